What follows belongs to an exercise in optimizing a design on an open flow for small area, a short achievable clock period and few clock cycles; a production flow would make more cautious choices.
At most, simulation tests tie the RTL to the original design; equivalence was not proved.
Order is by start time. A run may have started before the one above it ended, and the first run may already hold edits.
Not every run is shown, and edits may drop behaviour that the tests do not exercise.
Function not checked in runs 2 to 6, 14 and 20: the RTL went through the layout flow alone.

**config.mk**
```make
export PLATFORM = sky130hd
export DESIGN_NAME = mm_sys_top
export DESIGN_NICKNAME = mm_sys_top
export VERILOG_FILES = /design/flow/design.v
export SDC_FILE = /design/flow/constraint.sdc
export NUM_CORES = 4
export LEC_CHECK = 0
export CAP_MARGIN = 20
export CELL_PAD_IN_SITES_DETAIL_PLACEMENT = 1
export CORE_MARGIN = 2
export CORE_UTILIZATION = 30
export PLACE_DENSITY = 0.4
export SLEW_MARGIN = 20
export SYNTH_MEMORY_MAX_BITS = 16384
```
**design.v**
```verilog
`default_nettype none
package mm_types_pkg;
  typedef logic [3:0] dim_t;
  typedef logic [7:0] byte_t;
  typedef logic signed [31:0] result_t;
  typedef union packed {
    byte_t [3:0] lanes;   
    struct packed {
      logic [15:0] hi;    
      logic [15:0] lo;    
    } dims;
  } mem_word_u;
endpackage
`default_nettype wire
`default_nettype none
package mm_map_pkg;
  typedef logic [7:0] addr_t;   
  localparam int MEM_WORDS = 256;
  localparam addr_t FM_BASE  = 8'd0;     
  localparam addr_t WM_BASE  = 8'd32;    
  localparam addr_t OUT_BASE = 8'd128;   
  localparam addr_t ADDR_COM1 = 8'd64;   
  localparam addr_t ADDR_COM2 = 8'd65;   
  localparam addr_t ADDR_FLAG = 8'd66;
  localparam logic [31:0] FLAG_START  = 32'd1;
  localparam logic [31:0] FLAG_FINISH = 32'd2;
endpackage
`default_nettype wire
`timescale 1ns/1ps
`default_nettype none
module mm_sys_top (
  input  wire                          arm_clk,
  input  wire                          rst,
  input  wire                          job_valid,
  input  wire [3:0]                    job_m,
  input  wire [3:0]                    job_n,
  input  wire [3:0]                    job_p,
  input  wire                          data_valid,
  input  wire [31:0]                   data_word,
  output logic                         result_valid,
  output logic [31:0]                  result_data,
  output logic                         busy,
  output logic                         done
);
  localparam logic [1:0] PH_F = 2'd0;   
  localparam logic [1:0] PH_W = 2'd1;   
  localparam logic [1:0] PH_O = 2'd2;   
  localparam logic [1:0] PH_E = 2'd3;   
  logic [1:0] phase;
  logic [2:0] mm1, nm1, pm1;   
  logic [2:0] k, i, j;
  logic       g;
  logic       v1, last1;
  logic [7:0][7:0][7:0] fr;   
  logic [7:0][7:0][7:0] wc;   
  wire accept = job_valid & ~busy;
  wire f_two  = mm1[2];    
  wire w_two  = pm1[2];    
  wire ld_f   = busy & (phase == PH_F) & data_valid;
  wire ld_w   = busy & (phase == PH_W) & data_valid;
  wire issue  = busy & (phase == PH_O);
  wire last0  = (i == mm1) & (j == pm1);
  always_ff @(posedge arm_clk or posedge rst) begin
    if (rst) begin
      busy         <= 1'b0;
      done         <= 1'b0;
      phase        <= PH_F;
      v1           <= 1'b0;
      last1        <= 1'b0;
      result_valid <= 1'b0;
    end else begin
      v1           <= issue;
      last1        <= issue & last0;
      result_valid <= v1;
      done         <= last1;
      if (accept) begin
        busy  <= 1'b1;
        phase <= PH_F;
      end else if (last1) begin
        busy <= 1'b0;
      end
      if (ld_f && (g == f_two) && (k == nm1)) phase <= PH_W;
      if (ld_w && (g == w_two) && (k == nm1)) phase <= PH_O;
      if (issue && last0) phase <= PH_E;
    end
  end
  always_ff @(posedge arm_clk) begin
    if (accept) begin
      mm1 <= job_m[2:0] - 3'd1;
      nm1 <= job_n[2:0] - 3'd1;
      pm1 <= job_p[2:0] - 3'd1;
      k   <= 3'd0;
      g   <= 1'b0;
      i   <= 3'd0;
      j   <= 3'd0;
    end
    if (ld_f || ld_w) begin
      if (g == (ld_f ? f_two : w_two)) begin
        g <= 1'b0;
        k <= (k == nm1) ? 3'd0 : k + 3'd1;
      end else begin
        g <= 1'b1;
      end
    end
    if (issue) begin
      if (j == pm1) begin
        j <= 3'd0;
        i <= i + 3'd1;
      end else begin
        j <= j + 3'd1;
      end
    end
  end
  always_ff @(posedge arm_clk) begin
    for (int l = 0; l < 4; l++) begin
      for (int h = 0; h < 2; h++) begin
        if (ld_f && g == h[0]) begin
          fr[4*h+l][0] <= data_word[8*l +: 8];
          for (int q = 1; q < 8; q++) fr[4*h+l][q] <= fr[4*h+l][q-1];
        end
        if (ld_w && g == h[0]) begin
          wc[4*h+l][0] <= data_word[8*l +: 8];
          for (int q = 1; q < 8; q++) wc[4*h+l][q] <= wc[4*h+l][q-1];
        end
      end
    end
  end
  logic [7:0][7:0]  frow, wcol;
  logic [7:0][15:0] prod_r;
  logic signed [18:0] sum;
  assign frow = fr[i];
  assign wcol = wc[j];
  for (genvar q = 0; q < 8; q++) begin : g_mul
    wire signed [8:0]  fop  = {1'b0, frow[q] & {8{q <= nm1}}};   
    wire signed [7:0]  wop  = wcol[q];
    wire signed [15:0] prod = fop * wop;
    always_ff @(posedge arm_clk) prod_r[q] <= prod;
  end
  always_comb begin
    sum = '0;
    for (int q = 0; q < 8; q++) sum = sum + {{3{prod_r[q][15]}}, prod_r[q]};
  end
  always_ff @(posedge arm_clk) result_data <= {{13{sum[18]}}, sum};
endmodule
`default_nettype wire
```
**constraint.sdc**
```tcl
create_clock -name core_clock -period 10.0 [get_ports {arm_clk}]
set_input_delay 2.0000 -clock core_clock [delete_from_list [all_inputs] [get_ports {arm_clk}]]
set_output_delay 2.0000 -clock core_clock [all_outputs]
set_load 0.01 [all_outputs]
```
**run.sh**
```bash
#!/bin/bash
# synth_recipe.tcl (not shown) runs the flow's synth.tcl, then flattens the netlist and writes it again
# the make line also repeats each setting of config.mk as NAME=value (left out here)
make -C /OpenROAD-flow-scripts/flow DESIGN_CONFIG=/design/flow/config.mk WORK_HOME=/design/flow/orfs CLKGATE_MAP_FILE= SYNTH_SCRIPT=/design/flow/synth_recipe.tcl finish
```
==> results of run 1 <==
-- worst min path at each step --
stage,start,to
after floorplan,v1$_DFF_PP0_,result_valid$_DFF_PP0_
after detailed placement,v1$_DFF_PP0_,result_valid$_DFF_PP0_
after CTS,v1$_DFF_PP0_,result_valid$_DFF_PP0_
after global routing,v1$_DFF_PP0_,result_valid$_DFF_PP0_
after global placement,v1$_DFF_PP0_,result_valid$_DFF_PP0_
final,v1$_DFF_PP0_,result_valid$_DFF_PP0_
-- flip-flops by register name (all words and copies together) (netlist names) --
name,count
fr,512
k,3
pm1,3
prod_r,128
result_valid,1
phase,2
g,1
done,1
result_data,19
busy,1
nm1,3
v1,1
wc,512
j,3
i,3
mm1,3
last1,1
-- worst max-delay path: cells and delay by family (launching register included) --
| family | cells | cell delay [ps] |
|---|---|---|
| muxes | 2 | 1140 |
| AOI/OAI and AO/OA | 2 | 390 |
| xor gates and xnor gates | 1 | 410 |
| DFF | 1 | 950 |
| buffers and inverters | 5 | 710 |
| adders and majority gates | 5 | 2230 |
| and+or+nand+nor | 4 | 1050 |
-- final cells by class --
class                           count  area, um^2
Timing Repair Buffer              158        1484
Multi-Input combinational cell   2243       25770
Fill cell                       21710      137200
Clock buffer                      181        3814
Antenna cell                        4       10.01
Tap cell                         2805        3510
Clock inverter                     80       912.1
Inverter                          607        2278
Sequential cell                  1197       34390
-- through the flow --
stage / setup WS [ps] / utilization
final: 2886 / 0.3447
after global routing: 2408 / 0.3447
after CTS: 2574 / 0.3446
after detailed placement: 2597 / 0.3220
after global placement: 2592 / 0.3219
after floorplan: 518.6 / -
-- cells in the final DEF (no fill, tap or decap), types with 24 or more instances in the layout --
cell,synthesis,layout
a21o_1,32,32
mux4_2,241,241
edfxtp_1,1037,1037
clkinv_2,0,24
dfxtp_1,153,150
inv_1,607,607
ha_1,345,345
nor2_1,409,408
xnor2_1,93,93
mux2i_2,3,31
nand2b_1,51,51
mux2i_1,98,68
or2_2,84,84
nor2b_1,28,28
a21oi_1,58,58
buf_4,27,71
clkbuf_1,42,31
xor2_1,28,28
fa_1,395,395
clkdlybuf4s50_1,0,79
nand2_1,61,61
o21ai_0,54,54
clkbuf_16,0,145
-- kinds of logic after synthesis --
family	synth area share
multiplexers	0.1139
AO/OA/AOI/OAI	0.02389
flip-flops	0.5451
buffers and inverters	0.04887
AND/OR/NAND/NOR	0.05756
adder cells (fa/ha/maj)	0.1938
XOR/XNOR	0.01680
-- metal layers --
metal / track usage / vias to the layer above / part of all wire
met5: 0 / - / 0.00014
met4: 0.03506 / 4 / 0.018
met3: 0.02326 / 168 / 0.034
met2: 0.2565 / 413 / 0.48
met1: 0.2112 / 17060 / 0.47
li1: - / 15071 / -
==> metrics.cfg, run 1 <==
[clock_tree]
cts_buffers = 144
htree_levels = 4
clk_latency_ps = 810
path_clk_slew_ps = 50
postCtsSetupBuffers = 0
root_buffer = clkbuf_16
hold_buffers = 0
cts_tree = built
cts.sinks = 1197
clk_path_buf_depth = 3
cts_resized = 0

[sta]
max_freq_mhz = 140.6
finalCritPeriodShare = 0.7114
fin_setup_tns_ps = 0
finalCriticalPeriod_ps = 7114
hold_slack_ps = 354.3
max_slew_margin = 0.1982
worst_clock_skew_ps = 51.86
hold_viol_final = 0
setup_viol = 0
worstMarginPinSlew_ps = 1203
slew_viol_final = 0
rsz0062_at_grt = no

[critical_path]
critPathCapture = prod_r[95]$_DFF_P_
crit_path_end_kind = flip-flop
cpPeakStageDelay_ps = 950
crit_chain = buf_4 > mux4_2 > mux2i_1 > or2_1 > nor2_1 > fa_1 > inv_1 > fa_1 > inv_1 > fa_1 > inv_1 > fa_1 > inv_1 > ha_1 > or4_1 > o221a_2 > nand3_1 > a21oi_1 > xnor2_1
critPathArrivalTime_ps = 7760
cp_max_fo = 43
r2r_cells = 19
critical_path_class = reg -> reg
r2r_end = prod_r[95]$_DFF_P_
timing.rr.start = i[0]$_DFF_P_
crit_path_start_kind = flip-flop
r2r_slack_ps = 2890
critPathRequiredTime_ps = 10640
crit_path_top_delay_cell = dfxtp_4
setup.worst_path.start = i[0]$_DFF_P_

[routing]
drc = 0
post_drt_wl_per_cell_um = 22.31
drt_iter0_drc = 1829
ant_nets = 0
via_per_inst = 4.497
via_count = 32716
first_pass_iters = 5
wl_mm = 162.3

[die]
die_height_um = 462.5
dieArea_um2 = 213900
rows = 168
io_pins = 83
core_um2 = 209400
fp.dieW_um = 462.5
initial_utilization = 0.3012

[hold_path]
whs_path_depth = 0
worstHoldPathType = reg -> reg

[logic_synthesis]
syn-cell-area_um2 = 63070
syn_avg_cell_area_um2 = 15.10
ys_seq_elements = 1197
yosysTopAreaCell = edfxtp_1
syn_inst = 4177
synth.most_common_cell = edfxtp_1
ys_warn_count = 1
async_flop_share = 0.005848
syn-num-nets = 4965
synth-edff-count = 1037
ys_types = 73
yosys.area.top_type_share = 0.4938
synth.area.top_cells = edfxtp_1 49%, fa_1 13%, mux4_2 8.6%
seq_area_frac_synth = 0.5451
synth_common_cells = 1,037 x edfxtp_1, 607 x inv_1, 409 x nor2_1, 395 x fa_1, 345 x ha_1
synth-main-ff-cell = edfxtp_1

[job]
maxCapViolations = 0

[cells_and_area]
area_growth_pct = 14.43
nNetsFinal = 5139
stdcell_count = 7275
drive_above_1_share = 0.1556
postLayoutCellArea_um2 = 72160

[grt]
grt_pass1_wl_mm = 243.2
grt.total_usage = 0.1539
grt_overflow = 0
grt_pass1_vias = 37035
grt_max_degree = 165
antenna_found_initial = 20

[placement]
post-dp-hpwl_mm = 123.5
gp_congestion = 0.7579
port_buffers = 79
dpl_cell_area_um2 = 67420
place_inst = 7010

[run_status]
status = finished clean

Testbench counts, summed over its fixed seeds: cycles 5,204.
Power of run 1 is not shown: default switching activity piles up to over one toggle a cycle in this logic, so the estimate is an artifact.
## Run 2: large edit since run 1, in outline
design.v: 145 -> 3361 lines; modules unchanged: 0
  mm_engine: new, 3207 lines, shown in part
  mm_sys_top: edited, 114 -> 120 lines
  code outside the modules changed too, not shown
==> module mm_engine as of run 2, first 133 of 3207 lines <==
module mm_engine (
  input  wire        clk,
  input  wire [63:0] f,
  input  wire [63:0] w,
  output wire [18:0] res
);
  wire pp1;
  wire pp2;
  wire pp3;
  wire pp4;
  wire pp5;
  wire pp6;
  wire pp7;
  wire pp8;
  wire pp9;
  wire pp10;
  wire pp11;
  wire pp12;
  wire pp13;
  wire pp14;
  wire pp15;
  wire pp16;
  wire pp17;
  wire pp18;
  wire pp19;
  wire pp20;
  wire pp21;
  wire pp22;
  wire pp23;
  wire pp24;
  wire pp25;
  wire pp26;
  wire pp27;
  wire pp28;
  wire pp29;
  wire pp30;
  wire pp31;
  wire pp32;
  wire pp33;
  wire pp34;
  wire pp35;
  wire pp36;
  wire pp37;
  wire pp38;
  wire pp39;
  wire pp40;
  wire pp41;
  wire pp42;
  wire pp43;
  wire pp44;
  wire pp45;
  wire pp46;
  wire pp47;
  wire pp48;
  wire pp49;
  wire pp50;
  wire pp51;
  wire pp52;
  wire pp53;
  wire pp54;
  wire pp55;
  wire pp56;
  wire pp57;
  wire pp58;
  wire pp59;
  wire pp60;
  wire pp61;
  wire pp62;
  wire pp63;
  wire pp64;
  wire pp65;
  wire pp66;
  wire pp67;
  wire pp68;
  wire pp69;
  wire pp70;
  wire pp71;
  wire pp72;
  wire pp73;
  wire pp74;
  wire pp75;
  wire pp76;
  wire pp77;
  wire pp78;
  wire pp79;
  wire pp80;
  wire pp81;
  wire pp82;
  wire pp83;
  wire pp84;
  wire pp85;
  wire pp86;
  wire pp87;
  wire pp88;
  wire pp89;
  wire pp90;
  wire pp91;
  wire pp92;
  wire pp93;
  wire pp94;
  wire pp95;
  wire pp96;
  wire pp97;
  wire pp98;
  wire pp99;
  wire pp100;
  wire pp101;
  wire pp102;
  wire pp103;
  wire pp104;
  wire pp105;
  wire pp106;
  wire pp107;
  wire pp108;
  wire pp109;
  wire pp110;
  wire pp111;
  wire pp112;
  wire pp113;
  wire pp114;
  wire pp115;
  wire pp116;
  wire pp117;
  wire pp118;
  wire pp119;
  wire pp120;
  wire pp121;
  wire pp122;
  wire pp123;
  wire pp124;
  wire pp125;
  wire pp126;
  wire pp127;
==> module mm_sys_top, changes in run 2 <==
@@ -73,12 +73,8 @@
       end
     end
     if (issue) begin
-      if (j == pm1) begin
-        j <= 3'd0;
-        i <= i + 3'd1;
-      end else begin
-        j <= j + 3'd1;
-      end
+      i <= i_s;
+      j <= j_s;
     end
   end
   always_ff @(posedge arm_clk) begin
@@ -95,20 +91,30 @@
       end
     end
   end
-  logic [7:0][7:0]  frow, wcol;
-  logic [7:0][15:0] prod_r;
-  logic signed [18:0] sum;
-  assign frow = fr[i];
-  assign wcol = wc[j];
-  for (genvar q = 0; q < 8; q++) begin : g_mul
-    wire signed [8:0]  fop  = {1'b0, frow[q] & {8{q <= nm1}}};   
-    wire signed [7:0]  wop  = wcol[q];
-    wire signed [15:0] prod = fop * wop;
-    always_ff @(posedge arm_clk) prod_r[q] <= prod;
+  logic [7:0][7:0] frow_r, wcol_r;
+  logic [2:0]      i_s, j_s;
+  logic [7:0]      kmask;
+  always_comb begin
+    i_s = i;
+    j_s = j;
+    if (issue) begin
+      if (j == pm1) begin
+        j_s = 3'd0;
+        i_s = i + 3'd1;
+      end else begin
+        j_s = j + 3'd1;
+      end
+    end
   end
-  always_comb begin
-    sum = '0;
-    for (int q = 0; q < 8; q++) sum = sum + {{3{prod_r[q][15]}}, prod_r[q]};
+  for (genvar q = 0; q < 8; q++) begin : g_mask
+    assign kmask[q] = (q <= nm1);   
   end
+  always_ff @(posedge arm_clk) begin
+    for (int q = 0; q < 8; q++) frow_r[q] <= fr[i_s][q] & {8{kmask[q]}};
+    if (ld_w && !g) wcol_r <= {wc[0][6:0], data_word[7:0]};
+    else            wcol_r <= wc[j_s];
+  end
+  logic [18:0] sum;
+  mm_engine u_dot (.clk(arm_clk), .f(frow_r), .w(wcol_r), .res(sum));
   always_ff @(posedge arm_clk) result_data <= {{13{sum[18]}}, sum};
 endmodule
==> run 2 against run 1 <==
Still clean on timing, DRC and antenna. Synthesized cell count rose by 9.2%. Register-to-register slack better by 2400 ps. Sequential cell count rose by 98. Critical path type is now in -> reg. Critical endpoint is now wcol_r[31]$_DFF_P_.
==> metrics.cfg, run 2 <==
[run_status]
status = finished clean

[routing]
ant_nets = 0  ; unchanged
drt_iter0_drc = 2257  ; +23%
met2_length_mm = 88.67  ; +14%
wl_mm = 190.2  ; +17%
wl_met1_mm = 89.77  ; +18%
drc = 0  ; unchanged
post_drt_wl_per_cell_um = 25.43  ; +14%
routed.top_layer = met5
via_count = 35879  ; +9.7%
first_pass_iters = 5  ; unchanged
wl_met3_mm = 7.019  ; +28%
via_per_inst = 4.797  ; +6.7%

[cells_and_area]
drive_above_1_share = 0.06876  ; -0.08686
nNetsFinal = 5228  ; +1.7%
layout_commonest_cell = edfxtp_1
top_regs = fr (512), wc (512)
postLayoutCellArea_um2 = 70730  ; -2.0%
area_growth_pct = 14.66
layout_common_cells = 1,040 x edfxtp_1, 662 x nand2_1, 542 x inv_1, 477 x fa_1, 302 x and2_1
fill_cells = 21268  ; -2.0%

[critical_path]
r2r_slack_ps = 5290  ; +2400 ps
cp_max_fo = 95  ; +120%
r2r_cells = 13  ; -6
critPathRequiredTime_ps = 10700  ; +60 ps
timing.rr.start = u_dot.r1379$_DFF_P_
r2r_end = result_data[17]$_DFF_P_
crit_path_end_kind = flip-flop
critical_path_class = in -> reg
critPathArrivalTime_ps = 5590  ; -2170 ps
crit_path_start_kind = input pin

[logic_synthesis]
synth_compound_area_frac = 0.06337  ; +0.03948
muxShareOfSynthArea = 0.03783  ; -0.07611
syn_inst = 4561  ; +9.2%
synth_comb_area_leader = adder cells
synth-main-ff-cell = edfxtp_1
synth.area.top_cells = edfxtp_1 51%, fa_1 15%, dfxtp_1 8.0%
synthAdderAreaFrac = 0.1633  ; -0.03051
yosysTopAreaCell = edfxtp_1
async_flop_share = 0.005405  ; -0.0004425
synth.most_common_cell = edfxtp_1
seq_area_frac_synth = 0.5896  ; +0.04450
syn-num-nets = 5128  ; +3.3%
synthXorXnorAreaFrac = 0.005091  ; -0.01171
syn_avg_cell_area_um2 = 13.52  ; -10%
yosys.area_share.simple = 0.09375  ; +0.03620
ys_types = 70  ; -4.1%
synth-edff-count = 1040  ; +0.29%
synth_common_cells = 1,040 x edfxtp_1, 664 x nand2_1, 542 x inv_1, 477 x fa_1, 304 x and2_1
ys_seq_elements = 1295  ; +8.2%
yosys.area.top_type_share = 0.5063  ; +0.01252
syn-cell-area_um2 = 61680  ; -2.2%
ys_warn_count = 2  ; +1

[placement]
post-dp-hpwl_mm = 136.9  ; +11%
port_buffers = 79  ; unchanged
gp_congestion = 0.7958  ; +5.0%
dpl_cell_area_um2 = 65670  ; -2.6%

[grt]
grt_overflow = 0  ; unchanged
grt_max_degree = 154  ; -6.7%
grt_pass1_vias = 38984  ; +5.3%
antenna_found_initial = 11  ; -45%
grt.total_usage = 0.1817  ; +0.02780
grt_pass1_wl_mm = 275.5  ; +13%

[clock_tree]
cts_resized = 0  ; unchanged
root_buffer = clkbuf_16
cts_buffers = 151  ; +4.9%
cts_tree = built
hold_buffers = 0  ; unchanged
cts.sinks = 1295  ; +8.2%
clk_path_buf_depth = 3  ; unchanged
postCtsSetupBuffers = 0  ; unchanged
htree_levels = 4  ; unchanged
clk_latency_ps = 820  ; about the same
path_clk_slew_ps = 60  ; about the same

[sta]
finalCriticalPeriod_ps = 4899  ; -2215 ps
hold_viol_final = 0  ; unchanged
slew_viol_final = 0  ; unchanged
max_slew_margin = 0.2532  ; +0.05504
worst_clock_skew_ps = 63.02  ; +11.16 ps
worstMarginPinSlew_ps = 1120  ; -82.56 ps
setup_viol = 0  ; unchanged
fin_setup_tns_ps = 0  ; unchanged
max_freq_mhz = 204.1  ; +45%
rsz0062_at_grt = no
finalCritPeriodShare = 0.4899  ; -0.2215

[hold_path]
holdPathEnd = result_valid$_DFF_PP0_
hold_start = v1$_DFF_PP0_
whs_path_depth = 0  ; unchanged
worstHoldPathType = reg -> reg

[die]
rows = 166  ; -1.2%
io_pins = 83  ; unchanged
die_height_um = 457.4  ; -1.1%
core_um2 = 204600  ; -2.3%
initial_utilization = 0.3015  ; about the same
fp.dieW_um = 457.4  ; -1.1%
dieArea_um2 = 209300  ; -2.2%

[job]
maxCapViolations = 0  ; unchanged

[run 2: logic make-up (layout without fill, tap and decap cells)]
family	count (synthesis)	in the layout
buffers and inverters	730	954
other	0	6
flip-flops	1295	1295
adder cells (fa/ha/maj)	519	519
AO/OA/AOI/OAI	542	542
AND/OR/NAND/NOR	1217	1217
multiplexers	223	223
XOR/XNOR	35	35
[run 2: cell type report]
type / instances / area, um^2 / area share
Clock inverter: 70 / 797.0 / 0.01127
Timing Repair Buffer: 134 / 1236 / 0.01748
Tap cell: 2688 / 3363 / 0.04755
Antenna cell: 6 / 15.01 / 0.0002123
Sequential cell: 1295 / 36370 / 0.5142
Multi-Input combinational cell: 2536 / 22660 / 0.3204
Clock buffer: 207 / 4240 / 0.05995
Inverter: 543 / 2046 / 0.02892
[run 2: worst max-delay path by stage]
| stage | startpoint | to | slack [ps] | cells after the start |
|---|---|---|---|---|
| 5_1_grt | data_valid | wcol_r[15]$_DFF_P_ | 4880 | 9 |
| 2_1_floorplan | data_valid | wc[256]$_DFFE_PP_ | 1190 | 3 |
| 3_5_place_dp | data_valid | wcol_r[31]$_DFF_P_ | 4190 | 9 |
| 4_1_cts | data_valid | wcol_r[31]$_DFF_P_ | 5060 | 9 |
| 3_3_place_gp | data_valid | wcol_r[33]$_DFF_P_ | 4200 | 9 |
| 6_report | data_valid | wcol_r[31]$_DFF_P_ | 5100 | 9 |
[run 2: per-stage QoR]
| step | hold WS (ps) | setup slack (ps) | utilization | std cells |
|---|---|---|---|---|
| floorplan | 331.2 | 1187 | - | 4561 |
| global placement | 353.7 | 4199 | 0.3210 | 7196 |
| detailed placement | 353.1 | 4195 | 0.3210 | 7196 |
| CTS | 365.6 | 5059 | 0.3456 | 7473 |
| global route | 380.0 | 4876 | 0.3457 | 7474 |
| finish | 356.5 | 5101 | 0.3457 | 7479 |
[run 2: critical path, stage by stage]
cell and delay [ps]:
clkdlybuf4s50_1 500, nand2_1 70, nor2_1 280, nand3b_1 270, inv_8 560, or4_2 590, nand2b_2 750, a21oi_1 120
a2111o_1 410
[run 2: per-layer routing]
metal,vias up,global-route usage
li1,16004,-
met4,2,0.05420
met1,18938,0.2545
met3,262,0.02243
met2,673,0.2944
met5,-,0
Power of run 2 is left out for the same reason.
==> inputs of run 3 (changes only) <==
--- a/config.mk
+++ b/config.mk
@@ -5,10 +5,12 @@
 export SDC_FILE = /design/flow/constraint.sdc
 export NUM_CORES = 4
 export LEC_CHECK = 0
+export ABC_CLOCK_PERIOD_IN_PS = 3000
 export CAP_MARGIN = 20
 export CELL_PAD_IN_SITES_DETAIL_PLACEMENT = 1
 export CORE_MARGIN = 2
 export CORE_UTILIZATION = 30
 export PLACE_DENSITY = 0.4
+export SETUP_SLACK_MARGIN = 5
 export SLEW_MARGIN = 20
 export SYNTH_MEMORY_MAX_BITS = 16384
==> run 3 against run 2 <==
Synthesized area is the same. Core utilization is essentially flat. Synthesized cell count is the same. Cell count grew 0.12%. Register-to-register slack gained 70 ps. Worst setup slack gained 100 ps.
==> metrics.cfg, run 3 <==
[logic_synthesis]
syn_inst = 4561  ; unchanged
ys_warn_count = 2  ; unchanged
ys_types = 70  ; unchanged
ys_seq_elements = 1295  ; unchanged
synth_common_cells = 1,040 x edfxtp_1, 664 x nand2_1, 542 x inv_1, 477 x fa_1, 304 x and2_1
syn_avg_cell_area_um2 = 13.52  ; unchanged
yosys.area.top_type_share = 0.5063  ; unchanged
async_flop_share = 0.005405  ; unchanged
synth.most_common_cell = edfxtp_1
synth-edff-count = 1040  ; unchanged
synth-main-ff-cell = edfxtp_1
syn-cell-area_um2 = 61680  ; unchanged
syn-num-nets = 5128  ; unchanged
synth.area.top_cells = edfxtp_1 51%, fa_1 15%, dfxtp_1 8.0%
seq_area_frac_synth = 0.5896  ; unchanged
yosysTopAreaCell = edfxtp_1

[run_status]
status = finished clean

[clock_tree]
clk_path_buf_depth = 3  ; unchanged
path_clk_slew_ps = 60  ; about the same
htree_levels = 4  ; unchanged
clk_latency_ps = 810  ; about the same
root_buffer = clkbuf_16
hold_buffers = 0  ; unchanged
cts.sinks = 1295  ; unchanged
cts_tree = built
cts_buffers = 152  ; +0.66%

[grt]
grt.total_usage = 0.1834  ; +0.001771
grt_pass1_wl_mm = 276.8  ; +0.48%
grt_pass1_vias = 38303  ; -1.7%
antenna_found_initial = 14  ; +3
grt_max_degree = 150  ; -2.6%
grt_overflow = 0  ; unchanged

[sta]
finalCriticalPeriod_ps = 4795  ; -104.1 ps
slew_viol_final = 0  ; unchanged
hold_viol_final = 0  ; unchanged
finalCritPeriodShare = 0.4795  ; -0.01041
worst_clock_skew_ps = 63.51  ; +0.4922 ps
setup_viol = 0  ; unchanged
fin_setup_tns_ps = 0  ; unchanged
max_slew_margin = 0.3010  ; +0.04772
max_freq_mhz = 208.5  ; +2.2%
worstMarginPinSlew_ps = 1049  ; -71.59 ps
rsz0062_at_grt = no

[cells_and_area]
top_regs = fr (512), wc (512)
nNetsFinal = 5234  ; +0.11%
area_growth_pct = 14.77  ; about the same
layout_common_cells = 1,040 x edfxtp_1, 661 x nand2_1, 542 x inv_1, 477 x fa_1, 302 x and2_1
drive_above_1_share = 0.06799  ; -0.0007690
layout_commonest_cell = edfxtp_1

[routing]
drc = 0  ; unchanged
first_pass_iters = 6  ; +1
wl_mm = 191.5  ; +0.72%
drt_iter0_drc = 2552  ; +13%
ant_nets = 0  ; unchanged
via_count = 35733  ; -0.41%
via_per_inst = 4.772  ; -0.53%
post_drt_wl_per_cell_um = 25.58  ; +0.60%

[critical_path]
timing.rr.start = wcol_r[7]$_DFF_P_
critPathRequiredTime_ps = 10680  ; -20 ps
critPathArrivalTime_ps = 5470  ; -120 ps
r2r_end = u_dot.r1425$_DFF_P_
r2r_cells = 11  ; -2
r2r_slack_ps = 5360  ; +70 ps
setup.worst_path.start = data_valid
critical_path_class = in -> reg
cp_max_fo = 78  ; -18%
crit_path_start_kind = input pin
critPathCapture = wcol_r[40]$_DFF_P_
crit_path_end_kind = flip-flop

[die]
io_pins = 83  ; unchanged
die_height_um = 457.4  ; unchanged
dieArea_um2 = 209300  ; unchanged
fp.dieW_um = 457.4  ; unchanged
initial_utilization = 0.3015  ; unchanged
rows = 166  ; unchanged
core_um2 = 204600  ; unchanged

[placement]
port_buffers = 79  ; unchanged
post-dp-hpwl_mm = 136.8  ; -0.10%
gp_congestion = 0.8067  ; +1.4%

[hold_path]
worstHoldPathType = reg -> reg

[job]
maxCapViolations = 0  ; unchanged

-- run 3: cell count changes in the layout (fill, tap and decap cells not counted), moves of 2 or more --
cell        change
buf_4           +4
clkbuf_16       +3
inv_6           -5
clkinvlp_4      +2
clkinv_2        -6
clkbuf_8        -6
clkbuf_1       +17
-- run 3: stage by stage --
step	worst slack (ps)	util	cells	hold slack (ps)	cell area, um^2
finish	5205	0.3460	7488	372.3	70790
global route	5006	0.3460	7484	376.8	70780
CTS	5078	0.3459	7483	373.3	70770
detailed placement	4133	0.3211	7197	357.6	65700
global placement	4180	0.3211	7197	355.9	65690
floorplan	1289	-	4561	331.2	61700
-- run 3: repair_timing --
| item | 4_1_cts | 5_1_grt |
|---|---|---|
| pin swaps | 1 | 0 |
| resized for setup | 1 | 3 |
| setup buffers | 4 | 0 |
| endpoints found under the setup margin | 23 | 13 |
-- run 3: logic make-up (layout without fill, tap and decap cells) --
family	after synthesis	in the layout	share of synthesized area
AOI/OAI and AO/OA	542	542	0.06337
xor gates and xnor gates	35	35	0.005091
adders and majority gates	519	519	0.1633
buffers and inverters	730	964	0.04702
DFF	1295	1295	0.5896
muxes	223	223	0.03783
other	0	5	0
and+or+nand+nor	1217	1217	0.09375
-- run 3: layout make-up --
class / count / area, um^2
Fill cell: 21323 / 133800
Sequential cell: 1295 / 36370
Multi-Input combinational cell: 2536 / 22680
Clock buffer: 221 / 4297
Tap cell: 2688 / 3363
Inverter: 543 / 2046
Timing Repair Buffer: 139 / 1286
Clock inverter: 61 / 738.2
Antenna cell: 5 / 12.51
-- run 3: worst min path at each step --
stage,start,end,slack [ps],cells after the start
after CTS,v1$_DFF_PP0_,result_valid$_DFF_PP0_,370,0
after detailed placement,v1$_DFF_PP0_,result_valid$_DFF_PP0_,360,0
after floorplan,v1$_DFF_PP0_,result_valid$_DFF_PP0_,330,0
after global placement,v1$_DFF_PP0_,result_valid$_DFF_PP0_,360,0
after global routing,v1$_DFF_PP0_,result_valid$_DFF_PP0_,380,0
final,v1$_DFF_PP0_,result_valid$_DFF_PP0_,370,0
-- run 3: routing by layer --
layer | GRT usage | wire [um] | vias to the layer above
met5 | 0 | 32 | -
met4 | 0.04972 | 4461 | 4
met3 | 0.02408 | 6864 | 226
met2 | 0.2952 | 89300 | 649
met1 | 0.2597 | 90870 | 18847
li1 | - | - | 16007
-- run 3: worst max-delay path, stage by stage --
cell	delay, ps
clkdlybuf4s50_1	490
nand2_1	70
nor2_1	300
nand3b_1	120
buf_4	260
inv_8	420
or4_2	480
nand2b_2	750
a21oi_1	110
a2111o_1	420
Power of run 3 is left out for the same reason.
==> inputs of run 4 (changes only) <==
--- a/design.v
+++ b/design.v
@@ -1316,94 +1316,94 @@
   wire c1280;
   wire s1281;
   wire c1282;
-  wire s1283;
-  wire c1284;
-  wire s1285;
-  wire c1286;
-  wire s1287;
-  wire c1288;
-  wire s1289;
-  wire c1290;
-  wire s1291;
-  wire c1292;
-  wire s1293;
-  wire c1294;
-  wire s1295;
-  wire c1296;
-  wire s1297;
-  wire c1298;
-  wire s1299;
-  wire c1300;
-  wire s1301;
-  wire c1302;
-  wire s1303;
-  wire c1304;
-  wire s1305;
-  wire c1306;
-  wire s1307;
-  wire c1308;
-  wire s1309;
-  wire c1310;
-  wire s1311;
-  wire c1312;
-  wire s1313;
-  wire c1314;
-  wire s1315;
-  wire c1316;
-  wire s1317;
-  wire c1318;
-  wire s1319;
-  wire c1320;
-  wire s1321;
-  wire c1322;
-  wire s1323;
-  wire c1324;
-  wire s1325;
-  wire c1326;
-  wire s1327;
-  wire c1328;
-  wire s1329;
-  wire c1330;
-  wire s1331;
-  wire c1332;
-  wire s1333;
-  wire c1334;
-  wire s1335;
-  wire c1336;
-  wire s1337;
-  wire c1338;
-  wire s1339;
-  wire c1340;
-  wire s1341;
-  wire c1342;
-  wire s1343;
-  wire c1344;
-  wire s1345;
-  wire c1346;
-  wire s1347;
-  wire c1348;
-  wire s1349;
-  wire c1350;
-  wire s1351;
-  wire c1352;
-  wire s1353;
-  wire c1354;
-  wire s1355;
-  wire c1356;
-  wire s1357;
-  wire c1358;
-  wire s1359;
-  wire c1360;
-  wire s1361;
-  wire c1362;
-  wire s1363;
-  wire c1364;
-  wire s1365;
-  wire c1366;
-  wire s1367;
-  wire c1368;
-  wire s1369;
-  wire c1370;
+  logic r1283;
+  logic r1284;
+  logic r1285;
+  logic r1286;
+  logic r1287;
+  logic r1288;
+  logic r1289;
+  logic r1290;
+  logic r1291;
+  logic r1292;
+  logic r1293;
+  logic r1294;
+  logic r1295;
+  logic r1296;
+  logic r1297;
+  logic r1298;
+  logic r1299;
+  logic r1300;
+  logic r1301;
+  logic r1302;
+  logic r1303;
+  logic r1304;
+  logic r1305;
+  logic r1306;
+  logic r1307;
+  logic r1308;
+  logic r1309;
+  logic r1310;
+  logic r1311;
+  logic r1312;
+  logic r1313;
+  logic r1314;
+  logic r1315;
+  logic r1316;
+  logic r1317;
+  logic r1318;
+  logic r1319;
+  logic r1320;
+  logic r1321;
+  logic r1322;
+  logic r1323;
+  logic r1324;
+  logic r1325;
+  logic r1326;
+  logic r1327;
+  logic r1328;
+  logic r1329;
+  logic r1330;
+  logic r1331;
+  logic r1332;
+  logic r1333;
+  logic r1334;
+  logic r1335;
+  logic r1336;
+  logic r1337;
+  logic r1338;
+  logic r1339;
+  logic r1340;
+  logic r1341;
+  logic r1342;
+  logic r1343;
+  logic r1344;
+  logic r1345;
+  logic r1346;
+  logic r1347;
+  logic r1348;
+  logic r1349;
+  logic r1350;
+  logic r1351;
+  logic r1352;
+  logic r1353;
+  logic r1354;
+  logic r1355;
+  logic r1356;
+  logic r1357;
+  logic r1358;
+  logic r1359;
+  logic r1360;
+  logic r1361;
+  logic r1362;
+  logic r1363;
+  logic r1364;
+  logic r1365;
+  logic r1366;
+  logic r1367;
+  logic r1368;
+  logic r1369;
+  logic r1370;
   logic r1371;
   logic r1372;
   logic r1373;
@@ -1457,181 +1457,224 @@
   logic r1421;
   logic r1422;
   logic r1423;
-  logic r1424;
-  logic r1425;
-  logic r1426;
-  logic r1427;
-  logic r1428;
-  logic r1429;
-  logic r1430;
-  logic r1431;
-  logic r1432;
-  logic r1433;
-  logic r1434;
-  logic r1435;
-  logic r1436;
-  logic r1437;
-  logic r1438;
-  logic r1439;
-  logic r1440;
-  logic r1441;
-  logic r1442;
-  logic r1443;
-  logic r1444;
-  logic r1445;
-  logic r1446;
-  logic r1447;
-  logic r1448;
-  logic r1449;
-  logic r1450;
-  logic r1451;
-  logic r1452;
-  logic r1453;
-  logic r1454;
-  logic r1455;
-  logic r1456;
-  logic r1457;
-  logic r1458;
-  logic r1459;
-  logic r1460;
-  logic r1461;
-  logic r1462;
-  logic r1463;
-  logic r1464;
-  logic r1465;
-  logic r1466;
-  logic r1467;
-  logic r1468;
-  wire s1469;
-  wire c1470;
-  wire s1471;
-  wire c1472;
-  wire s1473;
-  wire c1474;
-  wire s1475;
-  wire c1476;
-  wire s1477;
-  wire c1478;
-  wire s1479;
-  wire c1480;
-  wire s1481;
-  wire c1482;
-  wire s1483;
-  wire c1484;
-  wire s1485;
-  wire c1486;
-  wire s1487;
-  wire c1488;
-  wire s1489;
-  wire c1490;
-  wire s1491;
-  wire c1492;
-  wire s1493;
-  wire c1494;
-  wire s1495;
-  wire c1496;
-  wire s1497;
-  wire c1498;
-  wire s1499;
-  wire c1500;
-  wire s1501;
-  wire c1502;
-  wire s1503;
-  wire c1504;
-  wire s1505;
-  wire c1506;
-  wire s1507;
-  wire c1508;
-  wire s1509;
-  wire c1510;
-  wire s1511;
-  wire c1512;
-  wire s1513;
-  wire c1514;
-  wire s1515;
-  wire c1516;
-  wire s1517;
-  wire c1518;
-  wire s1519;
-  wire c1520;
-  wire s1521;
-  wire c1522;
-  wire s1523;
-  wire c1524;
-  wire s1525;
-  wire c1526;
-  wire s1527;
-  wire c1528;
-  wire s1529;
-  wire c1530;
-  wire s1531;
-  wire c1532;
-  wire s1533;
-  wire c1534;
-  wire s1535;
-  wire c1536;
-  wire s1537;
-  wire c1538;
-  wire s1539;
-  wire c1540;
-  wire s1541;
-  wire c1542;
-  wire s1543;
-  wire c1544;
-  wire s1545;
-  wire c1546;
-  wire s1547;
-  wire c1548;
-  wire s1549;
-  wire c1550;
-  wire s1551;
-  wire c1552;
-  wire s1553;
-  wire c1554;
-  wire s1555;
-  wire c1556;
-  wire s1557;
-  wire c1558;
-  wire s1559;
-  wire c1560;
-  wire s1561;
-  wire c1562;
-  wire s1563;
-  wire c1564;
-  wire s1565;
-  wire c1566;
-  wire s1567;
-  wire c1568;
-  wire s1569;
-  wire c1570;
-  wire s1571;
-  wire c1572;
-  wire s1573;
-  wire c1574;
-  wire s1575;
-  wire c1576;
-  wire s1577;
-  wire c1578;
-  wire s1579;
-  wire c1580;
-  wire s1581;
-  wire c1582;
-  wire s1583;
-  wire c1584;
-  wire s1585;
-  wire c1586;
-  wire s1587;
-  wire c1588;
-  wire s1589;
-  wire c1590;
-  wire s1591;
-  wire c1592;
-  wire s1593;
-  wire c1594;
-  wire s1595;
-  wire c1596;
-  wire s1597;
-  wire c1598;
+  wire s1424;
+  wire c1425;
+  wire s1426;
+  wire c1427;
+  wire s1428;
+  wire c1429;
+  wire s1430;
+  wire c1431;
+  wire s1432;
+  wire c1433;
+  wire s1434;
+  wire c1435;
+  wire s1436;
+  wire c1437;
+  wire s1438;
+  wire c1439;
+  wire s1440;
+  wire c1441;
+  wire s1442;
+  wire c1443;
+  wire s1444;
+  wire c1445;
+  wire s1446;
+  wire c1447;
+  wire s1448;
+  wire c1449;
+  wire s1450;
+  wire c1451;
+  wire s1452;
+  wire c1453;
+  wire s1454;
+  wire c1455;
+  wire s1456;
+  wire c1457;
+  wire s1458;
+  wire c1459;
+  wire s1460;
+  wire c1461;
+  wire s1462;
+  wire c1463;
+  wire s1464;
+  wire c1465;
+  wire s1466;
+  wire c1467;
+  wire s1468;
+  wire c1469;
+  wire s1470;
+  wire c1471;
+  wire s1472;
+  wire c1473;
+  wire s1474;
+  wire c1475;
+  wire s1476;
+  wire c1477;
+  wire s1478;
+  wire c1479;
+  wire s1480;
+  wire c1481;
+  wire s1482;
+  wire c1483;
+  wire s1484;
+  wire c1485;
+  wire s1486;
+  wire c1487;
+  wire s1488;
+  wire c1489;
+  wire s1490;
+  wire c1491;
+  wire s1492;
+  wire c1493;
+  wire s1494;
+  wire c1495;
+  wire s1496;
+  wire c1497;
+  wire s1498;
+  wire c1499;
+  wire s1500;
+  wire c1501;
+  wire s1502;
+  wire c1503;
+  wire s1504;
+  wire c1505;
+  wire s1506;
+  wire c1507;
+  wire s1508;
+  wire c1509;
+  wire s1510;
+  wire c1511;
+  wire s1512;
+  wire c1513;
+  wire s1514;
+  wire c1515;
+  wire s1516;
+  wire c1517;
+  wire s1518;
+  wire c1519;
+  wire s1520;
+  wire c1521;
+  wire s1522;
+  wire c1523;
+  wire s1524;
+  wire c1525;
+  wire s1526;
+  wire c1527;
+  wire s1528;
+  wire c1529;
+  wire s1530;
+  wire c1531;
+  wire s1532;
+  wire c1533;
+  wire s1534;
+  wire c1535;
+  wire s1536;
+  wire c1537;
+  wire s1538;
+  wire c1539;
+  wire s1540;
+  wire c1541;
+  wire s1542;
+  wire c1543;
+  wire s1544;
+  wire c1545;
+  wire s1546;
+  wire c1547;
+  wire s1548;
+  wire c1549;
+  wire s1550;
+  wire c1551;
+  wire s1552;
+  wire c1553;
+  wire s1554;
+  wire c1555;
+  wire s1556;
+  wire c1557;
+  wire s1558;
+  wire c1559;
+  wire s1560;
+  wire c1561;
+  wire s1562;
+  wire c1563;
+  wire s1564;
+  wire c1565;
+  wire s1566;
+  wire c1567;
+  wire s1568;
+  wire c1569;
+  wire s1570;
+  wire c1571;
+  wire s1572;
+  wire c1573;
+  wire s1574;
+  wire c1575;
+  wire s1576;
+  wire c1577;
+  wire s1578;
+  wire c1579;
+  wire s1580;
+  wire c1581;
+  wire s1582;
+  wire c1583;
+  wire s1584;
+  wire c1585;
+  wire s1586;
+  wire c1587;
+  wire s1588;
+  wire c1589;
+  wire s1590;
+  wire c1591;
+  wire s1592;
+  wire c1593;
+  wire s1594;
+  wire c1595;
+  wire s1596;
+  wire c1597;
+  wire s1598;
+  wire c1599;
+  wire s1600;
+  wire c1601;
+  wire s1602;
+  wire c1603;
+  wire s1604;
+  wire c1605;
+  wire s1606;
+  wire c1607;
+  wire s1608;
+  wire c1609;
+  wire s1610;
+  wire c1611;
+  wire s1612;
+  wire c1613;
+  wire s1614;
+  wire c1615;
+  wire s1616;
+  wire c1617;
+  wire s1618;
+  wire c1619;
+  wire s1620;
+  wire c1621;
+  wire s1622;
+  wire c1623;
+  wire s1624;
+  wire c1625;
+  wire s1626;
+  wire c1627;
+  wire s1628;
+  wire c1629;
+  wire s1630;
+  wire c1631;
+  wire s1632;
+  wire c1633;
+  wire s1634;
+  wire c1635;
+  wire s1636;
+  wire c1637;
+  wire s1638;
+  wire c1639;
+  wire s1640;
+  wire c1641;
   assign pp1 = f[0] & w[0];
   assign pp2 = f[0] & w[1];
   assign pp3 = f[0] & w[2];
@@ -2914,326 +2957,369 @@
   assign c1280 = (c1028 & c1160) | (c1028 & c1162) | (c1160 & c1162);
   assign s1281 = c1164 ^ c1166 ^ c1168;
   assign c1282 = (c1164 & c1166) | (c1164 & c1168) | (c1166 & c1168);
-  assign s1283 = pp1 ^ pp65 ^ pp129;
-  assign c1284 = (pp1 & pp65) | (pp1 & pp129) | (pp65 & pp129);
-  assign s1285 = s1177 ^ s1179 ^ pp265;
-  assign c1286 = (s1177 & s1179) | (s1177 & pp265) | (s1179 & pp265);
-  assign s1287 = pp322 ^ pp329 ^ pp386;
-  assign c1288 = (pp322 & pp329) | (pp322 & pp386) | (pp329 & pp386);
-  assign s1289 = s1181 ^ s1183 ^ s1185;
-  assign c1290 = (s1181 & s1183) | (s1181 & s1185) | (s1183 & s1185);
-  assign s1291 = pp458 ^ pp465 ^ c1030;
-  assign c1292 = (pp458 & pp465) | (pp458 & c1030) | (pp465 & c1030);
-  assign s1293 = c1032 ^ c1178;
-  assign c1294 = c1032 & c1178;
-  assign s1295 = s1187 ^ s1189 ^ s1191;
-  assign c1296 = (s1187 & s1189) | (s1187 & s1191) | (s1189 & s1191);
-  assign s1297 = s1193 ^ c1038 ^ c1040;
-  assign c1298 = (s1193 & c1038) | (s1193 & c1040) | (c1038 & c1040);
-  assign s1299 = c1182 ^ c1184 ^ c1186;
-  assign c1300 = (c1182 & c1184) | (c1182 & c1186) | (c1184 & c1186);
-  assign s1301 = s1195 ^ s1197 ^ s1199;
-  assign c1302 = (s1195 & s1197) | (s1195 & s1199) | (s1197 & s1199);
-  assign s1303 = s1201 ^ c1050 ^ c1188;
-  assign c1304 = (s1201 & c1050) | (s1201 & c1188) | (c1050 & c1188);
-  assign s1305 = c1190 ^ c1192 ^ c1194;
-  assign c1306 = (c1190 & c1192) | (c1190 & c1194) | (c1192 & c1194);
-  assign s1307 = s1203 ^ s1205 ^ s1207;
-  assign c1308 = (s1203 & s1205) | (s1203 & s1207) | (s1205 & s1207);
-  assign s1309 = s1209 ^ c1062 ^ c1196;
-  assign c1310 = (s1209 & c1062) | (s1209 & c1196) | (c1062 & c1196);
-  assign s1311 = c1198 ^ c1200 ^ c1202;
-  assign c1312 = (c1198 & c1200) | (c1198 & c1202) | (c1200 & c1202);
-  assign s1313 = s1211 ^ s1213 ^ s1215;
-  assign c1314 = (s1211 & s1213) | (s1211 & s1215) | (s1213 & s1215);
-  assign s1315 = s1217 ^ c1074 ^ c1204;
-  assign c1316 = (s1217 & c1074) | (s1217 & c1204) | (c1074 & c1204);
-  assign s1317 = c1206 ^ c1208 ^ c1210;
-  assign c1318 = (c1206 & c1208) | (c1206 & c1210) | (c1208 & c1210);
-  assign s1319 = s1219 ^ s1221 ^ s1223;
-  assign c1320 = (s1219 & s1221) | (s1219 & s1223) | (s1221 & s1223);
-  assign s1321 = s1225 ^ c1086 ^ c1212;
-  assign c1322 = (s1225 & c1086) | (s1225 & c1212) | (c1086 & c1212);
-  assign s1323 = c1214 ^ c1216 ^ c1218;
-  assign c1324 = (c1214 & c1216) | (c1214 & c1218) | (c1216 & c1218);
-  assign s1325 = s1227 ^ s1229 ^ s1231;
-  assign c1326 = (s1227 & s1229) | (s1227 & s1231) | (s1229 & s1231);
-  assign s1327 = s1233 ^ c1098 ^ c1220;
-  assign c1328 = (s1233 & c1098) | (s1233 & c1220) | (c1098 & c1220);
-  assign s1329 = c1222 ^ c1224 ^ c1226;
-  assign c1330 = (c1222 & c1224) | (c1222 & c1226) | (c1224 & c1226);
-  assign s1331 = s1235 ^ s1237 ^ s1239;
-  assign c1332 = (s1235 & s1237) | (s1235 & s1239) | (s1237 & s1239);
-  assign s1333 = s1241 ^ c1110 ^ c1228;
-  assign c1334 = (s1241 & c1110) | (s1241 & c1228) | (c1110 & c1228);
-  assign s1335 = c1230 ^ c1232 ^ c1234;
-  assign c1336 = (c1230 & c1232) | (c1230 & c1234) | (c1232 & c1234);
-  assign s1337 = s1243 ^ s1245 ^ s1247;
-  assign c1338 = (s1243 & s1245) | (s1243 & s1247) | (s1245 & s1247);
-  assign s1339 = s1249 ^ c1122 ^ c1236;
-  assign c1340 = (s1249 & c1122) | (s1249 & c1236) | (c1122 & c1236);
-  assign s1341 = c1238 ^ c1240 ^ c1242;
-  assign c1342 = (c1238 & c1240) | (c1238 & c1242) | (c1240 & c1242);
-  assign s1343 = s1251 ^ s1253 ^ s1255;
-  assign c1344 = (s1251 & s1253) | (s1251 & s1255) | (s1253 & s1255);
-  assign s1345 = s1257 ^ c1134 ^ c1244;
-  assign c1346 = (s1257 & c1134) | (s1257 & c1244) | (c1134 & c1244);
-  assign s1347 = c1246 ^ c1248 ^ c1250;
-  assign c1348 = (c1246 & c1248) | (c1246 & c1250) | (c1248 & c1250);
-  assign s1349 = s1259 ^ s1261 ^ s1263;
-  assign c1350 = (s1259 & s1261) | (s1259 & s1263) | (s1261 & s1263);
-  assign s1351 = s1265 ^ c1146 ^ c1252;
-  assign c1352 = (s1265 & c1146) | (s1265 & c1252) | (c1146 & c1252);
-  assign s1353 = c1254 ^ c1256 ^ c1258;
-  assign c1354 = (c1254 & c1256) | (c1254 & c1258) | (c1256 & c1258);
-  assign s1355 = s1267 ^ s1269 ^ s1271;
-  assign c1356 = (s1267 & s1269) | (s1267 & s1271) | (s1269 & s1271);
-  assign s1357 = s1273 ^ c1158 ^ c1260;
-  assign c1358 = (s1273 & c1158) | (s1273 & c1260) | (c1158 & c1260);
-  assign s1359 = c1262 ^ c1264 ^ c1266;
-  assign c1360 = (c1262 & c1264) | (c1262 & c1266) | (c1264 & c1266);
-  assign s1361 = s1275 ^ s1277 ^ s1279;
-  assign c1362 = (s1275 & s1277) | (s1275 & s1279) | (s1277 & s1279);
-  assign s1363 = s1281 ^ c1170 ^ c1268;
-  assign c1364 = (s1281 & c1170) | (s1281 & c1268) | (c1170 & c1268);
-  assign s1365 = c1270 ^ c1272 ^ c1274;
-  assign c1366 = (c1270 & c1272) | (c1270 & c1274) | (c1272 & c1274);
-  assign s1367 = c1172 ^ c1174 ^ c1176;
-  assign c1368 = (c1172 & c1174) | (c1172 & c1176) | (c1174 & c1176);
-  assign s1369 = c1276 ^ c1278 ^ c1280;
-  assign c1370 = (c1276 & c1278) | (c1276 & c1280) | (c1278 & c1280);
-  assign s1469 = r1371 ^ r1372 ^ r1373;
-  assign c1470 = (r1371 & r1372) | (r1371 & r1373) | (r1372 & r1373);
-  assign s1471 = r1377 ^ r1378 ^ r1379;
-  assign c1472 = (r1377 & r1378) | (r1377 & r1379) | (r1378 & r1379);
-  assign s1473 = r1380 ^ r1381;
-  assign c1474 = r1380 & r1381;
-  assign s1475 = r1383 ^ r1384 ^ r1385;
-  assign c1476 = (r1383 & r1384) | (r1383 & r1385) | (r1384 & r1385);
-  assign s1477 = r1386 ^ r1387 ^ r1388;
-  assign c1478 = (r1386 & r1387) | (r1386 & r1388) | (r1387 & r1388);
-  assign s1479 = r1389 ^ r1390 ^ r1391;
-  assign c1480 = (r1389 & r1390) | (r1389 & r1391) | (r1390 & r1391);
-  assign s1481 = r1392 ^ r1393 ^ r1394;
-  assign c1482 = (r1392 & r1393) | (r1392 & r1394) | (r1393 & r1394);
-  assign s1483 = r1395 ^ r1396 ^ r1397;
-  assign c1484 = (r1395 & r1396) | (r1395 & r1397) | (r1396 & r1397);
-  assign s1485 = r1398 ^ r1399 ^ r1400;
-  assign c1486 = (r1398 & r1399) | (r1398 & r1400) | (r1399 & r1400);
-  assign s1487 = r1401 ^ r1402 ^ r1403;
-  assign c1488 = (r1401 & r1402) | (r1401 & r1403) | (r1402 & r1403);
-  assign s1489 = r1404 ^ r1405 ^ r1406;
-  assign c1490 = (r1404 & r1405) | (r1404 & r1406) | (r1405 & r1406);
-  assign s1491 = r1407 ^ r1408 ^ r1409;
-  assign c1492 = (r1407 & r1408) | (r1407 & r1409) | (r1408 & r1409);
-  assign s1493 = r1410 ^ r1411 ^ r1412;
-  assign c1494 = (r1410 & r1411) | (r1410 & r1412) | (r1411 & r1412);
-  assign s1495 = r1413 ^ r1414 ^ r1415;
-  assign c1496 = (r1413 & r1414) | (r1413 & r1415) | (r1414 & r1415);
-  assign s1497 = r1416 ^ r1417 ^ r1418;
-  assign c1498 = (r1416 & r1417) | (r1416 & r1418) | (r1417 & r1418);
-  assign s1499 = r1419 ^ r1420 ^ r1421;
-  assign c1500 = (r1419 & r1420) | (r1419 & r1421) | (r1420 & r1421);
-  assign s1501 = r1422 ^ r1423 ^ r1424;
-  assign c1502 = (r1422 & r1423) | (r1422 & r1424) | (r1423 & r1424);
-  assign s1503 = r1425 ^ r1426 ^ r1427;
-  assign c1504 = (r1425 & r1426) | (r1425 & r1427) | (r1426 & r1427);
-  assign s1505 = r1428 ^ r1429 ^ r1430;
-  assign c1506 = (r1428 & r1429) | (r1428 & r1430) | (r1429 & r1430);
-  assign s1507 = r1431 ^ r1432 ^ r1433;
-  assign c1508 = (r1431 & r1432) | (r1431 & r1433) | (r1432 & r1433);
-  assign s1509 = r1434 ^ r1435 ^ r1436;
-  assign c1510 = (r1434 & r1435) | (r1434 & r1436) | (r1435 & r1436);
-  assign s1511 = r1437 ^ r1438 ^ r1439;
-  assign c1512 = (r1437 & r1438) | (r1437 & r1439) | (r1438 & r1439);
-  assign s1513 = r1440 ^ r1441 ^ r1442;
-  assign c1514 = (r1440 & r1441) | (r1440 & r1442) | (r1441 & r1442);
-  assign s1515 = r1443 ^ r1444 ^ r1445;
-  assign c1516 = (r1443 & r1444) | (r1443 & r1445) | (r1444 & r1445);
-  assign s1517 = r1446 ^ r1447 ^ r1448;
-  assign c1518 = (r1446 & r1447) | (r1446 & r1448) | (r1447 & r1448);
-  assign s1519 = r1449 ^ r1450 ^ r1451;
-  assign c1520 = (r1449 & r1450) | (r1449 & r1451) | (r1450 & r1451);
-  assign s1521 = r1452 ^ r1453 ^ r1454;
-  assign c1522 = (r1452 & r1453) | (r1452 & r1454) | (r1453 & r1454);
-  assign s1523 = r1455 ^ r1456 ^ r1457;
-  assign c1524 = (r1455 & r1456) | (r1455 & r1457) | (r1456 & r1457);
-  assign s1525 = r1458 ^ r1459 ^ r1460;
-  assign c1526 = (r1458 & r1459) | (r1458 & r1460) | (r1459 & r1460);
-  assign s1527 = r1461 ^ r1462 ^ r1463;
-  assign c1528 = (r1461 & r1462) | (r1461 & r1463) | (r1462 & r1463);
-  assign s1529 = r1464 ^ r1465 ^ r1466;
-  assign c1530 = (r1464 & r1465) | (r1464 & r1466) | (r1465 & r1466);
-  assign s1531 = s1469 ^ r1374;
-  assign c1532 = s1469 & r1374;
-  assign s1533 = s1471 ^ s1473 ^ r1382;
-  assign c1534 = (s1471 & s1473) | (s1471 & r1382) | (s1473 & r1382);
-  assign s1535 = s1475 ^ s1477 ^ c1472;
-  assign c1536 = (s1475 & s1477) | (s1475 & c1472) | (s1477 & c1472);
-  assign s1537 = s1479 ^ s1481 ^ c1476;
-  assign c1538 = (s1479 & s1481) | (s1479 & c1476) | (s1481 & c1476);
-  assign s1539 = s1483 ^ s1485 ^ c1480;
-  assign c1540 = (s1483 & s1485) | (s1483 & c1480) | (s1485 & c1480);
-  assign s1541 = s1487 ^ s1489 ^ c1484;
-  assign c1542 = (s1487 & s1489) | (s1487 & c1484) | (s1489 & c1484);
-  assign s1543 = s1491 ^ s1493 ^ c1488;
-  assign c1544 = (s1491 & s1493) | (s1491 & c1488) | (s1493 & c1488);
-  assign s1545 = s1495 ^ s1497 ^ c1492;
-  assign c1546 = (s1495 & s1497) | (s1495 & c1492) | (s1497 & c1492);
-  assign s1547 = s1499 ^ s1501 ^ c1496;
-  assign c1548 = (s1499 & s1501) | (s1499 & c1496) | (s1501 & c1496);
-  assign s1549 = s1503 ^ s1505 ^ c1500;
-  assign c1550 = (s1503 & s1505) | (s1503 & c1500) | (s1505 & c1500);
-  assign s1551 = s1507 ^ s1509 ^ c1504;
-  assign c1552 = (s1507 & s1509) | (s1507 & c1504) | (s1509 & c1504);
-  assign s1553 = s1511 ^ s1513 ^ c1508;
-  assign c1554 = (s1511 & s1513) | (s1511 & c1508) | (s1513 & c1508);
-  assign s1555 = s1515 ^ s1517 ^ c1512;
-  assign c1556 = (s1515 & s1517) | (s1515 & c1512) | (s1517 & c1512);
-  assign s1557 = s1519 ^ s1521 ^ c1516;
-  assign c1558 = (s1519 & s1521) | (s1519 & c1516) | (s1521 & c1516);
-  assign s1559 = s1523 ^ s1525 ^ c1520;
-  assign c1560 = (s1523 & s1525) | (s1523 & c1520) | (s1525 & c1520);
-  assign s1561 = s1527 ^ s1529 ^ c1524;
-  assign c1562 = (s1527 & s1529) | (s1527 & c1524) | (s1529 & c1524);
-  assign s1563 = r1467 ^ r1468 ^ c1528;
-  assign c1564 = (r1467 & r1468) | (r1467 & c1528) | (r1468 & c1528);
-  assign s1565 = s1531 ^ r1375;
-  assign c1566 = s1531 & r1375;
-  assign s1567 = s1533 ^ c1470 ^ c1532;
-  assign c1568 = (s1533 & c1470) | (s1533 & c1532) | (c1470 & c1532);
-  assign s1569 = s1535 ^ c1474 ^ c1534;
-  assign c1570 = (s1535 & c1474) | (s1535 & c1534) | (c1474 & c1534);
-  assign s1571 = s1537 ^ c1478 ^ c1536;
-  assign c1572 = (s1537 & c1478) | (s1537 & c1536) | (c1478 & c1536);
-  assign s1573 = s1539 ^ c1482 ^ c1538;
-  assign c1574 = (s1539 & c1482) | (s1539 & c1538) | (c1482 & c1538);
-  assign s1575 = s1541 ^ c1486 ^ c1540;
-  assign c1576 = (s1541 & c1486) | (s1541 & c1540) | (c1486 & c1540);
-  assign s1577 = s1543 ^ c1490 ^ c1542;
-  assign c1578 = (s1543 & c1490) | (s1543 & c1542) | (c1490 & c1542);
-  assign s1579 = s1545 ^ c1494 ^ c1544;
-  assign c1580 = (s1545 & c1494) | (s1545 & c1544) | (c1494 & c1544);
-  assign s1581 = s1547 ^ c1498 ^ c1546;
-  assign c1582 = (s1547 & c1498) | (s1547 & c1546) | (c1498 & c1546);
-  assign s1583 = s1549 ^ c1502 ^ c1548;
-  assign c1584 = (s1549 & c1502) | (s1549 & c1548) | (c1502 & c1548);
-  assign s1585 = s1551 ^ c1506 ^ c1550;
-  assign c1586 = (s1551 & c1506) | (s1551 & c1550) | (c1506 & c1550);
-  assign s1587 = s1553 ^ c1510 ^ c1552;
-  assign c1588 = (s1553 & c1510) | (s1553 & c1552) | (c1510 & c1552);
-  assign s1589 = s1555 ^ c1514 ^ c1554;
-  assign c1590 = (s1555 & c1514) | (s1555 & c1554) | (c1514 & c1554);
-  assign s1591 = s1557 ^ c1518 ^ c1556;
-  assign c1592 = (s1557 & c1518) | (s1557 & c1556) | (c1518 & c1556);
-  assign s1593 = s1559 ^ c1522 ^ c1558;
-  assign c1594 = (s1559 & c1522) | (s1559 & c1558) | (c1522 & c1558);
-  assign s1595 = s1561 ^ c1526 ^ c1560;
-  assign c1596 = (s1561 & c1526) | (s1561 & c1560) | (c1526 & c1560);
-  assign s1597 = s1563 ^ c1530 ^ c1562;
-  assign c1598 = (s1563 & c1530) | (s1563 & c1562) | (c1530 & c1562);
+  assign s1424 = r1283 ^ r1284 ^ r1285;
+  assign c1425 = (r1283 & r1284) | (r1283 & r1285) | (r1284 & r1285);
+  assign s1426 = r1291 ^ r1292 ^ r1293;
+  assign c1427 = (r1291 & r1292) | (r1291 & r1293) | (r1292 & r1293);
+  assign s1428 = r1294 ^ r1295 ^ r1296;
+  assign c1429 = (r1294 & r1295) | (r1294 & r1296) | (r1295 & r1296);
+  assign s1430 = r1300 ^ r1301 ^ r1302;
+  assign c1431 = (r1300 & r1301) | (r1300 & r1302) | (r1301 & r1302);
+  assign s1432 = r1303 ^ r1304 ^ r1305;
+  assign c1433 = (r1303 & r1304) | (r1303 & r1305) | (r1304 & r1305);
+  assign s1434 = r1306 ^ r1307;
+  assign c1435 = r1306 & r1307;
+  assign s1436 = r1309 ^ r1310 ^ r1311;
+  assign c1437 = (r1309 & r1310) | (r1309 & r1311) | (r1310 & r1311);
+  assign s1438 = r1312 ^ r1313 ^ r1314;
+  assign c1439 = (r1312 & r1313) | (r1312 & r1314) | (r1313 & r1314);
+  assign s1440 = r1315 ^ r1316 ^ r1317;
+  assign c1441 = (r1315 & r1316) | (r1315 & r1317) | (r1316 & r1317);
+  assign s1442 = r1318 ^ r1319 ^ r1320;
+  assign c1443 = (r1318 & r1319) | (r1318 & r1320) | (r1319 & r1320);
+  assign s1444 = r1321 ^ r1322 ^ r1323;
+  assign c1445 = (r1321 & r1322) | (r1321 & r1323) | (r1322 & r1323);
+  assign s1446 = r1324 ^ r1325 ^ r1326;
+  assign c1447 = (r1324 & r1325) | (r1324 & r1326) | (r1325 & r1326);
+  assign s1448 = r1327 ^ r1328 ^ r1329;
+  assign c1449 = (r1327 & r1328) | (r1327 & r1329) | (r1328 & r1329);
+  assign s1450 = r1330 ^ r1331 ^ r1332;
+  assign c1451 = (r1330 & r1331) | (r1330 & r1332) | (r1331 & r1332);
+  assign s1452 = r1333 ^ r1334 ^ r1335;
+  assign c1453 = (r1333 & r1334) | (r1333 & r1335) | (r1334 & r1335);
+  assign s1454 = r1336 ^ r1337 ^ r1338;
+  assign c1455 = (r1336 & r1337) | (r1336 & r1338) | (r1337 & r1338);
+  assign s1456 = r1339 ^ r1340 ^ r1341;
+  assign c1457 = (r1339 & r1340) | (r1339 & r1341) | (r1340 & r1341);
+  assign s1458 = r1342 ^ r1343 ^ r1344;
+  assign c1459 = (r1342 & r1343) | (r1342 & r1344) | (r1343 & r1344);
+  assign s1460 = r1345 ^ r1346 ^ r1347;
+  assign c1461 = (r1345 & r1346) | (r1345 & r1347) | (r1346 & r1347);
+  assign s1462 = r1348 ^ r1349 ^ r1350;
+  assign c1463 = (r1348 & r1349) | (r1348 & r1350) | (r1349 & r1350);
+  assign s1464 = r1351 ^ r1352 ^ r1353;
+  assign c1465 = (r1351 & r1352) | (r1351 & r1353) | (r1352 & r1353);
+  assign s1466 = r1354 ^ r1355 ^ r1356;
+  assign c1467 = (r1354 & r1355) | (r1354 & r1356) | (r1355 & r1356);
+  assign s1468 = r1357 ^ r1358 ^ r1359;
+  assign c1469 = (r1357 & r1358) | (r1357 & r1359) | (r1358 & r1359);
+  assign s1470 = r1360 ^ r1361 ^ r1362;
+  assign c1471 = (r1360 & r1361) | (r1360 & r1362) | (r1361 & r1362);
+  assign s1472 = r1363 ^ r1364 ^ r1365;
+  assign c1473 = (r1363 & r1364) | (r1363 & r1365) | (r1364 & r1365);
+  assign s1474 = r1366 ^ r1367 ^ r1368;
+  assign c1475 = (r1366 & r1367) | (r1366 & r1368) | (r1367 & r1368);
+  assign s1476 = r1369 ^ r1370 ^ r1371;
+  assign c1477 = (r1369 & r1370) | (r1369 & r1371) | (r1370 & r1371);
+  assign s1478 = r1372 ^ r1373 ^ r1374;
+  assign c1479 = (r1372 & r1373) | (r1372 & r1374) | (r1373 & r1374);
+  assign s1480 = r1375 ^ r1376 ^ r1377;
+  assign c1481 = (r1375 & r1376) | (r1375 & r1377) | (r1376 & r1377);
+  assign s1482 = r1378 ^ r1379 ^ r1380;
+  assign c1483 = (r1378 & r1379) | (r1378 & r1380) | (r1379 & r1380);
+  assign s1484 = r1381 ^ r1382 ^ r1383;
+  assign c1485 = (r1381 & r1382) | (r1381 & r1383) | (r1382 & r1383);
+  assign s1486 = r1384 ^ r1385 ^ r1386;
+  assign c1487 = (r1384 & r1385) | (r1384 & r1386) | (r1385 & r1386);
+  assign s1488 = r1387 ^ r1388 ^ r1389;
+  assign c1489 = (r1387 & r1388) | (r1387 & r1389) | (r1388 & r1389);
+  assign s1490 = r1390 ^ r1391 ^ r1392;
+  assign c1491 = (r1390 & r1391) | (r1390 & r1392) | (r1391 & r1392);
+  assign s1492 = r1393 ^ r1394 ^ r1395;
+  assign c1493 = (r1393 & r1394) | (r1393 & r1395) | (r1394 & r1395);
+  assign s1494 = r1396 ^ r1397 ^ r1398;
+  assign c1495 = (r1396 & r1397) | (r1396 & r1398) | (r1397 & r1398);
+  assign s1496 = r1399 ^ r1400 ^ r1401;
+  assign c1497 = (r1399 & r1400) | (r1399 & r1401) | (r1400 & r1401);
+  assign s1498 = r1402 ^ r1403 ^ r1404;
+  assign c1499 = (r1402 & r1403) | (r1402 & r1404) | (r1403 & r1404);
+  assign s1500 = r1405 ^ r1406 ^ r1407;
+  assign c1501 = (r1405 & r1406) | (r1405 & r1407) | (r1406 & r1407);
+  assign s1502 = r1408 ^ r1409 ^ r1410;
+  assign c1503 = (r1408 & r1409) | (r1408 & r1410) | (r1409 & r1410);
+  assign s1504 = r1411 ^ r1412 ^ r1413;
+  assign c1505 = (r1411 & r1412) | (r1411 & r1413) | (r1412 & r1413);
+  assign s1506 = r1414 ^ r1415 ^ r1416;
+  assign c1507 = (r1414 & r1415) | (r1414 & r1416) | (r1415 & r1416);
+  assign s1508 = r1417 ^ r1418 ^ r1419;
+  assign c1509 = (r1417 & r1418) | (r1417 & r1419) | (r1418 & r1419);
+  assign s1510 = r1420 ^ r1421 ^ r1422;
+  assign c1511 = (r1420 & r1421) | (r1420 & r1422) | (r1421 & r1422);
+  assign s1512 = s1424 ^ r1286 ^ r1287;
+  assign c1513 = (s1424 & r1286) | (s1424 & r1287) | (r1286 & r1287);
+  assign s1514 = s1426 ^ s1428 ^ r1297;
+  assign c1515 = (s1426 & s1428) | (s1426 & r1297) | (s1428 & r1297);
+  assign s1516 = r1298 ^ r1299;
+  assign c1517 = r1298 & r1299;
+  assign s1518 = s1430 ^ s1432 ^ s1434;
+  assign c1519 = (s1430 & s1432) | (s1430 & s1434) | (s1432 & s1434);
+  assign s1520 = r1308 ^ c1427 ^ c1429;
+  assign c1521 = (r1308 & c1427) | (r1308 & c1429) | (c1427 & c1429);
+  assign s1522 = s1436 ^ s1438 ^ s1440;
+  assign c1523 = (s1436 & s1438) | (s1436 & s1440) | (s1438 & s1440);
+  assign s1524 = c1431 ^ c1433 ^ c1435;
+  assign c1525 = (c1431 & c1433) | (c1431 & c1435) | (c1433 & c1435);
+  assign s1526 = s1442 ^ s1444 ^ s1446;
+  assign c1527 = (s1442 & s1444) | (s1442 & s1446) | (s1444 & s1446);
+  assign s1528 = c1437 ^ c1439 ^ c1441;
+  assign c1529 = (c1437 & c1439) | (c1437 & c1441) | (c1439 & c1441);
+  assign s1530 = s1448 ^ s1450 ^ s1452;
+  assign c1531 = (s1448 & s1450) | (s1448 & s1452) | (s1450 & s1452);
+  assign s1532 = c1443 ^ c1445 ^ c1447;
+  assign c1533 = (c1443 & c1445) | (c1443 & c1447) | (c1445 & c1447);
+  assign s1534 = s1454 ^ s1456 ^ s1458;
+  assign c1535 = (s1454 & s1456) | (s1454 & s1458) | (s1456 & s1458);
+  assign s1536 = c1449 ^ c1451 ^ c1453;
+  assign c1537 = (c1449 & c1451) | (c1449 & c1453) | (c1451 & c1453);
+  assign s1538 = s1460 ^ s1462 ^ s1464;
+  assign c1539 = (s1460 & s1462) | (s1460 & s1464) | (s1462 & s1464);
+  assign s1540 = c1455 ^ c1457 ^ c1459;
+  assign c1541 = (c1455 & c1457) | (c1455 & c1459) | (c1457 & c1459);
+  assign s1542 = s1466 ^ s1468 ^ s1470;
+  assign c1543 = (s1466 & s1468) | (s1466 & s1470) | (s1468 & s1470);
+  assign s1544 = c1461 ^ c1463 ^ c1465;
+  assign c1545 = (c1461 & c1463) | (c1461 & c1465) | (c1463 & c1465);
+  assign s1546 = s1472 ^ s1474 ^ s1476;
+  assign c1547 = (s1472 & s1474) | (s1472 & s1476) | (s1474 & s1476);
+  assign s1548 = c1467 ^ c1469 ^ c1471;
+  assign c1549 = (c1467 & c1469) | (c1467 & c1471) | (c1469 & c1471);
+  assign s1550 = s1478 ^ s1480 ^ s1482;
+  assign c1551 = (s1478 & s1480) | (s1478 & s1482) | (s1480 & s1482);
+  assign s1552 = c1473 ^ c1475 ^ c1477;
+  assign c1553 = (c1473 & c1475) | (c1473 & c1477) | (c1475 & c1477);
+  assign s1554 = s1484 ^ s1486 ^ s1488;
+  assign c1555 = (s1484 & s1486) | (s1484 & s1488) | (s1486 & s1488);
+  assign s1556 = c1479 ^ c1481 ^ c1483;
+  assign c1557 = (c1479 & c1481) | (c1479 & c1483) | (c1481 & c1483);
+  assign s1558 = s1490 ^ s1492 ^ s1494;
+  assign c1559 = (s1490 & s1492) | (s1490 & s1494) | (s1492 & s1494);
+  assign s1560 = c1485 ^ c1487 ^ c1489;
+  assign c1561 = (c1485 & c1487) | (c1485 & c1489) | (c1487 & c1489);
+  assign s1562 = s1496 ^ s1498 ^ s1500;
+  assign c1563 = (s1496 & s1498) | (s1496 & s1500) | (s1498 & s1500);
+  assign s1564 = c1491 ^ c1493 ^ c1495;
+  assign c1565 = (c1491 & c1493) | (c1491 & c1495) | (c1493 & c1495);
+  assign s1566 = s1502 ^ s1504 ^ s1506;
+  assign c1567 = (s1502 & s1504) | (s1502 & s1506) | (s1504 & s1506);
+  assign s1568 = c1497 ^ c1499 ^ c1501;
+  assign c1569 = (c1497 & c1499) | (c1497 & c1501) | (c1499 & c1501);
+  assign s1570 = s1508 ^ s1510 ^ r1423;
+  assign c1571 = (s1508 & s1510) | (s1508 & r1423) | (s1510 & r1423);
+  assign s1572 = c1503 ^ c1505 ^ c1507;
+  assign c1573 = (c1503 & c1505) | (c1503 & c1507) | (c1505 & c1507);
+  assign s1574 = s1512 ^ r1288;
+  assign c1575 = s1512 & r1288;
+  assign s1576 = s1514 ^ s1516 ^ c1425;
+  assign c1577 = (s1514 & s1516) | (s1514 & c1425) | (s1516 & c1425);
+  assign s1578 = s1518 ^ s1520 ^ c1515;
+  assign c1579 = (s1518 & s1520) | (s1518 & c1515) | (s1520 & c1515);
+  assign s1580 = s1522 ^ s1524 ^ c1519;
+  assign c1581 = (s1522 & s1524) | (s1522 & c1519) | (s1524 & c1519);
+  assign s1582 = s1526 ^ s1528 ^ c1523;
+  assign c1583 = (s1526 & s1528) | (s1526 & c1523) | (s1528 & c1523);
+  assign s1584 = s1530 ^ s1532 ^ c1527;
+  assign c1585 = (s1530 & s1532) | (s1530 & c1527) | (s1532 & c1527);
+  assign s1586 = s1534 ^ s1536 ^ c1531;
+  assign c1587 = (s1534 & s1536) | (s1534 & c1531) | (s1536 & c1531);
+  assign s1588 = s1538 ^ s1540 ^ c1535;
+  assign c1589 = (s1538 & s1540) | (s1538 & c1535) | (s1540 & c1535);
+  assign s1590 = s1542 ^ s1544 ^ c1539;
+  assign c1591 = (s1542 & s1544) | (s1542 & c1539) | (s1544 & c1539);
+  assign s1592 = s1546 ^ s1548 ^ c1543;
+  assign c1593 = (s1546 & s1548) | (s1546 & c1543) | (s1548 & c1543);
+  assign s1594 = s1550 ^ s1552 ^ c1547;
+  assign c1595 = (s1550 & s1552) | (s1550 & c1547) | (s1552 & c1547);
+  assign s1596 = s1554 ^ s1556 ^ c1551;
+  assign c1597 = (s1554 & s1556) | (s1554 & c1551) | (s1556 & c1551);
+  assign s1598 = s1558 ^ s1560 ^ c1555;
+  assign c1599 = (s1558 & s1560) | (s1558 & c1555) | (s1560 & c1555);
+  assign s1600 = s1562 ^ s1564 ^ c1559;
+  assign c1601 = (s1562 & s1564) | (s1562 & c1559) | (s1564 & c1559);
+  assign s1602 = s1566 ^ s1568 ^ c1563;
+  assign c1603 = (s1566 & s1568) | (s1566 & c1563) | (s1568 & c1563);
+  assign s1604 = s1570 ^ s1572 ^ c1567;
+  assign c1605 = (s1570 & s1572) | (s1570 & c1567) | (s1572 & c1567);
+  assign s1606 = c1509 ^ c1511 ^ c1571;
+  assign c1607 = (c1509 & c1511) | (c1509 & c1571) | (c1511 & c1571);
+  assign s1608 = s1574 ^ r1289;
+  assign c1609 = s1574 & r1289;
+  assign s1610 = s1576 ^ c1513 ^ c1575;
+  assign c1611 = (s1576 & c1513) | (s1576 & c1575) | (c1513 & c1575);
+  assign s1612 = s1578 ^ c1517 ^ c1577;
+  assign c1613 = (s1578 & c1517) | (s1578 & c1577) | (c1517 & c1577);
+  assign s1614 = s1580 ^ c1521 ^ c1579;
+  assign c1615 = (s1580 & c1521) | (s1580 & c1579) | (c1521 & c1579);
+  assign s1616 = s1582 ^ c1525 ^ c1581;
+  assign c1617 = (s1582 & c1525) | (s1582 & c1581) | (c1525 & c1581);
+  assign s1618 = s1584 ^ c1529 ^ c1583;
+  assign c1619 = (s1584 & c1529) | (s1584 & c1583) | (c1529 & c1583);
+  assign s1620 = s1586 ^ c1533 ^ c1585;
+  assign c1621 = (s1586 & c1533) | (s1586 & c1585) | (c1533 & c1585);
+  assign s1622 = s1588 ^ c1537 ^ c1587;
+  assign c1623 = (s1588 & c1537) | (s1588 & c1587) | (c1537 & c1587);
+  assign s1624 = s1590 ^ c1541 ^ c1589;
+  assign c1625 = (s1590 & c1541) | (s1590 & c1589) | (c1541 & c1589);
+  assign s1626 = s1592 ^ c1545 ^ c1591;
+  assign c1627 = (s1592 & c1545) | (s1592 & c1591) | (c1545 & c1591);
+  assign s1628 = s1594 ^ c1549 ^ c1593;
+  assign c1629 = (s1594 & c1549) | (s1594 & c1593) | (c1549 & c1593);
+  assign s1630 = s1596 ^ c1553 ^ c1595;
+  assign c1631 = (s1596 & c1553) | (s1596 & c1595) | (c1553 & c1595);
+  assign s1632 = s1598 ^ c1557 ^ c1597;
+  assign c1633 = (s1598 & c1557) | (s1598 & c1597) | (c1557 & c1597);
+  assign s1634 = s1600 ^ c1561 ^ c1599;
+  assign c1635 = (s1600 & c1561) | (s1600 & c1599) | (c1561 & c1599);
+  assign s1636 = s1602 ^ c1565 ^ c1601;
+  assign c1637 = (s1602 & c1565) | (s1602 & c1601) | (c1565 & c1601);
+  assign s1638 = s1604 ^ c1569 ^ c1603;
+  assign c1639 = (s1604 & c1569) | (s1604 & c1603) | (c1569 & c1603);
+  assign s1640 = s1606 ^ c1573 ^ c1605;
+  assign c1641 = (s1606 & c1573) | (s1606 & c1605) | (c1573 & c1605);
   always_ff @(posedge clk) begin
-    r1371 <= s1283;
-    r1372 <= pp193;
-    r1373 <= pp257;
-    r1374 <= pp321;
-    r1375 <= pp385;
-    r1376 <= pp449;
-    r1377 <= s1285;
-    r1378 <= s1287;
-    r1379 <= pp393;
-    r1380 <= pp450;
-    r1381 <= pp457;
-    r1382 <= c1284;
-    r1383 <= s1289;
-    r1384 <= s1291;
-    r1385 <= s1293;
-    r1386 <= c1180;
-    r1387 <= c1286;
-    r1388 <= c1288;
-    r1389 <= s1295;
-    r1390 <= s1297;
-    r1391 <= s1299;
-    r1392 <= c1290;
-    r1393 <= c1292;
-    r1394 <= c1294;
-    r1395 <= s1301;
-    r1396 <= s1303;
-    r1397 <= s1305;
-    r1398 <= c1296;
-    r1399 <= c1298;
-    r1400 <= c1300;
-    r1401 <= s1307;
-    r1402 <= s1309;
-    r1403 <= s1311;
-    r1404 <= c1302;
-    r1405 <= c1304;
-    r1406 <= c1306;
-    r1407 <= s1313;
-    r1408 <= s1315;
-    r1409 <= s1317;
-    r1410 <= c1308;
-    r1411 <= c1310;
-    r1412 <= c1312;
-    r1413 <= s1319;
-    r1414 <= s1321;
-    r1415 <= s1323;
-    r1416 <= c1314;
-    r1417 <= c1316;
-    r1418 <= c1318;
-    r1419 <= s1325;
-    r1420 <= s1327;
-    r1421 <= s1329;
-    r1422 <= c1320;
-    r1423 <= c1322;
-    r1424 <= c1324;
-    r1425 <= s1331;
-    r1426 <= s1333;
-    r1427 <= s1335;
-    r1428 <= c1326;
-    r1429 <= c1328;
-    r1430 <= c1330;
-    r1431 <= s1337;
-    r1432 <= s1339;
-    r1433 <= s1341;
-    r1434 <= c1332;
-    r1435 <= c1334;
-    r1436 <= c1336;
-    r1437 <= s1343;
-    r1438 <= s1345;
-    r1439 <= s1347;
-    r1440 <= c1338;
-    r1441 <= c1340;
-    r1442 <= c1342;
-    r1443 <= s1349;
-    r1444 <= s1351;
-    r1445 <= s1353;
-    r1446 <= c1344;
-    r1447 <= c1346;
-    r1448 <= c1348;
-    r1449 <= s1355;
-    r1450 <= s1357;
-    r1451 <= s1359;
-    r1452 <= c1350;
-    r1453 <= c1352;
-    r1454 <= c1354;
-    r1455 <= s1361;
-    r1456 <= s1363;
-    r1457 <= s1365;
-    r1458 <= c1356;
-    r1459 <= c1358;
-    r1460 <= c1360;
-    r1461 <= s1367;
-    r1462 <= s1369;
-    r1463 <= c1282;
-    r1464 <= c1362;
-    r1465 <= c1364;
-    r1466 <= c1366;
-    r1467 <= c1368;
-    r1468 <= c1370;
+    r1283 <= pp1;
+    r1284 <= pp65;
+    r1285 <= pp129;
+    r1286 <= pp193;
+    r1287 <= pp257;
+    r1288 <= pp321;
+    r1289 <= pp385;
+    r1290 <= pp449;
+    r1291 <= s1177;
+    r1292 <= s1179;
+    r1293 <= pp265;
+    r1294 <= pp322;
+    r1295 <= pp329;
+    r1296 <= pp386;
+    r1297 <= pp393;
+    r1298 <= pp450;
+    r1299 <= pp457;
+    r1300 <= s1181;
+    r1301 <= s1183;
+    r1302 <= s1185;
+    r1303 <= pp458;
+    r1304 <= pp465;
+    r1305 <= c1030;
+    r1306 <= c1032;
+    r1307 <= c1178;
+    r1308 <= c1180;
+    r1309 <= s1187;
+    r1310 <= s1189;
+    r1311 <= s1191;
+    r1312 <= s1193;
+    r1313 <= c1038;
+    r1314 <= c1040;
+    r1315 <= c1182;
+    r1316 <= c1184;
+    r1317 <= c1186;
+    r1318 <= s1195;
+    r1319 <= s1197;
+    r1320 <= s1199;
+    r1321 <= s1201;
+    r1322 <= c1050;
+    r1323 <= c1188;
+    r1324 <= c1190;
+    r1325 <= c1192;
+    r1326 <= c1194;
+    r1327 <= s1203;
+    r1328 <= s1205;
+    r1329 <= s1207;
+    r1330 <= s1209;
+    r1331 <= c1062;
+    r1332 <= c1196;
+    r1333 <= c1198;
+    r1334 <= c1200;
+    r1335 <= c1202;
+    r1336 <= s1211;
+    r1337 <= s1213;
+    r1338 <= s1215;
+    r1339 <= s1217;
+    r1340 <= c1074;
+    r1341 <= c1204;
+    r1342 <= c1206;
+    r1343 <= c1208;
+    r1344 <= c1210;
+    r1345 <= s1219;
+    r1346 <= s1221;
+    r1347 <= s1223;
+    r1348 <= s1225;
+    r1349 <= c1086;
+    r1350 <= c1212;
+    r1351 <= c1214;
+    r1352 <= c1216;
+    r1353 <= c1218;
+    r1354 <= s1227;
+    r1355 <= s1229;
+    r1356 <= s1231;
+    r1357 <= s1233;
+    r1358 <= c1098;
+    r1359 <= c1220;
+    r1360 <= c1222;
+    r1361 <= c1224;
+    r1362 <= c1226;
+    r1363 <= s1235;
+    r1364 <= s1237;
+    r1365 <= s1239;
+    r1366 <= s1241;
+    r1367 <= c1110;
+    r1368 <= c1228;
+    r1369 <= c1230;
+    r1370 <= c1232;
+    r1371 <= c1234;
+    r1372 <= s1243;
+    r1373 <= s1245;
+    r1374 <= s1247;
+    r1375 <= s1249;
+    r1376 <= c1122;
+    r1377 <= c1236;
+    r1378 <= c1238;
+    r1379 <= c1240;
+    r1380 <= c1242;
+    r1381 <= s1251;
+    r1382 <= s1253;
+    r1383 <= s1255;
+    r1384 <= s1257;
+    r1385 <= c1134;
+    r1386 <= c1244;
+    r1387 <= c1246;
+    r1388 <= c1248;
+    r1389 <= c1250;
+    r1390 <= s1259;
+    r1391 <= s1261;
+    r1392 <= s1263;
+    r1393 <= s1265;
+    r1394 <= c1146;
+    r1395 <= c1252;
+    r1396 <= c1254;
+    r1397 <= c1256;
+    r1398 <= c1258;
+    r1399 <= s1267;
+    r1400 <= s1269;
+    r1401 <= s1271;
+    r1402 <= s1273;
+    r1403 <= c1158;
+    r1404 <= c1260;
+    r1405 <= c1262;
+    r1406 <= c1264;
+    r1407 <= c1266;
+    r1408 <= s1275;
+    r1409 <= s1277;
+    r1410 <= s1279;
+    r1411 <= s1281;
+    r1412 <= c1170;
+    r1413 <= c1268;
+    r1414 <= c1270;
+    r1415 <= c1272;
+    r1416 <= c1274;
+    r1417 <= c1172;
+    r1418 <= c1174;
+    r1419 <= c1176;
+    r1420 <= c1276;
+    r1421 <= c1278;
+    r1422 <= c1280;
+    r1423 <= c1282;
   end
-  assign res = {1'b1, c1564, s1597, s1595, s1593, s1591, s1589, s1587, s1585, s1583, s1581, s1579, s1577, s1575, s1573, s1571, s1569, s1567, s1565}
-             + {1'b0, c1598, c1596, c1594, c1592, c1590, c1588, c1586, c1584, c1582, c1580, c1578, c1576, c1574, c1572, c1570, c1568, c1566, r1376};
+  assign res = {1'b1, c1607, s1640, s1638, s1636, s1634, s1632, s1630, s1628, s1626, s1624, s1622, s1620, s1618, s1616, s1614, s1612, s1610, s1608}
+             + {1'b0, c1641, c1639, c1637, c1635, c1633, c1631, c1629, c1627, c1625, c1623, c1621, c1619, c1617, c1615, c1613, c1611, c1609, r1290};
 endmodule
 `default_nettype wire
 `timescale 1ns/1ps
@@ -3258,18 +3344,25 @@
   localparam logic [1:0] PH_E = 2'd3;   
   logic [1:0] phase;
   logic [2:0] mm1, nm1, pm1;   
-  logic [2:0] k, i, j;
+  logic [2:0] k;
   logic       g;
+  logic [7:0] fi, fj;          
+  logic       op_last;         
   logic       v1, last1;
   logic [7:0][7:0][7:0] fr;   
   logic [7:0][7:0][7:0] wc;   
-  wire accept = job_valid & ~busy;
-  wire f_two  = mm1[2];    
-  wire w_two  = pm1[2];    
-  wire ld_f   = busy & (phase == PH_F) & data_valid;
-  wire ld_w   = busy & (phase == PH_W) & data_valid;
-  wire issue  = busy & (phase == PH_O);
-  wire last0  = (i == mm1) & (j == pm1);
+  wire accept  = job_valid & ~busy;
+  wire f_two   = mm1[2];    
+  wire w_two   = pm1[2];    
+  wire in_f    = busy & (phase == PH_F);
+  wire in_w    = busy & (phase == PH_W);
+  wire ld_f    = in_f & data_valid;
+  wire ld_w    = in_w & data_valid;
+  wire issue   = busy & (phase == PH_O);
+  wire f_end   = (g == f_two) & (k == nm1);
+  wire w_end   = (g == w_two) & (k == nm1);
+  wire advance = issue | (ld_w & w_end);   
+  wire wrap_j  = |(fj & (8'b1 << pm1));
   always_ff @(posedge arm_clk or posedge rst) begin
     if (rst) begin
       busy         <= 1'b0;
@@ -3280,7 +3373,7 @@
       result_valid <= 1'b0;
     end else begin
       v1           <= issue;
-      last1        <= issue & last0;
+      last1        <= issue & op_last;
       result_valid <= v1;
       done         <= last1;
       if (accept) begin
@@ -3289,9 +3382,9 @@
       end else if (last1) begin
         busy <= 1'b0;
       end
-      if (ld_f && (g == f_two) && (k == nm1)) phase <= PH_W;
-      if (ld_w && (g == w_two) && (k == nm1)) phase <= PH_O;
-      if (issue && last0) phase <= PH_E;
+      if (ld_f && f_end) phase <= PH_W;
+      if (ld_w && w_end) phase <= PH_O;
+      if (issue && op_last) phase <= PH_E;
     end
   end
   always_ff @(posedge arm_clk) begin
@@ -3301,8 +3394,8 @@
       pm1 <= job_p[2:0] - 3'd1;
       k   <= 3'd0;
       g   <= 1'b0;
-      i   <= 3'd0;
-      j   <= 3'd0;
+      fi  <= 8'd1;
+      fj  <= 8'd1;
     end
     if (ld_f || ld_w) begin
       if (g == (ld_f ? f_two : w_two)) begin
@@ -3312,9 +3405,10 @@
         g <= 1'b1;
       end
     end
-    if (issue) begin
-      i <= i_s;
-      j <= j_s;
+    if (advance) begin
+      op_last <= |(fi & (8'b1 << mm1)) & wrap_j;
+      fj      <= wrap_j ? 8'd1 : {fj[6:0], 1'b0};
+      if (wrap_j) fi <= {fi[6:0], 1'b0};
     end
   end
   always_ff @(posedge arm_clk) begin
@@ -3332,27 +3426,23 @@
     end
   end
   logic [7:0][7:0] frow_r, wcol_r;
-  logic [2:0]      i_s, j_s;
+  logic [7:0][7:0] frow, wcol;
   logic [7:0]      kmask;
-  always_comb begin
-    i_s = i;
-    j_s = j;
-    if (issue) begin
-      if (j == pm1) begin
-        j_s = 3'd0;
-        i_s = i + 3'd1;
-      end else begin
-        j_s = j + 3'd1;
-      end
-    end
-  end
   for (genvar q = 0; q < 8; q++) begin : g_mask
     assign kmask[q] = (q <= nm1);   
   end
+  always_comb begin
+    frow = '0;
+    wcol = '0;
+    for (int r = 0; r < 8; r++) begin
+      frow = frow | (fr[r] & {64{fi[r]}});
+      wcol = wcol | (wc[r] & {64{fj[r]}});
+    end
+  end
   always_ff @(posedge arm_clk) begin
-    for (int q = 0; q < 8; q++) frow_r[q] <= fr[i_s][q] & {8{kmask[q]}};
-    if (ld_w && !g) wcol_r <= {wc[0][6:0], data_word[7:0]};
-    else            wcol_r <= wc[j_s];
+    for (int q = 0; q < 8; q++) frow_r[q] <= frow[q] & {8{kmask[q]}};
+    if (issue)          wcol_r <= wcol;
+    else if (ld_w && !g) wcol_r <= {wcol_r[6:0], data_word[7:0]};
   end
   logic [18:0] sum;
   mm_engine u_dot (.clk(arm_clk), .f(frow_r), .w(wcol_r), .res(sum));
==> run 4 against run 3 <==
Still clean on timing, DRC and antenna. Sequential cell count grew 54. Clock-buffer cell count unchanged. Fmax is 6.1% higher. Core utilization grew 0.050 points. Worst setup slack gained 280 ps.
==> metrics.cfg, run 4 <==
[critical_path]
critical_path_class = reg -> reg
critPathArrivalTime_ps = 5250  ; -220 ps
r2r_cells = 14  ; +3
timing.rr.start = u_dot.r1305$_DFF_P_
critPathRequiredTime_ps = 10740  ; +60 ps
r2r_slack_ps = 5480  ; +120 ps
crit_path_start_kind = flip-flop
cp_max_fo = 4  ; -95%
setup.worst_path.start = u_dot.r1305$_DFF_P_
crit_path_end_kind = flip-flop

[die]
io_pins = 83  ; unchanged
die_height_um = 451.4  ; -1.3%
dieArea_um2 = 203700  ; -2.6%
rows = 164  ; -1.2%
initial_utilization = 0.3013  ; about the same
fp.dieW_um = 451.4  ; -1.3%
core_um2 = 199200  ; -2.6%

[cells_and_area]
top_regs = fr (512), wc (512)
layout_common_cells = 1,107 x edfxtp_1, 491 x inv_1, 477 x fa_1, 326 x and2_1, 227 x dfxtp_1
area_growth_pct = 15.00
nNetsFinal = 4611  ; -12%
stdcell_count = 6838  ; -8.7%
layout_commonest_cell = edfxtp_1
drive_above_1_share = 0.07690  ; +0.008917
fin_util = 0.3465  ; +0.0005030

[routing]
first_pass_iters = 5  ; -1
via_per_inst = 4.778  ; +0.12%
via_count = 32671  ; -8.6%
drc = 0  ; unchanged
post_drt_wl_per_cell_um = 25.73  ; +0.58%
drt_iter0_drc = 2100  ; -18%
wl_mm = 175.9  ; -8.1%
ant_nets = 0  ; unchanged

[logic_synthesis]
synth_common_cells = 1,107 x edfxtp_1, 492 x inv_1, 477 x fa_1, 326 x and2_1, 235 x dfxtp_1
synth.most_common_cell = edfxtp_1
ys_warn_count = 2  ; unchanged
ys_types = 59  ; -16%
synth-main-ff-cell = edfxtp_1
ys_seq_elements = 1349  ; +4.2%
syn_inst = 3920  ; -14%
yosysTopAreaCell = edfxtp_1
synth.area.top_cells = edfxtp_1 55%, fa_1 16%, dfxtp_1 7.8%
seq_area_frac_synth = 0.6349  ; +0.04532
syn-num-nets = 4485  ; -13%
syn_avg_cell_area_um2 = 15.32  ; +13%
syn-cell-area_um2 = 60040  ; -2.7%
yosys.area.top_type_share = 0.5537  ; +0.04737
synth-edff-count = 1107  ; +6.4%
async_flop_share = 0.005189  ; -0.0002164

[grt]
grt_overflow = 0  ; unchanged
grt_pass1_vias = 36237  ; -5.4%
grt_max_degree = 150  ; unchanged
grt_pass1_wl_mm = 255.8  ; -7.6%
grt.total_usage = 0.1733  ; -0.01013
antenna_found_initial = 21  ; +7

[sta]
finalCritPeriodShare = 0.4518  ; -0.02774
rsz0062_at_grt = no
setup_viol = 0  ; unchanged
max_slew_margin = 0.2775  ; -0.02341
worst_clock_skew_ps = 31.73  ; -31.78 ps
finalCriticalPeriod_ps = 4518  ; -277.5 ps
max_freq_mhz = 221.3  ; +6.1%
worstMarginPinSlew_ps = 1084  ; +35.11 ps
fin_setup_tns_ps = 0  ; unchanged
hold_viol_final = 0  ; unchanged
setup_ws_ps = 5482  ; +277.5 ps
slew_viol_final = 0  ; unchanged

[clock_tree]
clk_latency_ps = 800  ; about the same
cts_tree = built
postCtsSetupBuffers = 0  ; -4
path_clk_slew_ps = 60  ; about the same
cts_resized = 0  ; -1
clk_path_buf_depth = 3  ; unchanged
root_buffer = clkbuf_16
hold_buffers = 0  ; unchanged
cts.sinks = 1349  ; +4.2%
cts_buffers = 152  ; unchanged
htree_levels = 4  ; unchanged

[placement]
post-dp-hpwl_mm = 123.3  ; -9.8%
port_buffers = 79  ; unchanged
place_inst = 6547  ; -9.0%
gp_congestion = 0.8044  ; -0.29%
pre_cts_ws_ps = 4619  ; +486.1 ps

[run_status]
status = finished clean

[hold_path]
hold_start = v1$_DFF_PP0_
worstHoldPathType = reg -> reg
whs_path_depth = 0  ; unchanged

[job]
maxCapViolations = 0  ; unchanged

## run 4: final cells by class
type                    count  area [um^2]
fillers                 20314       130200
flip-flops and latches   1349        38150
multi-input cells        1905        19400
clock buffers             221         4287
well taps                2656         3323
inverters                 492         1852
repair buffers            146         1364
clock inverters            61        646.9
diodes                      8        20.02
## run 4: layer usage
| metal | share of wire | track usage | vias to the layer above |
|---|---|---|---|
| li1 | - | - | 14300 |
| met1 | 0.48 | 0.2447 | 17559 |
| met2 | 0.47 | 0.2818 | 614 |
| met3 | 0.037 | 0.02470 | 198 |
| met4 | 0.017 | 0.04071 | 0 |
| met5 | 0 | 0 | - |
## run 4: stage by stage
stage          hold WS [ps]  area, um^2
2_1_floorplan         331.2       60070
4_1_cts               365.6       69000
6_report              361.1       69050
3_5_place_dp          352.4       64070
3_3_place_gp          344.3       64060
5_1_grt               381.2       69030
## run 4: final timing paths
kind | to
max | result_data[18]$_DFF_P_
min | result_valid$_DFF_PP0_
min reg2reg | result_valid$_DFF_PP0_
max reg2reg | result_data[18]$_DFF_P_
max in group asynchronous | last1$_DFF_PP0_
min in group asynchronous | result_valid$_DFF_PP0_
## run 4: worst max-delay path, stage by stage (launching register included)
cell,delay [ps]
dfxtp_1,310
inv_1,50
fa_1,520
inv_1,50
fa_1,480
fa_1,550
inv_1,60
fa_1,530
inv_1,40
ha_1,330
nor2b_1,170
o2111ai_1,460
nand3_1,220
a211oi_1,430
o221a_2,260
## run 4: logic make-up (layout without fill, tap and decap cells)
| kind of cell | count (synthesis) | count (layout) | synth area share |
|---|---|---|---|
| flops | 1349 | 1349 | 0.6349 |
| compound gates | 688 | 688 | 0.09099 |
| buf+inv | 666 | 920 | 0.04289 |
| simple gates | 660 | 660 | 0.05639 |
| fa+ha+maj | 517 | 517 | 0.1674 |
| xor+xnor | 24 | 24 | 0.003501 |
| mux | 16 | 16 | 0.003918 |
| other cells | 0 | 8 | 0 |
Power of run 4 is left out for the same reason.
==> inputs of run 5 (changes only) <==
==> flow/run.sh (new file) <==
#!/bin/bash
set -e
echo "export SETUP_SLACK_MARGIN = 6.3" >> config.mk
bash standard.sh > standard.log 2>&1
==> standard.sh (new file) <==
#!/bin/bash
# synth_recipe.tcl (not shown) runs the flow's synth.tcl, then flattens the netlist and writes it again
# the make line also repeats each setting of config.mk as NAME=value (left out here)
make -C /OpenROAD-flow-scripts/flow DESIGN_CONFIG=/design/flow/config.mk WORK_HOME=/design/flow/orfs CLKGATE_MAP_FILE= SYNTH_SCRIPT=/design/flow/synth_recipe.tcl "${@:-finish}"
--- a/config.mk
+++ b/config.mk
@@ -11,6 +11,6 @@
 export CORE_MARGIN = 2
 export CORE_UTILIZATION = 30
 export PLACE_DENSITY = 0.4
-export SETUP_SLACK_MARGIN = 5
 export SLEW_MARGIN = 20
 export SYNTH_MEMORY_MAX_BITS = 16384
+export SETUP_SLACK_MARGIN = 6.3
removed: run.sh
==> run 5 against run 4 <==
Highest routed layer unchanged. Still clean on timing, DRC and antenna. Final area increased by 2.4%. Critical endpoint is now result_data[17]$_DFF_P_. Clock skew about the same. Worst hold slack got worse by 1.9 ps.
==> metrics.cfg, run 5 <==
[routing]
via_count = 33180  ; +1.6%
drt_iter0_drc = 2189  ; +4.2%
ant_nets = 0  ; unchanged
wl_mm = 181.7  ; +3.3%
via_per_inst = 4.788  ; +0.21%
post_drt_wl_per_cell_um = 26.22  ; +1.9%
drc = 0  ; unchanged
first_pass_iters = 5  ; unchanged

[logic_synthesis]
syn-num-nets = 4485  ; unchanged
syn-cell-area_um2 = 60040  ; unchanged
synth-edff-count = 1107  ; unchanged
synth-main-ff-cell = edfxtp_1
ys_types = 59  ; unchanged
syn_avg_cell_area_um2 = 15.32  ; unchanged
yosysTopAreaCell = edfxtp_1
syn_inst = 3920  ; unchanged
synth.most_common_cell = edfxtp_1
async_flop_share = 0.005189  ; unchanged
synth.area.top_cells = edfxtp_1 55%, fa_1 16%, dfxtp_1 7.8%
ys_seq_elements = 1349  ; unchanged
seq_area_frac_synth = 0.6349  ; unchanged
yosys.area.top_type_share = 0.5537  ; unchanged
ys_warn_count = 2  ; unchanged
synth_common_cells = 1,107 x edfxtp_1, 492 x inv_1, 477 x fa_1, 326 x and2_1, 235 x dfxtp_1

[grt]
grt_pass1_vias = 36776  ; +1.5%
antenna_found_initial = 21  ; unchanged
grt_max_degree = 80  ; -47%
grt.total_usage = 0.1785  ; +0.005217
grt_overflow = 0  ; unchanged
grt_pass1_wl_mm = 262.8  ; +2.7%

[cells_and_area]
drive_above_1_share = 0.1237  ; +0.04684
top_regs = fr (512), wc (512)
layout_commonest_cell = edfxtp_1
fin_util = 0.3550  ; +0.008459
area_growth_pct = 17.81
layout_common_cells = 1,107 x edfxtp_1, 473 x inv_1, 461 x fa_1, 324 x and2_1, 224 x a22oi_1
stdcell_count = 6930  ; +1.3%
nNetsFinal = 4704  ; +2.0%

[sta]
worstMarginPinSlew_ps = 1135  ; +51.07 ps
hold_viol_final = 0  ; unchanged
max_slew_margin = 0.2435  ; -0.03405
fin_setup_tns_ps = 0  ; unchanged
hold_slack_ps = 359.2  ; -1.878 ps
worst_clock_skew_ps = 31.34  ; -0.3937 ps
slew_viol_final = 0  ; unchanged
finalCritPeriodShare = 0.3972  ; -0.05459
finalCriticalPeriod_ps = 3972  ; -545.9 ps
rsz0062_at_grt = yes
setup_viol = 0  ; unchanged
max_freq_mhz = 251.8  ; +14%

[clock_tree]
htree_levels = 4  ; unchanged
cts_buffers = 152  ; unchanged
clk_path_buf_depth = 3  ; unchanged
clk_latency_ps = 800  ; about the same
cts_tree = built
path_clk_slew_ps = 60  ; about the same
root_buffer = clkbuf_16
cts.sinks = 1349  ; unchanged

[placement]
post-dp-hpwl_mm = 123.3  ; unchanged
place_inst = 6547  ; unchanged
port_buffers = 79  ; unchanged
gp_congestion = 0.8044  ; unchanged

[critical_path]
critical_path_class = reg -> reg
cp_max_fo = 4  ; unchanged
crit_buf_inv = 5  ; +1
path_delay_family = adder cells
crit_path_top_delay_cell = fa_1
crit_chain = inv_2 > fa_1 > inv_2 > fa_1 > fa_1 > inv_2 > fa_1 > inv_2 > ha_4 > o211a_4 > a21oi_4 > buf_12 > o31ai_4 > a221oi_2 > xnor2_1
critPathRequiredTime_ps = 10720  ; -20 ps
critPathArrivalTime_ps = 4690  ; -560 ps
crit_path_end_kind = flip-flop
cpPeakStageDelay_ps = 540  ; about the same
crit_path_start_kind = flip-flop

[run_status]
status = finished clean

[hold_path]
worstHoldPathType = reg -> reg

[die]
io_pins = 83  ; unchanged
dieArea_um2 = 203700  ; unchanged
initial_utilization = 0.3013  ; unchanged
rows = 164  ; unchanged
die_height_um = 451.4  ; unchanged
fp.dieW_um = 451.4  ; unchanged
core_um2 = 199200  ; unchanged

[job]
maxCapViolations = 0  ; unchanged

run 5: cell counts after synthesis:
Identical to the previous run, type by type.
run 5: layer usage:
| metal | wire length (um) | vias up | global-route usage | share of wire |
|---|---|---|---|---|
| li1 | - | 14500 | - | - |
| met1 | 86760 | 17837 | 0.2527 | 0.48 |
| met2 | 84810 | 641 | 0.2900 | 0.47 |
| met3 | 7057 | 202 | 0.02652 | 0.039 |
| met4 | 3084 | 0 | 0.03925 | 0.017 |
| met5 | 0 | - | 0 | 0 |
run 5: stage by stage:
stage               cell area (um^2)  worst slack (ps)
floorplan                      60070              3445
global placement               64060              4669
detailed placement             64070              4619
CTS                            70480              5985
global route                   70720              5856
finish                         70730              6028
run 5: cell families (layout without fill, tap and decap cells):
logic type | count (synthesis) | in the layout | synth area share
AOI/OAI and AO/OA | 688 | 688 | 0.09099
xor gates and xnor gates | 24 | 24 | 0.003501
adders and majority gates | 517 | 517 | 0.1674
buffers and inverters | 666 | 1012 | 0.04289
DFF | 1349 | 1349 | 0.6349
muxes | 16 | 16 | 0.003918
other | 0 | 7 | 0
and+or+nand+nor | 660 | 661 | 0.05639
run 5: area by class of cell:
| type | instances | area [um^2] |
|---|---|---|
| flip-flops and latches | 1349 | 38190 |
| clock inverters | 61 | 646.9 |
| repair buffers | 238 | 2482 |
| inverters | 492 | 1852 |
| clock buffers | 221 | 4287 |
| diodes | 7 | 17.52 |
| fillers | 20197 | 128500 |
| multi-input cells | 1906 | 19930 |
| well taps | 2656 | 3323 |
run 5: final timing paths:
path,endpoint,cells after the start,from,slack [ps]
max,result_data[17]$_DFF_P_,15,u_dot.r1303$_DFF_P_,6030
min,result_valid$_DFF_PP0_,0,v1$_DFF_PP0_,360
max reg2reg,result_data[17]$_DFF_P_,15,u_dot.r1303$_DFF_P_,6030
min reg2reg,result_valid$_DFF_PP0_,0,v1$_DFF_PP0_,360
max in group asynchronous,busy$_DFFE_PP0P_,2,rst,8200
min in group asynchronous,result_valid$_DFF_PP0_,2,rst,1490
run 5: what timing repair did:
item                                    in CTS  in global routing
pin swaps                                   83                 51
cloned                                       5                  1
hold endpoints to repair                     0                  0
gates resized for setup                    146                 51
hold buffers                                 0                  0
setup buffers                               77                 11
endpoints found under the setup margin     851                308
Power of run 5 is left out for the same reason.
==> inputs of run 6 (changes only) <==
--- a/design.v
+++ b/design.v
@@ -3349,25 +3349,28 @@
   logic [7:0] fi, fj;          
   logic       op_last;         
   logic       v1, last1;
+  logic       wload;           
   logic [7:0][7:0][7:0] fr;   
   logic [7:0][7:0][7:0] wc;   
   wire accept  = job_valid & ~busy;
   wire f_two   = mm1[2];    
   wire w_two   = pm1[2];    
   wire in_f    = busy & (phase == PH_F);
-  wire in_w    = busy & (phase == PH_W);
   wire ld_f    = in_f & data_valid;
-  wire ld_w    = in_w & data_valid;
-  wire issue   = busy & (phase == PH_O);
+  wire ld_w    = busy & wload & data_valid;
   wire f_end   = (g == f_two) & (k == nm1);
   wire w_end   = (g == w_two) & (k == nm1);
-  wire advance = issue | (ld_w & w_end);   
+  wire w_start = ld_w & (k == nm1) & ~g;
+  wire stall   = wload & fj[4];
+  wire issue   = busy & (phase == PH_O) & ~stall;
+  wire advance = issue | w_start;   
   wire wrap_j  = |(fj & (8'b1 << pm1));
   always_ff @(posedge arm_clk or posedge rst) begin
     if (rst) begin
       busy         <= 1'b0;
       done         <= 1'b0;
       phase        <= PH_F;
+      wload        <= 1'b0;
       v1           <= 1'b0;
       last1        <= 1'b0;
       result_valid <= 1'b0;
@@ -3382,8 +3385,12 @@
       end else if (last1) begin
         busy <= 1'b0;
       end
-      if (ld_f && f_end) phase <= PH_W;
-      if (ld_w && w_end) phase <= PH_O;
+      if (ld_f && f_end) begin
+        phase <= PH_W;
+        wload <= 1'b1;
+      end
+      if (ld_w && w_end) wload <= 1'b0;
+      if (w_start) phase <= PH_O;
       if (issue && op_last) phase <= PH_E;
     end
   end
==> run.sh (new file) <==
#!/bin/bash
# synth_recipe.tcl (not shown) runs the flow's synth.tcl, then flattens the netlist and writes it again
# the make line also repeats each setting of config.mk as NAME=value (left out here)
make -C /OpenROAD-flow-scripts/flow DESIGN_CONFIG=/design/flow/config.mk WORK_HOME=/design/flow/orfs CLKGATE_MAP_FILE= SYNTH_SCRIPT=/design/flow/synth_recipe.tcl finish
--- a/config.mk
+++ b/config.mk
@@ -11,6 +11,6 @@
 export CORE_MARGIN = 2
 export CORE_UTILIZATION = 30
 export PLACE_DENSITY = 0.4
+export SETUP_SLACK_MARGIN = 5
 export SLEW_MARGIN = 20
 export SYNTH_MEMORY_MAX_BITS = 16384
-export SETUP_SLACK_MARGIN = 6.3
removed: flow/run.sh
removed: standard.sh
==> run 6 against run 5 <==
Sequential share of layout area rose by 1.3 points. First-iteration DRC count shrank 5.9%. Synthesized cell count up 0.13%. Via count decreased by 2.0%. Critical endpoint is now result_data[16]$_DFF_P_. Register-to-register slack got worse by 580 ps.
==> metrics.cfg, run 6 <==
[die]
dieArea_um2 = 204000  ; +0.13%
fp.dieW_um = 451.7  ; about the same
initial_utilization = 0.3014  ; about the same
rows = 164  ; unchanged
die_height_um = 451.7  ; about the same
io_pins = 83  ; unchanged
core_um2 = 199500  ; +0.10%

[logic_synthesis]
syn_avg_cell_area_um2 = 15.32  ; about the same
syn-num-nets = 4490  ; +0.11%
synth_compound_area_frac = 0.08976  ; -0.001224
muxShareOfSynthArea = 0.003163  ; -0.0007544
synth.most_common_cell = edfxtp_1
yosys.area_share.simple = 0.05931  ; +0.002922
ys_types = 54  ; -8.5%
ys_seq_elements = 1350  ; +0.074%
ys_warn_count = 2  ; unchanged
async_flop_share = 0.005926  ; +0.0007369
synth-main-ff-cell = edfxtp_1
synth.area.top_cells = edfxtp_1 55%, fa_1 16%, dfxtp_1 7.8%
yosysTopAreaCell = edfxtp_1
syn-cell-area_um2 = 60120  ; +0.13%
yosys.area.top_type_share = 0.5529  ; -0.0007374
synthAdderAreaFrac = 0.1672  ; -0.0002229
synth_comb_area_leader = adder cells
synthXorXnorAreaFrac = 0.003351  ; -0.0001503
syn_inst = 3925  ; +0.13%
synth-edff-count = 1107  ; unchanged
synth_common_cells = 1,107 x edfxtp_1, 490 x inv_1, 477 x fa_1, 352 x a22oi_1, 326 x and2_1
seq_area_frac_synth = 0.6345  ; about the same

[sta]
finalCritPeriodShare = 0.4549  ; +0.05774
max_freq_mhz = 219.8  ; -13%
hold_viol_final = 0  ; unchanged
finalCriticalPeriod_ps = 4549  ; +577.4 ps
max_slew_margin = 0.2270  ; -0.01645
slew_viol_final = 0  ; unchanged
hold_slack_ps = 345.6  ; -13.65 ps
worstMarginPinSlew_ps = 1154  ; +19.30 ps
setup_viol = 0  ; unchanged
worst_clock_skew_ps = 62.39  ; +31.05 ps
fin_setup_tns_ps = 0  ; unchanged
rsz0062_at_grt = no

[routing]
via_count = 32524  ; -2.0%
via_per_inst = 4.762  ; -0.54%
drt_iter0_drc = 2059  ; -5.9%
ant_nets = 0  ; unchanged
post_drt_wl_per_cell_um = 26.26  ; +0.16%
wl_mm = 179.4  ; -1.3%
drc = 0  ; unchanged
first_pass_iters = 5  ; unchanged

[grt]
met2_usage = 0.2808  ; -0.009226
use_met1 = 0.2540  ; +0.001284
top_usage_layer = met2
antenna_found_initial = 10  ; -52%
met3_usage = 0.02158  ; -0.004946
grt_pass1_wl_mm = 260.3  ; -0.97%
grt.total_usage = 0.1761  ; -0.002436
grt_max_degree = 156  ; +95%
grt_pass1_vias = 36035  ; -2.0%
grt_overflow = 0  ; unchanged

[cells_and_area]
nNetsFinal = 4605  ; -2.1%
layout_common_cells = 1,107 x edfxtp_1, 490 x inv_1, 477 x fa_1, 352 x a22oi_1, 326 x and2_1
layout_commonest_cell = edfxtp_1
fill_cells = 20462  ; +1.3%
top_regs = fr (512), wc (512)
area_growth_pct = 14.81
drive_above_1_share = 0.07122  ; -0.05252
multi_input_area_um2 = 19470  ; -2.3%
seqCellArea_um2 = 38180  ; about the same

[critical_path]
timing.rr.start = u_dot.r1293$_DFF_P_
cp.depth = 11  ; -4
cp_max_fo = 3  ; -1
critPathMostFrequentCell = fa_1
r2r_cells = 11  ; -4
r2r_slack_ps = 5450  ; -580 ps
path_delay_family = adder cells
crit_path_start_kind = flip-flop
critical_path_class = reg -> reg
critPathArrivalTime_ps = 5270  ; +580 ps
cpPeakStageDelay_ps = 570  ; +30 ps
critPathRequiredTime_ps = 10720  ; about the same
crit_chain = fa_1 > inv_1 > fa_1 > fa_1 > fa_1 > fa_1 > nand2b_1 > a211oi_1 > o21bai_1 > o31ai_1 > xor2_1
crit_path_top_delay_cell = a211oi_1
crit_buf_inv = 1  ; -4
critPathCapture = result_data[16]$_DFF_P_
r2r_end = result_data[16]$_DFF_P_
crit_path_end_kind = flip-flop
setup.worst_path.start = u_dot.r1293$_DFF_P_

[placement]
gp_congestion = 0.8097  ; +0.66%
port_buffers = 79  ; unchanged
post-dp-hpwl_mm = 127.7  ; +3.6%

[job]
maxCapViolations = 0  ; unchanged

[clock_tree]
postCtsSetupBuffers = 0  ; -100%
cts_resized = 0  ; -100%
cts.sinks = 1350  ; +0.074%
hold_buffers = 0  ; unchanged
cts_buffers = 156  ; +2.6%
root_buffer = clkbuf_16
cts_tree = built
clk_path_buf_depth = 3  ; unchanged
path_clk_slew_ps = 60  ; about the same
htree_levels = 4  ; unchanged
clk_latency_ps = 810  ; about the same

[hold_path]
worstHoldPathType = reg -> reg

[run_status]
status = finished clean

-- run 6: cell count changes in the layout (fill, tap and decap cells not counted), moves of 62 or more --
cell | previous run | this run
a22oi_1 | 224 | 352
buf_4 | 114 | 47
a22o_1 | 145 | 80
nand4_1 | 10 | 75
nor2_1 | 76 | 11
a31oi_1 | 81 | 17
a221oi_1 | 144 | 82
o21a_1 | 2 | 64
-- run 6: how the worst min path moves through the flow --
| stage | start | end | depth (start not counted) |
|---|---|---|---|
| finish | v1$_DFF_PP0_ | result_valid$_DFF_PP0_ | 0 |
| CTS | v1$_DFF_PP0_ | result_valid$_DFF_PP0_ | 0 |
| global route | v1$_DFF_PP0_ | result_valid$_DFF_PP0_ | 0 |
| global placement | v1$_DFF_PP0_ | result_valid$_DFF_PP0_ | 0 |
| detailed placement | v1$_DFF_PP0_ | result_valid$_DFF_PP0_ | 0 |
| floorplan | v1$_DFF_PP0_ | result_valid$_DFF_PP0_ | 0 |
-- run 6: cell families after synthesis --
group | Yosys count
DFF | 1350
AOI/OAI and AO/OA | 695
buffers and inverters | 663
and+or+nand+nor | 663
adders and majority gates | 517
xor gates and xnor gates | 23
muxes | 14
-- run 6: area by class of cell --
class | count | area share
antenna | 4 | 0.0001450
multi-input combinational | 1912 | 0.2822
inverter | 490 | 0.02665
timing repair buffer | 130 | 0.01773
sequential | 1350 | 0.5531
tap | 2656 | 0.04815
clock buffer | 205 | 0.06205
clock inverter | 83 | 0.01001
-- run 6: routing by layer --
layer  vias up  routed length [um]
li1      14330                   -
met1     17364               87440
met5         -                   0
met4         0                3535
met2       621               82470
met3       209                5923
-- run 6: worst reg2reg max path, cell delays in order (launching register included) --
cell and delay [ps]:
dfxtp_1 320, fa_1 530, inv_1 70, fa_1 530
fa_1 530, fa_1 540, fa_1 440, nand2b_1 200
a211oi_1 570, o21bai_1 270, o31ai_1 330, xor2_1 170
-- run 6: through the flow --
stage / instance area (um^2) / instances / utilization / setup WS (ps)
final: 69020 / 6830 / 0.3461 / 5451
after CTS: 69010 / 6826 / 0.3460 / 5330
after floorplan: 60170 / 3925 / - / 2452
after global routing: 69010 / 6827 / 0.3460 / 5201
after detailed placement: 64040 / 6538 / 0.3211 / 4760
after global placement: 64040 / 6538 / 0.3211 / 4789
Power of run 6 is left out for the same reason.
--- run 7: outline of the changes from run 6 ---
design.v: 3458 -> 3314 lines; modules unchanged: 1
  mm_engine: edited, 3293 -> 3149 lines, shown in part
==> module mm_engine, changes in run 7, first 113 of 2524 lines <==
@@ -1286,94 +1286,94 @@
   wire c1280;
   wire s1281;
   wire c1282;
-  logic r1283;
-  logic r1284;
-  logic r1285;
-  logic r1286;
-  logic r1287;
-  logic r1288;
-  logic r1289;
-  logic r1290;
-  logic r1291;
-  logic r1292;
-  logic r1293;
-  logic r1294;
-  logic r1295;
-  logic r1296;
-  logic r1297;
-  logic r1298;
-  logic r1299;
-  logic r1300;
-  logic r1301;
-  logic r1302;
-  logic r1303;
-  logic r1304;
-  logic r1305;
-  logic r1306;
-  logic r1307;
-  logic r1308;
-  logic r1309;
-  logic r1310;
-  logic r1311;
-  logic r1312;
-  logic r1313;
-  logic r1314;
-  logic r1315;
-  logic r1316;
-  logic r1317;
-  logic r1318;
-  logic r1319;
-  logic r1320;
-  logic r1321;
-  logic r1322;
-  logic r1323;
-  logic r1324;
-  logic r1325;
-  logic r1326;
-  logic r1327;
-  logic r1328;
-  logic r1329;
-  logic r1330;
-  logic r1331;
-  logic r1332;
-  logic r1333;
-  logic r1334;
-  logic r1335;
-  logic r1336;
-  logic r1337;
-  logic r1338;
-  logic r1339;
-  logic r1340;
-  logic r1341;
-  logic r1342;
-  logic r1343;
-  logic r1344;
-  logic r1345;
-  logic r1346;
-  logic r1347;
-  logic r1348;
-  logic r1349;
-  logic r1350;
-  logic r1351;
-  logic r1352;
-  logic r1353;
-  logic r1354;
-  logic r1355;
-  logic r1356;
-  logic r1357;
-  logic r1358;
-  logic r1359;
-  logic r1360;
-  logic r1361;
-  logic r1362;
-  logic r1363;
-  logic r1364;
-  logic r1365;
-  logic r1366;
-  logic r1367;
-  logic r1368;
-  logic r1369;
-  logic r1370;
+  wire s1283;
+  wire c1284;
+  wire s1285;
+  wire c1286;
+  wire s1287;
+  wire c1288;
+  wire s1289;
+  wire c1290;
+  wire s1291;
+  wire c1292;
+  wire s1293;
+  wire c1294;
+  wire s1295;
+  wire c1296;
+  wire s1297;
+  wire c1298;
+  wire s1299;
+  wire c1300;
+  wire s1301;
+  wire c1302;
+  wire s1303;
removed: run.sh
==> flow/run.sh (new file) <==
#!/bin/bash
set -e
echo "export SETUP_SLACK_MARGIN = 6.3" >> config.mk
bash standard.sh > standard.log 2>&1
==> standard.sh (new file) <==
#!/bin/bash
# synth_recipe.tcl (not shown) runs the flow's synth.tcl, then flattens the netlist and writes it again
# the make line also repeats each setting of config.mk as NAME=value (left out here)
make -C /OpenROAD-flow-scripts/flow DESIGN_CONFIG=/design/flow/config.mk WORK_HOME=/design/flow/orfs CLKGATE_MAP_FILE= SYNTH_SCRIPT=/design/flow/synth_recipe.tcl "${@:-finish}"
--- a/config.mk
+++ b/config.mk
@@ -11,6 +11,6 @@
 export CORE_MARGIN = 2
 export CORE_UTILIZATION = 30
 export PLACE_DENSITY = 0.4
-export SETUP_SLACK_MARGIN = 5
 export SLEW_MARGIN = 20
 export SYNTH_MEMORY_MAX_BITS = 16384
+export SETUP_SLACK_MARGIN = 6.3
==> run 7 against run 6 <==
Still clean. Clock-buffer cell count is 3 higher. Sequential cell count is 58 lower. Cell count is 0.28% higher. Worst setup slack better by 900 ps. Core utilization is 0.84 points higher. Critical path depth is 1 lower. First-iteration DRC count is 28% higher. Global-route usage is 0.47 points higher. Critical endpoint is now u_dot.r1411$_DFF_P_.
==> metrics.cfg, run 7 <==
[logic_synthesis]
yosysTopAreaCell = edfxtp_1
syn-cell-area_um2 = 59160  ; -1.6%
ys_types = 60  ; +11%
synth-edff-count = 1107  ; unchanged
synth.area.top_cells = edfxtp_1 56%, fa_1 16%, dfxtp_1 6.0%
synth-main-ff-cell = edfxtp_1
async_flop_share = 0.006192  ; +0.0002660
syn_inst = 3894  ; -0.79%
synth_common_cells = 1,107 x edfxtp_1, 549 x inv_1, 479 x fa_1, 384 x and2_1, 353 x a22oi_1
ys_seq_elements = 1292  ; -4.3%
seq_area_frac_synth = 0.6252  ; -0.009334
yosys.area.top_type_share = 0.5619  ; +0.008969
ys_warn_count = 2  ; unchanged
syn-num-nets = 4449  ; -0.91%
syn_avg_cell_area_um2 = 15.19  ; -0.81%
synth.most_common_cell = edfxtp_1

[cells_and_area]
drive_above_1_share = 0.1035  ; +0.03228
area_growth_pct = 17.05
multi_input_area_um2 = 19730  ; +1.3%
layout_common_cells = 1,107 x edfxtp_1, 543 x inv_1, 475 x fa_1, 378 x and2_1, 353 x a22oi_1
nNetsFinal = 4663  ; +1.3%
fill_cells = 19928  ; -2.6%
layout_commonest_cell = edfxtp_1
top_regs = fr (512), wc (512)
fin_util = 0.3544  ; +0.008352
postLayoutCellArea_um2 = 69250  ; +0.33%
seqCellArea_um2 = 37050  ; -2.9%

[critical_path]
r2r_slack_ps = 6350  ; +900 ps
timing.rr.start = wcol_r[22]$_DFFE_PP_
cpPeakStageDelay_ps = 560  ; about the same
crit_chain = buf_4 > nand2_1 > fa_1 > inv_1 > fa_1 > inv_1 > fa_1 > inv_1 > fa_1 > fa_1
crit_path_top_delay_cell = fa_1
critPathMostFrequentCell = fa_1
critical_path_class = reg -> reg
crit_path_end_kind = flip-flop
cp_max_fo = 5  ; +2
critPathRequiredTime_ps = 10640  ; -80 ps
crit_buf_inv = 4  ; +3
path_delay_family = adder cells
setup.worst_path.start = wcol_r[22]$_DFFE_PP_
crit_path_start_kind = flip-flop
critPathArrivalTime_ps = 4290  ; -980 ps

[sta]
finalCritPeriodShare = 0.3648  ; -0.09015
fin_setup_tns_ps = 0  ; unchanged
slew_viol_final = 0  ; unchanged
setup_viol = 0  ; unchanged
finalCriticalPeriod_ps = 3648  ; -901.5 ps
worstMarginPinSlew_ps = 1085  ; -69.36 ps
max_freq_mhz = 274.1  ; +25%
rsz0062_at_grt = yes
worst_clock_skew_ps = 50.61  ; -11.78 ps
max_slew_margin = 0.2735  ; +0.04646
hold_viol_final = 0  ; unchanged
setup_ws_ps = 6352  ; +901.5 ps

[clock_tree]
cts_tree = built
htree_levels = 4  ; unchanged
cts.sinks = 1292  ; -4.3%
path_clk_slew_ps = 60  ; about the same
root_buffer = clkbuf_16
clk_path_buf_depth = 3  ; unchanged
cts_buffers = 146  ; -6.4%
clk_latency_ps = 790  ; -20 ps

[die]
fp.dieW_um = 448.1  ; -0.79%
die_height_um = 448.1  ; -0.79%
initial_utilization = 0.3028  ; +0.001342
rows = 162  ; -1.2%
dieArea_um2 = 200800  ; -1.6%
io_pins = 83  ; unchanged
core_um2 = 195400  ; -2.0%

[routing]
drt_iter0_drc = 2642  ; +28%
wl_mm = 180.4  ; +0.56%
via_count = 32947  ; +1.3%
first_pass_iters = 5  ; unchanged
ant_nets = 0  ; unchanged
post_drt_wl_per_cell_um = 26.34  ; +0.28%
via_per_inst = 4.810  ; +1.0%
drc = 0  ; unchanged

[placement]
dpl_cell_area_um2 = 63070  ; -1.5%
pre_cts_ws_ps = 4795  ; +35.47 ps
post-dp-hpwl_mm = 122.1  ; -4.4%
port_buffers = 79  ; unchanged
gp_congestion = 0.8412  ; +3.9%

[grt]
grt.total_usage = 0.1808  ; +0.004713
grt_overflow = 0  ; unchanged
grt_max_degree = 143  ; -8.3%
grt_pass1_wl_mm = 259.5  ; -0.30%
antenna_found_initial = 26  ; +16
grt_pass1_vias = 36013  ; -0.061%

[hold_path]
worstHoldPathType = reg -> reg
hold_start = v1$_DFF_PP0_

[run_status]
status = finished clean

[job]
maxCapViolations = 0  ; unchanged

run 7: changes by cell type after synthesis, sizes merged, moves of 3 or more:
cell,delta
a211oi,-4
and2,+58
clkbuf,-19
dfxtp,-58
ha,-12
inv,+60
nand2,-60
nor2,+5
nor3,+3
o211ai,-3
o21a,+4
o31ai,-3
run 7: cell type report:
class | instances | area share
diodes | 3 | 0.0001084
clock inverters | 54 | 0.006721
repair buffers | 220 | 0.03583
inverters | 550 | 0.02981
multi-input cells | 1898 | 0.2849
clock buffers | 208 | 0.06015
flip-flops and latches | 1292 | 0.5350
well taps | 2624 | 0.04741
run 7: repair_timing:
action                     4_1_cts  5_1_grt
setup buffers                   70       26
hold buffers                     0        0
gates resized for setup         57       69
setup endpoints to repair      728      299
gates cloned                     3        0
pin swaps                        6       16
run 7: metrics by stage:
step | instances | hold WS [ps]
after floorplan | 3894 | 331.2
after global placement | 6485 | 340.9
after detailed placement | 6485 | 347.9
after CTS | 6820 | 368.1
after global routing | 6847 | 384.9
final | 6849 | 366.6
run 7: cells by family (layout without fill, tap and decap cells):
logic type | count (synthesis) | after routing | synth area share
buffers and inverters | 704 | 1032 | 0.04587
AO/OA/AOI/OAI | 691 | 691 | 0.09189
adder cells (fa/ha/maj) | 507 | 507 | 0.1680
XOR/XNOR | 22 | 22 | 0.003257
other | 0 | 3 | 0
multiplexers | 14 | 14 | 0.003215
AND/OR/NAND/NOR | 664 | 664 | 0.06258
flip-flops | 1292 | 1292 | 0.6252
run 7: final timing paths:
| kind | end | cells past startpoint |
|---|---|---|
| setup / recovery | u_dot.r1411$_DFF_P_ | 10 |
| hold / removal | result_valid$_DFF_PP0_ | 0 |
| setup reg to reg | u_dot.r1411$_DFF_P_ | 10 |
| hold reg to reg | result_valid$_DFF_PP0_ | 0 |
| max in group asynchronous | busy$_DFFE_PP0P_ | 2 |
| min in group asynchronous | result_valid$_DFF_PP0_ | 2 |
run 7: metal layers:
metal | global-route usage | part of all wire
met5 | 0 | 0.00019
met4 | 0.04089 | 0.019
met3 | 0.02888 | 0.048
met2 | 0.2844 | 0.45
met1 | 0.2621 | 0.48
Testbench counts for the RTL of run 7, summed over its fixed seeds: cycles 5,136.
Power of run 7 is left out for the same reason.
==> inputs of run 8 (changes only) <==
==> flow/run.sh (replaced) <==
#!/bin/bash
set -e
echo "export SETUP_SLACK_MARGIN = 6.6" >> config.mk
bash standard.sh > standard.log 2>&1
--- a/config.mk
+++ b/config.mk
@@ -13,4 +13,4 @@
 export PLACE_DENSITY = 0.4
 export SLEW_MARGIN = 20
 export SYNTH_MEMORY_MAX_BITS = 16384
-export SETUP_SLACK_MARGIN = 6.3
+export SETUP_SLACK_MARGIN = 6.6
==> run 8 against run 7 <==
Still clean on timing, DRC and antenna. Synthesized area is the same. Clock-buffer cell count did not move. Critical path depth increased by 1. Cell count grew 1.1%. Sequential share of layout area decreased by 1.0 points. Worst hold slack worse by 4.5 ps. Fmax shrank 0.92%. Synthesized cell count unchanged. Via count increased by 1.1%. Core utilization increased by 0.74 points. Critical endpoint is now u_dot.r1389$_DFF_P_. Highest routed layer unchanged.
==> metrics.cfg, run 8 <==
[routing]
first_pass_iters = 6  ; +1
via_count = 33311  ; +1.1%
drt_iter0_drc = 2553  ; -3.4%
drc = 0  ; unchanged
via_per_inst = 4.813  ; about the same
ant_nets = 0  ; unchanged
wl_mm = 183.5  ; +1.7%
post_drt_wl_per_cell_um = 26.51  ; +0.67%

[grt]
grt_overflow = 0  ; unchanged
grt_max_degree = 108  ; -24%
grt_pass1_vias = 36479  ; +1.3%
grt.total_usage = 0.1830  ; +0.002167
grt_pass1_wl_mm = 262.4  ; +1.1%
antenna_found_initial = 26  ; unchanged

[hold_path]
worstHoldPathType = reg -> reg

[clock_tree]
root_buffer = clkbuf_16
hold_buffers = 0  ; unchanged
clk_latency_ps = 790  ; about the same
cts.sinks = 1292  ; unchanged
cts_tree = built
clk_path_buf_depth = 3  ; unchanged
htree_levels = 4  ; unchanged
cts_buffers = 146  ; unchanged
path_clk_slew_ps = 60  ; about the same

[logic_synthesis]
synth.area.top_cells = edfxtp_1 56%, fa_1 16%, dfxtp_1 6.0%
synth.most_common_cell = edfxtp_1
synth-edff-count = 1107  ; unchanged
syn-num-nets = 4449  ; unchanged
synth_common_cells = 1,107 x edfxtp_1, 549 x inv_1, 479 x fa_1, 384 x and2_1, 353 x a22oi_1
ys_types = 60  ; unchanged
yosysTopAreaCell = edfxtp_1
syn-cell-area_um2 = 59160  ; unchanged
ys_warn_count = 2  ; unchanged
yosys.area.top_type_share = 0.5619  ; unchanged
syn_avg_cell_area_um2 = 15.19  ; unchanged
syn_inst = 3894  ; unchanged
synth-main-ff-cell = edfxtp_1
async_flop_share = 0.006192  ; unchanged
seq_area_frac_synth = 0.6252  ; unchanged
ys_seq_elements = 1292  ; unchanged

[die]
core_um2 = 195400  ; unchanged
fp.dieW_um = 448.1  ; unchanged
rows = 162  ; unchanged
dieArea_um2 = 200800  ; unchanged
io_pins = 83  ; unchanged
die_height_um = 448.1  ; unchanged
initial_utilization = 0.3028  ; unchanged

[cells_and_area]
layout_common_cells = 1,107 x edfxtp_1, 483 x inv_1, 355 x and2_1, 353 x a22oi_1, 340 x fa_1
nNetsFinal = 4733  ; +1.5%
top_regs = fr (512), wc (512)
layout_commonest_cell = edfxtp_1
drive_above_1_share = 0.1843  ; +0.08079
area_growth_pct = 19.50

[critical_path]
critPathArrivalTime_ps = 4380  ; +90 ps
crit_path_start_kind = flip-flop
critical_path_class = reg -> reg
cp_max_fo = 5  ; unchanged
critPathRequiredTime_ps = 10700  ; +60 ps
crit_path_end_kind = flip-flop

[sta]
max_freq_mhz = 271.6  ; -0.92%
finalCritPeriodShare = 0.3682  ; +0.003395
worst_clock_skew_ps = 46.58  ; -4.027 ps
setup_viol = 0  ; unchanged
worstMarginPinSlew_ps = 1139  ; +54.37 ps
rsz0062_at_grt = yes
slew_viol_final = 0  ; unchanged
hold_viol_final = 0  ; unchanged
fin_setup_tns_ps = 0  ; unchanged
finalCriticalPeriod_ps = 3682  ; +33.95 ps
max_slew_margin = 0.2371  ; -0.03641

[run_status]
status = finished clean

[placement]
post-dp-hpwl_mm = 122.1  ; unchanged
port_buffers = 79  ; unchanged
gp_congestion = 0.8412  ; unchanged

[job]
maxCapViolations = 0  ; unchanged

-- run 8: changes by cell type in the layout (fill, tap and decap cells not counted), moves of 30 or more --
cell,previous run,this run
inv_2,7,67
inv_1,543,483
dfxtp_1,144,113
buf_6,5,50
dfxtp_2,24,54
fa_1,475,340
fa_2,4,139
-- run 8: worst paths after layout --
path | endpoint | start | slack, ps | cells after the start
max | u_dot.r1389$_DFF_P_ | wcol_r[30]$_DFFE_PP_ | 6320 | 11
min | result_valid$_DFF_PP0_ | v1$_DFF_PP0_ | 360 | 0
max in group asynchronous | busy$_DFFE_PP0P_ | rst | 8280 | 2
min reg2reg | result_valid$_DFF_PP0_ | v1$_DFF_PP0_ | 360 | 0
min in group asynchronous | result_valid$_DFF_PP0_ | rst | 1460 | 2
max reg2reg | u_dot.r1389$_DFF_P_ | wcol_r[30]$_DFFE_PP_ | 6320 | 11
-- run 8: worst max-delay path, stage by stage (launching register included) --
cell and delay, ps:
edfxtp_1 410, buf_12 160, and2_4 160, fa_2 570, inv_2 40, fa_1 530, inv_2 50, fa_1 550
inv_2 60, fa_2 530, inv_2 40, fa_2 500
-- run 8: through the flow --
stage | instances | hold slack, ps | area (um^2) | util | setup WS, ps
global placement | 6485 | 340.9 | 63070 | 0.3228 | 4828
finish | 6921 | 362.2 | 70700 | 0.3618 | 6318
floorplan | 3894 | 331.2 | 59210 | - | 2452
CTS | 6896 | 368.1 | 70110 | 0.3588 | 6332
detailed placement | 6485 | 347.9 | 63070 | 0.3228 | 4795
global route | 6917 | 384.9 | 70690 | 0.3618 | 6143
-- run 8: cell type report --
cell class,count,area (um^2)
Timing Repair Buffer,290,3388
Antenna cell,5,12.51
Clock inverter,54,465.4
Sequential cell,1292,37090
Inverter,550,2064
Multi-Input combinational cell,1898,20230
Tap cell,2624,3283
Clock buffer,208,4165
Fill cell,19856,124700
-- run 8: per-layer routing --
metal,GRT usage,part of all wire,vias up
li1,-,-,14490
met1,0.2641,0.48,17782
met2,0.2880,0.46,823
met3,0.02959,0.048,212
met4,0.04318,0.020,4
met5,0,0.00019,-
-- run 8: what timing repair did --
action,4_1_cts,5_1_grt
pin swaps,74,103
setup endpoints to repair,1066,752
setup buffers,144,15
gates resized for setup,384,159
gates cloned,5,5
-- run 8: kinds of logic (layout without fill, tap and decap cells) --
| kind of cell | count (synthesis) | in the layout | synth area share |
|---|---|---|---|
| XOR/XNOR | 22 | 22 | 0.003257 |
| flip-flops | 1292 | 1292 | 0.6252 |
| adder cells (fa/ha/maj) | 507 | 507 | 0.1680 |
| AND/OR/NAND/NOR | 664 | 664 | 0.06258 |
| AO/OA/AOI/OAI | 691 | 691 | 0.09189 |
| other | 0 | 5 | 0 |
| multiplexers | 14 | 14 | 0.003215 |
| buffers and inverters | 704 | 1102 | 0.04587 |
Power of run 8 is left out for the same reason.
==> inputs of run 9 (changes only) <==
==> flow/run.sh (replaced) <==
#!/bin/bash
set -e
echo "export SETUP_SLACK_MARGIN = 6.3" >> config.mk
bash standard.sh > standard.log 2>&1
--- a/config.mk
+++ b/config.mk
@@ -10,7 +10,8 @@
 export CELL_PAD_IN_SITES_DETAIL_PLACEMENT = 1
 export CORE_MARGIN = 2
 export CORE_UTILIZATION = 30
+export CTS_CLUSTER_SIZE = 30
 export PLACE_DENSITY = 0.4
 export SLEW_MARGIN = 20
 export SYNTH_MEMORY_MAX_BITS = 16384
-export SETUP_SLACK_MARGIN = 6.6
+export SETUP_SLACK_MARGIN = 6.3
==> run 9 against run 8 <==
Clock skew increased by 4.0 ps. Cell count decreased by 1.0%. Clock-buffer cell count unchanged. Final area decreased by 2.0%. Wire length decreased by 1.7%. Via count decreased by 1.1%. Largest cell class unchanged. Worst setup slack improved by 34 ps. Fmax increased by 0.93%. Die area unchanged. Worst hold slack improved by 4.5 ps.
==> metrics.cfg, run 9 <==
[logic_synthesis]
synth.area.top_cells = edfxtp_1 56%, fa_1 16%, dfxtp_1 6.0%
synth.most_common_cell = edfxtp_1
synth-edff-count = 1107  ; unchanged
synth-main-ff-cell = edfxtp_1
synth_common_cells = 1,107 x edfxtp_1, 549 x inv_1, 479 x fa_1, 384 x and2_1, 353 x a22oi_1
syn-cell-area_um2 = 59160  ; unchanged
async_flop_share = 0.006192  ; unchanged
yosysTopAreaCell = edfxtp_1
syn-num-nets = 4449  ; unchanged
ys_types = 60  ; unchanged
ys_seq_elements = 1292  ; unchanged
syn_avg_cell_area_um2 = 15.19  ; unchanged
yosys.area.top_type_share = 0.5619  ; unchanged
syn_inst = 3894  ; unchanged
seq_area_frac_synth = 0.6252  ; unchanged
ys_warn_count = 2  ; unchanged

[die]
initial_utilization = 0.3028  ; unchanged
dieArea_um2 = 200800  ; unchanged
core_um2 = 195400  ; unchanged
io_pins = 83  ; unchanged
rows = 162  ; unchanged
fp.dieW_um = 448.1  ; unchanged
die_height_um = 448.1  ; unchanged

[sta]
fin_setup_tns_ps = 0  ; unchanged
finalCritPeriodShare = 0.3648  ; -0.003395
finalCriticalPeriod_ps = 3648  ; -33.95 ps
rsz0062_at_grt = yes
worst_clock_skew_ps = 50.61  ; +4.027 ps
slew_viol_final = 0  ; unchanged
setup_viol = 0  ; unchanged
hold_viol_final = 0  ; unchanged
worstMarginPinSlew_ps = 1085  ; -54.37 ps
max_freq_mhz = 274.1  ; +0.93%
max_slew_margin = 0.2735  ; +0.03641

[cells_and_area]
layout_common_cells = 1,107 x edfxtp_1, 543 x inv_1, 475 x fa_1, 378 x and2_1, 353 x a22oi_1
fill_cells = 19928  ; +0.36%
drive_above_1_share = 0.1035  ; -0.08079
fin_util = 0.3544  ; -0.007402
nNetsFinal = 4663  ; -1.5%
top_regs = fr (512), wc (512)
layout_commonest_cell = edfxtp_1
area_growth_pct = 17.05
stdcell_count = 6849  ; -1.0%

[critical_path]
r2r_slack_ps = 6350  ; +30 ps
crit_path_start_kind = flip-flop
path_delay_family = adder cells
cp_max_fo = 5  ; unchanged
timing.rr.start = wcol_r[22]$_DFFE_PP_
critPathMostFrequentCell = fa_1
critical_path_class = reg -> reg
crit_path_end_kind = flip-flop
critPathCapture = u_dot.r1411$_DFF_P_
r2r_end = u_dot.r1411$_DFF_P_
crit_buf_inv = 4  ; -1
critPathRequiredTime_ps = 10640  ; -60 ps
r2r_cells = 10  ; -1
cpPeakStageDelay_ps = 560  ; about the same
critPathArrivalTime_ps = 4290  ; -90 ps
cp.depth = 10  ; -1
crit_chain = buf_4 > nand2_1 > fa_1 > inv_1 > fa_1 > inv_1 > fa_1 > inv_1 > fa_1 > fa_1
crit_path_top_delay_cell = fa_1
setup.worst_path.start = wcol_r[22]$_DFFE_PP_

[routing]
ant_nets = 0  ; unchanged
via_per_inst = 4.810  ; about the same
post_drt_wl_per_cell_um = 26.34  ; -0.67%
via_count = 32947  ; -1.1%
drc = 0  ; unchanged
drt_iter0_drc = 2642  ; +3.5%
wl_mm = 180.4  ; -1.7%
first_pass_iters = 5  ; -1

[clock_tree]
root_buffer = clkbuf_16
cts_tree = built
path_clk_slew_ps = 60  ; about the same
clk_path_buf_depth = 3  ; unchanged
hold_buffers = 0  ; unchanged
htree_levels = 4  ; unchanged
clk_latency_ps = 790  ; about the same
cts.sinks = 1292  ; unchanged
cts_buffers = 146  ; unchanged

[grt]
grt_pass1_wl_mm = 259.5  ; -1.1%
grt.total_usage = 0.1808  ; -0.002167
grt_pass1_vias = 36013  ; -1.3%
grt_overflow = 0  ; unchanged
antenna_found_initial = 26  ; unchanged
grt_max_degree = 143  ; +32%

[placement]
port_buffers = 79  ; unchanged
gp_congestion = 0.8412  ; unchanged
post-dp-hpwl_mm = 122.1  ; unchanged
place_inst = 6485  ; unchanged

[hold_path]
hold_start = v1$_DFF_PP0_
worstHoldPathType = reg -> reg

[job]
maxCapViolations = 0  ; unchanged

[run_status]
status = finished clean

[run 9: cell counts after synthesis]
Identical to the previous run, type by type.
[run 9: metrics by stage]
step                      instance area (um^2)  setup WS, ps  hold WS, ps
after floorplan                          59210          2452        331.2
after global placement                   63070          4828        340.9
after detailed placement                 63070          4795        347.9
after CTS                                68760          6239        368.1
after global routing                     69250          6183        384.9
final                                    69250          6352        366.6
[run 9: cells by family after synthesis]
| logic type | after synthesis | synth area share |
|---|---|---|
| buffers and inverters | 704 | 0.04587 |
| flip-flops | 1292 | 0.6252 |
| adder cells (fa/ha/maj) | 507 | 0.1680 |
| XOR/XNOR | 22 | 0.003257 |
| AO/OA/AOI/OAI | 691 | 0.09189 |
| multiplexers | 14 | 0.003215 |
| AND/OR/NAND/NOR | 664 | 0.06258 |
[run 9: layout make-up]
type	instances	area, um^2	area share
repair buffers	220	2481	0.03583
diodes	3	7.507	0.0001084
clock inverters	54	465.4	0.006721
inverters	550	2064	0.02981
well taps	2624	3283	0.04741
clock buffers	208	4165	0.06015
flip-flops and latches	1292	37050	0.5350
multi-input cells	1898	19730	0.2849
[run 9: timing repair]
| action | CTS | global route |
|---|---|---|
| gates resized for setup | 57 | 69 |
| pin swaps | 6 | 16 |
| gates cloned | 3 | 0 |
| endpoints found under the setup margin | 728 | 299 |
| setup buffers | 70 | 26 |
[run 9: per-layer routing]
metal	routed length, um	track usage
met1	86470	0.2621
met2	81830	0.2844
met3	8638	0.02888
met4	3401	0.04089
met5	34	0
[run 9: worst min path at each step]
stage	to	slack [ps]	cells after the start
after floorplan	result_valid$_DFF_PP0_	330	0
after global placement	result_valid$_DFF_PP0_	340	0
after detailed placement	result_valid$_DFF_PP0_	350	0
after CTS	result_valid$_DFF_PP0_	370	0
after global routing	result_valid$_DFF_PP0_	380	0
final	result_valid$_DFF_PP0_	370	0
[run 9: worst reg2reg max path: stages, from the launching register on]
cell and delay, ps:
edfxtp_1 530, buf_4 190, nand2_1 60, fa_1 520, inv_1 60, fa_1 550
inv_1 100, fa_1 560, inv_1 80, fa_1 420, fa_1 450
Power of run 9 is left out for the same reason.
==> inputs of run 10 (changes only) <==
--- a/config.mk
+++ b/config.mk
@@ -9,9 +9,8 @@
 export CAP_MARGIN = 20
 export CELL_PAD_IN_SITES_DETAIL_PLACEMENT = 1
 export CORE_MARGIN = 2
-export CORE_UTILIZATION = 30
-export CTS_CLUSTER_SIZE = 30
-export PLACE_DENSITY = 0.4
+export CORE_UTILIZATION = 60
+export PLACE_DENSITY = 0.7
 export SLEW_MARGIN = 20
 export SYNTH_MEMORY_MAX_BITS = 16384
 export SETUP_SLACK_MARGIN = 6.3
==> run 10 against run 9 <==
Sequential share of layout area grew 1.4 points. Sequential cell count stayed put. Critical path depth increased by 1.
==> metrics.cfg, run 10 <==
[logic_synthesis]
synth.most_common_cell = edfxtp_1
muxShareOfSynthArea = 0.003215  ; unchanged
synth_comb_area_leader = adder cells
synth.area.top_cells = edfxtp_1 56%, fa_1 16%, dfxtp_1 6.0%
syn-num-nets = 4449  ; unchanged
ys_warn_count = 2  ; unchanged
syn_inst = 3894  ; unchanged
yosysTopAreaCell = edfxtp_1
syn-cell-area_um2 = 59160  ; unchanged
synth-edff-count = 1107  ; unchanged
synth_compound_area_frac = 0.09189  ; unchanged
synthXorXnorAreaFrac = 0.003257  ; unchanged
yosys.area.top_type_share = 0.5619  ; unchanged
ys_seq_elements = 1292  ; unchanged
seq_area_frac_synth = 0.6252  ; unchanged
synth-main-ff-cell = edfxtp_1
syn_avg_cell_area_um2 = 15.19  ; unchanged
async_flop_share = 0.006192  ; unchanged
synth_common_cells = 1,107 x edfxtp_1, 549 x inv_1, 479 x fa_1, 384 x and2_1, 353 x a22oi_1
yosys.area_share.simple = 0.06258  ; unchanged
synthAdderAreaFrac = 0.1680  ; unchanged
ys_types = 60  ; unchanged

[sta]
slew_viol_final = 0  ; unchanged
worstMarginPinSlew_ps = 1173  ; +88.70 ps
finalCriticalPeriod_ps = 4079  ; +431.2 ps
setup_viol = 0  ; unchanged
worst_clock_skew_ps = 64.00  ; +13.39 ps
rsz0062_at_grt = yes
finalCritPeriodShare = 0.4079  ; +0.04312
max_slew_margin = 0.2177  ; -0.05576
hold_viol_final = 0  ; unchanged
max_freq_mhz = 245.2  ; -11%
fin_setup_tns_ps = 0  ; unchanged

[critical_path]
cp_max_fo = 6  ; +1
crit_chain = buf_12 > and2_1 > fa_1 > inv_1 > fa_1 > inv_2 > fa_2 > inv_2 > fa_1 > inv_1 > fa_2
critPathMostFrequentCell = fa_1
cpPeakStageDelay_ps = 630  ; +70 ps
critical_path_class = reg -> reg
critPathRequiredTime_ps = 10680  ; +40 ps
crit_buf_inv = 5  ; +1
path_delay_family = adder cells
crit_path_top_delay_cell = fa_1
critPathArrivalTime_ps = 4760  ; +470 ps
crit_path_end_kind = flip-flop
crit_path_start_kind = flip-flop

[die]
io_pins = 83  ; unchanged
fp.dieW_um = 318.0  ; -29%
initial_utilization = 0.6038  ; +0.3010
dieArea_um2 = 101100  ; -50%
rows = 115  ; -29%
core_um2 = 97990  ; -50%
die_height_um = 318.0  ; -29%

[cells_and_area]
top_regs = fr (512), wc (512)
layout_common_cells = 1,107 x edfxtp_1, 529 x inv_1, 451 x fa_1, 374 x and2_1, 353 x a22oi_1
layout_commonest_cell = edfxtp_1
area_growth_pct = 14.04
postLayoutCellArea_um2 = 67470  ; -2.6%
nNetsFinal = 4676  ; +0.28%
drive_above_1_share = 0.1128  ; +0.009317

[routing]
via_count = 39521  ; +20%
drc = 0  ; unchanged
via_per_inst = 7.153  ; +49%
ant_nets = 0  ; unchanged
drt_iter0_drc = 6380  ; +140%
post_drt_wl_per_cell_um = 39.93  ; +52%
first_pass_iters = 9  ; +4
wl_mm = 220.6  ; +22%

[grt]
grt_pass1_wl_mm = 290.9  ; +12%
grt_overflow = 0  ; unchanged
grt_pass1_vias = 40800  ; +13%
grt.total_usage = 0.4049  ; +0.2241
grt_max_degree = 165  ; +15%
antenna_found_initial = 31  ; +19%

[job]
maxCapViolations = 0  ; unchanged

[hold_path]
worstHoldPathType = reg -> reg

[placement]
post-dp-hpwl_mm = 113.5  ; -7.0%
gp_congestion = 0.9369  ; +11%
port_buffers = 79  ; unchanged
dpl_cell_area_um2 = 61320  ; -2.8%

[clock_tree]
clk_path_buf_depth = 3  ; unchanged
htree_levels = 4  ; unchanged
cts_tree = built
path_clk_slew_ps = 70  ; about the same
cts.sinks = 1292  ; unchanged
root_buffer = clkbuf_16
hold_buffers = 0  ; unchanged
clk_latency_ps = 800  ; about the same
cts_buffers = 132  ; -9.6%

[run_status]
status = finished clean

==> run 10: cell counts after synthesis <==
Identical to the previous run, type by type.
==> run 10: worst paths after layout <==
kind	cells past startpoint	slack, ps	end	start
worst min-delay path	0	390	result_valid$_DFF_PP0_	v1$_DFF_PP0_
worst max register to register	11	5920	u_dot.r1389$_DFF_P_	wcol_r[18]$_DFFE_PP_
min in group asynchronous	2	1620	last1$_DFF_PP0_	rst
max in group asynchronous	2	8020	busy$_DFFE_PP0P_	rst
worst max-delay path	11	5920	u_dot.r1389$_DFF_P_	wcol_r[18]$_DFFE_PP_
worst min register to register	0	390	result_valid$_DFF_PP0_	v1$_DFF_PP0_
==> run 10: cells by family (layout without fill, tap and decap cells) <==
| family | count (synthesis) | count (layout) |
|---|---|---|
| buffers and inverters | 704 | 1027 |
| AOI/OAI and AO/OA | 691 | 691 |
| and+or+nand+nor | 664 | 666 |
| DFF | 1292 | 1292 |
| xor gates and xnor gates | 22 | 22 |
| muxes | 14 | 14 |
| other | 0 | 19 |
| adders and majority gates | 507 | 507 |
==> run 10: area by class of cell <==
class,instances,area [um^2]
Fill cell,8384,30520
Sequential cell,1292,37010
Tap cell,1287,1610
Inverter,550,2064
Multi-Input combinational cell,1900,19880
Timing Repair Buffer,245,2696
Antenna cell,19,47.55
Clock buffer,170,3516
Clock inverter,62,640.6
==> run 10: timing repair <==
action / in CTS / in global routing
gates cloned: 6 / 2
setup buffers: 87 / 37
gates resized for setup: 68 / 102
pin swaps: 13 / 34
endpoints found under the setup margin: 897 / 618
==> run 10: per-layer routing <==
| layer | global-route usage | share of wire |
|---|---|---|
| met5 | 0 | 0.00082 |
| met4 | 0.2268 | 0.075 |
| met3 | 0.1309 | 0.14 |
| met2 | 0.6522 | 0.47 |
| met1 | 0.4849 | 0.31 |
==> run 10: per-stage QoR <==
step	setup slack [ps]	std cells	utilization	hold WS, ps
after floorplan	2452	3894	-	331.2
after global placement	4532	5142	0.6258	340.4
after detailed placement	4414	5142	0.6258	336.5
after CTS	6219	5467	0.6804	368.5
after global routing	5905	5508	0.6881	409.8
final	5921	5525	0.6885	394.2
Power of run 10 is left out for the same reason.
==> inputs of run 11 (changes only) <==
--- a/config.mk
+++ b/config.mk
@@ -10,6 +10,8 @@
 export CELL_PAD_IN_SITES_DETAIL_PLACEMENT = 1
 export CORE_MARGIN = 2
 export CORE_UTILIZATION = 60
+export CTS_CLUSTER_DIAMETER = 80
+export CTS_CLUSTER_SIZE = 20
 export PLACE_DENSITY = 0.7
 export SLEW_MARGIN = 20
 export SYNTH_MEMORY_MAX_BITS = 16384
==> run 11 against run 10 <==
Die area did not move. Sequential share of layout area rose by 1.6 points. Global-route usage fell by 4.3 points. Sequential cell count did not move. Critical endpoint unchanged. Worst setup slack improved by 270 ps. Core utilization fell by 1.9 points. Cell count fell by 2.1%. Synthesized cell count did not move. Register-to-register slack improved by 270 ps.
==> metrics.cfg, run 11 <==
[clock_tree]
path_clk_slew_ps = 100  ; +30 ps
clk_path_buf_depth = 3  ; unchanged
root_buffer = clkbuf_16
cts.sinks = 1292  ; unchanged
cts_buffers = 77  ; -42%
clk_latency_ps = 720  ; -80 ps
cts_tree = built
htree_levels = 3  ; -1
hold_buffers = 0  ; unchanged

[die]
fp.dieW_um = 318.0  ; unchanged
die_height_um = 318.0  ; unchanged
dieArea_um2 = 101100  ; unchanged
core_um2 = 97990  ; unchanged
initial_utilization = 0.6038  ; unchanged
io_pins = 83  ; unchanged
rows = 115  ; unchanged

[critical_path]
critPathArrivalTime_ps = 4400  ; -360 ps
crit_buf_inv = 5  ; unchanged
crit_path_end_kind = flip-flop
cpPeakStageDelay_ps = 610  ; -20 ps
critPathRequiredTime_ps = 10590  ; -90 ps
critical_path_class = reg -> reg
path_delay_family = adder cells
cp_max_fo = 7  ; +1
crit_path_top_delay_cell = fa_2
crit_path_start_kind = flip-flop
crit_chain = buf_6 > and2_4 > fa_1 > inv_1 > fa_1 > inv_2 > fa_2 > inv_1 > fa_2 > inv_1 > fa_1

[cells_and_area]
seqCellArea_um2 = 37020  ; about the same
area_growth_pct = 10.82
layout_commonest_cell = edfxtp_1
fill_cells = 8645  ; +3.1%
layout_common_cells = 1,107 x edfxtp_1, 534 x inv_1, 464 x fa_1, 372 x and2_1, 353 x a22oi_1
postLayoutCellArea_um2 = 65560  ; -2.8%
drive_above_1_share = 0.09206  ; -0.02077
multi_input_area_um2 = 19850  ; -0.18%
top_regs = fr (512), wc (512)
nNetsFinal = 4617  ; -1.3%
fin_util = 0.6691  ; -0.01943

[logic_synthesis]
yosys.area_share.simple = 0.06258  ; unchanged
synth.most_common_cell = edfxtp_1
synth.area.top_cells = edfxtp_1 56%, fa_1 16%, dfxtp_1 6.0%
ys_types = 60  ; unchanged
synth_comb_area_leader = adder cells
synth-main-ff-cell = edfxtp_1
syn_avg_cell_area_um2 = 15.19  ; unchanged
muxShareOfSynthArea = 0.003215  ; unchanged
yosys.area.top_type_share = 0.5619  ; unchanged
yosysTopAreaCell = edfxtp_1
synth_compound_area_frac = 0.09189  ; unchanged
syn-cell-area_um2 = 59160  ; unchanged
synth_common_cells = 1,107 x edfxtp_1, 549 x inv_1, 479 x fa_1, 384 x and2_1, 353 x a22oi_1
seq_area_frac_synth = 0.6252  ; unchanged
synthAdderAreaFrac = 0.1680  ; unchanged
ys_warn_count = 2  ; unchanged
syn_inst = 3894  ; unchanged
async_flop_share = 0.006192  ; unchanged
ys_seq_elements = 1292  ; unchanged
syn-num-nets = 4449  ; unchanged
synthXorXnorAreaFrac = 0.003257  ; unchanged
synth-edff-count = 1107  ; unchanged

[sta]
fin_setup_tns_ps = 0  ; unchanged
hold_slack_ps = 410.2  ; +16.00 ps
max_slew_margin = 0.2344  ; +0.01668
worst_clock_skew_ps = 50.87  ; -13.13 ps
max_freq_mhz = 262.4  ; +7.0%
rsz0062_at_grt = yes
hold_viol_final = 0  ; unchanged
setup_viol = 0  ; unchanged
slew_viol_final = 0  ; unchanged
finalCritPeriodShare = 0.3812  ; -0.02675
worstMarginPinSlew_ps = 1148  ; -25.02 ps
finalCriticalPeriod_ps = 3812  ; -267.5 ps

[grt]
grt_max_degree = 133  ; -19%
grt_overflow = 0  ; unchanged
grt.total_usage = 0.3616  ; -0.04325
grt_pass1_wl_mm = 263.9  ; -9.3%
antenna_found_initial = 23  ; -26%
grt_pass1_vias = 38735  ; -5.1%

[job]
maxCapViolations = 0  ; unchanged

[placement]
post-dp-hpwl_mm = 113.5  ; unchanged
dpl_cell_area_um2 = 61320  ; unchanged
gp_congestion = 0.9369  ; unchanged
port_buffers = 79  ; unchanged

[run_status]
status = finished clean

[routing]
first_pass_iters = 8  ; -1
drc = 0  ; unchanged
wl_mm = 193.1  ; -12%
ant_nets = 0  ; unchanged
via_count = 37093  ; -6.1%
drt_iter0_drc = 5110  ; -20%
via_per_inst = 6.855  ; -4.2%
post_drt_wl_per_cell_um = 35.69  ; -11%

[hold_path]
worstHoldPathType = reg -> reg

-- run 11: logic make-up (layout without fill, tap and decap cells) --
family,after synthesis,in the layout
xor+xnor,22,22
flops,1292,1292
other cells,0,7
compound gates,691,691
buf+inv,704,925
simple gates,664,666
fa+ha+maj,507,507
mux,14,14
-- run 11: cell type report --
| cell class | instances | share of cell area |
|---|---|---|
| diodes | 7 | 0.0002672 |
| clock buffers | 119 | 0.03195 |
| flip-flops and latches | 1292 | 0.5646 |
| repair buffers | 241 | 0.04067 |
| clock inverters | 15 | 0.003740 |
| well taps | 1287 | 0.02456 |
| inverters | 550 | 0.03149 |
| multi-input cells | 1900 | 0.3027 |
-- run 11: layer usage --
| metal | vias to the layer above | global-route usage | part of all wire |
|---|---|---|---|
| met5 | - | 0 | 0.00074 |
| met4 | 20 | 0.1602 | 0.062 |
| met3 | 817 | 0.08044 | 0.12 |
| met2 | 3099 | 0.5994 | 0.48 |
| met1 | 18962 | 0.4616 | 0.34 |
| li1 | 14195 | - | - |
-- run 11: path summary, 6_finish.rpt --
check	depth (start not counted)	endpoint	slack [ps]	from
max	11	u_dot.r1389$_DFF_P_	6190	wcol_r[17]$_DFFE_PP_
min reg2reg	0	done$_DFF_PP0_	410	last1$_DFF_PP0_
min	0	done$_DFF_PP0_	410	last1$_DFF_PP0_
max in group asynchronous	2	busy$_DFFE_PP0P_	8100	rst
max reg2reg	11	u_dot.r1389$_DFF_P_	6190	wcol_r[17]$_DFFE_PP_
min in group asynchronous	2	done$_DFF_PP0_	1600	rst
-- run 11: worst reg2reg max path: cells and delay by family, from the launching register on --
family        cells  cell delay (ps)
flops             1              450
simple gates      1              160
fa+ha+maj         5             2630
buf+inv           5              440
-- run 11: metrics by stage --
step	setup slack [ps]	instances
finish	6188	5411
global route	6186	5405
CTS	6297	5366
detailed placement	4414	5142
global placement	4532	5142
floorplan	2452	3894
-- run 11: what timing repair did --
item                                   in CTS  in global routing
gates cloned                                7                  0
setup endpoints to repair                 984                435
endpoints found under the hold margin       0                  0
pin swaps                                  15                 37
resized for setup                          69                 87
setup buffers                              83                 38
Power of run 11 is left out for the same reason.
==> inputs of run 12 (changes only) <==
--- a/config.mk
+++ b/config.mk
@@ -9,10 +9,9 @@
 export CAP_MARGIN = 20
 export CELL_PAD_IN_SITES_DETAIL_PLACEMENT = 1
 export CORE_MARGIN = 2
-export CORE_UTILIZATION = 60
-export CTS_CLUSTER_DIAMETER = 80
-export CTS_CLUSTER_SIZE = 20
-export PLACE_DENSITY = 0.7
+export CORE_UTILIZATION = 30
+export CTS_BUF_LIST = sky130_fd_sc_hd__clkbuf_8
+export PLACE_DENSITY = 0.4
 export SLEW_MARGIN = 20
 export SYNTH_MEMORY_MAX_BITS = 16384
 export SETUP_SLACK_MARGIN = 6.3
==> run 12 against run 11 <==
Core utilization down 32 points. Via count down 10%. Worst hold slack worse by 41 ps. Register-to-register slack better by 110 ps. Non-clock buffer count down 32. Global-route usage down 18 points. Sequential share of layout area down 2.6 points. Worst setup slack better by 110 ps. Sequential cell count unchanged. Cell count up 29%.
==> metrics.cfg, run 12 <==
[logic_synthesis]
synth-edff-count = 1107  ; unchanged
synth_common_cells = 1,107 x edfxtp_1, 549 x inv_1, 479 x fa_1, 384 x and2_1, 353 x a22oi_1
syn_inst = 3894  ; unchanged
ys_types = 60  ; unchanged
seq_area_frac_synth = 0.6252  ; unchanged
syn-num-nets = 4449  ; unchanged
syn_avg_cell_area_um2 = 15.19  ; unchanged
yosysTopAreaCell = edfxtp_1
syn-cell-area_um2 = 59160  ; unchanged
ys_seq_elements = 1292  ; unchanged
yosys.area.top_type_share = 0.5619  ; unchanged
synth.area.top_cells = edfxtp_1 56%, fa_1 16%, dfxtp_1 6.0%
ys_warn_count = 2  ; unchanged
synth-main-ff-cell = edfxtp_1
async_flop_share = 0.006192  ; unchanged
synth.most_common_cell = edfxtp_1

[clock_tree]
path_clk_slew_ps = 60  ; -40 ps
cts_tree = built
clk_latency_ps = 980  ; +260 ps
htree_levels = 4  ; +1
cts_buffers = 222  ; +190%
cts.sinks = 1292  ; unchanged
root_buffer = clkbuf_8
clk_path_buf_depth = 3  ; unchanged
hold_buffers = 0  ; unchanged

[sta]
slew_viol_final = 0  ; unchanged
fin_setup_tns_ps = 0  ; unchanged
hold_viol_final = 0  ; unchanged
worstMarginPinSlew_ps = 1109  ; -39.17 ps
setup_viol = 0  ; unchanged
rsz0062_at_grt = yes
hold_slack_ps = 369.4  ; -40.77 ps
max_slew_margin = 0.2597  ; +0.02532
finalCriticalPeriod_ps = 3701  ; -110.5 ps
worst_clock_skew_ps = 80.50  ; +29.63 ps
max_freq_mhz = 270.2  ; +3.0%
finalCritPeriodShare = 0.3701  ; -0.01105

[die]
rows = 162  ; +41%
initial_utilization = 0.3028  ; -0.3010
io_pins = 83  ; unchanged
die_height_um = 448.1  ; +41%
dieArea_um2 = 200800  ; +99%
fp.dieW_um = 448.1  ; +41%
core_um2 = 195400  ; +99%

[grt]
antenna_found_initial = 21  ; -8.7%
grt_pass1_wl_mm = 261.0  ; -1.1%
grt_pass1_vias = 36755  ; -5.1%
grt.total_usage = 0.1813  ; -0.1804
grt_max_degree = 149  ; +12%
grt_overflow = 0  ; unchanged

[cells_and_area]
top_regs = fr (512), wc (512)
nNetsFinal = 4728  ; +2.4%
layout_common_cells = 1,107 x edfxtp_1, 623 x inv_1, 471 x fa_1, 378 x and2_1, 353 x a22oi_1
multi_input_area_um2 = 19770  ; -0.38%
layout_commonest_cell = edfxtp_1
area_growth_pct = 16.27
seqCellArea_um2 = 37050  ; about the same
fill_cells = 20158  ; +130%
drive_above_1_share = 0.1184  ; +0.02635

[critical_path]
cp_max_fo = 5  ; -2
critPathRequiredTime_ps = 10790  ; +200 ps
critical_path_class = reg -> reg
critPathArrivalTime_ps = 4490  ; +90 ps
crit_path_start_kind = flip-flop
r2r_cells = 11  ; unchanged
cpPeakStageDelay_ps = 550  ; -60 ps
crit_chain = buf_4 > and2_4 > fa_1 > inv_1 > fa_1 > inv_2 > fa_1 > inv_2 > fa_1 > inv_1 > fa_1
crit_path_top_delay_cell = fa_1
critPathMostFrequentCell = fa_1
crit_path_end_kind = flip-flop
r2r_slack_ps = 6300  ; +110 ps
r2r_end = u_dot.r1389$_DFF_P_
timing.rr.start = wcol_r[22]$_DFFE_PP_

[routing]
first_pass_iters = 5  ; -3
ant_nets = 0  ; unchanged
via_per_inst = 4.766  ; -30%
wl_mm = 181.8  ; -5.9%
post_drt_wl_per_cell_um = 26.01  ; -27%
drt_iter0_drc = 2428  ; -52%
drc = 0  ; unchanged
via_count = 33312  ; -10%

[hold_path]
hold_start = v1$_DFF_PP0_
holdPathEnd = result_valid$_DFF_PP0_
whs_path_depth = 0  ; unchanged
worstHoldPathType = reg -> reg

[job]
maxCapViolations = 0  ; unchanged

[placement]
post-dp-hpwl_mm = 122.1  ; +7.6%
port_buffers = 79  ; unchanged
gp_congestion = 0.8412  ; -10%

[run_status]
status = finished clean

run 12: cell types whose count changed in the layout (fill, tap and decap cells not counted), moves of 8 or more:
cell	before	now
buf_4	107	80
clkbuf_1	41	0
clkbuf_16	77	2
clkbuf_8	2	242
clkdlybuf4s50_1	65	44
clkinv_1	0	57
clkinv_2	0	11
dfxtp_4	1	9
inv_1	534	623
inv_2	16	8
run 12: worst max-delay path by stage:
| stage | cells after the start | slack [ps] | start | end |
|---|---|---|---|---|
| 2_1_floorplan | 3 | 2450 | data_valid | wcol_r[0]$_DFFE_PP_ |
| 3_3_place_gp | 5 | 4830 | data_valid | fr[62]$_DFFE_PP_ |
| 3_5_place_dp | 5 | 4800 | data_valid | fr[126]$_DFFE_PP_ |
| 4_1_cts | 2 | 6210 | result_data[18]$_DFF_P_ | result_data[23] |
| 5_1_grt | 12 | 6180 | u_dot.r1439$_DFF_P_ | result_data[18]$_DFF_P_ |
| 6_report | 11 | 6300 | wcol_r[22]$_DFFE_PP_ | u_dot.r1389$_DFF_P_ |
run 12: stage by stage:
step | cells | utilization | cell area, um^2 | setup WS [ps]
floorplan | 3894 | - | 59210 | 2452
global placement | 6485 | 0.3228 | 63070 | 4828
detailed placement | 6485 | 0.3228 | 63070 | 4795
CTS | 6966 | 0.3497 | 68340 | 6213
global route | 6986 | 0.3520 | 68780 | 6185
finish | 6989 | 0.3520 | 68780 | 6299
run 12: per-layer routing:
layer | global-route usage | part of all wire | vias up
li1 | - | - | 14524
met1 | 0.2613 | 0.48 | 17729
met2 | 0.2839 | 0.45 | 832
met3 | 0.02956 | 0.050 | 225
met4 | 0.04650 | 0.021 | 2
met5 | 0 | 0.000072 | -
run 12: area by class of cell:
type,instances,area share
repair buffers,209,0.03387
multi-input cells,1898,0.2874
inverters,550,0.03001
clock inverters,167,0.01370
clock buffers,242,0.04842
diodes,7,0.0002547
flip-flops and latches,1292,0.5386
well taps,2624,0.04773
run 12: kinds of logic (layout without fill, tap and decap cells):
logic type,after synthesis,in the layout,synth area share
simple gates,664,664,0.06258
compound gates,691,691,0.09189
flops,1292,1292,0.6252
fa+ha+maj,507,507,0.1680
buf+inv,704,1168,0.04587
other cells,0,7,0
xor+xnor,22,22,0.003257
mux,14,14,0.003215
run 12: worst max-delay path: cells and delay by family (launching register included):
family / cells / cell delay [ps]
fa+ha+maj: 5 / 2430
flops: 1 / 530
buf+inv: 5 / 440
simple gates: 1 / 130
run 12: timing repair:
action	4_1_cts	5_1_grt
endpoints found under the setup margin	400	584
resized for setup	94	81
pin swaps	7	13
cloned	1	2
setup buffers	71	14
Power of run 12 is left out for the same reason.
==> inputs of run 13 (changes only) <==
--- a/config.mk
+++ b/config.mk
@@ -10,7 +10,8 @@
 export CELL_PAD_IN_SITES_DETAIL_PLACEMENT = 1
 export CORE_MARGIN = 2
 export CORE_UTILIZATION = 30
-export CTS_BUF_LIST = sky130_fd_sc_hd__clkbuf_8
+export CTS_CLUSTER_DIAMETER = 150
+export CTS_CLUSTER_SIZE = 20
 export PLACE_DENSITY = 0.4
 export SLEW_MARGIN = 20
 export SYNTH_MEMORY_MAX_BITS = 16384
==> run 13 against run 12 <==
Worst hold slack better by 1.1 ps. Clock-buffer cell count is 126 lower. Final area is 2.6% lower. Via count is 2.5% lower. Highest routed layer unchanged.
==> metrics.cfg, run 13 <==
[run_status]
status = finished clean

[grt]
grt_pass1_wl_mm = 256.7  ; -1.6%
grt_max_degree = 143  ; -4.0%
grt_pass1_vias = 35241  ; -4.1%
met3_usage = 0.02103  ; -0.008533
top_usage_layer = met2
antenna_found_initial = 25  ; +19%
grt.total_usage = 0.1785  ; -0.002775
use_met1 = 0.2630  ; +0.001705
grt_overflow = 0  ; unchanged
met2_usage = 0.2834  ; -0.0004409

[cells_and_area]
layout_commonest_cell = edfxtp_1
drive_above_1_share = 0.08278  ; -0.03562
layout_common_cells = 1,107 x edfxtp_1, 539 x inv_1, 473 x fa_1, 376 x and2_1, 353 x a22oi_1
area_growth_pct = 13.19
fill_cells = 20040  ; -0.59%
fin_util = 0.3427  ; -0.009317
top_regs = fr (512), wc (512)
nNetsFinal = 4586  ; -3.0%

[logic_synthesis]
synth-main-ff-cell = edfxtp_1
ys_types = 60  ; unchanged
syn_avg_cell_area_um2 = 15.19  ; unchanged
syn-cell-area_um2 = 59160  ; unchanged
seq_area_frac_synth = 0.6252  ; unchanged
synth-edff-count = 1107  ; unchanged
synth.area.top_cells = edfxtp_1 56%, fa_1 16%, dfxtp_1 6.0%
synth_common_cells = 1,107 x edfxtp_1, 549 x inv_1, 479 x fa_1, 384 x and2_1, 353 x a22oi_1
syn-num-nets = 4449  ; unchanged
yosysTopAreaCell = edfxtp_1
yosys.area.top_type_share = 0.5619  ; unchanged
syn_inst = 3894  ; unchanged
ys_warn_count = 2  ; unchanged
ys_seq_elements = 1292  ; unchanged
synth.most_common_cell = edfxtp_1
async_flop_share = 0.006192  ; unchanged

[critical_path]
crit_path_end_kind = flip-flop
critical_path_class = reg -> reg
path_delay_family = adder cells
cp.depth = 8  ; -3
crit_path_top_delay_cell = edfxtp_1
crit_chain = buf_4 > and2_1 > fa_1 > fa_1 > fa_1 > fa_1 > inv_1 > fa_1
cpPeakStageDelay_ps = 570  ; +20 ps
crit_buf_inv = 2  ; -3
cp_max_fo = 4  ; -1
r2r_end = u_dot.r1412$_DFF_P_
crit_path_start_kind = flip-flop
setup.worst_path.start = wcol_r[47]$_DFFE_PP_
r2r_slack_ps = 6350  ; +50 ps
r2r_cells = 8  ; -3
timing.rr.start = wcol_r[47]$_DFFE_PP_
critPathRequiredTime_ps = 10610  ; -180 ps
critPathCapture = u_dot.r1412$_DFF_P_
critPathMostFrequentCell = fa_1
critPathArrivalTime_ps = 4260  ; -230 ps

[routing]
ant_nets = 0  ; unchanged
post_drt_wl_per_cell_um = 26.61  ; +2.3%
first_pass_iters = 5  ; unchanged
drc = 0  ; unchanged
wl_mm = 178.6  ; -1.8%
via_count = 32473  ; -2.5%
drt_iter0_drc = 2692  ; +11%
via_per_inst = 4.839  ; +1.5%

[clock_tree]
clk_latency_ps = 730  ; -250 ps
cts_buffers = 77  ; -65%
clk_path_buf_depth = 3  ; unchanged
cts_tree = built
root_buffer = clkbuf_16
path_clk_slew_ps = 90  ; +30 ps
cts.sinks = 1292  ; unchanged
htree_levels = 3  ; -1

[hold_path]
worstHoldPathType = reg -> reg
whs_path_depth = 0  ; unchanged

[sta]
finalCritPeriodShare = 0.3647  ; -0.005368
rsz0062_at_grt = yes
hold_viol_final = 0  ; unchanged
setup_ws_ps = 6353  ; +53.68 ps
max_freq_mhz = 274.2  ; +1.5%
worstMarginPinSlew_ps = 1120  ; +10.48 ps
slew_viol_final = 0  ; unchanged
hold_slack_ps = 370.5  ; +1.115 ps
fin_setup_tns_ps = 0  ; unchanged
finalCriticalPeriod_ps = 3647  ; -53.68 ps
worst_clock_skew_ps = 40.29  ; -40.21 ps
setup_viol = 0  ; unchanged
max_slew_margin = 0.2528  ; -0.006993

[die]
dieArea_um2 = 200800  ; unchanged
die_height_um = 448.1  ; unchanged
io_pins = 83  ; unchanged
rows = 162  ; unchanged
initial_utilization = 0.3028  ; unchanged
fp.dieW_um = 448.1  ; unchanged
core_um2 = 195400  ; unchanged

[placement]
post-dp-hpwl_mm = 122.1  ; unchanged
pre_cts_ws_ps = 4795  ; unchanged
gp_congestion = 0.8412  ; unchanged
port_buffers = 79  ; unchanged

[job]
maxCapViolations = 0  ; unchanged

-- run 13: changes by cell type in the layout (fill, tap and decap cells not counted), sizes merged, moves of 4 or more --
| cell | before | now |
|---|---|---|
| clkdlybuf4s15 | 10 | 0 |
| clkbuf | 244 | 117 |
| clkdlybuf4s50 | 44 | 64 |
| buf | 134 | 130 |
| inv | 638 | 556 |
| clkinv | 71 | 8 |
| bufinv | 6 | 0 |
-- run 13: cell families (layout without fill, tap and decap cells) --
family | Yosys count | count (layout) | share of synthesized area
XOR/XNOR | 22 | 22 | 0.003257
AO/OA/AOI/OAI | 691 | 691 | 0.09189
AND/OR/NAND/NOR | 664 | 664 | 0.06258
other | 0 | 4 | 0
multiplexers | 14 | 14 | 0.003215
adder cells (fa/ha/maj) | 507 | 507 | 0.1680
buffers and inverters | 704 | 893 | 0.04587
flip-flops | 1292 | 1292 | 0.6252
-- run 13: timing repair --
item | in CTS | in global routing
cloned | 3 | 0
endpoints found under the setup margin | 735 | 419
hold buffers | 0 | 0
pin swaps | 5 | 21
setup buffers | 66 | 22
resized for setup | 54 | 86
-- run 13: metal layers --
layer  vias to the layer above  routed length, um
met2                       708              81500
li1                      14118                  -
met3                       151               7593
met4                         2               2887
met1                     17494              86600
met5                         -                 12
-- run 13: worst min-delay path by stage --
stage                                        end  slack [ps]         start
after global routing      result_valid$_DFF_PP0_         390  v1$_DFF_PP0_
after floorplan           result_valid$_DFF_PP0_         330  v1$_DFF_PP0_
after detailed placement  result_valid$_DFF_PP0_         350  v1$_DFF_PP0_
final                     result_valid$_DFF_PP0_         370  v1$_DFF_PP0_
after global placement    result_valid$_DFF_PP0_         340  v1$_DFF_PP0_
after CTS                 result_valid$_DFF_PP0_         370  v1$_DFF_PP0_
-- run 13: area by class of cell --
type,instances,area [um^2],share of cell area
Sequential cell,1292,37050,0.5533
Multi-Input combinational cell,1898,19830,0.2961
Clock inverter,15,244.0,0.003644
Timing Repair Buffer,212,2412,0.03602
Antenna cell,4,10.01,0.0001495
Clock buffer,116,2073,0.03096
Inverter,550,2064,0.03083
Tap cell,2624,3283,0.04903
-- run 13: per-stage QoR --
stage | std cells | cell area (um^2)
4_1_cts | 6685 | 66440
3_3_place_gp | 6485 | 63070
3_5_place_dp | 6485 | 63070
2_1_floorplan | 3894 | 59210
5_1_grt | 6708 | 66960
6_report | 6711 | 66960
Power of run 13 is left out for the same reason.
## Run 14: large edit since run 13, in outline
design.v: 3314 -> 3293 lines; modules unchanged: 0
  mm_engine: edited, 3149 -> 3125 lines, shown in part
  mm_sys_top: edited, 131 -> 134 lines
==> module mm_engine, changes in run 14, first 98 of 1736 lines <==
@@ -1374,26 +1374,26 @@
   wire c1368;
   wire s1369;
   wire c1370;
-  logic r1371;
-  logic r1372;
-  logic r1373;
-  logic r1374;
-  logic r1375;
-  logic r1376;
-  logic r1377;
-  logic r1378;
-  logic r1379;
-  logic r1380;
-  logic r1381;
-  logic r1382;
-  logic r1383;
-  logic r1384;
-  logic r1385;
-  logic r1386;
-  logic r1387;
-  logic r1388;
-  logic r1389;
-  logic r1390;
+  wire s1371;
+  wire c1372;
+  wire s1373;
+  wire c1374;
+  wire s1375;
+  wire c1376;
+  wire s1377;
+  wire c1378;
+  wire s1379;
+  wire c1380;
+  wire s1381;
+  wire c1382;
+  wire s1383;
+  wire c1384;
+  wire s1385;
+  wire c1386;
+  wire s1387;
+  wire c1388;
+  wire s1389;
+  wire c1390;
   logic r1391;
   logic r1392;
   logic r1393;
@@ -1457,16 +1457,16 @@
   logic r1451;
   logic r1452;
   logic r1453;
-  wire s1454;
-  wire c1455;
-  wire s1456;
-  wire c1457;
-  wire s1458;
-  wire c1459;
-  wire s1460;
-  wire c1461;
-  wire s1462;
-  wire c1463;
+  logic r1454;
+  logic r1455;
+  logic r1456;
+  logic r1457;
+  logic r1458;
+  logic r1459;
+  logic r1460;
+  logic r1461;
+  logic r1462;
+  logic r1463;
   wire s1464;
   wire c1465;
   wire s1466;
@@ -1561,18 +1561,6 @@
   wire c1555;
   wire s1556;
   wire c1557;
-  wire s1558;
-  wire c1559;
-  wire s1560;
-  wire c1561;
-  wire s1562;
-  wire c1563;
-  wire s1564;
-  wire c1565;
-  wire s1566;
-  wire c1567;
-  wire s1568;
-  wire c1569;
   assign pp1 = f[0] & w[0];
   assign pp2 = f[0] & w[1];
   assign pp3 = f[0] & w[2];
@@ -2319,831 +2307,819 @@
   assign c744 = (s733 & s735) | (s733 & c666) | (s735 & c666);
   assign s745 = c668 ^ c670 ^ s737;
   assign c746 = (c668 & c670) | (c668 & s737) | (c670 & s737);
-  assign s747 = pp106 ^ pp113 ^ pp135;
==> module mm_sys_top, changes in run 14 <==
@@ -21,6 +21,7 @@
   logic [2:0] k;
   logic       g;
   logic [7:0] fi, fj;          
+  logic       ov;              
   logic       op_last;         
   logic       v1, last1;
   logic       wload;           
@@ -35,22 +36,24 @@
   wire f_end   = (g == f_two) & (k == nm1);
   wire w_end   = (g == w_two) & (k == nm1);
   wire w_start = ld_w & (k == nm1) & ~g;
-  wire stall   = wload & fj[4];
-  wire issue   = busy & (phase == PH_O) & ~stall;
-  wire advance = issue | w_start;   
+  wire fetch   = busy & (phase == PH_O) & ~(wload & fj[4]);
+  wire advance = fetch | w_start;   
   wire wrap_j  = |(fj & (8'b1 << pm1));
+  wire last_f  = |(fi & (8'b1 << mm1)) & wrap_j;   
   always_ff @(posedge arm_clk or posedge rst) begin
     if (rst) begin
       busy         <= 1'b0;
       done         <= 1'b0;
       phase        <= PH_F;
       wload        <= 1'b0;
+      ov           <= 1'b0;
       v1           <= 1'b0;
       last1        <= 1'b0;
       result_valid <= 1'b0;
     end else begin
-      v1           <= issue;
-      last1        <= issue & op_last;
+      ov           <= advance;
+      v1           <= ov;
+      last1        <= ov & op_last;
       result_valid <= v1;
       done         <= last1;
       if (accept) begin
@@ -65,7 +68,7 @@
       end
       if (ld_w && w_end) wload <= 1'b0;
       if (w_start) phase <= PH_O;
-      if (issue && op_last) phase <= PH_E;
+      if (advance && last_f) phase <= PH_E;
     end
   end
   always_ff @(posedge arm_clk) begin
@@ -87,7 +90,7 @@
       end
     end
     if (advance) begin
-      op_last <= |(fi & (8'b1 << mm1)) & wrap_j;
+      op_last <= last_f;
       fj      <= wrap_j ? 8'd1 : {fj[6:0], 1'b0};
       if (wrap_j) fi <= {fi[6:0], 1'b0};
     end
@@ -122,8 +125,8 @@
   end
   always_ff @(posedge arm_clk) begin
     for (int q = 0; q < 8; q++) frow_r[q] <= frow[q] & {8{kmask[q]}};
-    if (issue)          wcol_r <= wcol;
-    else if (ld_w && !g) wcol_r <= {wcol_r[6:0], data_word[7:0]};
+    if (ld_w && !g) wcol_r <= {wc[0][6:0], data_word[7:0]};
+    else            wcol_r <= wcol;
   end
   logic [18:0] sum;
   mm_engine u_dot (.clk(arm_clk), .f(frow_r), .w(wcol_r), .res(sum));
==> run 14 against run 13 <==
Sequential cell count fell by 9. First-iteration DRC count fell by 1.9%. Synthesized cell count fell by 1.6%. Core utilization fell by 0.56 points. Non-clock buffer count fell by 64. Synthesized area fell by 2.3%. Wire length fell by 0.15%. Sequential share of layout area rose by 0.99 points. Clock skew rose by 1.8 ps.
==> metrics.cfg, run 14 <==
[die]
fp.dieW_um = 442.9  ; -1.2%
io_pins = 83  ; unchanged
die_height_um = 442.9  ; -1.2%
core_um2 = 192000  ; -1.8%
initial_utilization = 0.3010  ; -0.001733
rows = 161  ; -0.62%
dieArea_um2 = 196200  ; -2.3%

[grt]
grt_overflow = 0  ; unchanged
grt.total_usage = 0.1799  ; +0.001391
grt_max_degree = 80  ; -44%
grt_pass1_wl_mm = 254.5  ; -0.86%
grt_pass1_vias = 34344  ; -2.5%
antenna_found_initial = 9  ; -64%

[sta]
max_freq_mhz = 261.8  ; -4.5%
slew_viol_final = 0  ; unchanged
fin_setup_tns_ps = 0  ; unchanged
setup_viol = 0  ; unchanged
worst_clock_skew_ps = 42.05  ; +1.758 ps
worstMarginPinSlew_ps = 1131  ; +11.77 ps
finalCritPeriodShare = 0.3820  ; +0.01725
max_slew_margin = 0.2422  ; -0.01057
hold_viol_final = 0  ; unchanged
finalCriticalPeriod_ps = 3820  ; +172.5 ps
rsz0062_at_grt = yes

[logic_synthesis]
ys_seq_elements = 1283  ; -0.70%
synth.most_common_cell = edfxtp_1
seq_area_frac_synth = 0.6259  ; +0.0006915
async_flop_share = 0.007015  ; +0.0008229
syn_inst = 3833  ; -1.6%
syn_avg_cell_area_um2 = 15.08  ; -0.76%
synth-edff-count = 1043  ; -5.8%
syn-cell-area_um2 = 57790  ; -2.3%
syn-num-nets = 4388  ; -1.4%
synth-main-ff-cell = edfxtp_1
synth_common_cells = 1,043 x edfxtp_1, 512 x inv_1, 478 x fa_1, 280 x and2_1, 249 x nand2_1
ys_warn_count = 2  ; unchanged
yosysTopAreaCell = edfxtp_1
synth.area.top_cells = edfxtp_1 54%, fa_1 17%, dfxtp_1 8.0%
yosys.area.top_type_share = 0.5419  ; -0.01995
ys_types = 58  ; -3.3%

[placement]
port_buffers = 79  ; unchanged
gp_congestion = 0.8278  ; -1.6%
post-dp-hpwl_mm = 127.2  ; +4.2%

[critical_path]
critPathRequiredTime_ps = 10600  ; about the same
critical_path_class = reg -> reg
cp_max_fo = 3  ; -1
crit_path_start_kind = flip-flop
critPathArrivalTime_ps = 4420  ; +160 ps
crit_path_end_kind = flip-flop

[job]
maxCapViolations = 0  ; unchanged

[clock_tree]
clk_path_buf_depth = 3  ; unchanged
cts_buffers = 75  ; -2.6%
path_clk_slew_ps = 90  ; about the same
root_buffer = clkbuf_16
htree_levels = 3  ; unchanged
clk_latency_ps = 720  ; about the same
cts_tree = built
cts.sinks = 1283  ; -0.70%

[routing]
drc = 0  ; unchanged
ant_nets = 0  ; unchanged
via_per_inst = 4.895  ; +1.2%
wl_mm = 178.3  ; -0.15%
drt_iter0_drc = 2641  ; -1.9%
first_pass_iters = 5  ; unchanged
via_count = 31850  ; -1.9%
post_drt_wl_per_cell_um = 27.41  ; +3.0%

[cells_and_area]
nNetsFinal = 4470  ; -2.5%
layout_common_cells = 1,043 x edfxtp_1, 509 x inv_1, 463 x fa_1, 280 x and2_1, 247 x nand2_1
top_regs = fr (512), wc (512)
layout_commonest_cell = edfxtp_1
drive_above_1_share = 0.08558  ; +0.002795
area_growth_pct = 11.99
fill_cells = 19860  ; -0.90%

[run_status]
status = finished clean

[hold_path]
worstHoldPathType = reg -> reg

==> run 14: cell count changes after synthesis, sizes merged, moves of 64 or more <==
cell	previous run	this run
a22o	80	144
a22oi	353	225
a31oi	18	82
and2	384	280
edfxtp	1107	1043
nand2	161	250
nand4	75	9
o21a	68	2
==> run 14: stage by stage <==
step	hold slack, ps	setup slack, ps	std cells	util	instance area (um^2)
3_5_place_dp	347.0	5009	6339	0.3211	61630
6_report	362.9	6180	6506	0.3371	64720
3_3_place_gp	352.3	4708	6338	0.3209	61610
4_1_cts	366.6	6083	6495	0.3359	64480
5_1_grt	374.1	6090	6499	0.3371	64710
2_1_floorplan	331.2	3191	3833	-	57860
==> run 14: layout make-up <==
cell class              count  area, um^2  area share
clock buffers             126        2100     0.03244
diodes                      7       17.52   0.0002706
repair inverters            1       5.005  0.00007733
flip-flops and latches   1283       36450      0.5632
repair buffers            148        1570     0.02426
clock inverters             9       181.4    0.002803
multi-input cells        1893       19300      0.2983
well taps                2526        3161     0.04883
inverters                 513        1932     0.02985
==> run 14: cells by family (layout without fill, tap and decap cells) <==
group / after synthesis / after routing / share of synthesized area
adder cells (fa/ha/maj): 507 / 507 / 0.1719
flip-flops: 1283 / 1283 / 0.6259
buffers and inverters: 658 / 797 / 0.04388
multiplexers: 8 / 8 / 0.002620
AO/OA/AOI/OAI: 695 / 695 / 0.09517
XOR/XNOR: 22 / 22 / 0.003334
other: 0 / 7 / 0
AND/OR/NAND/NOR: 660 / 661 / 0.05726
==> run 14: final timing paths <==
check | startpoint | to | slack (ps) | cells after the start
max | u_dot.r1432$_DFF_P_ | result_data[17]$_DFF_P_ | 6180 | 14
min | v1$_DFF_PP0_ | result_valid$_DFF_PP0_ | 360 | 0
max reg2reg | u_dot.r1432$_DFF_P_ | result_data[17]$_DFF_P_ | 6180 | 14
min reg2reg | v1$_DFF_PP0_ | result_valid$_DFF_PP0_ | 360 | 0
max in group asynchronous | rst | busy$_DFFE_PP0P_ | 8200 | 2
min in group asynchronous | rst | done$_DFF_PP0_ | 1540 | 2
==> run 14: worst max-delay path, stage by stage, from the launching register on <==
cell and delay, ps:
dfxtp_2 330, inv_2 30, fa_1 520, inv_1 50, fa_2 350, fa_1 480, inv_1 50, fa_1 490
inv_2 50, ha_4 210, and4_4 200, a41oi_2 180, o31a_1 370, a21oi_2 120, a2111oi_4 290
==> run 14: repair_timing <==
| action | 4_1_cts | 5_1_grt |
|---|---|---|
| hold buffers | 0 | 0 |
| cloned | 6 | 0 |
| pin swaps | 7 | 7 |
| endpoints found under the setup margin | 984 | 175 |
| endpoints found under the hold margin | 0 | 0 |
| setup buffers | 15 | 4 |
| resized for setup | 167 | 70 |
==> run 14: layer usage <==
metal,global-route usage,part of all wire,up-vias
li1,-,-,13825
met1,0.2551,0.47,17102
met2,0.2880,0.46,744
met3,0.02946,0.047,179
met4,0.04224,0.022,0
met5,0,0,-
Power of run 14 is left out for the same reason.
--- run 15: outline of the changes from run 14 ---
design.v: 3293 -> 3317 lines; modules unchanged: 1
  mm_engine: edited, 3125 -> 3149 lines, shown in part
==> module mm_engine, changes in run 15, first 99 of 1736 lines <==
@@ -1374,26 +1374,26 @@
   wire c1368;
   wire s1369;
   wire c1370;
-  wire s1371;
-  wire c1372;
-  wire s1373;
-  wire c1374;
-  wire s1375;
-  wire c1376;
-  wire s1377;
-  wire c1378;
-  wire s1379;
-  wire c1380;
-  wire s1381;
-  wire c1382;
-  wire s1383;
-  wire c1384;
-  wire s1385;
-  wire c1386;
-  wire s1387;
-  wire c1388;
-  wire s1389;
-  wire c1390;
+  logic r1371;
+  logic r1372;
+  logic r1373;
+  logic r1374;
+  logic r1375;
+  logic r1376;
+  logic r1377;
+  logic r1378;
+  logic r1379;
+  logic r1380;
+  logic r1381;
+  logic r1382;
+  logic r1383;
+  logic r1384;
+  logic r1385;
+  logic r1386;
+  logic r1387;
+  logic r1388;
+  logic r1389;
+  logic r1390;
   logic r1391;
   logic r1392;
   logic r1393;
@@ -1457,16 +1457,16 @@
   logic r1451;
   logic r1452;
   logic r1453;
-  logic r1454;
-  logic r1455;
-  logic r1456;
-  logic r1457;
-  logic r1458;
-  logic r1459;
-  logic r1460;
-  logic r1461;
-  logic r1462;
-  logic r1463;
+  wire s1454;
+  wire c1455;
+  wire s1456;
+  wire c1457;
+  wire s1458;
+  wire c1459;
+  wire s1460;
+  wire c1461;
+  wire s1462;
+  wire c1463;
   wire s1464;
   wire c1465;
   wire s1466;
@@ -1561,6 +1561,18 @@
   wire c1555;
   wire s1556;
   wire c1557;
+  wire s1558;
+  wire c1559;
+  wire s1560;
+  wire c1561;
+  wire s1562;
+  wire c1563;
+  wire s1564;
+  wire c1565;
+  wire s1566;
+  wire c1567;
+  wire s1568;
+  wire c1569;
   assign pp1 = f[0] & w[0];
   assign pp2 = f[0] & w[1];
   assign pp3 = f[0] & w[2];
@@ -2307,819 +2319,831 @@
   assign c744 = (s733 & s735) | (s733 & c666) | (s735 & c666);
   assign s745 = c668 ^ c670 ^ s737;
   assign c746 = (c668 & c670) | (c668 & s737) | (c670 & s737);
-  assign s747 = s739 ^ s741 ^ s743;
-  assign c748 = (s739 & s741) | (s739 & s743) | (s741 & s743);
==> run 15 against run 14 <==
First-iteration DRC count increased by 2.4%. Sequential share of layout area shrank 0.38 points. Critical path depth down 2. Synthesized area is 1.0% higher. Clock skew down 7.0 ps. Register-to-register slack gained 90 ps. Wire length shrank 0.10%. Die area is 1.0% higher. Final area is 0.80% higher. Core utilization up 0.091 points. Via count up 0.68%. Worst hold slack better by 18 ps.
==> metrics.cfg, run 15 <==
[run_status]
status = finished clean

[critical_path]
setup.worst_path.start = u_dot.r1417$_DFF_P_
critical_path_class = reg -> reg
critPathArrivalTime_ps = 4340  ; -80 ps
crit_path_end_kind = flip-flop
cp_max_fo = 4  ; +1
crit_path_start_kind = flip-flop
timing.rr.start = u_dot.r1417$_DFF_P_
critPathRequiredTime_ps = 10600  ; about the same

[sta]
max_freq_mhz = 267.9  ; +2.3%
worst_clock_skew_ps = 35.08  ; -6.977 ps
fin_setup_tns_ps = 0  ; unchanged
max_slew_margin = 0.2723  ; +0.03012
worstMarginPinSlew_ps = 1088  ; -43.58 ps
setup_viol = 0  ; unchanged
hold_viol_final = 0  ; unchanged
finalCritPeriodShare = 0.3733  ; -0.008678
slew_viol_final = 0  ; unchanged
finalCriticalPeriod_ps = 3733  ; -86.78 ps
rsz0062_at_grt = yes

[logic_synthesis]
synth_comb_area_leader = adder cells
synthXorXnorAreaFrac = 0.003150  ; -0.0001844
syn_inst = 3878  ; +1.2%
ys_types = 62  ; +6.9%
syn_avg_cell_area_um2 = 15.06  ; -0.13%
seq_area_frac_synth = 0.6228  ; -0.003035
ys_warn_count = 2  ; unchanged
synth_common_cells = 1,043 x edfxtp_1, 543 x inv_1, 479 x fa_1, 379 x and2_1, 241 x dfxtp_1
syn-cell-area_um2 = 58390  ; +1.0%
synthAdderAreaFrac = 0.1702  ; -0.001646
synth.area.top_cells = edfxtp_1 54%, fa_1 16%, dfxtp_1 8.3%
synth-edff-count = 1043  ; unchanged
syn-num-nets = 4433  ; +1.0%
synth.most_common_cell = edfxtp_1
yosysTopAreaCell = edfxtp_1
synth-main-ff-cell = edfxtp_1
ys_seq_elements = 1293  ; +0.78%
async_flop_share = 0.006961  ; -0.00005425
muxShareOfSynthArea = 0.002400  ; -0.0002199
yosys.area.top_type_share = 0.5364  ; -0.005597
yosys.area_share.simple = 0.06132  ; +0.004058
synth_compound_area_frac = 0.09473  ; -0.0004473

[clock_tree]
htree_levels = 3  ; unchanged
clk_path_buf_depth = 3  ; unchanged
cts.sinks = 1293  ; +0.78%
clk_latency_ps = 720  ; about the same
root_buffer = clkbuf_16
path_clk_slew_ps = 80  ; about the same
hold_buffers = 0  ; unchanged
cts_tree = built
cts_buffers = 76  ; +1.3%

[grt]
use_met1 = 0.2635  ; +0.008323
grt_max_degree = 79  ; -1.3%
grt.total_usage = 0.1788  ; -0.001075
met3_usage = 0.01665  ; -0.01281
top_usage_layer = met2
antenna_found_initial = 21  ; +12
grt_pass1_wl_mm = 255.6  ; +0.41%
grt_pass1_vias = 34885  ; +1.6%
grt_overflow = 0  ; unchanged
met2_usage = 0.2863  ; -0.001718

[cells_and_area]
nNetsFinal = 4512  ; +0.94%
area_growth_pct = 11.72
layout_common_cells = 1,043 x edfxtp_1, 534 x inv_1, 473 x fa_1, 378 x and2_1, 224 x a22oi_1
fill_cells = 19943  ; +0.42%
top_regs = fr (512), wc (512)
drive_above_1_share = 0.07091  ; -0.01466
layout_commonest_cell = edfxtp_1

[hold_path]
worstHoldPathType = reg -> reg
hold_start = ov$_DFF_PP0_

[placement]
post-dp-hpwl_mm = 125.2  ; -1.5%
gp_congestion = 0.8627  ; +4.2%
port_buffers = 79  ; unchanged

[routing]
wl_mm = 178.1  ; -0.10%
via_count = 32066  ; +0.68%
via_per_inst = 4.894  ; about the same
ant_nets = 0  ; unchanged
drt_iter0_drc = 2704  ; +2.4%
first_pass_iters = 5  ; unchanged
post_drt_wl_per_cell_um = 27.19  ; -0.80%
drc = 0  ; unchanged

[die]
die_height_um = 445.2  ; +0.52%
fp.dieW_um = 445.2  ; +0.52%
rows = 161  ; unchanged
core_um2 = 193000  ; +0.53%
io_pins = 83  ; unchanged
initial_utilization = 0.3026  ; +0.001554
dieArea_um2 = 198200  ; +1.0%

[job]
maxCapViolations = 0  ; unchanged

## run 15: metrics by stage
stage / cell area (um^2) / setup WS (ps) / utilization / cells / hold WS [ps]
floorplan: 58470 / 3166 / - / 3878 / 331.2
CTS: 65030 / 6236 / 0.3370 / 6541 / 386.1
detailed placement: 62210 / 3662 / 0.3223 / 6383 / 372.1
finish: 65240 / 6267 / 0.3381 / 6552 / 381.2
global placement: 62210 / 3714 / 0.3223 / 6383 / 361.9
global route: 65230 / 6164 / 0.3380 / 6547 / 396.1
## run 15: cell type report
| class | count | area [um^2] | share of cell area |
|---|---|---|---|
| flip-flops and latches | 1293 | 36500 | 0.5594 |
| multi-input cells | 1898 | 19680 | 0.3017 |
| well taps | 2526 | 3161 | 0.04845 |
| clock buffers | 131 | 2151 | 0.03297 |
| inverters | 544 | 2046 | 0.03136 |
| repair buffers | 143 | 1569 | 0.02405 |
| clock inverters | 9 | 110.1 | 0.001688 |
| diodes | 7 | 17.52 | 0.0002685 |
| repair inverters | 1 | 7.507 | 0.0001151 |
## run 15: worst max-delay path, cell delays in order, from the launching register on
cell and delay [ps]:
dfxtp_2 330, fa_2 390, fa_1 470, fa_1 490
inv_1 50, fa_1 490, inv_2 50, ha_4 220
or2_2 300, a21oi_4 150, a21oi_4 60, or2_4 280
o311a_1 340
## run 15: worst paths after layout
kind,cells after the start,slack (ps),end
max,12,6270,result_data[17]$_DFF_P_
min,0,380,v1$_DFF_PP0_
max reg2reg,12,6270,result_data[17]$_DFF_P_
min reg2reg,0,380,v1$_DFF_PP0_
max in group asynchronous,2,8200,busy$_DFFE_PP0P_
min in group asynchronous,2,1540,done$_DFF_PP0_
## run 15: cells by family (layout without fill, tap and decap cells)
group	Yosys count	after routing
DFF	1293	1293
AOI/OAI and AO/OA	698	698
buffers and inverters	690	828
and+or+nand+nor	662	665
adders and majority gates	507	507
xor gates and xnor gates	21	21
muxes	7	7
other	0	7
## run 15: repair_timing
action / 4_1_cts / 5_1_grt
gates resized for setup: 129 / 50
endpoints found under the setup margin: 930 / 432
pin swaps: 22 / 15
gates cloned: 6 / 2
setup buffers: 12 / 2
## run 15: per-layer routing
metal	wire, um	share of wire
met3	6447	0.036
met4	2648	0.015
met1	86250	0.48
met5	0	0
met2	82800	0.46
Testbench counts for the RTL of run 15, summed over its fixed seeds: cycles 5,136.
Power of run 15 is left out for the same reason.
==> inputs of run 16 (changes only) <==
==> flow/run.sh (replaced) <==
#!/bin/bash
set -e
echo "export SETUP_SLACK_MARGIN = 6.5" >> config.mk
bash standard.sh > standard.log 2>&1
--- a/config.mk
+++ b/config.mk
@@ -15,4 +15,4 @@
 export PLACE_DENSITY = 0.4
 export SLEW_MARGIN = 20
 export SYNTH_MEMORY_MAX_BITS = 16384
-export SETUP_SLACK_MARGIN = 6.3
+export SETUP_SLACK_MARGIN = 6.5
==> run 16 against run 15 <==
Still clean. Worst hold slack about the same. Wire length increased by 1.5%. Worst setup slack got worse by 5.2 ps. Synthesized cell count unchanged. Cell count increased by 0.79%. Non-clock buffer count increased by 53. Critical path depth increased by 1. Critical path type unchanged.
==> metrics.cfg, run 16 <==
[hold_path]
whs_path_depth = 0  ; unchanged
hold_start = ov$_DFF_PP0_
worstHoldPathType = reg -> reg
holdPathEnd = v1$_DFF_PP0_

[critical_path]
timing.rr.start = u_dot.r1417$_DFF_P_
r2r_cells = 13  ; +1
critical_path_class = reg -> reg
critPathArrivalTime_ps = 4340  ; about the same
critPathRequiredTime_ps = 10610  ; about the same
r2r_slack_ps = 6260  ; about the same
crit_path_end_kind = flip-flop
r2r_end = result_data[17]$_DFF_P_
crit_path_start_kind = flip-flop
cp_max_fo = 4  ; unchanged

[placement]
gp_congestion = 0.8627  ; unchanged
pre_cts_ws_ps = 3662  ; unchanged
dpl_cell_area_um2 = 62210  ; unchanged
port_buffers = 79  ; unchanged
post-dp-hpwl_mm = 125.2  ; unchanged

[sta]
fin_setup_tns_ps = 0  ; unchanged
finalCritPeriodShare = 0.3738  ; +0.0005190
max_slew_margin = 0.2349  ; -0.03738
worst_clock_skew_ps = 39.04  ; +3.969 ps
finalCriticalPeriod_ps = 3738  ; +5.190 ps
max_freq_mhz = 267.5  ; -0.14%
hold_viol_final = 0  ; unchanged
slew_viol_final = 0  ; unchanged
setup_viol = 0  ; unchanged
rsz0062_at_grt = yes
worstMarginPinSlew_ps = 1144  ; +56.04 ps
setup_ws_ps = 6262  ; -5.190 ps

[grt]
grt_overflow = 0  ; unchanged
grt_pass1_vias = 35173  ; +0.83%
grt_max_degree = 79  ; unchanged
grt_pass1_wl_mm = 259.3  ; +1.4%
antenna_found_initial = 24  ; +14%
grt.total_usage = 0.1817  ; +0.002854

[routing]
drt_iter0_drc = 2748  ; +1.6%
via_per_inst = 4.905  ; +0.22%
drc = 0  ; unchanged
wl_mm = 180.9  ; +1.5%
ant_nets = 0  ; unchanged
via_count = 32391  ; +1.0%
first_pass_iters = 5  ; unchanged
post_drt_wl_per_cell_um = 27.39  ; +0.73%

[die]
io_pins = 83  ; unchanged
dieArea_um2 = 198200  ; unchanged
initial_utilization = 0.3026  ; unchanged
die_height_um = 445.2  ; unchanged
fp.dieW_um = 445.2  ; unchanged
rows = 161  ; unchanged
core_um2 = 193000  ; unchanged

[cells_and_area]
nNetsFinal = 4565  ; +1.2%
multi_input_area_um2 = 19820  ; +0.70%
postLayoutCellArea_um2 = 66210  ; +1.5%
drive_above_1_share = 0.1137  ; +0.04279
layout_common_cells = 1,043 x edfxtp_1, 519 x inv_1, 446 x fa_1, 365 x and2_1, 224 x a22oi_1
layout_commonest_cell = edfxtp_1
fill_cells = 19850  ; -0.47%
seqCellArea_um2 = 36660  ; +0.45%
area_growth_pct = 13.38
top_regs = fr (512), wc (512)
fin_util = 0.3431  ; +0.005025

[logic_synthesis]
ys_seq_elements = 1293  ; unchanged
syn-num-nets = 4433  ; unchanged
ys_types = 62  ; unchanged
async_flop_share = 0.006961  ; unchanged
syn_avg_cell_area_um2 = 15.06  ; unchanged
syn_inst = 3878  ; unchanged
seq_area_frac_synth = 0.6228  ; unchanged
synth.area.top_cells = edfxtp_1 54%, fa_1 16%, dfxtp_1 8.3%
synth-edff-count = 1043  ; unchanged
synth.most_common_cell = edfxtp_1
synth-main-ff-cell = edfxtp_1
syn-cell-area_um2 = 58390  ; unchanged
yosys.area.top_type_share = 0.5364  ; unchanged
synth_common_cells = 1,043 x edfxtp_1, 543 x inv_1, 479 x fa_1, 379 x and2_1, 241 x dfxtp_1
yosysTopAreaCell = edfxtp_1
ys_warn_count = 2  ; unchanged

[clock_tree]
cts.sinks = 1293  ; unchanged
root_buffer = clkbuf_16
cts_buffers = 76  ; unchanged
clk_path_buf_depth = 3  ; unchanged
clk_latency_ps = 730  ; about the same
htree_levels = 3  ; unchanged
path_clk_slew_ps = 80  ; about the same
cts_tree = built

[run_status]
status = finished clean

[job]
maxCapViolations = 0  ; unchanged

[run 16: cell types whose count changed in the layout (fill, tap and decap cells not counted), moves of 15 or more]
cell	before	now
dlygate4sd2_1	14	35
dfxtp_2	55	86
fa_1	473	446
dfxtp_1	171	107
inv_2	9	24
fa_2	6	33
clkdlybuf4s50_1	65	44
buf_4	44	78
inv_1	534	519
dfxtp_4	15	48
[run 16: worst max-delay path by stage]
stage                                          to                start
after floorplan                   wc[0]$_DFFE_PP_           data_valid
after global placement          wc[186]$_DFFE_PP_           data_valid
after detailed placement        wc[250]$_DFFE_PP_           data_valid
after CTS                 result_data[17]$_DFF_P_  u_dot.r1417$_DFF_P_
after global routing      result_data[17]$_DFF_P_  u_dot.r1408$_DFF_P_
final                     result_data[17]$_DFF_P_  u_dot.r1417$_DFF_P_
[run 16: worst max-delay path: stages, from the launching register on]
cell and delay [ps]:
dfxtp_2 330, fa_2 480, fa_2 370, fa_1 510, inv_1 50, fa_1 490, inv_2 50, ha_4 230
and3_4 190, nand3_4 110, nor4_4 60, buf_4 170, or2_4 260, o311a_1 340
[run 16: layout make-up]
type,count,area share
flip-flops and latches,1293,0.5537
multi-input cells,1898,0.2993
well taps,2526,0.04774
repair buffers,196,0.03385
clock buffers,131,0.03249
inverters,544,0.03090
clock inverters,9,0.001663
diodes,6,0.0002268
repair inverters,1,0.0001134
[run 16: repair_timing]
action | 4_1_cts | 5_1_grt
hold buffers | 0 | 0
pin swaps | 38 | 37
setup buffers | 47 | 13
gates cloned | 13 | 2
gates resized for setup | 305 | 70
endpoints found under the setup margin | 1013 | 498
[run 16: stage by stage]
stage | instances | hold WS, ps
after global placement | 6383 | 361.9
after CTS | 6583 | 386.1
after detailed placement | 6383 | 372.1
after floorplan | 3878 | 331.2
final | 6604 | 381.3
after global routing | 6600 | 396.1
[run 16: cell families after synthesis]
logic type / share of synthesized area
buffers and inverters: 0.04536
multiplexers: 0.002400
adder cells (fa/ha/maj): 0.1702
XOR/XNOR: 0.003150
AND/OR/NAND/NOR: 0.06132
AO/OA/AOI/OAI: 0.09473
flip-flops: 0.6228
[run 16: layer usage]
| metal | global-route usage | wire length, um |
|---|---|---|
| met1 | 0.2664 | 86820 |
| met2 | 0.2916 | 84200 |
| met3 | 0.01724 | 6732 |
| met4 | 0.03987 | 3099 |
| met5 | 0 | 11 |
Power of run 16 is left out for the same reason.
==> inputs of run 17 (changes only) <==
==> flow/run.sh (replaced) <==
#!/bin/bash
set -e
echo "export SETUP_SLACK_MARGIN = 6.3" >> config.mk
bash standard.sh > standard.log 2>&1
--- a/config.mk
+++ b/config.mk
@@ -5,6 +5,7 @@
 export SDC_FILE = /design/flow/constraint.sdc
 export NUM_CORES = 4
 export LEC_CHECK = 0
+export ABC_AREA = 1
 export ABC_CLOCK_PERIOD_IN_PS = 3000
 export CAP_MARGIN = 20
 export CELL_PAD_IN_SITES_DETAIL_PLACEMENT = 1
@@ -15,4 +16,4 @@
 export PLACE_DENSITY = 0.4
 export SLEW_MARGIN = 20
 export SYNTH_MEMORY_MAX_BITS = 16384
-export SETUP_SLACK_MARGIN = 6.5
+export SETUP_SLACK_MARGIN = 6.3
==> run 17 against run 16 <==
Still clean on timing, DRC and antenna. Non-clock buffer count shrank 62. Critical path depth shrank 3. Clock-buffer cell count shrank 5. First-iteration DRC count shrank 0.80%. Worst setup slack gained 79 ps. Cell count grew 17%. Via count grew 11%. Sequential share of layout area shrank 0.66 points. Highest routed layer unchanged.
==> metrics.cfg, run 17 <==
[critical_path]
crit_buf_inv = 6  ; +3
cpPeakStageDelay_ps = 530  ; +20 ps
crit_path_start_kind = input pin
critPathRequiredTime_ps = 10610  ; about the same
critical_path_class = in -> reg
critPathMostFrequentCell = buf_12
crit_path_top_delay_cell = clkdlybuf4s50_1
crit_chain = clkdlybuf4s50_1 > nand3_4 > nor2_4 > buf_12 > buf_12 > inv_8 > buf_8 > buf_12 > nor2_1 > a31oi_1
crit_path_end_kind = flip-flop
cp_max_fo = 43  ; +39
critPathArrivalTime_ps = 4270  ; -70 ps
path_delay_family = buffers and inverters

[routing]
via_per_inst = 4.656  ; -5.1%
drc = 0  ; unchanged
post_drt_wl_per_cell_um = 23.91  ; -13%
via_count = 35844  ; +11%
first_pass_iters = 5  ; unchanged
wl_mm = 184.1  ; +1.8%
drt_iter0_drc = 2726  ; -0.80%
ant_nets = 0  ; unchanged

[sta]
worstMarginPinSlew_ps = 1114  ; -29.81 ps
finalCriticalPeriod_ps = 3659  ; -79.43 ps
max_slew_margin = 0.2573  ; +0.02235
slew_viol_final = 0  ; unchanged
hold_slack_ps = 362.0  ; -19.30 ps
max_freq_mhz = 273.3  ; +2.2%
finalCritPeriodShare = 0.3659  ; -0.007943
worst_clock_skew_ps = 53.41  ; +14.36 ps
fin_setup_tns_ps = 0  ; unchanged
setup_viol = 0  ; unchanged
rsz0062_at_grt = yes
hold_viol_final = 0  ; unchanged

[logic_synthesis]
syn-cell-area_um2 = 60490  ; +3.6%
yosys.area.top_type_share = 0.5178  ; -0.01854
synth.area.top_cells = edfxtp_1 52%, fa_1 16%, nand2_1 8.4%
syn-num-nets = 5598  ; +26%
ys_warn_count = 2  ; unchanged
ys_seq_elements = 1293  ; unchanged
syn_avg_cell_area_um2 = 11.99  ; -20%
synth-main-ff-cell = edfxtp_1
async_flop_share = 0.006961  ; unchanged
ys_types = 43  ; -31%
yosysTopAreaCell = edfxtp_1
synth-edff-count = 1043  ; unchanged
synth.most_common_cell = nand2_1
seq_area_frac_synth = 0.6013  ; -0.02153
syn_inst = 5043  ; +30%
synth_common_cells = 1,350 x nand2_1, 1,043 x edfxtp_1, 960 x inv_1, 479 x fa_1, 241 x dfxtp_1

[clock_tree]
clk_path_buf_depth = 3  ; unchanged
cts_buffers = 74  ; -2.6%
cts_tree = built
cts.sinks = 1293  ; unchanged
path_clk_slew_ps = 80  ; about the same
clk_latency_ps = 740  ; about the same
hold_buffers = 0  ; unchanged
htree_levels = 3  ; unchanged
root_buffer = clkbuf_16

[run_status]
status = finished clean

[die]
die_height_um = 453.0  ; +1.8%
rows = 164  ; +1.9%
fp.dieW_um = 453.0  ; +1.8%
initial_utilization = 0.3023  ; about the same
core_um2 = 200100  ; +3.7%
io_pins = 83  ; unchanged
dieArea_um2 = 205200  ; +3.5%

[cells_and_area]
nNetsFinal = 5539  ; +21%
drive_above_1_share = 0.06029  ; -0.05341
fin_util = 0.3339  ; -0.009159
layout_common_cells = 1,346 x nand2_1, 1,043 x edfxtp_1, 959 x inv_1, 477 x fa_1, 158 x a221oi_1
top_regs = fr (512), wc (512)
fill_cells = 21528  ; +8.5%
layout_commonest_cell = nand2_1
area_growth_pct = 10.45

[grt]
grt_overflow = 0  ; unchanged
grt.total_usage = 0.1794  ; -0.002301
grt_pass1_vias = 38349  ; +9.0%
antenna_found_initial = 27  ; +13%
grt_max_degree = 82  ; +3.8%
grt_pass1_wl_mm = 266.5  ; +2.8%

[job]
maxCapViolations = 0  ; unchanged

[placement]
post-dp-hpwl_mm = 129.6  ; +3.5%
gp_congestion = 0.8933  ; +3.5%
port_buffers = 79  ; unchanged

[hold_path]
worstHoldPathType = reg -> reg

## run 17: cell count changes after synthesis, sizes merged, moves of 23 or more
cell | previous run | this run
a22oi | 224 | 1
a22o | 144 | 47
a41oi | 40 | 14
inv | 544 | 962
buf | 61 | 117
nand3 | 12 | 57
a21oi | 13 | 98
nand4 | 8 | 50
clkbuf | 85 | 154
nand2 | 146 | 1355
a31oi | 80 | 52
nor2 | 78 | 101
and2 | 379 | 0
## run 17: worst register-to-register path: stages (launching register included)
cell and delay, ps:
dfxtp_2 330, inv_1 50, fa_1 560, fa_1 440
fa_1 500, inv_1 60, fa_1 490, ha_4 320
nand2_2 60, inv_2 70, nand3_4 80, nor3_4 240
nand3_2 140, nand4_1 140, nand2_1 60
## run 17: layout make-up
class,instances,area (um^2),share of cell area
Inverter,962,3621,0.05420
Clock buffer,126,2067,0.03094
Multi-Input combinational cell,2519,19550,0.2927
Clock inverter,8,148.9,0.002229
Antenna cell,1,2.502,0.00003746
Sequential cell,1293,36550,0.5471
Tap cell,2656,3323,0.04974
Timing Repair Buffer,134,1543,0.02309
## run 17: cells by family (layout without fill, tap and decap cells)
kind of cell,Yosys count,count (layout),share of synthesized area
xor gates and xnor gates,18,18,0.002731
DFF,1293,1293,0.6013
buffers and inverters,1233,1230,0.07879
adders and majority gates,507,507,0.1643
AOI/OAI and AO/OA,419,419,0.05068
and+or+nand+nor,1573,1575,0.1022
other,0,1,0
## run 17: final timing paths
check,startpoint,to,slack [ps],cells after the start
min in group asynchronous,rst,phase[0]$_DFFE_PP0P_,1540,2
max reg2reg,u_dot.r1437$_DFF_P_,result_data[17]$_DFF_P_,6380,14
max,data_valid,wcol_r[32]$_DFF_P_,6340,10
min reg2reg,v1$_DFF_PP0_,result_valid$_DFF_PP0_,360,0
max in group asynchronous,rst,busy$_DFFE_PP0P_,8160,2
min,v1$_DFF_PP0_,result_valid$_DFF_PP0_,360,0
## run 17: metrics by stage
| step | std cells | setup slack (ps) | cell area, um^2 |
|---|---|---|---|
| final | 7699 | 6341 | 66810 |
| after global routing | 7699 | 6228 | 66810 |
| after CTS | 7691 | 6167 | 66480 |
| after detailed placement | 7549 | 4266 | 63910 |
| after global placement | 7549 | 4332 | 63900 |
| after floorplan | 5043 | 3605 | 60550 |
## run 17: what timing repair did
| item | 4_1_cts | 5_1_grt |
|---|---|---|
| setup endpoints to repair | 909 | 256 |
| pin swaps | 3 | 9 |
| setup buffers | 2 | 6 |
| gates cloned | 6 | 1 |
| resized for setup | 82 | 105 |
## run 17: per-layer routing
metal / global-route usage / part of all wire / wire, um / vias to the layer above
li1: - / - / - / 16009
met4: 0.04635 / 0.027 / 4949 / 4
met3: 0.03072 / 0.051 / 9309 / 213
met2: 0.2791 / 0.44 / 81410 / 833
met5: 0 / 0.00018 / 34 / -
met1: 0.2582 / 0.48 / 88410 / 18785
Power of run 17 is left out for the same reason.
==> inputs of run 18 (changes only) <==
--- a/config.mk
+++ b/config.mk
@@ -5,14 +5,13 @@
 export SDC_FILE = /design/flow/constraint.sdc
 export NUM_CORES = 4
 export LEC_CHECK = 0
-export ABC_AREA = 1
 export ABC_CLOCK_PERIOD_IN_PS = 3000
 export CAP_MARGIN = 20
 export CELL_PAD_IN_SITES_DETAIL_PLACEMENT = 1
 export CORE_MARGIN = 2
 export CORE_UTILIZATION = 30
-export CTS_CLUSTER_DIAMETER = 150
-export CTS_CLUSTER_SIZE = 20
+export CTS_CLUSTER_DIAMETER = 180
+export CTS_CLUSTER_SIZE = 25
 export PLACE_DENSITY = 0.4
 export SLEW_MARGIN = 20
 export SYNTH_MEMORY_MAX_BITS = 16384
==> run 18 against run 17 <==
Critical path depth up 3. Core utilization up 0.065 points. Fmax down 2.1%. Register-to-register slack worse by 120 ps. Synthesized area down 3.5%. Via count down 11%. Non-clock buffer count up 6. Sequential share of layout area up 1.8 points. Still clean on timing, DRC and antenna. Critical path type is now reg -> reg. Synthesized cell count down 23%. Worst hold slack better by 23 ps. Clock-buffer cell count down 23.
==> metrics.cfg, run 18 <==
[logic_synthesis]
synth_common_cells = 1,043 x edfxtp_1, 543 x inv_1, 479 x fa_1, 379 x and2_1, 241 x dfxtp_1
syn_avg_cell_area_um2 = 15.06  ; +26%
ys_types = 62  ; +44%
seq_area_frac_synth = 0.6228  ; +0.02153
syn-num-nets = 4433  ; -21%
synth.area.top_cells = edfxtp_1 54%, fa_1 16%, dfxtp_1 8.3%
ys_warn_count = 2  ; unchanged
syn-cell-area_um2 = 58390  ; -3.5%
syn_inst = 3878  ; -23%
synth-main-ff-cell = edfxtp_1
synth.most_common_cell = edfxtp_1
yosys.area.top_type_share = 0.5364  ; +0.01854
yosysTopAreaCell = edfxtp_1
synth-edff-count = 1043  ; unchanged
async_flop_share = 0.006961  ; unchanged
ys_seq_elements = 1293  ; unchanged

[placement]
gp_congestion = 0.8627  ; -3.4%
post-dp-hpwl_mm = 125.2  ; -3.4%
port_buffers = 79  ; unchanged
place_inst = 6383  ; -15%
pre_cts_ws_ps = 3662  ; -604.0 ps

[sta]
worstMarginPinSlew_ps = 1074  ; -40.17 ps
setup_ws_ps = 6263  ; -78.41 ps
max_slew_margin = 0.2807  ; +0.02344
max_freq_mhz = 267.6  ; -2.1%
worst_clock_skew_ps = 24.95  ; -28.46 ps
setup_viol = 0  ; unchanged
hold_viol_final = 0  ; unchanged
finalCritPeriodShare = 0.3737  ; +0.007841
fin_setup_tns_ps = 0  ; unchanged
rsz0062_at_grt = yes
slew_viol_final = 0  ; unchanged
finalCriticalPeriod_ps = 3737  ; +78.41 ps

[routing]
wl_mm = 177.3  ; -3.7%
first_pass_iters = 5  ; unchanged
drt_iter0_drc = 2604  ; -4.5%
via_count = 31810  ; -11%
drc = 0  ; unchanged
ant_nets = 0  ; unchanged
post_drt_wl_per_cell_um = 27.22  ; +14%
via_per_inst = 4.885  ; +4.9%

[grt]
grt_pass1_vias = 34641  ; -9.7%
grt_pass1_wl_mm = 254.6  ; -4.4%
grt_max_degree = 79  ; -3.7%
grt.total_usage = 0.1774  ; -0.001978
grt_overflow = 0  ; unchanged
antenna_found_initial = 23  ; -15%

[clock_tree]
clk_path_buf_depth = 3  ; unchanged
cts.sinks = 1293  ; unchanged
hold_buffers = 0  ; unchanged
root_buffer = clkbuf_16
path_clk_slew_ps = 100  ; +20 ps
htree_levels = 2  ; -1
clk_latency_ps = 720  ; -20 ps
cts_tree = built
cts_buffers = 57  ; -23%

[cells_and_area]
fin_util = 0.3346  ; +0.0006530
layout_common_cells = 1,043 x edfxtp_1, 535 x inv_1, 473 x fa_1, 378 x and2_1, 224 x a22oi_1
area_growth_pct = 10.57
top_regs = fr (512), wc (512)
layout_commonest_cell = edfxtp_1
nNetsFinal = 4490  ; -19%
stdcell_count = 6512  ; -15%
drive_above_1_share = 0.06402  ; +0.003729

[hold_path]
worstHoldPathType = reg -> reg

[job]
maxCapViolations = 0  ; unchanged

[critical_path]
critical_path_class = reg -> reg
cp_max_fo = 4  ; -91%
critPathRequiredTime_ps = 10600  ; about the same
crit_chain = fa_2 > fa_2 > fa_1 > inv_1 > fa_1 > inv_2 > ha_4 > and3_4 > nand3_4 > nor4_4 > buf_4 > or2_4 > o311a_1
crit_path_start_kind = flip-flop
crit_path_top_delay_cell = fa_1
crit_path_end_kind = flip-flop
crit_buf_inv = 3  ; -3
path_delay_family = adder cells
cpPeakStageDelay_ps = 510  ; -20 ps
critPathArrivalTime_ps = 4340  ; +70 ps

[die]
dieArea_um2 = 198200  ; -3.4%
core_um2 = 193000  ; -3.5%
initial_utilization = 0.3026  ; about the same
fp.dieW_um = 445.2  ; -1.7%
rows = 161  ; -1.8%
io_pins = 83  ; unchanged
die_height_um = 445.2  ; -1.7%

[run_status]
status = finished clean

-- run 18: changes by cell type after synthesis, sizes merged, moves of 26 or more --
cell    delta
nand3     -45
a22o      +97
a41oi     +26
a31oi     +28
a22oi    +223
nand2   -1209
clkbuf    -69
nand4     -42
and2     +379
inv      -418
buf       -56
a21oi     -85
-- run 18: area by class of cell --
| type | count | area, um^2 |
|---|---|---|
| antenna | 3 | 7.507 |
| clock buffer | 103 | 1609 |
| clock inverter | 4 | 67.56 |
| fill | 19966 | 128400 |
| inverter | 544 | 2046 |
| multi-input combinational | 1898 | 19690 |
| sequential | 1293 | 36490 |
| tap | 2526 | 3161 |
| timing repair buffer | 140 | 1486 |
| timing repair inverter | 1 | 7.507 |
-- run 18: kinds of logic after synthesis --
| logic type | after synthesis | synth area share |
|---|---|---|
| xor gates and xnor gates | 21 | 0.003150 |
| buffers and inverters | 690 | 0.04536 |
| adders and majority gates | 507 | 0.1702 |
| and+or+nand+nor | 662 | 0.06132 |
| DFF | 1293 | 0.6228 |
| AOI/OAI and AO/OA | 698 | 0.09473 |
| muxes | 7 | 0.002400 |
-- run 18: path summary, 6_finish.rpt --
| path | endpoint | slack (ps) | startpoint | cells after the start |
|---|---|---|---|---|
| min reg2reg | v1$_DFF_PP0_ | 390 | ov$_DFF_PP0_ | 0 |
| max | result_data[17]$_DFF_P_ | 6260 | u_dot.r1415$_DFF_P_ | 13 |
| max in group asynchronous | busy$_DFFE_PP0P_ | 8220 | rst | 2 |
| min in group asynchronous | done$_DFF_PP0_ | 1520 | rst | 2 |
| max reg2reg | result_data[17]$_DFF_P_ | 6260 | u_dot.r1415$_DFF_P_ | 13 |
| min | v1$_DFF_PP0_ | 390 | ov$_DFF_PP0_ | 0 |
-- run 18: metrics by stage --
| stage | hold WS, ps | instance area (um^2) |
|---|---|---|
| 2_1_floorplan | 331.2 | 58470 |
| 3_3_place_gp | 361.9 | 62210 |
| 3_5_place_dp | 372.1 | 62210 |
| 4_1_cts | 390.5 | 64400 |
| 5_1_grt | 401.4 | 64560 |
| 6_report | 385.3 | 64570 |
-- run 18: metal layers --
layer,share of wire,vias up,global-route usage
met5,0,-,0
met4,0.014,0,0.02889
met2,0.47,601,0.2873
li1,-,13879,-
met1,0.49,17198,0.2639
met3,0.033,132,0.01364
-- run 18: repair_timing --
action,4_1_cts,5_1_grt
pin swaps,20,12
resized for setup,123,52
setup endpoints to repair,931,500
setup buffers,11,2
cloned,6,0
Power of run 18 is left out for the same reason.
--- run 19: outline of the changes from run 18 ---
design.v: 3317 -> 3299 lines; modules unchanged: 1
  mm_engine: edited, 3149 -> 3131 lines, shown in part
==> module mm_engine, changes in run 19, first 117 of 1911 lines <==
@@ -1374,20 +1374,20 @@
   wire c1368;
   wire s1369;
   wire c1370;
-  logic r1371;
-  logic r1372;
-  logic r1373;
-  logic r1374;
-  logic r1375;
-  logic r1376;
-  logic r1377;
-  logic r1378;
-  logic r1379;
-  logic r1380;
-  logic r1381;
-  logic r1382;
-  logic r1383;
-  logic r1384;
+  wire s1371;
+  wire c1372;
+  wire s1373;
+  wire c1374;
+  wire s1375;
+  wire c1376;
+  wire s1377;
+  wire c1378;
+  wire s1379;
+  wire c1380;
+  wire s1381;
+  wire c1382;
+  wire s1383;
+  wire c1384;
   logic r1385;
   logic r1386;
   logic r1387;
@@ -1457,122 +1457,113 @@
   logic r1451;
   logic r1452;
   logic r1453;
-  wire s1454;
-  wire c1455;
-  wire s1456;
-  wire c1457;
-  wire s1458;
-  wire c1459;
-  wire s1460;
-  wire c1461;
-  wire s1462;
-  wire c1463;
-  wire s1464;
-  wire c1465;
-  wire s1466;
-  wire c1467;
-  wire s1468;
-  wire c1469;
-  wire s1470;
-  wire c1471;
-  wire s1472;
-  wire c1473;
-  wire s1474;
-  wire c1475;
-  wire s1476;
-  wire c1477;
-  wire s1478;
-  wire c1479;
-  wire s1480;
-  wire c1481;
-  wire s1482;
-  wire c1483;
-  wire s1484;
-  wire c1485;
-  wire s1486;
-  wire c1487;
-  wire s1488;
-  wire c1489;
-  wire s1490;
-  wire c1491;
-  wire s1492;
-  wire c1493;
-  wire s1494;
-  wire c1495;
-  wire s1496;
-  wire c1497;
-  wire s1498;
-  wire c1499;
-  wire s1500;
-  wire c1501;
-  wire s1502;
-  wire c1503;
-  wire s1504;
-  wire c1505;
-  wire s1506;
-  wire c1507;
-  wire s1508;
-  wire c1509;
-  wire s1510;
-  wire c1511;
-  wire s1512;
-  wire c1513;
-  wire s1514;
-  wire c1515;
-  wire s1516;
-  wire c1517;
-  wire s1518;
-  wire c1519;
-  wire s1520;
-  wire c1521;
-  wire s1522;
-  wire c1523;
-  wire s1524;
-  wire c1525;
-  wire s1526;
-  wire c1527;
-  wire s1528;
-  wire c1529;
-  wire s1530;
-  wire c1531;
==> run 19 against run 18 <==
Critical endpoint is now result_data[20]. Still clean on timing, DRC and antenna. Fmax rose by 1.5%. Largest cell class unchanged. First-iteration DRC count decreased by 7.9%. Die area shrank 0.73%. Synthesized area decreased by 0.74%. Clock skew increased by 8.8 ps. Critical path depth down 12. Global-route usage shrank 0.77 points.
==> metrics.cfg, run 19 <==
[routing]
first_pass_iters = 5  ; unchanged
wl_mm = 169.4  ; -4.5%
post_drt_wl_per_cell_um = 26.23  ; -3.6%
drc = 0  ; unchanged
drt_iter0_drc = 2398  ; -7.9%
via_count = 31512  ; -0.94%
ant_nets = 0  ; unchanged
via_per_inst = 4.881  ; about the same

[clock_tree]
clk_path_buf_depth = 3  ; unchanged
clk_latency_ps = 730  ; about the same
hold_buffers = 0  ; unchanged
cts_tree = built
path_clk_slew_ps = 100  ; about the same
htree_levels = 2  ; unchanged
cts_buffers = 57  ; unchanged
root_buffer = clkbuf_16
cts.sinks = 1286  ; -0.54%

[logic_synthesis]
synth-main-ff-cell = edfxtp_1
syn-cell-area_um2 = 57960  ; -0.74%
muxShareOfSynthArea = 0.003346  ; +0.0009460
syn_avg_cell_area_um2 = 15.11  ; +0.32%
synth_comb_area_leader = adder cells
async_flop_share = 0.006998  ; +0.00003789
yosysTopAreaCell = edfxtp_1
synthAdderAreaFrac = 0.1713  ; +0.001134
synth-edff-count = 1043  ; unchanged
synth.most_common_cell = edfxtp_1
synth_compound_area_frac = 0.09431  ; -0.0004191
synth.area.top_cells = edfxtp_1 54%, fa_1 17%, dfxtp_1 8.1%
synthXorXnorAreaFrac = 0.003000  ; -0.0001493
ys_warn_count = 2  ; unchanged
yosys.area_share.simple = 0.06033  ; -0.0009909
yosys.area.top_type_share = 0.5403  ; +0.003983
ys_seq_elements = 1286  ; -0.54%
syn-num-nets = 4392  ; -0.92%
ys_types = 61  ; -1.6%
syn_inst = 3837  ; -1.1%
seq_area_frac_synth = 0.6250  ; +0.002207
synth_common_cells = 1,043 x edfxtp_1, 494 x inv_1, 478 x fa_1, 312 x and2_1, 234 x dfxtp_1

[critical_path]
critPathRequiredTime_ps = 8000  ; -2600 ps
crit_path_end_kind = output pin
r2r_slack_ps = 6340  ; +80 ps
crit_path_top_delay_cell = clkdlybuf4s50_1
r2r_cells = 9  ; -4
r2r_end = u_dot.r1431$_DFF_P_
cp_max_fo = 13  ; +9
crit_path_start_kind = flip-flop
critical_path_class = reg -> out
crit_buf_inv = 1  ; -2
cpPeakStageDelay_ps = 550  ; +40 ps
critPathArrivalTime_ps = 1680  ; -2660 ps
timing.rr.start = frow_r[51]$_DFF_P_
crit_chain = clkdlybuf4s50_1
path_delay_family = buffers and inverters

[cells_and_area]
fin_util = 0.3328  ; -0.001768
top_regs = fr (512), wc (512)
nNetsFinal = 4431  ; -1.3%
drive_above_1_share = 0.06906  ; +0.005040
layout_common_cells = 1,043 x edfxtp_1, 490 x inv_1, 470 x fa_1, 312 x and2_1, 225 x a22oi_1
area_growth_pct = 10.34
layout_commonest_cell = edfxtp_1
stdcell_count = 6456  ; -0.86%

[grt]
antenna_found_initial = 23  ; unchanged
grt_overflow = 0  ; unchanged
grt_max_degree = 159  ; +100%
grt.total_usage = 0.1697  ; -0.007700
grt_pass1_vias = 34207  ; -1.3%
grt_pass1_wl_mm = 245.5  ; -3.6%

[sta]
hold_viol_final = 0  ; unchanged
max_freq_mhz = 271.6  ; +1.5%
finalCriticalPeriod_ps = 3681  ; -55.96 ps
setup_viol = 0  ; unchanged
worst_clock_skew_ps = 33.70  ; +8.755 ps
fin_setup_tns_ps = 0  ; unchanged
max_slew_margin = 0.2820  ; +0.001324
finalCritPeriodShare = 0.3681  ; -0.005596
worstMarginPinSlew_ps = 1077  ; +3.026 ps
slew_viol_final = 0  ; unchanged
rsz0062_at_grt = yes

[placement]
post-dp-hpwl_mm = 119.6  ; -4.5%
port_buffers = 79  ; unchanged
place_inst = 6329  ; -0.85%
gp_congestion = 0.8498  ; -1.5%

[hold_path]
whs_path_depth = 0  ; unchanged
worstHoldPathType = reg -> reg
hold_start = v1$_DFF_PP0_
holdPathEnd = result_valid$_DFF_PP0_

[die]
fp.dieW_um = 443.6  ; -0.37%
rows = 161  ; unchanged
core_um2 = 192200  ; -0.42%
initial_utilization = 0.3016  ; -0.0009709
io_pins = 83  ; unchanged
die_height_um = 443.6  ; -0.37%
dieArea_um2 = 196700  ; -0.73%

[run_status]
status = finished clean

[job]
maxCapViolations = 0  ; unchanged

## run 19: metrics by stage
stage          hold WS [ps]  worst slack (ps)  cell area (um^2)
5_1_grt               390.3              6183             63950
3_3_place_gp          345.7              4787             61710
6_report              362.1              6319             63960
2_1_floorplan         331.2              3162             58010
3_5_place_dp          337.3              4772             61710
4_1_cts               369.5              6240             63710
## run 19: timing repair
action / 4_1_cts / 5_1_grt
setup buffers: 8 / 2
pin swaps: 5 / 14
endpoints found under the setup margin: 760 / 417
resized for setup: 101 / 84
cloned: 2 / 2
endpoints found under the hold margin: 0 / 0
## run 19: logic make-up (layout without fill, tap and decap cells)
kind of cell / count (synthesis) / after routing
flip-flops: 1286 / 1286
AO/OA/AOI/OAI: 687 / 687
AND/OR/NAND/NOR: 680 / 681
buffers and inverters: 644 / 730
adder cells (fa/ha/maj): 507 / 507
XOR/XNOR: 19 / 19
multiplexers: 14 / 14
other: 0 / 6
## run 19: metal layers
metal | routed length (um) | global-route usage | share of wire | vias up
li1 | - | - | - | 13759
met1 | 85550 | 0.2599 | 0.51 | 16981
met2 | 75140 | 0.2624 | 0.44 | 634
met3 | 5925 | 0.01623 | 0.035 | 134
met4 | 2723 | 0.03088 | 0.016 | 4
met5 | 21 | 0 | 0.00012 | -
## run 19: cell type report
class | instances | area (um^2)
Clock inverter | 6 | 106.4
Inverter | 494 | 1858
Clock buffer | 101 | 1592
Fill cell | 19959 | 128200
Tap cell | 2526 | 3161
Timing Repair Buffer | 129 | 1373
Multi-Input combinational cell | 1908 | 19430
Sequential cell | 1286 | 36420
Antenna cell | 6 | 15.01
## run 19: worst max-delay path by stage
stage | startpoint | to | slack, ps | cells after the start
after global routing | u_dot.r1429$_DFF_P_ | result_data[16]$_DFF_P_ | 6180 | 14
after detailed placement | data_valid | fr[184]$_DFFE_PP_ | 4770 | 4
after CTS | result_data[18]$_DFF_P_ | result_data[20] | 6240 | 1
after global placement | data_valid | fr[56]$_DFFE_PP_ | 4790 | 4
final | result_data[18]$_DFF_P_ | result_data[20] | 6320 | 1
after floorplan | data_valid | phase[0]$_DFFE_PP0P_ | 3160 | 6
Testbench counts for the RTL of run 19, summed over its fixed seeds: cycles 5,136.
Power of run 19 is left out for the same reason.
==> inputs of run 20 (changes only) <==
==> design.v: back to that of run 14 <==
==> run 20 against run 19 <==
Still clean on timing, DRC and antenna. Sequential share of layout area down 0.25 points. Global-route usage up 0.88 points. Critical path depth increased by 13. Sequential cell count decreased by 3. Worst hold slack better by 7.4 ps. Clock-buffer cell count grew 2. Cell count up 0.68%. Fmax shrank 3.7%. Clock skew grew 19 ps.
==> metrics.cfg, run 20 <==
[sta]
hold_viol_final = 0  ; unchanged
hold_slack_ps = 369.5  ; +7.368 ps
fin_setup_tns_ps = 0  ; unchanged
worst_clock_skew_ps = 52.35  ; +18.65 ps
rsz0062_at_grt = yes
max_freq_mhz = 261.6  ; -3.7%
slew_viol_final = 0  ; unchanged
finalCriticalPeriod_ps = 3823  ; +142.0 ps
worstMarginPinSlew_ps = 1123  ; +45.57 ps
finalCritPeriodShare = 0.3823  ; +0.01420
setup_viol = 0  ; unchanged
max_slew_margin = 0.2482  ; -0.03387

[routing]
first_pass_iters = 5  ; unchanged
via_per_inst = 4.894  ; +0.26%
ant_nets = 0  ; unchanged
drc = 0  ; unchanged
wl_mm = 177.7  ; +4.9%
post_drt_wl_per_cell_um = 27.34  ; +4.2%
drt_iter0_drc = 2548  ; +6.3%
via_count = 31809  ; +0.94%

[logic_synthesis]
yosys.area.top_type_share = 0.5419  ; +0.001614
async_flop_share = 0.007015  ; +0.00001636
syn-cell-area_um2 = 57790  ; -0.30%
syn_inst = 3833  ; -0.10%
syn_avg_cell_area_um2 = 15.08  ; -0.19%
ys_seq_elements = 1283  ; -0.23%
ys_types = 58  ; -4.9%
seq_area_frac_synth = 0.6259  ; +0.0008282
synth-edff-count = 1043  ; unchanged
synth.area.top_cells = edfxtp_1 54%, fa_1 17%, dfxtp_1 8.0%
ys_warn_count = 2  ; unchanged
synth.most_common_cell = edfxtp_1
synth-main-ff-cell = edfxtp_1
synth_common_cells = 1,043 x edfxtp_1, 512 x inv_1, 478 x fa_1, 280 x and2_1, 249 x nand2_1
yosysTopAreaCell = edfxtp_1
syn-num-nets = 4388  ; -0.091%

[die]
core_um2 = 192000  ; -0.11%
die_height_um = 442.9  ; -0.15%
rows = 161  ; unchanged
initial_utilization = 0.3010  ; -0.0005829
dieArea_um2 = 196200  ; -0.29%
fp.dieW_um = 442.9  ; -0.15%
io_pins = 83  ; unchanged

[cells_and_area]
top_regs = fr (512), wc (512)
layout_common_cells = 1,043 x edfxtp_1, 506 x inv_1, 443 x fa_1, 279 x and2_1, 246 x nand2_1
area_growth_pct = 11.45
postLayoutCellArea_um2 = 64410  ; +0.71%
nNetsFinal = 4473  ; +0.95%
layout_commonest_cell = edfxtp_1
fin_util = 0.3355  ; +0.002709
drive_above_1_share = 0.09201  ; +0.02295

[clock_tree]
cts_buffers = 57  ; unchanged
hold_buffers = 0  ; unchanged
cts_tree = built
clk_path_buf_depth = 3  ; unchanged
root_buffer = clkbuf_16
path_clk_slew_ps = 110  ; about the same
cts.sinks = 1283  ; -0.23%
htree_levels = 2  ; unchanged
clk_latency_ps = 740  ; about the same

[placement]
post-dp-hpwl_mm = 127.2  ; +6.3%
gp_congestion = 0.8278  ; -2.6%
port_buffers = 79  ; unchanged
dpl_cell_area_um2 = 61630  ; -0.12%

[grt]
antenna_found_initial = 9  ; -61%
grt_pass1_vias = 34183  ; -0.070%
grt_max_degree = 154  ; -3.1%
grt.total_usage = 0.1785  ; +0.008816
grt_overflow = 0  ; unchanged
grt_pass1_wl_mm = 253.5  ; +3.3%

[critical_path]
critical_path_class = reg -> reg
cp_max_fo = 3  ; -10
critPathRequiredTime_ps = 10600  ; +2600 ps
setup.worst_path.start = u_dot.r1432$_DFF_P_
crit_path_end_kind = flip-flop
timing.rr.start = u_dot.r1432$_DFF_P_
crit_path_start_kind = flip-flop
critPathArrivalTime_ps = 4430  ; +2750 ps

[hold_path]
worstHoldPathType = reg -> reg
hold_start = v1$_DFF_PP0_

[run_status]
status = finished clean

[job]
maxCapViolations = 0  ; unchanged

==> run 20: cell count changes in the layout (fill, tap and decap cells not counted), sizes merged, moves of 7 or more <==
cell           delta
nor2              -8
buf              +38
and2             -32
mux2i             -7
inv              +19
dlygate4sd2       +8
nand2            +27
and3              +9
clkdlybuf4s50     -7
a31o              +7
==> run 20: worst max-delay path: stages, from the launching register on <==
cell and delay (ps):
dfxtp_2 330, inv_2 30, fa_1 520, inv_1 50, fa_2 350, fa_1 480, inv_1 50, fa_1 490
inv_2 50, ha_4 270, and4_4 270, nand2_2 60, o31a_1 360, and3_4 230, a2111oi_4 190
==> run 20: logic make-up after synthesis <==
family	after synthesis	synth area share
DFF	1283	0.6259
AOI/OAI and AO/OA	695	0.09517
and+or+nand+nor	660	0.05726
buffers and inverters	658	0.04388
adders and majority gates	507	0.1719
xor gates and xnor gates	22	0.003334
muxes	8	0.002620
==> run 20: per-layer routing <==
| metal | wire length [um] | up-vias | global-route usage |
|---|---|---|---|
| met5 | 13 | - | 0 |
| met4 | 4041 | 2 | 0.04012 |
| met3 | 7860 | 170 | 0.02355 |
| met2 | 82510 | 705 | 0.2884 |
| met1 | 83300 | 17108 | 0.2553 |
| li1 | - | 13824 | - |
==> run 20: final cells by class <==
| cell class | instances | area (um^2) |
|---|---|---|
| Multi-Input combinational cell | 1893 | 19350 |
| Timing Repair inverter | 1 | 5.005 |
| Inverter | 513 | 1932 |
| Clock inverter | 5 | 67.56 |
| Timing Repair Buffer | 169 | 1742 |
| Sequential cell | 1283 | 36520 |
| Tap cell | 2526 | 3161 |
| Clock buffer | 103 | 1620 |
| Antenna cell | 7 | 17.52 |
| Fill cell | 19897 | 127600 |
==> run 20: through the flow <==
step | setup WS (ps) | cells
after floorplan | 3191 | 3833
after global placement | 4708 | 6338
after detailed placement | 5009 | 6339
after CTS | 6066 | 6468
after global routing | 6084 | 6493
final | 6177 | 6500
==> run 20: path summary, 6_finish.rpt <==
path / end / depth (start not counted) / slack (ps)
worst min register to register: result_valid$_DFF_PP0_ / 0 / 370
min in group asynchronous: done$_DFF_PP0_ / 2 / 1500
max in group asynchronous: busy$_DFFE_PP0P_ / 2 / 8230
worst max register to register: result_data[17]$_DFF_P_ / 14 / 6180
worst min-delay path: result_valid$_DFF_PP0_ / 0 / 370
worst max-delay path: result_data[17]$_DFF_P_ / 14 / 6180
==> run 20: timing repair <==
item | 4_1_cts | 5_1_grt
pin swaps | 8 | 14
setup endpoints to repair | 987 | 224
resized for setup | 183 | 110
endpoints found under the hold margin | 0 | 0
setup buffers | 16 | 24
gates cloned | 5 | 1
Power of run 20 is left out for the same reason.
==> inputs of run 21 (changes only) <==
==> design.v: back to that of run 19 <==
--- a/config.mk
+++ b/config.mk
@@ -10,8 +10,8 @@
 export CELL_PAD_IN_SITES_DETAIL_PLACEMENT = 1
 export CORE_MARGIN = 2
 export CORE_UTILIZATION = 30
-export CTS_CLUSTER_DIAMETER = 180
-export CTS_CLUSTER_SIZE = 25
+export CTS_CLUSTER_DIAMETER = 190
+export CTS_CLUSTER_SIZE = 28
 export PLACE_DENSITY = 0.4
 export SLEW_MARGIN = 20
 export SYNTH_MEMORY_MAX_BITS = 16384
==> run 21 against run 20 <==
Sequential cell count up 3. Fmax up 2.7%. Critical path type is now in -> reg. Still clean on timing, DRC and antenna. Via count down 1.2%. Synthesized cell count up 0.10%. Sequential share of layout area up 0.37 points.
==> metrics.cfg, run 21 <==
[critical_path]
critPathRequiredTime_ps = 10340  ; -260 ps
r2r_end = u_dot.r1431$_DFF_P_
crit_path_end_kind = flip-flop
r2r_cells = 9  ; -5
timing.rr.start = wcol_r[28]$_DFF_P_
setup.worst_path.start = data_valid
critical_path_class = in -> reg
crit_path_start_kind = input pin
r2r_slack_ps = 6360  ; +180 ps
cp_max_fo = 158  ; +155
critPathCapture = fr[79]$_DFFE_PP_
critPathArrivalTime_ps = 4070  ; -360 ps

[clock_tree]
clk_latency_ps = 720  ; -20 ps
path_clk_slew_ps = 110  ; about the same
htree_levels = 2  ; unchanged
cts_tree = built
cts.sinks = 1286  ; +0.23%
clk_path_buf_depth = 3  ; unchanged
root_buffer = clkbuf_16
cts_buffers = 52  ; -8.8%

[logic_synthesis]
yosys.area.top_type_share = 0.5403  ; -0.001614
syn-num-nets = 4392  ; +0.091%
synth_common_cells = 1,043 x edfxtp_1, 494 x inv_1, 478 x fa_1, 312 x and2_1, 234 x dfxtp_1
yosysTopAreaCell = edfxtp_1
synth.most_common_cell = edfxtp_1
syn_avg_cell_area_um2 = 15.11  ; +0.19%
seq_area_frac_synth = 0.6250  ; -0.0008282
syn_inst = 3837  ; +0.10%
syn-cell-area_um2 = 57960  ; +0.30%
synth-edff-count = 1043  ; unchanged
ys_warn_count = 2  ; unchanged
ys_seq_elements = 1286  ; +0.23%
synth.area.top_cells = edfxtp_1 54%, fa_1 17%, dfxtp_1 8.1%
async_flop_share = 0.006998  ; -0.00001636
synth-main-ff-cell = edfxtp_1
ys_types = 61  ; +5.2%

[sta]
worstMarginPinSlew_ps = 1071  ; -51.87 ps
setup_viol = 0  ; unchanged
finalCritPeriodShare = 0.3723  ; -0.01002
worst_clock_skew_ps = 39.55  ; -12.80 ps
setup_ws_ps = 6277  ; +100.2 ps
max_freq_mhz = 268.6  ; +2.7%
hold_viol_final = 0  ; unchanged
fin_setup_tns_ps = 0  ; unchanged
rsz0062_at_grt = yes
hold_slack_ps = 365.3  ; -4.181 ps
max_slew_margin = 0.2862  ; +0.03808
slew_viol_final = 0  ; unchanged
finalCriticalPeriod_ps = 3723  ; -100.2 ps

[routing]
drt_iter0_drc = 2407  ; -5.5%
first_pass_iters = 5  ; unchanged
via_per_inst = 4.877  ; -0.34%
via_count = 31442  ; -1.2%
drc = 0  ; unchanged
post_drt_wl_per_cell_um = 26.25  ; -4.0%
wl_mm = 169.3  ; -4.8%
ant_nets = 0  ; unchanged

[die]
core_um2 = 192200  ; +0.11%
initial_utilization = 0.3016  ; +0.0005829
io_pins = 83  ; unchanged
rows = 161  ; unchanged
die_height_um = 443.6  ; +0.15%
dieArea_um2 = 196700  ; +0.30%
fp.dieW_um = 443.6  ; +0.15%

[placement]
post-dp-hpwl_mm = 119.6  ; -6.0%
gp_congestion = 0.8498  ; +2.7%
pre_cts_ws_ps = 4772  ; -236.8 ps
port_buffers = 79  ; unchanged

[grt]
grt.total_usage = 0.1701  ; -0.008436
grt_max_degree = 159  ; +3.2%
grt_overflow = 0  ; unchanged
grt_pass1_wl_mm = 245.9  ; -3.0%
antenna_found_initial = 19  ; +10
grt_pass1_vias = 34181  ; -0.0059%

[hold_path]
worstHoldPathType = reg -> reg

[run_status]
status = finished clean

[cells_and_area]
nNetsFinal = 4426  ; -1.1%
top_regs = fr (512), wc (512)
layout_commonest_cell = edfxtp_1
area_growth_pct = 10.11
drive_above_1_share = 0.06796  ; -0.02405
layout_common_cells = 1,043 x edfxtp_1, 491 x inv_1, 473 x fa_1, 312 x and2_1, 225 x a22oi_1

[job]
maxCapViolations = 0  ; unchanged

-- run 21: changes by cell type after synthesis, sizes merged, moves of 7 or more --
| cell | previous run | this run |
|---|---|---|
| nor2 | 77 | 85 |
| nand2 | 250 | 223 |
| and2 | 280 | 312 |
| clkbuf | 93 | 100 |
| mux2i | 3 | 10 |
| inv | 513 | 494 |
| and3 | 17 | 8 |
| a31o | 7 | 0 |
-- run 21: worst max-delay path, cell delays in order --
cell and delay (ps):
clkdlybuf4s50_1 540, nand4bb_2 370, nor2_4 280, buf_12 580
-- run 21: cell type report --
type | count | area [um^2]
Fill cell | 19973 | 128400
Sequential cell | 1286 | 36420
Clock inverter | 4 | 77.57
Inverter | 494 | 1858
Timing Repair Buffer | 129 | 1383
Antenna cell | 7 | 17.52
Tap cell | 2526 | 3161
Clock buffer | 93 | 1476
Multi-Input combinational cell | 1908 | 19430
-- run 21: routing by layer --
metal	up-vias	wire [um]	global-route usage
li1	13726	-	-
met1	17003	85580	0.2598
met2	578	75300	0.2637
met3	135	5714	0.01633
met4	0	2666	0.03083
met5	-	0	0
-- run 21: cell families (layout without fill, tap and decap cells) --
group                      after synthesis  count (layout)  synth area share
DFF                                   1286            1286            0.6250
and+or+nand+nor                        680             681           0.06033
adders and majority gates              507             507            0.1713
muxes                                   14              14          0.003346
xor gates and xnor gates                19              19          0.003000
other                                    0               7                 0
buffers and inverters                  644             720           0.04263
AOI/OAI and AO/OA                      687             687           0.09431
-- run 21: how the worst min path moves through the flow --
stage | slack (ps) | depth (start not counted) | start | end
2_1_floorplan | 330 | 0 | v1$_DFF_PP0_ | result_valid$_DFF_PP0_
3_3_place_gp | 350 | 0 | v1$_DFF_PP0_ | result_valid$_DFF_PP0_
3_5_place_dp | 340 | 0 | v1$_DFF_PP0_ | result_valid$_DFF_PP0_
4_1_cts | 370 | 0 | v1$_DFF_PP0_ | result_valid$_DFF_PP0_
5_1_grt | 390 | 0 | v1$_DFF_PP0_ | result_valid$_DFF_PP0_
6_report | 370 | 0 | v1$_DFF_PP0_ | result_valid$_DFF_PP0_
-- run 21: through the flow --
stage | util | area [um^2] | std cells
floorplan | - | 58010 | 3837
global placement | 0.3211 | 61710 | 6329
detailed placement | 0.3211 | 61710 | 6329
CTS | 0.3310 | 63610 | 6436
global route | 0.3320 | 63810 | 6440
finish | 0.3321 | 63830 | 6447
-- run 21: timing repair --
action                     in CTS  in global routing
gates resized for setup       101                 81
gates cloned                    3                  0
hold buffers                    0                  0
setup endpoints to repair     770                432
setup buffers                   7                  4
pin swaps                       7                  9
Testbench counts for the RTL of run 21, summed over its fixed seeds: cycles 5,136.
Power of run 21 is left out for the same reason.
==> inputs of run 22 (changes only) <==
==> flow/run.sh (replaced) <==
#!/bin/bash
set -e
echo "export SETUP_SLACK_MARGIN = 6.2" >> config.mk
bash standard.sh > standard.log 2>&1
--- a/config.mk
+++ b/config.mk
@@ -10,9 +10,9 @@
 export CELL_PAD_IN_SITES_DETAIL_PLACEMENT = 1
 export CORE_MARGIN = 2
 export CORE_UTILIZATION = 30
-export CTS_CLUSTER_DIAMETER = 190
-export CTS_CLUSTER_SIZE = 28
+export CTS_CLUSTER_DIAMETER = 180
+export CTS_CLUSTER_SIZE = 25
 export PLACE_DENSITY = 0.4
 export SLEW_MARGIN = 20
 export SYNTH_MEMORY_MAX_BITS = 16384
-export SETUP_SLACK_MARGIN = 6.3
+export SETUP_SLACK_MARGIN = 6.2
==> run 22 against run 21 <==
Still clean on timing, DRC and antenna. Synthesized cell count unchanged. Wire length fell by 0.28%. Die area unchanged. Clock-buffer cell count is 8 higher. Sequential cell count did not move. Sequential share of layout area about the same. Non-clock buffer count down 5. Worst setup slack lost 42 ps. Synthesized area did not move. Cell count about the same. Largest cell class unchanged.
==> metrics.cfg, run 22 <==
[critical_path]
path_delay_family = adder cells
crit_path_start_kind = flip-flop
cpPeakStageDelay_ps = 600  ; +20 ps
crit_buf_inv = 4  ; +2
critPathRequiredTime_ps = 10590  ; +250 ps
critical_path_class = reg -> reg
crit_path_top_delay_cell = fa_1
crit_chain = and2_1 > fa_1 > inv_1 > fa_1 > inv_1 > fa_1 > inv_1 > fa_1 > inv_1 > fa_1
critPathArrivalTime_ps = 4350  ; +280 ps
critPathMostFrequentCell = fa_1
crit_path_end_kind = flip-flop
cp_max_fo = 8  ; -95%

[clock_tree]
cts.sinks = 1286  ; unchanged
cts_buffers = 57  ; +9.6%
clk_latency_ps = 740  ; +20 ps
root_buffer = clkbuf_16
path_clk_slew_ps = 100  ; about the same
htree_levels = 2  ; unchanged
clk_path_buf_depth = 3  ; unchanged
cts_tree = built

[sta]
worst_clock_skew_ps = 36.88  ; -2.667 ps
max_freq_mhz = 265.6  ; -1.1%
setup_ws_ps = 6235  ; -41.84 ps
slew_viol_final = 0  ; unchanged
rsz0062_at_grt = yes
hold_viol_final = 0  ; unchanged
max_slew_margin = 0.2736  ; -0.01264
finalCritPeriodShare = 0.3765  ; +0.004184
finalCriticalPeriod_ps = 3765  ; +41.84 ps
fin_setup_tns_ps = 0  ; unchanged
worstMarginPinSlew_ps = 1090  ; +18.96 ps
setup_viol = 0  ; unchanged

[grt]
grt_pass1_vias = 34175  ; -0.018%
grt.total_usage = 0.1696  ; -0.0004393
grt_overflow = 0  ; unchanged
antenna_found_initial = 23  ; +4
grt_max_degree = 159  ; unchanged
grt_pass1_wl_mm = 245.4  ; -0.19%

[routing]
post_drt_wl_per_cell_um = 26.17  ; -0.34%
ant_nets = 0  ; unchanged
via_per_inst = 4.872  ; -0.11%
first_pass_iters = 5  ; unchanged
via_count = 31428  ; -0.045%
drc = 0  ; unchanged
wl_mm = 168.8  ; -0.28%
drt_iter0_drc = 2253  ; -6.4%

[placement]
dpl_cell_area_um2 = 61710  ; unchanged
post-dp-hpwl_mm = 119.6  ; unchanged
port_buffers = 79  ; unchanged
pre_cts_ws_ps = 4772  ; unchanged
gp_congestion = 0.8498  ; unchanged

[logic_synthesis]
syn_avg_cell_area_um2 = 15.11  ; unchanged
yosys.area.top_type_share = 0.5403  ; unchanged
synth_common_cells = 1,043 x edfxtp_1, 494 x inv_1, 478 x fa_1, 312 x and2_1, 234 x dfxtp_1
synth.area.top_cells = edfxtp_1 54%, fa_1 17%, dfxtp_1 8.1%
synth.most_common_cell = edfxtp_1
syn-cell-area_um2 = 57960  ; unchanged
ys_types = 61  ; unchanged
synth-main-ff-cell = edfxtp_1
syn-num-nets = 4392  ; unchanged
async_flop_share = 0.006998  ; unchanged
synth-edff-count = 1043  ; unchanged
ys_warn_count = 2  ; unchanged
ys_seq_elements = 1286  ; unchanged
seq_area_frac_synth = 0.6250  ; unchanged
syn_inst = 3837  ; unchanged
yosysTopAreaCell = edfxtp_1

[die]
dieArea_um2 = 196700  ; unchanged
rows = 161  ; unchanged
die_height_um = 443.6  ; unchanged
fp.dieW_um = 443.6  ; unchanged
io_pins = 83  ; unchanged
initial_utilization = 0.3016  ; unchanged
core_um2 = 192200  ; unchanged

[cells_and_area]
drive_above_1_share = 0.05537  ; -0.01259
fin_util = 0.3317  ; -0.0003970
area_growth_pct = 9.981
layout_common_cells = 1,043 x edfxtp_1, 493 x inv_1, 476 x fa_1, 312 x and2_1, 225 x a22oi_1
postLayoutCellArea_um2 = 63750  ; -0.12%
nNetsFinal = 4426  ; unchanged
layout_commonest_cell = edfxtp_1
top_regs = fr (512), wc (512)

[run_status]
status = finished clean

[hold_path]
worstHoldPathType = reg -> reg

[job]
maxCapViolations = 0  ; unchanged

run 22: cells by family (layout without fill, tap and decap cells):
logic type / after synthesis / in the layout / share of synthesized area
muxes: 14 / 14 / 0.003346
buffers and inverters: 644 / 725 / 0.04263
AOI/OAI and AO/OA: 687 / 687 / 0.09431
other: 0 / 6 / 0
adders and majority gates: 507 / 507 / 0.1713
and+or+nand+nor: 680 / 681 / 0.06033
DFF: 1286 / 1286 / 0.6250
xor gates and xnor gates: 19 / 19 / 0.003000
run 22: layout make-up:
cell class	count	area, um^2
Timing Repair Buffer	124	1274
Multi-Input combinational cell	1908	19390
Sequential cell	1286	36350
Tap cell	2526	3161
Clock buffer	101	1592
Antenna cell	6	15.01
Fill cell	19970	128400
Clock inverter	6	106.4
Inverter	494	1858
run 22: repair_timing:
item / in CTS / in global routing
endpoints found under the setup margin: 646 / 276
setup buffers: 4 / 3
gates cloned: 2 / 0
gates resized for setup: 40 / 66
hold buffers: 0 / 0
pin swaps: 4 / 5
endpoints found under the hold margin: 0 / 0
run 22: routing by layer:
layer | global-route usage | vias to the layer above | routed length (um)
met2 | 0.2618 | 617 | 74650
li1 | - | 13739 | -
met5 | 0 | - | 21
met3 | 0.01594 | 147 | 5891
met1 | 0.2603 | 16921 | 85340
met4 | 0.03110 | 4 | 2899
run 22: worst paths after layout:
path / slack, ps / endpoint / depth (start not counted) / start
max reg2reg: 6230 / u_dot.r1431$_DFF_P_ / 10 / frow_r[39]$_DFF_P_
max: 6230 / u_dot.r1431$_DFF_P_ / 10 / frow_r[39]$_DFF_P_
max in group asynchronous: 8200 / busy$_DFFE_PP0P_ / 2 / rst
min: 360 / result_valid$_DFF_PP0_ / 0 / v1$_DFF_PP0_
min in group asynchronous: 1530 / done$_DFF_PP0_ / 2 / rst
min reg2reg: 360 / result_valid$_DFF_PP0_ / 0 / v1$_DFF_PP0_
run 22: metrics by stage:
step | std cells | hold slack [ps]
final | 6451 | 362.2
after global routing | 6446 | 390.3
after CTS | 6442 | 369.5
after detailed placement | 6329 | 337.3
after global placement | 6329 | 345.7
after floorplan | 3837 | 331.2
Power of run 22 is left out for the same reason.
==> inputs of run 23 (changes only) <==
==> flow/run.sh (replaced) <==
#!/bin/bash
set -e
echo "export SETUP_SLACK_MARGIN = 6.4" >> config.mk
bash standard.sh > standard.log 2>&1
--- a/config.mk
+++ b/config.mk
@@ -15,4 +15,4 @@
 export PLACE_DENSITY = 0.4
 export SLEW_MARGIN = 20
 export SYNTH_MEMORY_MAX_BITS = 16384
-export SETUP_SLACK_MARGIN = 6.2
+export SETUP_SLACK_MARGIN = 6.4
==> run 23 against run 22 <==
Final area rose by 0.85%. Worst setup slack improved by 82 ps. Die area did not move. Via count rose by 0.61%. Worst hold slack barely moved. Global-route usage rose by 0.068 points. Critical path type is now in -> reg. Largest cell class unchanged.
==> metrics.cfg, run 23 <==
[run_status]
status = finished clean

[sta]
fin_setup_tns_ps = 0  ; unchanged
setup_viol = 0  ; unchanged
max_slew_margin = 0.2862  ; +0.01259
hold_viol_final = 0  ; unchanged
worst_clock_skew_ps = 38.15  ; +1.273 ps
slew_viol_final = 0  ; unchanged
finalCritPeriodShare = 0.3683  ; -0.008214
finalCriticalPeriod_ps = 3683  ; -82.14 ps
rsz0062_at_grt = yes
worstMarginPinSlew_ps = 1071  ; -18.89 ps
max_freq_mhz = 271.5  ; +2.2%
setup_ws_ps = 6317  ; +82.14 ps

[routing]
via_count = 31621  ; +0.61%
wl_mm = 170.1  ; +0.77%
first_pass_iters = 5  ; unchanged
ant_nets = 0  ; unchanged
drt_iter0_drc = 2312  ; +2.6%
post_drt_wl_per_cell_um = 26.29  ; +0.49%
drc = 0  ; unchanged
via_per_inst = 4.888  ; +0.33%

[clock_tree]
root_buffer = clkbuf_16
cts_tree = built
htree_levels = 2  ; unchanged
hold_buffers = 0  ; unchanged
clk_latency_ps = 740  ; about the same
cts_buffers = 57  ; unchanged
path_clk_slew_ps = 100  ; about the same
clk_path_buf_depth = 3  ; unchanged
cts.sinks = 1286  ; unchanged

[critical_path]
crit_path_start_kind = input pin
critPathArrivalTime_ps = 4060  ; -290 ps
cp_max_fo = 69  ; +61
critPathRequiredTime_ps = 10380  ; -210 ps
critical_path_class = in -> reg
crit_path_end_kind = flip-flop

[die]
rows = 161  ; unchanged
dieArea_um2 = 196700  ; unchanged
initial_utilization = 0.3016  ; unchanged
fp.dieW_um = 443.6  ; unchanged
die_height_um = 443.6  ; unchanged
io_pins = 83  ; unchanged
core_um2 = 192200  ; unchanged

[logic_synthesis]
ys_warn_count = 2  ; unchanged
yosys.area.top_type_share = 0.5403  ; unchanged
synth-edff-count = 1043  ; unchanged
yosysTopAreaCell = edfxtp_1
syn_inst = 3837  ; unchanged
synth-main-ff-cell = edfxtp_1
syn-num-nets = 4392  ; unchanged
async_flop_share = 0.006998  ; unchanged
syn-cell-area_um2 = 57960  ; unchanged
synth.area.top_cells = edfxtp_1 54%, fa_1 17%, dfxtp_1 8.1%
ys_types = 61  ; unchanged
ys_seq_elements = 1286  ; unchanged
synth.most_common_cell = edfxtp_1
synth_common_cells = 1,043 x edfxtp_1, 494 x inv_1, 478 x fa_1, 312 x and2_1, 234 x dfxtp_1
syn_avg_cell_area_um2 = 15.11  ; unchanged
seq_area_frac_synth = 0.6250  ; unchanged

[grt]
grt_pass1_wl_mm = 246.4  ; +0.41%
grt_overflow = 0  ; unchanged
grt_max_degree = 159  ; unchanged
antenna_found_initial = 22  ; -4.3%
grt_pass1_vias = 34244  ; +0.20%
grt.total_usage = 0.1703  ; +0.0006849

[placement]
pre_cts_ws_ps = 4772  ; unchanged
gp_congestion = 0.8498  ; unchanged
post-dp-hpwl_mm = 119.6  ; unchanged
port_buffers = 79  ; unchanged

[job]
maxCapViolations = 0  ; unchanged

[cells_and_area]
drive_above_1_share = 0.08429  ; +0.02891
nNetsFinal = 4446  ; +0.45%
top_regs = fr (512), wc (512)
area_growth_pct = 10.91
layout_common_cells = 1,043 x edfxtp_1, 484 x inv_1, 459 x fa_1, 309 x and2_1, 225 x a22oi_1
layout_commonest_cell = edfxtp_1
fill_cells = 19925  ; -0.23%

[hold_path]
worstHoldPathType = reg -> reg

==> run 23: worst paths after layout <==
path,startpoint,slack (ps),cells after the start,endpoint
worst max register to register,u_dot.r1429$_DFF_P_,6380,14,result_data[16]$_DFF_P_
worst max-delay path,data_valid,6320,5,fr[104]$_DFFE_PP_
max in group asynchronous,rst,8210,2,busy$_DFFE_PP0P_
min in group asynchronous,rst,1520,2,done$_DFF_PP0_
worst min-delay path,v1$_DFF_PP0_,360,0,result_valid$_DFF_PP0_
worst min register to register,v1$_DFF_PP0_,360,0,result_valid$_DFF_PP0_
==> run 23: what timing repair did <==
action	4_1_cts	5_1_grt
setup buffers	10	13
gates resized for setup	195	97
endpoints found under the setup margin	829	433
pin swaps	13	19
gates cloned	4	2
==> run 23: kinds of logic after synthesis <==
| logic type | share of synthesized area |
|---|---|
| DFF | 0.6250 |
| AOI/OAI and AO/OA | 0.09431 |
| and+or+nand+nor | 0.06033 |
| buffers and inverters | 0.04263 |
| adders and majority gates | 0.1713 |
| xor gates and xnor gates | 0.003000 |
| muxes | 0.003346 |
==> run 23: through the flow <==
| step | std cells | util | instance area [um^2] | hold WS [ps] |
|---|---|---|---|---|
| after floorplan | 3837 | - | 58010 | 331.2 |
| after global placement | 6329 | 0.3211 | 61710 | 345.7 |
| after detailed placement | 6329 | 0.3211 | 61710 | 337.3 |
| after CTS | 6450 | 0.3326 | 63920 | 369.5 |
| after global routing | 6466 | 0.3345 | 64280 | 390.3 |
| final | 6469 | 0.3345 | 64290 | 362.0 |
==> run 23: routing by layer <==
metal | wire (um) | vias to the layer above | track usage
met5 | 0 | - | 0
met4 | 2919 | 0 | 0.03110
met3 | 5301 | 139 | 0.01591
met2 | 75500 | 599 | 0.2632
met1 | 86370 | 17104 | 0.2612
li1 | - | 13779 | -
==> run 23: cell type report <==
class / instances / area, um^2 / share of cell area
Inverter: 494 / 1858 / 0.02890
Antenna cell: 4 / 10.01 / 0.0001557
Multi-Input combinational cell: 1908 / 19480 / 0.3030
Timing Repair Buffer: 144 / 1549 / 0.02409
Sequential cell: 1286 / 36530 / 0.5682
Tap cell: 2526 / 3161 / 0.04916
Clock inverter: 6 / 106.4 / 0.001654
Clock buffer: 101 / 1592 / 0.02476
==> run 23: worst max-delay path, cell delays in order <==
cell             delay, ps
clkdlybuf4s50_1        540
nand4bb_2              370
nor2_4                 390
buf_4                  200
buf_6                  530
Power of run 23 is left out for the same reason.

## port drivers added, routing unchanged
No port has a modelled driver above. Below, the same layouts with a new extraction and two added sets of constraints.
Step 1 sets driving cells, clkbuf_16 on the clock port and buf_2 on the other inputs (assumed; they add their load-dependent delay and slew).
Step 2 times the ports against the registers' clock, not the clock port: input delays grow and output delays shrink by t, the midpoint of the rising clock arrivals with the driver on.
a / b / c = no drivers / after step 1 / after step 2; a / b = the first two.
run	t, ns	setup WS [ns]	hold slack, ns	slew at the worst register clock pin (ns)	worst data-port slew with drivers (ns)
run 1	0.867	2.886 / 2.886 / 2.886	0.354 / 0.354 / 0.354	0.07 / 0.07	0.12
run 2	0.873	5.101 / 5.160 / 4.287	0.356 / 0.356 / 0.356	0.06 / 0.06	0.06
run 3	0.857	5.205 / 5.262 / 4.405	0.372 / 0.372 / 0.372	0.06 / 0.06	0.06
run 4	0.867	5.482 / 5.482 / 4.833	0.361 / 0.361 / 0.361	0.06 / 0.06	0.07
run 5	0.877	6.028 / 6.028 / 5.553	0.359 / 0.359 / 0.359	0.06 / 0.06	0.07
run 6	0.857	5.451 / 5.451 / 4.775	0.346 / 0.346 / 0.346	0.06 / 0.06	0.06
run 7	0.841	6.352 / 6.315 / 5.607	0.367 / 0.367 / 0.367	0.07 / 0.07	0.08
run 8	0.843	6.318 / 6.318 / 5.867	0.362 / 0.362 / 0.362	0.08 / 0.08	0.08
run 9	0.841	6.352 / 6.315 / 5.607	0.367 / 0.367 / 0.367	0.07 / 0.07	0.08
run 10	0.850	5.921 / 5.921 / 5.413	0.394 / 0.394 / 0.394	0.10 / 0.10	0.07
run 11	0.767	6.188 / 6.188 / 5.546	0.410 / 0.410 / 0.410	0.10 / 0.10	0.05
run 12	1.010	6.299 / 6.299 / 5.441	0.369 / 0.369 / 0.369	0.07 / 0.07	0.08
run 13	0.790	6.353 / 6.313 / 5.669	0.371 / 0.371 / 0.371	0.10 / 0.10	0.08
run 14	0.776	6.180 / 6.180 / 5.616	0.363 / 0.363 / 0.363	0.09 / 0.09	0.06
run 15	0.786	6.267 / 6.267 / 5.617	0.381 / 0.381 / 0.381	0.09 / 0.09	0.23
run 16	0.788	6.262 / 6.262 / 5.811	0.381 / 0.381 / 0.381	0.10 / 0.10	0.23
run 17	0.793	6.341 / 6.292 / 5.599	0.362 / 0.362 / 0.362	0.09 / 0.09	0.09
run 18	0.792	6.263 / 6.263 / 5.597	0.385 / 0.385 / 0.385	0.11 / 0.11	0.24
run 19	0.803	6.319 / 6.232 / 5.556	0.362 / 0.362 / 0.362	0.11 / 0.11	0.06
run 20	0.794	6.177 / 6.177 / 5.597	0.369 / 0.369 / 0.369	0.11 / 0.11	0.06
run 21	0.774	6.277 / 6.244 / 5.524	0.365 / 0.365 / 0.365	0.12 / 0.12	0.06
run 22	0.802	6.235 / 6.223 / 5.478	0.362 / 0.362 / 0.362	0.11 / 0.11	0.07
run 23	0.804	6.317 / 6.234 / 5.543	0.362 / 0.362 / 0.362	0.11 / 0.11	0.07
After both steps every run listed still meets setup and hold. For run 12, which loses most, drivers alone change the setup slack by 0.000 ns; drivers and shift together by -0.858 ns.
